Source: an optimization exercise on an open RTL-to-GDS flow (aim: small area, a short achievable clock period and few clock cycles per item). Production flows keep margins and buffers that such runs may drop. In this exercise RTL edits were held to simulation tests only and were not proved equivalent to the original. Runs are listed by start time; runs that overlapped did not see each other's results, and the first one shown may already differ from the original design. Some runs may be left out. An edit can pass the tests and still lose a function that they never use.

--- design.v ---
package tpbe_pkg;
  localparam int unsigned CMD_W      = 2;
  localparam int unsigned COORD_W    = 16;
  localparam int unsigned VALUE_W    = 18;
  localparam int unsigned TERM_W     = 4;
  localparam int unsigned ORDER_W    = 2;
  localparam int unsigned CFG_IDX_W  = 1;
  localparam int unsigned CFG_DATA_W = 2;
endpackage
module tensor_polynomial_basis_eval_top (
  input  logic                                clk_i,
  input  logic                                rst_ni,
  input  logic                                item_valid_i,
  output logic                                item_ready_o,
  input  logic [tpbe_pkg::CMD_W-1:0]          item_command_i,
  input  logic signed [tpbe_pkg::COORD_W-1:0] item_coord_a_i,
  input  logic signed [tpbe_pkg::COORD_W-1:0] item_coord_b_i,
  output logic                                result_valid_o,
  input  logic                                result_ready_i,
  output logic signed [tpbe_pkg::VALUE_W-1:0] result_value_o,
  output logic [tpbe_pkg::TERM_W-1:0]         result_term_index_o,
  output logic                                result_last_o,
  output logic                                result_bad_setting_o,
  input  logic                                cfg_we_i,
  input  logic [tpbe_pkg::CFG_IDX_W-1:0]      cfg_idx_i,
  input  logic [tpbe_pkg::CFG_DATA_W-1:0]     cfg_wdata_i
);
  localparam logic [2:0] OP_B2 = 3'd0;   
  localparam logic [2:0] OP_D3 = 3'd1;   
  localparam logic [2:0] OP_T  = 3'd2;   
  localparam logic [2:0] OP_LO = 3'd3;   
  localparam logic [2:0] OP_HI = 3'd4;   
  localparam logic [2:0] OP_L0 = 3'd5;   
  localparam logic [2:0] OP_L1 = 3'd6;   
  localparam logic [2:0] OP_L2 = 3'd7;   
  function automatic logic signed [15:0] clamp(input logic signed [15:0] x);
    if (x > 16'sd16384)       clamp = 16'sd16384;
    else if (x < -16'sd16384) clamp = -16'sd16384;
    else                      clamp = x;
  endfunction
  function automatic logic [4:0] op_at(input logic lag, input logic [1:0] p, input logic dm,
                                       input logic [3:0] st);
    op_at = '0;
    if (!lag && p == 2'd2) begin
      case (st)
        4'd0: op_at = {2'b10, OP_B2};
        4'd1: if (!dm) op_at = {2'b11, OP_B2};
        default: ;
      endcase
    end else if (!lag && p == 2'd3) begin
      case (st)
        4'd0: op_at = {2'b10, OP_T};
        4'd1: op_at = {2'b10, OP_B2};
        4'd2: op_at = {2'b10, OP_LO};
        4'd3: op_at = dm ? {2'b11, OP_D3} : {2'b11, OP_B2};
        4'd4: op_at = {2'b10, OP_HI};
        4'd5: if (!dm) op_at = {2'b11, OP_T};
        4'd6: if (!dm) op_at = {2'b11, OP_LO};
        4'd7: if (!dm) op_at = {2'b11, OP_HI};
        default: ;
      endcase
    end else if (lag && p == 2'd2) begin
      case (st)
        4'd0: op_at = {2'b10, OP_L0};
        4'd1: op_at = {2'b10, OP_L1};
        4'd2: op_at = {2'b10, OP_L2};
        4'd3: if (!dm) op_at = {2'b11, OP_L0};
        4'd4: if (!dm) op_at = {2'b11, OP_L1};
        4'd5: if (!dm) op_at = {2'b11, OP_L2};
        default: ;
      endcase
    end
  endfunction
  logic       kind_q;
  logic [1:0] ord_q;
  always_ff @(posedge clk_i or negedge rst_ni) begin
    if (!rst_ni) begin
      kind_q <= 1'b0;
      ord_q  <= 2'd1;
    end else if (cfg_we_i) begin
      if (cfg_idx_i[0]) ord_q  <= cfg_wdata_i;
      else              kind_q <= cfg_wdata_i[0];
    end
  end
  logic lag, bad;
  assign lag = kind_q;
  assign bad = kind_q && (ord_q[1] == ord_q[0]);
  logic               fv_q;
  logic [1:0]         fcmd_q;
  logic signed [15:0] za_q, zb_q;
  logic [3:0]         fstep_q;
  logic signed [15:0] fx0_q, fx1_q, fx2_q, fy0_q, fy1_q;
  logic signed [17:0] fy2_q;
  logic signed [17:0] th_q;      
  logic signed [14:0] tlo_q;     
  logic               bv_q;
  logic [1:0]         bcmd_q;
  logic [1:0]         bi_q, bj_q;
  logic [3:0]         bk_q;
  logic signed [15:0] bx0_q, bx1_q, bx2_q, by0_q;
  logic signed [16:0] by1_q;
  logic signed [17:0] by2_q;
  logic               s0_bv_q, s0_triv_q, s0_last_q, s0_bad_q;
  logic [3:0]         s0_k_q;
  logic signed [17:0] s0_tval_q;
  logic               s0_opv_q, s0_opa_q, s0_neg_q;
  logic [2:0]         s0_opt_q;
  logic signed [18:0] s0_a_q;
  logic signed [15:0] s0_b_q;
  logic               ov_q, olast_q, obad_q;
  logic signed [17:0] oval_q;
  logic [3:0]         ok_q;
  logic               sv_q, slast_q, sbad_q;
  logic signed [17:0] sval_q;
  logic [3:0]         sk_q;
  logic adv;
  assign adv = !sv_q;
  logic [4:0]  cur_op;
  logic        op_v, op_a, dep_wait, op_go, fdone;
  logic [2:0]  op_t;
  logic        fdm;
  assign fdm    = (fcmd_q != 2'd0);
  assign cur_op = op_at(lag, ord_q, fdm, fstep_q);
  assign op_v   = fv_q && cur_op[4];
  assign op_a   = cur_op[3];
  assign op_t   = cur_op[2:0];
  assign dep_wait = s0_opv_q && (s0_opt_q == OP_T || s0_opt_q == OP_LO) &&
                    (op_t == OP_LO || op_t == OP_HI);
  assign fdone  = fv_q && !cur_op[4] && !s0_opv_q;
  logic signed [15:0] oz;
  logic signed [18:0] zz, ad_p1, ad_p2, ad_sum;
  logic               ad_ci;
  assign oz = (op_a || fdone) ? za_q : zb_q;
  assign zz = 19'(oz);
  always_comb begin
    ad_p1 = '0;
    ad_p2 = '0;
    ad_ci = 1'b0;
    if (fdone) begin
      if (lag) begin             
        ad_p2 = ~(zz <<< 1);
        ad_ci = 1'b1;
      end else begin             
        ad_p1 = zz <<< 1;
        ad_p2 = zz;
      end
    end else begin
      case (op_t)
        OP_B2: begin ad_p1 = zz <<< 1; ad_p2 = zz; end
        OP_T:  begin ad_p1 = zz <<< 2; ad_p2 = zz; end
        OP_D3: begin ad_p1 = zz <<< 4; ad_p2 = ~zz; ad_ci = 1'b1; end
        OP_L0: begin ad_p1 = zz; ad_p2 = -19'sd16384; end
        OP_L2: begin ad_p1 = zz; ad_p2 = 19'sd16384; end
        OP_L1: begin ad_p2 = ~zz; ad_ci = 1'b1; end
        default: ;
      endcase
    end
  end
  assign ad_sum = ad_p1 + ad_p2 + 19'(ad_ci);
  logic signed [18:0] op_av;
  logic               op_neg;
  logic               zabs_lt9460, zabs_lt7328;
  assign zabs_lt9460 = (oz < 16'sd9460) && (oz > -16'sd9460);
  assign zabs_lt7328 = (oz < 16'sd7328) && (oz > -16'sd7328);
  always_comb begin
    op_av  = ad_sum;
    op_neg = 1'b0;
    case (op_t)
      OP_B2: op_neg = zabs_lt9460;
      OP_D3: op_neg = zabs_lt7328;
      OP_LO: begin op_av = 19'($signed({1'b0, tlo_q[12:0]})); op_neg = oz[15] ^ th_q[17]; end
      OP_HI: op_av = 19'(th_q);
      OP_L0: op_neg = (oz > 16'sd0) && (oz < 16'sd16384);
      OP_L2: op_neg = (oz < 16'sd0) && (oz > -16'sd16384);
      default: ;
    endcase
  end
  logic       bdm, bswap, b_last, xconst, yc16k;
  logic [1:0] xn, yn, xs, ys;
  logic signed [15:0] xv;
  logic signed [17:0] yv, tval;
  logic       triv, b_mac;
  assign bdm    = (bcmd_q != 2'd0);
  assign bswap  = (bcmd_q == 2'd2);
  assign xn     = bswap ? bj_q : bi_q;
  assign yn     = bswap ? bi_q : bj_q;
  assign b_last = (bi_q == ord_q) && (bj_q == ord_q);
  assign xs     = lag ? xn : xn - 2'd1;
  assign ys     = lag ? yn : yn - 2'd1;
  assign xconst = !lag && (xn == 2'd0);
  assign yc16k  = !lag && (bdm ? (yn == 2'd1) : (yn == 2'd0));
  always_comb begin
    case (xs)
      2'd0:    xv = bx0_q;
      2'd1:    xv = bx1_q;
      default: xv = bx2_q;
    endcase
    if (xconst) xv = 16'sd16384;
    case (ys)
      2'd0:    yv = 18'(by0_q);
      2'd1:    yv = 18'(by1_q);
      default: yv = by2_q;
    endcase
    if (yc16k) yv = 18'sd16384;
    else if (!lag && yn == 2'd0) yv = 18'sd0;
  end
  assign triv = bad || xconst || yc16k || (!lag && yn == 2'd0);
  assign tval = bad ? 18'sd0 : xconst ? yv : yc16k ? 18'(xv) : 18'sd0;
  assign b_mac = bv_q && !triv;
  logic op_prio, b_go;
  assign op_prio = lag || (bi_q == ord_q);
  assign op_go   = op_v && !dep_wait && (!b_mac || op_prio);
  assign b_go    = bv_q && !(b_mac && op_go);
  logic xfer;
  assign xfer = fdone && (!bv_q || (b_last && b_go));
  assign item_ready_o = !fv_q || (xfer && adv);
  function automatic logic signed [15:0] lag1_b0(input logic signed [15:0] z);
    lag1_b0 = 16'sd8192 - (z >>> 1);
  endfunction
  function automatic logic signed [15:0] lag1_b1(input logic signed [15:0] z);
    lag1_b1 = 16'sd8192 + (z >>> 1) + $signed({15'd0, z[0]});
  endfunction
  logic signed [15:0] nbx0, nbx1, nbx2, nby0;
  logic signed [16:0] nby1;
  logic signed [17:0] nby2;
  always_comb begin
    nbx0 = fx0_q;
    nbx1 = fx1_q;
    nbx2 = fx2_q;
    nby0 = fy0_q;
    nby1 = 17'(fy1_q);
    nby2 = fy2_q;
    if (!lag) begin
      nbx0 = zb_q;
      nby0 = za_q;
      if (fdm) nby1 = ad_sum[16:0];
    end else if (ord_q == 2'd1) begin
      nbx0 = lag1_b0(zb_q);
      nbx1 = lag1_b1(zb_q);
      nby0 = fdm ? -16'sd8192 : lag1_b0(za_q);
      nby1 = fdm ? 17'sd8192 : 17'(lag1_b1(za_q));
    end else if (fdm) begin
      nby0 = za_q - 16'sd8192;
      nby1 = ad_sum[16:0];
      nby2 = 18'(za_q) + 18'sd8192;
    end
  end
  logic signed [32:0] mac_c, mac_r;
  logic signed [34:0] mac_p;
  logic signed [32:0] negc, tloc;
  assign negc = {32'd0, s0_neg_q};
  assign tloc = {{18{tlo_q[14]}}, tlo_q};
  always_comb begin
    if (!s0_opv_q) begin
      mac_c = 33'sd8192 - negc;
    end else begin
      case (s0_opt_q)
        OP_B2:   mac_c = -33'sd268435456 + 33'sd16384 - negc;
        OP_D3:   mac_c = -33'sd805306368 + 33'sd16384 - negc;
        OP_T:    mac_c = -33'sd805306368;
        OP_LO:   mac_c = 33'sd0 - negc;
        OP_HI:   mac_c = 33'sd32768 + tloc;
        OP_L1:   mac_c = 33'sd268435456 + 33'sd8192;
        default: mac_c = 33'sd16384 - negc;
      endcase
    end
  end
  assign mac_p = s0_a_q * s0_b_q;
  assign mac_r = mac_p[32:0] + mac_c;
  logic signed [17:0] beat_val;
  assign beat_val = s0_triv_q ? s0_tval_q : mac_r[31:14];
  always_ff @(posedge clk_i or negedge rst_ni) begin
    if (!rst_ni) begin
      fv_q     <= 1'b0;
      bv_q     <= 1'b0;
      s0_bv_q  <= 1'b0;
      s0_opv_q <= 1'b0;
      ov_q     <= 1'b0;
      sv_q     <= 1'b0;
    end else begin
      if (item_valid_i && item_ready_o) begin
        fv_q <= (item_command_i != 2'd3);
      end else if (xfer && adv) begin
        fv_q <= 1'b0;
      end
      if (adv) begin
        if (xfer)             bv_q <= 1'b1;
        else if (b_go && b_last) bv_q <= 1'b0;
        s0_bv_q  <= b_go;
        s0_opv_q <= op_go;
      end
      if (sv_q) begin
        if (result_ready_i) begin
          ov_q <= 1'b1;
          sv_q <= 1'b0;
        end
      end else if (!ov_q || result_ready_i) begin
        ov_q <= s0_bv_q;
      end else begin
        sv_q <= s0_bv_q;
      end
    end
  end
  always_ff @(posedge clk_i) begin
    if (item_valid_i && item_ready_o) begin
      fcmd_q  <= item_command_i;
      za_q    <= clamp(item_coord_a_i);
      zb_q    <= clamp(item_coord_b_i);
      fstep_q <= '0;
    end else if (adv && op_go) begin
      fstep_q <= fstep_q + 4'd1;
    end
    if (adv) begin
      if (xfer) begin
        bcmd_q <= fcmd_q;
        bi_q   <= '0;
        bj_q   <= '0;
        bk_q   <= '0;
        bx0_q  <= nbx0;
        bx1_q  <= nbx1;
        bx2_q  <= nbx2;
        by0_q  <= nby0;
        by1_q  <= nby1;
        by2_q  <= nby2;
      end else if (b_go) begin
        bk_q <= bk_q + 4'd1;
        if (bj_q == ord_q) begin
          bj_q <= '0;
          bi_q <= bi_q + 2'd1;
        end else begin
          bj_q <= bj_q + 2'd1;
        end
      end
      s0_triv_q <= triv;
      s0_tval_q <= tval;
      s0_last_q <= b_last;
      s0_bad_q  <= bad;
      s0_k_q    <= bk_q;
      s0_opa_q  <= op_a;
      s0_opt_q  <= op_t;
      if (b_mac && !op_go) begin
        s0_a_q   <= 19'(yv);
        s0_b_q   <= xv;
        s0_neg_q <= xv[15] ^ yv[17];
      end else begin
        s0_a_q   <= op_av;
        s0_b_q   <= oz;
        s0_neg_q <= op_neg;
      end
      if (s0_opv_q) begin
        case (s0_opt_q)
          OP_B2: if (s0_opa_q) fy1_q <= mac_r[30:15]; else fx1_q <= mac_r[30:15];
          OP_D3: fy2_q <= mac_r[32:15];
          OP_T: begin
            th_q  <= mac_r[30:13];
            tlo_q <= {2'b00, mac_r[12:0]};
          end
          OP_LO: tlo_q <= mac_r[27:13];
          OP_HI: if (s0_opa_q) fy2_q <= 18'($signed(mac_r[31:16])); else fx2_q <= mac_r[31:16];
          OP_L0: if (s0_opa_q) fy0_q <= mac_r[30:15]; else fx0_q <= mac_r[30:15];
          OP_L1: if (s0_opa_q) fy1_q <= mac_r[29:14]; else fx1_q <= mac_r[29:14];
          default: if (s0_opa_q) fy2_q <= 18'($signed(mac_r[30:15])); else fx2_q <= mac_r[30:15];
        endcase
      end
    end
    if (sv_q) begin
      if (result_ready_i) begin
        oval_q  <= sval_q;
        ok_q    <= sk_q;
        olast_q <= slast_q;
        obad_q  <= sbad_q;
      end
    end else if (!ov_q || result_ready_i) begin
      oval_q  <= beat_val;
      ok_q    <= s0_k_q;
      olast_q <= s0_last_q;
      obad_q  <= s0_bad_q;
    end else begin
      sval_q  <= beat_val;
      sk_q    <= s0_k_q;
      slast_q <= s0_last_q;
      sbad_q  <= s0_bad_q;
    end
  end
  assign result_valid_o       = ov_q;
  assign result_value_o       = oval_q;
  assign result_term_index_o  = ok_q;
  assign result_last_o        = olast_q;
  assign result_bad_setting_o = obad_q;
endmodule
--- run.sh ---
#!/bin/bash
# synth_recipe.tcl (not shown) runs the flow's synth.tcl, then flattens the netlist and writes it again
# the make line also repeats each setting of config.mk as NAME=value (left out here)
make -C /OpenROAD-flow-scripts/flow DESIGN_CONFIG=/design/flow/config.mk WORK_HOME=/design/flow/orfs CLKGATE_MAP_FILE= SYNTH_SCRIPT=/design/flow/synth_recipe.tcl finish
--- config.mk ---
export PLATFORM = sky130hd
export DESIGN_NAME = tensor_polynomial_basis_eval_top
export DESIGN_NICKNAME = tensor_polynomial_basis_eval_top
export VERILOG_FILES = /design/flow/design.v
export SDC_FILE = /design/flow/constraint.sdc
export NUM_CORES = 4
export LEC_CHECK = 0
export CAP_MARGIN = 20
export CORE_MARGIN = 2
export CORE_UTILIZATION = 40
export SLEW_MARGIN = 20
--- constraint.sdc ---
create_clock -name core_clock -period 12.0 [get_ports {clk_i}]
set_input_delay 2.4000 -clock core_clock [delete_from_list [all_inputs] [get_ports {clk_i}]]
set_output_delay 2.4000 -clock core_clock [all_outputs]
set_load 0.01 [all_outputs]
==> results of run 1 <==
==> flip-flops by register name, summed over array words and instances (netlist names), 17 cells and up <==
signal     count
sval_q        18
s0_tval_q     18
s0_a_q        19
oval_q        18
by1_q         17
th_q          18
by2_q         18
fy2_q         18
==> cell usage after synthesis, drive strengths merged, types with 22 or more instances <==
cell type	n	area, sq um
buf	27	126
a21o	22	165
o21ai	184	925
xnor2	77	682
a31oi	24	150
nor3	46	257
edfxtp	387	11600
a21oi	153	785
mux2	57	642
fa	318	6370
nor2	206	778
nand2b	28	175
xor2	33	289
ha	128	1600
nand2	353	1330
nand3	35	175
and2	178	1110
a211oi	31	238
mux2i	91	911
inv	412	1550
clkbuf	154	578
==> cells by family after synthesis <==
family,count (synthesis),share of synthesized area (%)
adder cells (fa/ha/maj),446,24.0
buffers and inverters,595,6.82
flip-flops,400,35.9
XOR/XNOR,110,2.92
multiplexers,148,4.68
AO/OA/AOI/OAI,603,11.9
AND/OR/NAND/NOR,955,13.7
==> area by class of cell <==
type | count | area, sq um
well taps | 1070 | 1340
inverters | 414 | 1560
clock buffers | 50 | 1140
fillers | 7774 | 45700
flip-flops and latches | 400 | 11900
repair buffers | 114 | 1020
clock inverters | 32 | 274
multi-input cells | 2262 | 19100
==> worst max path at each step <==
| stage | slack [ns] | from | to |
|---|---|---|---|
| final | 4.02 | s0_opt_q[1] | oval_q[16] |
| after global routing | 3.43 | s0_opt_q[1] | fy2_q[17] |
| after CTS | 4.07 | s0_opt_q[1] | oval_q[16] |
| after detailed placement | 4.10 | s0_opt_q[1] | oval_q[16] |
| after global placement | 4.25 | s0_opt_q[1] | oval_q[16] |
| after floorplan | 4.89 | ord_q[0] | bcmd_q[0] |
==> placed cells by master, fill, tap and decap left out, types with 20 or more instances in the layout <==
cell,instances
a211oi_1,30
a21o_1,22
a21oi_1,148
a31oi_1,24
and2_1,177
buf_4,47
clkbuf_16,45
clkdlybuf4s50_1,67
edfxtp_1,387
fa_1,318
ha_1,127
inv_1,409
mux2_2,57
mux2i_1,91
nand2_1,352
nand2b_1,28
nand3_1,35
nor2_1,201
nor3_1,36
o211ai_1,20
o21ai_0,174
xnor2_1,75
xor2_1,33
==> per-layer routing <==
| metal | share of wire, % | wire (um) | global-route usage (%) | vias up |
|---|---|---|---|---|
| li1 | - | - | - | 11000 |
| met1 | 43 | 41300 | 31.8 | 12100 |
| met2 | 46 | 44300 | 36.7 | 928 |
| met3 | 8.0 | 7650 | 3.56 | 142 |
| met4 | 2.9 | 2760 | 6.84 | 0 |
| met5 | 0 | 0 | 0 | - |
==> stage by stage <==
| step | setup WS [ns] | utilization [%] | cells | hold WS [ns] | instance area (sq um) |
|---|---|---|---|---|---|
| finish | 4.02 | 44.3 | 4342 | 0.419 | 36400 |
| global route | 3.43 | 44.3 | 4342 | 0.428 | 36400 |
| CTS | 4.07 | 44.3 | 4342 | 0.416 | 36400 |
| detailed placement | 4.10 | 42.6 | 4260 | 0.405 | 35000 |
| global placement | 4.25 | 42.6 | 4259 | 0.401 | 35000 |
| floorplan | 4.89 | - | 3257 | 0.400 | 33200 |
==> flow_metrics.py, run 1 <==
metrics = {
    "outcome": {
        "status": "timing/DRC/antenna clean",
    },
    "clocking": {
        "cts_root_buffer": "clkbuf_16",
        "cts_tree": "done",
        "cts_buffers": 44,
        "htree_levels": 2,
        "cts_hold_buf": 0,
        "clkLatencyLatePin_ns": 0.59,
        "cts_max_path_buffers": 3,
        "numClockSinks": 400,
        "clk_transition_reported_paths_ns": 0.07,
        "cts_resized": 0,
        "cts_setup_buffers": 0,
    },
    "timing": {
        "slew_viol_final": 0,
        "fin_skew_ns": 0.0245,
        "clock.fmax_ghz": 0.125,
        "finalHoldViolCount": 0,
        "post-route-min-period_ns": 7.98,
        "grt_setup_unrepaired": "no",
        "setup_viol": 0,
        "slew-limit-headroom_pct": 20.1,
        "worst_slew_pin_slew_ns": 1.17,
        "timing.final.crit_share_pct": 66.5,
        "tns_ns": 0,
    },
    "place": {
        "port_buffers": 67,
        "dp_hpwl_um": 73400,
        "place_congestion": 0.897,
    },
    "worst_setup_path": {
        "r2r_slack_ns": 4.02,
        "ff2ff_path_depth": 23,
        "path_delay_family": "adder cells",
        "end_kind": "flop",
        "crit_fanout": 18,
        "r2r_end": "oval_q[16]",
        "worstPathArrival_ns": 8.31,
        "path_depth": 23,
        "timing.critical_path.buf_inv": 5,
        "max_stage_delay_ns": 0.70,
        "cpMaxStageDelayCell": "fa_1",
        "r2r-start": "s0_opt_q[1]",
        "path_class": "reg2reg",
        "cp.required_ns": 12.33,
        "worstPathCellList": "clkinv_1 > nor2_1 > nand2_1 > nor3_1 > ha_1 > inv_1 > fa_1 > inv_1 > fa_1 > fa_1 > inv_1 > fa_1 > inv_1 > ha_1 > nand3_1 > a21oi_1 > o21ai_0 > nand2b_1 > a2111o_1 > o221ai_1 > xnor2_1 > mux2_2 > mux2_2",
        "startpoint_type": "flop",
    },
    "global_route": {
        "antenna_found_initial": 3,
        "grt_pass1_vias": 24200,
        "grt_max_degree": 75,
        "grt_usage_pct": 22.8,
        "grt_overflow": 0,
        "grt_pass1_wl_um": 149000,
    },
    "die": {
        "dieWidth_um": 292,
        "rows": 105,
        "initial_utilization_pct": 40.4,
        "coreArea_sq_um": 82100,
        "die_h_um": 292,
        "io_pins": 68,
        "die_area_sq_um": 85300,
    },
    "detailed_routing": {
        "postRouteAntennaNets": 0,
        "first_iter_violations": 2030,
        "routed_wl_um": 95900,
        "routed_via_density": 5.56,
        "wl_per_cell_um": 22.1,
        "drc": 0,
        "drt-pass1-iter-count": 6,
        "dr_total_vias": 24100,
    },
    "logic_synthesis": {
        "syn_area_per_cell_sq_um": 10.2,
        "synth-async-reset-ratio_pct": 2.25,
        "seq_area_frac_synth_pct": 35.9,
        "synth-seq-cells": 400,
        "ys_warn_count": 1,
        "netlist_area_sq_um": 33200,
        "ys.flop_type": "edfxtp_1",
        "synth_cells": 3257,
        "ys_types": 99,
        "synth_edf_count": 387,
        "synthesis.nets": 3745,
    },
    "run": {
        "cap_viol_max_count": 0,
    },
    "cells_and_area": {
        "nNetsFinal": 3724,
        "drive_above_1_share_pct": 7.37,
        "syn_to_final_growth_pct": 9.62,
        "antenna-diode-count": 0,
    },
    "worst_hold_path": {
        "hp-start": "fx2_q[1]",
        "hold_path_end": "bx2_q[1]",
        "min_path_type": "reg2reg",
        "whs_path_depth": 0,
    },
}
Testbench counts, summed over its fixed seeds: cycles 20,471, beats 18,820.
Power of run 1 is not shown: default switching activity piles up to over one toggle a cycle in this logic, so the estimate is an artifact.
==> run 2, diff against run 1 <==
--- a/config.mk
+++ b/config.mk
@@ -8,4 +8,6 @@
 export CAP_MARGIN = 20
 export CORE_MARGIN = 2
 export CORE_UTILIZATION = 40
+export SETUP_SLACK_MARGIN = 5
 export SLEW_MARGIN = 20
+export TNS_END_PERCENT = 100
==> flow_metrics.py, run 2 <==
metrics = {
    "worst_setup_path": {
        "ff2ff_path_depth": 23,
        "max_stage_delay_ns": 0.54,
        "timing.critical_path.to": "oval_q[16]",
        "path_class": "reg2reg",
        "startpoint": "s0_a_q[17]",
        "crit_fanout": 10,
        "timing.critical_path.buf_inv": 6,
        "r2r_slack_ns": 5.11,
        "cp.required_ns": 12.33,
        "path_depth": 23,
        "startpoint_type": "flop",
        "path_delay_family": "adder cells",
        "critical_path.most_common_cell": "fa_1",
        "end_kind": "flop",
        "worstPathCellList": "buf_4 > buf_4 > and2_1 > fa_1 > inv_1 > fa_1 > inv_1 > fa_1 > fa_1 > fa_1 > inv_1 > fa_1 > inv_1 > ha_2 > a21oi_1 > a21oi_1 > o21ai_0 > nand2b_1 > a2111o_1 > o221ai_4 > xnor2_4 > mux2_2 > mux2_2",
        "r2r-start": "s0_a_q[17]",
        "r2r_end": "oval_q[16]",
        "cpMaxStageDelayCell": "fa_1",
        "worstPathArrival_ns": 7.22,
    },
    "logic_synthesis": {
        "synth_top_cell_by_area": "edfxtp_1",
        "ys.flop_type": "edfxtp_1",
        "ys_warn_count": 1,
        "ys_types": 99,
        "yosysTopAreaCellShare_pct": 35.0,
        "syn_area_per_cell_sq_um": 10.2,
        "synth-seq-cells": 400,
        "synth_commonest_cells": "410 x inv_1, 387 x edfxtp_1, 353 x nand2_1",
        "netlist_area_sq_um": 33200,
        "synth_area_leaders": "edfxtp_1 35%, fa_1 19%, ha_1 4.8%",
        "post-synth-top-count-cell": "inv_1",
        "synthesis.nets": 3745,
        "synth-async-reset-ratio_pct": 2.25,
        "synth_cells": 3257,
        "synth_edf_count": 387,
        "seq_area_frac_synth_pct": 35.9,
    },
    "cells_and_area": {
        "nNetsFinal": 3837,
        "layout_common_cells": "407 x inv_1, 387 x edfxtp_1, 346 x nand2_1, 311 x fa_1, 197 x nor2_1",
        "stdcell_count": 4451,
        "largest_reg_flops": 19,
        "regMostFlops": "s0_a_q",
        "final_common_cell": "inv_1",
        "drive_above_1_share_pct": 12.1,
        "syn_to_final_growth_pct": 14.1,
        "final.fill_count": 7673,
        "antenna-diode-count": 0,
    },
    "detailed_routing": {
        "dr_total_vias": 24800,
        "wl_per_cell_um": 22.3,
        "routed_via_density": 5.56,
        "first_iter_violations": 2256,
        "postRouteAntennaNets": 0,
        "drc": 0,
        "drt-pass1-iter-count": 5,
        "routed_wl_um": 99400,
    },
    "worst_hold_path": {
        "min_path_type": "reg2reg",
        "hp-start": "fx2_q[3]",
    },
    "timing": {
        "post-route-min-period_ns": 6.89,
        "slew_viol_final": 0,
        "fin_skew_ns": 0.0223,
        "setup_viol": 0,
        "timing.final.crit_share_pct": 57.4,
        "tns_ns": 0,
        "finalHoldViolCount": 0,
        "clock.fmax_ghz": 0.145,
        "slew-limit-headroom_pct": 20.1,
        "grt_setup_unrepaired": "yes",
        "worst_slew_pin_slew_ns": 1.17,
        "layout_setup_ws_ns": 5.11,
    },
    "global_route": {
        "grt_pass1_vias": 24700,
        "grt_usage_pct": 23.5,
        "grt_max_degree": 66,
        "grt_overflow": 0,
        "antenna_found_initial": 3,
        "grt_pass1_wl_um": 152000,
    },
    "place": {
        "dpl_worst_slack_ns": 4.02,
        "port_buffers": 67,
        "place_inst": 4261,
        "dp_hpwl_um": 73900,
        "place_congestion": 0.903,
    },
    "outcome": {
        "status": "timing/DRC/antenna clean",
    },
    "clocking": {
        "clk_transition_reported_paths_ns": 0.07,
        "numClockSinks": 400,
        "cts_tree": "done",
        "cts_root_buffer": "clkbuf_16",
        "cts_buffers": 44,
        "htree_levels": 2,
        "clkLatencyLatePin_ns": 0.59,
        "cts_max_path_buffers": 3,
    },
    "die": {
        "die_area_sq_um": 85300,
        "initial_utilization_pct": 40.4,
        "die_h_um": 292,
        "io_pins": 68,
        "rows": 105,
        "dieWidth_um": 292,
        "coreArea_sq_um": 82100,
    },
    "run": {
        "cap_viol_max_count": 0,
    },
}
run 2: worst reg2reg max path: stages (launching register included):
cell and delay, ns:
edfxtp_1 0.53, buf_4 0.19, buf_4 0.17, and2_1 0.18, fa_1 0.53, inv_1 0.05, fa_1 0.50, inv_1 0.05
fa_1 0.48, fa_1 0.54, fa_1 0.51, inv_1 0.06, fa_1 0.48, inv_1 0.05, ha_2 0.32, a21oi_1 0.14
a21oi_1 0.08, o21ai_0 0.18, nand2b_1 0.11, a2111o_1 0.46, o221ai_4 0.27, xnor2_4 0.19, mux2_2 0.31, mux2_2 0.27
run 2: per-layer routing:
metal	track usage (%)	share of wire (%)	routed length, um	vias up
met5	0	0	0	-
met4	7.29	3.1	3090	0
met3	5.01	8.2	8160	171
met2	37.4	46	45800	947
met1	32.1	43	42400	12400
li1	-	-	-	11200
run 2: cell families (layout without fill, tap and decap cells):
| kind of cell | Yosys count | after routing | share of synthesized area [%] |
|---|---|---|---|
| buffers and inverters | 595 | 719 | 6.82 |
| and+or+nand+nor | 955 | 955 | 13.7 |
| muxes | 148 | 148 | 4.68 |
| xor gates and xnor gates | 110 | 110 | 2.92 |
| adders and majority gates | 446 | 446 | 24.0 |
| DFF | 400 | 400 | 35.9 |
| AOI/OAI and AO/OA | 603 | 603 | 11.9 |
run 2: how the worst min path moves through the flow:
stage / endpoint / cells after the start
after floorplan: bx2_q[0] / 0
after global placement: bx2_q[3] / 0
after detailed placement: bx2_q[3] / 0
after CTS: bx2_q[3] / 0
after global routing: bx2_q[7] / 0
final: bx2_q[3] / 0
run 2: layout make-up:
type	count	area, sq um	area share (%)
repair buffers	227	2100	5.53
well taps	1070	1340	3.53
inverters	414	1570	4.14
clock inverters	26	335	0.885
clock buffers	52	1130	2.99
flip-flops and latches	400	11900	31.5
multi-input cells	2262	19500	51.4
run 2: metrics by stage:
stage,cell area (sq um),hold slack [ns],util (%)
2_1_floorplan,33200,0.400,-
3_3_place_gp,35000,0.401,42.6
3_5_place_dp,35000,0.405,42.6
4_1_cts,37400,0.420,45.6
5_1_grt,37900,0.426,46.1
6_report,37900,0.422,46.1
run 2: what timing repair did:
action / in CTS / in global routing
resized for setup: 27 / 52
setup endpoints to repair: 156 / 113
gates cloned: 0 / 0
pin swaps: 1 / 17
hold buffers: 0 / 0
setup buffers: 88 / 22
Power of run 2 is left out for the same reason.
==> run 3, diff against run 2 <==
--- a/design.v
+++ b/design.v
@@ -25,6 +25,7 @@
   input  logic [tpbe_pkg::CFG_IDX_W-1:0]      cfg_idx_i,
   input  logic [tpbe_pkg::CFG_DATA_W-1:0]     cfg_wdata_i
 );
+  localparam int unsigned MAC_ROWS = 2;   
   localparam logic [2:0] OP_B2 = 3'd0;   
   localparam logic [2:0] OP_D3 = 3'd1;   
   localparam logic [2:0] OP_T  = 3'd2;   
@@ -50,12 +51,12 @@
     end else if (!lag && p == 2'd3) begin
       case (st)
         4'd0: op_at = {2'b10, OP_T};
-        4'd1: op_at = {2'b10, OP_B2};
-        4'd2: op_at = {2'b10, OP_LO};
-        4'd3: op_at = dm ? {2'b11, OP_D3} : {2'b11, OP_B2};
-        4'd4: op_at = {2'b10, OP_HI};
-        4'd5: if (!dm) op_at = {2'b11, OP_T};
-        4'd6: if (!dm) op_at = {2'b11, OP_LO};
+        4'd1: op_at = dm ? {2'b10, OP_B2} : {2'b11, OP_T};
+        4'd2: op_at = dm ? {2'b11, OP_D3} : {2'b10, OP_B2};
+        4'd3: op_at = {2'b10, OP_LO};
+        4'd4: op_at = dm ? {2'b10, OP_HI} : {2'b11, OP_LO};
+        4'd5: if (!dm) op_at = {2'b11, OP_B2};
+        4'd6: if (!dm) op_at = {2'b10, OP_HI};
         4'd7: if (!dm) op_at = {2'b11, OP_HI};
         default: ;
       endcase
@@ -89,13 +90,20 @@
   logic [1:0]         fcmd_q;
   logic signed [15:0] za_q, zb_q;
   logic [3:0]         fstep_q;
+  logic [4:0]         fop_q;     
   logic signed [15:0] fx0_q, fx1_q, fx2_q, fy0_q, fy1_q;
   logic signed [17:0] fy2_q;
-  logic signed [17:0] th_q;      
-  logic signed [14:0] tlo_q;     
+  logic signed [17:0] tha_q, thb_q;     
+  logic signed [14:0] tloa_q, tlob_q;   
+  logic signed [17:0] th_c;
+  logic signed [14:0] tlo_c, tlo_s0;
+  assign th_c   = op_a ? tha_q : thb_q;
+  assign tlo_c  = op_a ? tloa_q : tlob_q;
+  assign tlo_s0 = s0_opa_q ? tloa_q : tlob_q;
   logic               bv_q;
   logic [1:0]         bcmd_q;
   logic [1:0]         bi_q, bj_q;
+  logic               blast_q;   
   logic [3:0]         bk_q;
   logic signed [15:0] bx0_q, bx1_q, bx2_q, by0_q;
   logic signed [16:0] by1_q;
@@ -107,6 +115,12 @@
   logic [2:0]         s0_opt_q;
   logic signed [18:0] s0_a_q;
   logic signed [15:0] s0_b_q;
+  logic               s1_bv_q, s1_triv_q, s1_last_q, s1_bad_q;
+  logic [3:0]         s1_k_q;
+  logic signed [17:0] s1_tval_q;
+  logic               s1_opv_q, s1_opa_q;
+  logic [2:0]         s1_opt_q;
+  logic [MAC_ROWS-1:0][32:0] s1_row_q;
   logic               ov_q, olast_q, obad_q;
   logic signed [17:0] oval_q;
   logic [3:0]         ok_q;
@@ -120,23 +134,24 @@
   logic [2:0]  op_t;
   logic        fdm;
   assign fdm    = (fcmd_q != 2'd0);
-  assign cur_op = op_at(lag, ord_q, fdm, fstep_q);
+  assign cur_op = fop_q;
   assign op_v   = fv_q && cur_op[4];
   assign op_a   = cur_op[3];
   assign op_t   = cur_op[2:0];
-  assign dep_wait = s0_opv_q && (s0_opt_q == OP_T || s0_opt_q == OP_LO) &&
-                    (op_t == OP_LO || op_t == OP_HI);
-  assign fdone  = fv_q && !cur_op[4] && !s0_opv_q;
+  assign dep_wait = (op_t == OP_LO || op_t == OP_HI) &&
+                    ((s0_opv_q && s0_opa_q == op_a && (s0_opt_q == OP_T || s0_opt_q == OP_LO)) ||
+                     (s1_opv_q && s1_opa_q == op_a && (s1_opt_q == OP_T || s1_opt_q == OP_LO)));
+  assign fdone  = fv_q && !cur_op[4] && !s0_opv_q && !s1_opv_q;
   logic signed [15:0] oz;
   logic signed [18:0] zz, ad_p1, ad_p2, ad_sum;
   logic               ad_ci;
-  assign oz = (op_a || fdone) ? za_q : zb_q;
+  assign oz = (op_a || !cur_op[4]) ? za_q : zb_q;
   assign zz = 19'(oz);
   always_comb begin
     ad_p1 = '0;
     ad_p2 = '0;
     ad_ci = 1'b0;
-    if (fdone) begin
+    if (!cur_op[4]) begin
       if (lag) begin             
         ad_p2 = ~(zz <<< 1);
         ad_ci = 1'b1;
@@ -168,8 +183,8 @@
     case (op_t)
       OP_B2: op_neg = zabs_lt9460;
       OP_D3: op_neg = zabs_lt7328;
-      OP_LO: begin op_av = 19'($signed({1'b0, tlo_q[12:0]})); op_neg = oz[15] ^ th_q[17]; end
-      OP_HI: op_av = 19'(th_q);
+      OP_LO: begin op_av = 19'($signed({1'b0, tlo_c[12:0]})); op_neg = oz[15] ^ th_c[17]; end
+      OP_HI: op_av = 19'(th_c);
       OP_L0: op_neg = (oz > 16'sd0) && (oz < 16'sd16384);
       OP_L2: op_neg = (oz < 16'sd0) && (oz > -16'sd16384);
       default: ;
@@ -184,7 +199,7 @@
   assign bswap  = (bcmd_q == 2'd2);
   assign xn     = bswap ? bj_q : bi_q;
   assign yn     = bswap ? bi_q : bj_q;
-  assign b_last = (bi_q == ord_q) && (bj_q == ord_q);
+  assign b_last = blast_q;
   assign xs     = lag ? xn : xn - 2'd1;
   assign ys     = lag ? yn : yn - 2'd1;
   assign xconst = !lag && (xn == 2'd0);
@@ -213,7 +228,37 @@
   assign b_go    = bv_q && !(b_mac && op_go);
   logic xfer;
   assign xfer = fdone && (!bv_q || (b_last && b_go));
-  assign item_ready_o = !fv_q || (xfer && adv);
+  logic       rdy_q, rdy_d, accept;
+  logic       fv_d, bv_d, blast_d, s0_opv_d, s1_opv_d, sv_d;
+  logic [4:0] fop_acc, fop_nxt, fop_d;
+  assign item_ready_o = rdy_q;
+  assign accept       = item_valid_i && rdy_q;
+  assign fop_acc      = op_at(lag, ord_q, item_command_i != 2'd0, 4'd0);
+  assign fop_nxt      = op_at(lag, ord_q, fdm, fstep_q + 4'd1);
+  always_comb begin
+    fv_d = fv_q;
+    if (accept)           fv_d = (item_command_i != 2'd3);
+    else if (xfer && adv) fv_d = 1'b0;
+    fop_d = fop_q;
+    if (accept)           fop_d = fop_acc;
+    else if (adv && op_go) fop_d = fop_nxt;
+    bv_d     = bv_q;
+    blast_d  = blast_q;
+    s0_opv_d = s0_opv_q;
+    s1_opv_d = s1_opv_q;
+    if (adv) begin
+      if (xfer)                bv_d = 1'b1;
+      else if (b_go && b_last) bv_d = 1'b0;
+      if (xfer)                blast_d = (ord_q == 2'd0);
+      else if (b_go)           blast_d = (bj_q != ord_q) && (bi_q == ord_q) && (bj_q + 2'd1 == ord_q);
+      s0_opv_d = op_go;
+      s1_opv_d = s0_opv_q;
+    end
+    if (sv_q)                           sv_d = !result_ready_i;
+    else if (!ov_q || result_ready_i)   sv_d = 1'b0;
+    else                                sv_d = s1_bv_q;
+    rdy_d = !fv_d || (!fop_d[4] && !s0_opv_d && !s1_opv_d && (!bv_d || blast_d) && !sv_d);
+  end
   function automatic logic signed [15:0] lag1_b0(input logic signed [15:0] z);
     lag1_b0 = 16'sd8192 - (z >>> 1);
   endfunction
@@ -246,48 +291,146 @@
     end
   end
   logic signed [32:0] mac_c, mac_r;
-  logic signed [34:0] mac_p;
-  logic signed [32:0] negc, tloc;
+  logic signed [32:0] negc, hic;
   assign negc = {32'd0, s0_neg_q};
-  assign tloc = {{18{tlo_q[14]}}, tlo_q};
+  assign hic  = {14'd0, 1'b1, 1'b0, ~tlo_s0[14], tlo_s0[14], tlo_s0[14], tlo_s0[13:0]};
   always_comb begin
     if (!s0_opv_q) begin
-      mac_c = 33'sd8192 - negc;
+      mac_c = 33'sd8192 + 33'sd294912 - negc;
     end else begin
       case (s0_opt_q)
-        OP_B2:   mac_c = -33'sd268435456 + 33'sd16384 - negc;
-        OP_D3:   mac_c = -33'sd805306368 + 33'sd16384 - negc;
-        OP_T:    mac_c = -33'sd805306368;
-        OP_LO:   mac_c = 33'sd0 - negc;
-        OP_HI:   mac_c = 33'sd32768 + tloc;
-        OP_L1:   mac_c = 33'sd268435456 + 33'sd8192;
-        default: mac_c = 33'sd16384 - negc;
+        OP_B2:   mac_c = -33'sd268435456 + 33'sd16384 + 33'sd294912 - negc;
+        OP_D3:   mac_c = -33'sd805306368 + 33'sd16384 + 33'sd294912 - negc;
+        OP_T:    mac_c = -33'sd805306368 + 33'sd294912;
+        OP_LO:   mac_c = 33'sd294912 - negc;
+        OP_HI:   mac_c = hic;
+        OP_L1:   mac_c = 33'sd268435456 + 33'sd8192 + 33'sd294912;
+        default: mac_c = 33'sd16384 + 33'sd294912 - negc;
       endcase
     end
   end
-  assign mac_p = s0_a_q * s0_b_q;
-  assign mac_r = mac_p[32:0] + mac_c;
+  logic [MAC_ROWS-1:0][32:0] mac_row;
+  logic [32:0] pp0;
+  assign pp0 = {1'b0, 1'b0, 1'b0, 1'b0, 1'b0, 1'b0, 1'b0, 1'b0, 1'b0, 1'b0, 1'b0, 1'b0, 1'b0, 1'b0, ~(s0_a_q[18] & s0_b_q[0]), (s0_a_q[17] & s0_b_q[0]), (s0_a_q[16] & s0_b_q[0]), (s0_a_q[15] & s0_b_q[0]), (s0_a_q[14] & s0_b_q[0]), (s0_a_q[13] & s0_b_q[0]), (s0_a_q[12] & s0_b_q[0]), (s0_a_q[11] & s0_b_q[0]), (s0_a_q[10] & s0_b_q[0]), (s0_a_q[9] & s0_b_q[0]), (s0_a_q[8] & s0_b_q[0]), (s0_a_q[7] & s0_b_q[0]), (s0_a_q[6] & s0_b_q[0]), (s0_a_q[5] & s0_b_q[0]), (s0_a_q[4] & s0_b_q[0]), (s0_a_q[3] & s0_b_q[0]), (s0_a_q[2] & s0_b_q[0]), (s0_a_q[1] & s0_b_q[0]), (s0_a_q[0] & s0_b_q[0])};
+  logic [32:0] pp1;
+  assign pp1 = {1'b0, 1'b0, 1'b0, 1'b0, 1'b0, 1'b0, 1'b0, 1'b0, 1'b0, 1'b0, 1'b0, 1'b0, 1'b0, ~(s0_a_q[18] & s0_b_q[1]), (s0_a_q[17] & s0_b_q[1]), (s0_a_q[16] & s0_b_q[1]), (s0_a_q[15] & s0_b_q[1]), (s0_a_q[14] & s0_b_q[1]), (s0_a_q[13] & s0_b_q[1]), (s0_a_q[12] & s0_b_q[1]), (s0_a_q[11] & s0_b_q[1]), (s0_a_q[10] & s0_b_q[1]), (s0_a_q[9] & s0_b_q[1]), (s0_a_q[8] & s0_b_q[1]), (s0_a_q[7] & s0_b_q[1]), (s0_a_q[6] & s0_b_q[1]), (s0_a_q[5] & s0_b_q[1]), (s0_a_q[4] & s0_b_q[1]), (s0_a_q[3] & s0_b_q[1]), (s0_a_q[2] & s0_b_q[1]), (s0_a_q[1] & s0_b_q[1]), (s0_a_q[0] & s0_b_q[1]), 1'b0};
+  logic [32:0] pp2;
+  assign pp2 = {1'b0, 1'b0, 1'b0, 1'b0, 1'b0, 1'b0, 1'b0, 1'b0, 1'b0, 1'b0, 1'b0, 1'b0, ~(s0_a_q[18] & s0_b_q[2]), (s0_a_q[17] & s0_b_q[2]), (s0_a_q[16] & s0_b_q[2]), (s0_a_q[15] & s0_b_q[2]), (s0_a_q[14] & s0_b_q[2]), (s0_a_q[13] & s0_b_q[2]), (s0_a_q[12] & s0_b_q[2]), (s0_a_q[11] & s0_b_q[2]), (s0_a_q[10] & s0_b_q[2]), (s0_a_q[9] & s0_b_q[2]), (s0_a_q[8] & s0_b_q[2]), (s0_a_q[7] & s0_b_q[2]), (s0_a_q[6] & s0_b_q[2]), (s0_a_q[5] & s0_b_q[2]), (s0_a_q[4] & s0_b_q[2]), (s0_a_q[3] & s0_b_q[2]), (s0_a_q[2] & s0_b_q[2]), (s0_a_q[1] & s0_b_q[2]), (s0_a_q[0] & s0_b_q[2]), 1'b0, 1'b0};
+  logic [32:0] pp3;
+  assign pp3 = {1'b0, 1'b0, 1'b0, 1'b0, 1'b0, 1'b0, 1'b0, 1'b0, 1'b0, 1'b0, 1'b0, ~(s0_a_q[18] & s0_b_q[3]), (s0_a_q[17] & s0_b_q[3]), (s0_a_q[16] & s0_b_q[3]), (s0_a_q[15] & s0_b_q[3]), (s0_a_q[14] & s0_b_q[3]), (s0_a_q[13] & s0_b_q[3]), (s0_a_q[12] & s0_b_q[3]), (s0_a_q[11] & s0_b_q[3]), (s0_a_q[10] & s0_b_q[3]), (s0_a_q[9] & s0_b_q[3]), (s0_a_q[8] & s0_b_q[3]), (s0_a_q[7] & s0_b_q[3]), (s0_a_q[6] & s0_b_q[3]), (s0_a_q[5] & s0_b_q[3]), (s0_a_q[4] & s0_b_q[3]), (s0_a_q[3] & s0_b_q[3]), (s0_a_q[2] & s0_b_q[3]), (s0_a_q[1] & s0_b_q[3]), (s0_a_q[0] & s0_b_q[3]), 1'b0, 1'b0, 1'b0};
+  logic [32:0] pp4;
+  assign pp4 = {1'b0, 1'b0, 1'b0, 1'b0, 1'b0, 1'b0, 1'b0, 1'b0, 1'b0, 1'b0, ~(s0_a_q[18] & s0_b_q[4]), (s0_a_q[17] & s0_b_q[4]), (s0_a_q[16] & s0_b_q[4]), (s0_a_q[15] & s0_b_q[4]), (s0_a_q[14] & s0_b_q[4]), (s0_a_q[13] & s0_b_q[4]), (s0_a_q[12] & s0_b_q[4]), (s0_a_q[11] & s0_b_q[4]), (s0_a_q[10] & s0_b_q[4]), (s0_a_q[9] & s0_b_q[4]), (s0_a_q[8] & s0_b_q[4]), (s0_a_q[7] & s0_b_q[4]), (s0_a_q[6] & s0_b_q[4]), (s0_a_q[5] & s0_b_q[4]), (s0_a_q[4] & s0_b_q[4]), (s0_a_q[3] & s0_b_q[4]), (s0_a_q[2] & s0_b_q[4]), (s0_a_q[1] & s0_b_q[4]), (s0_a_q[0] & s0_b_q[4]), 1'b0, 1'b0, 1'b0, 1'b0};
+  logic [32:0] pp5;
+  assign pp5 = {1'b0, 1'b0, 1'b0, 1'b0, 1'b0, 1'b0, 1'b0, 1'b0, 1'b0, ~(s0_a_q[18] & s0_b_q[5]), (s0_a_q[17] & s0_b_q[5]), (s0_a_q[16] & s0_b_q[5]), (s0_a_q[15] & s0_b_q[5]), (s0_a_q[14] & s0_b_q[5]), (s0_a_q[13] & s0_b_q[5]), (s0_a_q[12] & s0_b_q[5]), (s0_a_q[11] & s0_b_q[5]), (s0_a_q[10] & s0_b_q[5]), (s0_a_q[9] & s0_b_q[5]), (s0_a_q[8] & s0_b_q[5]), (s0_a_q[7] & s0_b_q[5]), (s0_a_q[6] & s0_b_q[5]), (s0_a_q[5] & s0_b_q[5]), (s0_a_q[4] & s0_b_q[5]), (s0_a_q[3] & s0_b_q[5]), (s0_a_q[2] & s0_b_q[5]), (s0_a_q[1] & s0_b_q[5]), (s0_a_q[0] & s0_b_q[5]), 1'b0, 1'b0, 1'b0, 1'b0, 1'b0};
+  logic [32:0] pp6;
+  assign pp6 = {1'b0, 1'b0, 1'b0, 1'b0, 1'b0, 1'b0, 1'b0, 1'b0, ~(s0_a_q[18] & s0_b_q[6]), (s0_a_q[17] & s0_b_q[6]), (s0_a_q[16] & s0_b_q[6]), (s0_a_q[15] & s0_b_q[6]), (s0_a_q[14] & s0_b_q[6]), (s0_a_q[13] & s0_b_q[6]), (s0_a_q[12] & s0_b_q[6]), (s0_a_q[11] & s0_b_q[6]), (s0_a_q[10] & s0_b_q[6]), (s0_a_q[9] & s0_b_q[6]), (s0_a_q[8] & s0_b_q[6]), (s0_a_q[7] & s0_b_q[6]), (s0_a_q[6] & s0_b_q[6]), (s0_a_q[5] & s0_b_q[6]), (s0_a_q[4] & s0_b_q[6]), (s0_a_q[3] & s0_b_q[6]), (s0_a_q[2] & s0_b_q[6]), (s0_a_q[1] & s0_b_q[6]), (s0_a_q[0] & s0_b_q[6]), 1'b0, 1'b0, 1'b0, 1'b0, 1'b0, 1'b0};
+  logic [32:0] pp7;
+  assign pp7 = {1'b0, 1'b0, 1'b0, 1'b0, 1'b0, 1'b0, 1'b0, ~(s0_a_q[18] & s0_b_q[7]), (s0_a_q[17] & s0_b_q[7]), (s0_a_q[16] & s0_b_q[7]), (s0_a_q[15] & s0_b_q[7]), (s0_a_q[14] & s0_b_q[7]), (s0_a_q[13] & s0_b_q[7]), (s0_a_q[12] & s0_b_q[7]), (s0_a_q[11] & s0_b_q[7]), (s0_a_q[10] & s0_b_q[7]), (s0_a_q[9] & s0_b_q[7]), (s0_a_q[8] & s0_b_q[7]), (s0_a_q[7] & s0_b_q[7]), (s0_a_q[6] & s0_b_q[7]), (s0_a_q[5] & s0_b_q[7]), (s0_a_q[4] & s0_b_q[7]), (s0_a_q[3] & s0_b_q[7]), (s0_a_q[2] & s0_b_q[7]), (s0_a_q[1] & s0_b_q[7]), (s0_a_q[0] & s0_b_q[7]), 1'b0, 1'b0, 1'b0, 1'b0, 1'b0, 1'b0, 1'b0};
+  logic [32:0] pp8;
+  assign pp8 = {1'b0, 1'b0, 1'b0, 1'b0, 1'b0, 1'b0, ~(s0_a_q[18] & s0_b_q[8]), (s0_a_q[17] & s0_b_q[8]), (s0_a_q[16] & s0_b_q[8]), (s0_a_q[15] & s0_b_q[8]), (s0_a_q[14] & s0_b_q[8]), (s0_a_q[13] & s0_b_q[8]), (s0_a_q[12] & s0_b_q[8]), (s0_a_q[11] & s0_b_q[8]), (s0_a_q[10] & s0_b_q[8]), (s0_a_q[9] & s0_b_q[8]), (s0_a_q[8] & s0_b_q[8]), (s0_a_q[7] & s0_b_q[8]), (s0_a_q[6] & s0_b_q[8]), (s0_a_q[5] & s0_b_q[8]), (s0_a_q[4] & s0_b_q[8]), (s0_a_q[3] & s0_b_q[8]), (s0_a_q[2] & s0_b_q[8]), (s0_a_q[1] & s0_b_q[8]), (s0_a_q[0] & s0_b_q[8]), 1'b0, 1'b0, 1'b0, 1'b0, 1'b0, 1'b0, 1'b0, 1'b0};
+  logic [32:0] pp9;
+  assign pp9 = {1'b0, 1'b0, 1'b0, 1'b0, 1'b0, ~(s0_a_q[18] & s0_b_q[9]), (s0_a_q[17] & s0_b_q[9]), (s0_a_q[16] & s0_b_q[9]), (s0_a_q[15] & s0_b_q[9]), (s0_a_q[14] & s0_b_q[9]), (s0_a_q[13] & s0_b_q[9]), (s0_a_q[12] & s0_b_q[9]), (s0_a_q[11] & s0_b_q[9]), (s0_a_q[10] & s0_b_q[9]), (s0_a_q[9] & s0_b_q[9]), (s0_a_q[8] & s0_b_q[9]), (s0_a_q[7] & s0_b_q[9]), (s0_a_q[6] & s0_b_q[9]), (s0_a_q[5] & s0_b_q[9]), (s0_a_q[4] & s0_b_q[9]), (s0_a_q[3] & s0_b_q[9]), (s0_a_q[2] & s0_b_q[9]), (s0_a_q[1] & s0_b_q[9]), (s0_a_q[0] & s0_b_q[9]), 1'b0, 1'b0, 1'b0, 1'b0, 1'b0, 1'b0, 1'b0, 1'b0, 1'b0};
+  logic [32:0] pp10;
+  assign pp10 = {1'b0, 1'b0, 1'b0, 1'b0, ~(s0_a_q[18] & s0_b_q[10]), (s0_a_q[17] & s0_b_q[10]), (s0_a_q[16] & s0_b_q[10]), (s0_a_q[15] & s0_b_q[10]), (s0_a_q[14] & s0_b_q[10]), (s0_a_q[13] & s0_b_q[10]), (s0_a_q[12] & s0_b_q[10]), (s0_a_q[11] & s0_b_q[10]), (s0_a_q[10] & s0_b_q[10]), (s0_a_q[9] & s0_b_q[10]), (s0_a_q[8] & s0_b_q[10]), (s0_a_q[7] & s0_b_q[10]), (s0_a_q[6] & s0_b_q[10]), (s0_a_q[5] & s0_b_q[10]), (s0_a_q[4] & s0_b_q[10]), (s0_a_q[3] & s0_b_q[10]), (s0_a_q[2] & s0_b_q[10]), (s0_a_q[1] & s0_b_q[10]), (s0_a_q[0] & s0_b_q[10]), 1'b0, 1'b0, 1'b0, 1'b0, 1'b0, 1'b0, 1'b0, 1'b0, 1'b0, 1'b0};
+  logic [32:0] pp11;
+  assign pp11 = {1'b0, 1'b0, 1'b0, ~(s0_a_q[18] & s0_b_q[11]), (s0_a_q[17] & s0_b_q[11]), (s0_a_q[16] & s0_b_q[11]), (s0_a_q[15] & s0_b_q[11]), (s0_a_q[14] & s0_b_q[11]), (s0_a_q[13] & s0_b_q[11]), (s0_a_q[12] & s0_b_q[11]), (s0_a_q[11] & s0_b_q[11]), (s0_a_q[10] & s0_b_q[11]), (s0_a_q[9] & s0_b_q[11]), (s0_a_q[8] & s0_b_q[11]), (s0_a_q[7] & s0_b_q[11]), (s0_a_q[6] & s0_b_q[11]), (s0_a_q[5] & s0_b_q[11]), (s0_a_q[4] & s0_b_q[11]), (s0_a_q[3] & s0_b_q[11]), (s0_a_q[2] & s0_b_q[11]), (s0_a_q[1] & s0_b_q[11]), (s0_a_q[0] & s0_b_q[11]), 1'b0, 1'b0, 1'b0, 1'b0, 1'b0, 1'b0, 1'b0, 1'b0, 1'b0, 1'b0, 1'b0};
+  logic [32:0] pp12;
+  assign pp12 = {1'b0, 1'b0, ~(s0_a_q[18] & s0_b_q[12]), (s0_a_q[17] & s0_b_q[12]), (s0_a_q[16] & s0_b_q[12]), (s0_a_q[15] & s0_b_q[12]), (s0_a_q[14] & s0_b_q[12]), (s0_a_q[13] & s0_b_q[12]), (s0_a_q[12] & s0_b_q[12]), (s0_a_q[11] & s0_b_q[12]), (s0_a_q[10] & s0_b_q[12]), (s0_a_q[9] & s0_b_q[12]), (s0_a_q[8] & s0_b_q[12]), (s0_a_q[7] & s0_b_q[12]), (s0_a_q[6] & s0_b_q[12]), (s0_a_q[5] & s0_b_q[12]), (s0_a_q[4] & s0_b_q[12]), (s0_a_q[3] & s0_b_q[12]), (s0_a_q[2] & s0_b_q[12]), (s0_a_q[1] & s0_b_q[12]), (s0_a_q[0] & s0_b_q[12]), 1'b0, 1'b0, 1'b0, 1'b0, 1'b0, 1'b0, 1'b0, 1'b0, 1'b0, 1'b0, 1'b0, 1'b0};
+  logic [32:0] pp13;
+  assign pp13 = {1'b0, ~(s0_a_q[18] & s0_b_q[13]), (s0_a_q[17] & s0_b_q[13]), (s0_a_q[16] & s0_b_q[13]), (s0_a_q[15] & s0_b_q[13]), (s0_a_q[14] & s0_b_q[13]), (s0_a_q[13] & s0_b_q[13]), (s0_a_q[12] & s0_b_q[13]), (s0_a_q[11] & s0_b_q[13]), (s0_a_q[10] & s0_b_q[13]), (s0_a_q[9] & s0_b_q[13]), (s0_a_q[8] & s0_b_q[13]), (s0_a_q[7] & s0_b_q[13]), (s0_a_q[6] & s0_b_q[13]), (s0_a_q[5] & s0_b_q[13]), (s0_a_q[4] & s0_b_q[13]), (s0_a_q[3] & s0_b_q[13]), (s0_a_q[2] & s0_b_q[13]), (s0_a_q[1] & s0_b_q[13]), (s0_a_q[0] & s0_b_q[13]), 1'b0, 1'b0, 1'b0, 1'b0, 1'b0, 1'b0, 1'b0, 1'b0, 1'b0, 1'b0, 1'b0, 1'b0, 1'b0};
+  logic [32:0] pp14;
+  assign pp14 = {~(s0_a_q[18] & s0_b_q[14]), (s0_a_q[17] & s0_b_q[14]), (s0_a_q[16] & s0_b_q[14]), (s0_a_q[15] & s0_b_q[14]), (s0_a_q[14] & s0_b_q[14]), (s0_a_q[13] & s0_b_q[14]), (s0_a_q[12] & s0_b_q[14]), (s0_a_q[11] & s0_b_q[14]), (s0_a_q[10] & s0_b_q[14]), (s0_a_q[9] & s0_b_q[14]), (s0_a_q[8] & s0_b_q[14]), (s0_a_q[7] & s0_b_q[14]), (s0_a_q[6] & s0_b_q[14]), (s0_a_q[5] & s0_b_q[14]), (s0_a_q[4] & s0_b_q[14]), (s0_a_q[3] & s0_b_q[14]), (s0_a_q[2] & s0_b_q[14]), (s0_a_q[1] & s0_b_q[14]), (s0_a_q[0] & s0_b_q[14]), 1'b0, 1'b0, 1'b0, 1'b0, 1'b0, 1'b0, 1'b0, 1'b0, 1'b0, 1'b0, 1'b0, 1'b0, 1'b0, 1'b0};
+  logic [32:0] pp15;
+  assign pp15 = {~(s0_a_q[17] & s0_b_q[15]), ~(s0_a_q[16] & s0_b_q[15]), ~(s0_a_q[15] & s0_b_q[15]), ~(s0_a_q[14] & s0_b_q[15]), ~(s0_a_q[13] & s0_b_q[15]), ~(s0_a_q[12] & s0_b_q[15]), ~(s0_a_q[11] & s0_b_q[15]), ~(s0_a_q[10] & s0_b_q[15]), ~(s0_a_q[9] & s0_b_q[15]), ~(s0_a_q[8] & s0_b_q[15]), ~(s0_a_q[7] & s0_b_q[15]), ~(s0_a_q[6] & s0_b_q[15]), ~(s0_a_q[5] & s0_b_q[15]), ~(s0_a_q[4] & s0_b_q[15]), ~(s0_a_q[3] & s0_b_q[15]), ~(s0_a_q[2] & s0_b_q[15]), ~(s0_a_q[1] & s0_b_q[15]), ~(s0_a_q[0] & s0_b_q[15]), 1'b0, 1'b0, 1'b0, 1'b0, 1'b0, 1'b0, 1'b0, 1'b0, 1'b0, 1'b0, 1'b0, 1'b0, 1'b0, 1'b0, 1'b0};
+  logic [32:0] cs0_0s, cs0_0c, cs0_0m;
+  assign cs0_0s = pp0 ^ pp1 ^ pp2;
+  assign cs0_0m = (pp0 & pp1) | (pp0 & pp2) | (pp1 & pp2);
+  assign cs0_0c = {cs0_0m[31:0], 1'b0};
+  logic [32:0] cs0_1s, cs0_1c, cs0_1m;
+  assign cs0_1s = pp3 ^ pp4 ^ pp5;
+  assign cs0_1m = (pp3 & pp4) | (pp3 & pp5) | (pp4 & pp5);
+  assign cs0_1c = {cs0_1m[31:0], 1'b0};
+  logic [32:0] cs0_2s, cs0_2c, cs0_2m;
+  assign cs0_2s = pp6 ^ pp7 ^ pp8;
+  assign cs0_2m = (pp6 & pp7) | (pp6 & pp8) | (pp7 & pp8);
+  assign cs0_2c = {cs0_2m[31:0], 1'b0};
+  logic [32:0] cs0_3s, cs0_3c, cs0_3m;
+  assign cs0_3s = pp9 ^ pp10 ^ pp11;
+  assign cs0_3m = (pp9 & pp10) | (pp9 & pp11) | (pp10 & pp11);
+  assign cs0_3c = {cs0_3m[31:0], 1'b0};
+  logic [32:0] cs0_4s, cs0_4c, cs0_4m;
+  assign cs0_4s = pp12 ^ pp13 ^ pp14;
+  assign cs0_4m = (pp12 & pp13) | (pp12 & pp14) | (pp13 & pp14);
+  assign cs0_4c = {cs0_4m[31:0], 1'b0};
+  logic [32:0] cs1_0s, cs1_0c, cs1_0m;
+  assign cs1_0s = cs0_0s ^ cs0_0c ^ cs0_1s;
+  assign cs1_0m = (cs0_0s & cs0_0c) | (cs0_0s & cs0_1s) | (cs0_0c & cs0_1s);
+  assign cs1_0c = {cs1_0m[31:0], 1'b0};
+  logic [32:0] cs1_1s, cs1_1c, cs1_1m;
+  assign cs1_1s = cs0_1c ^ cs0_2s ^ cs0_2c;
+  assign cs1_1m = (cs0_1c & cs0_2s) | (cs0_1c & cs0_2c) | (cs0_2s & cs0_2c);
+  assign cs1_1c = {cs1_1m[31:0], 1'b0};
+  logic [32:0] cs1_2s, cs1_2c, cs1_2m;
+  assign cs1_2s = cs0_3s ^ cs0_3c ^ cs0_4s;
+  assign cs1_2m = (cs0_3s & cs0_3c) | (cs0_3s & cs0_4s) | (cs0_3c & cs0_4s);
+  assign cs1_2c = {cs1_2m[31:0], 1'b0};
+  logic [32:0] cs1_3s, cs1_3c, cs1_3m;
+  assign cs1_3s = cs0_4c ^ pp15 ^ mac_c;
+  assign cs1_3m = (cs0_4c & pp15) | (cs0_4c & mac_c) | (pp15 & mac_c);
+  assign cs1_3c = {cs1_3m[31:0], 1'b0};
+  logic [32:0] cs2_0s, cs2_0c, cs2_0m;
+  assign cs2_0s = cs1_0s ^ cs1_0c ^ cs1_1s;
+  assign cs2_0m = (cs1_0s & cs1_0c) | (cs1_0s & cs1_1s) | (cs1_0c & cs1_1s);
+  assign cs2_0c = {cs2_0m[31:0], 1'b0};
+  logic [32:0] cs2_1s, cs2_1c, cs2_1m;
+  assign cs2_1s = cs1_1c ^ cs1_2s ^ cs1_2c;
+  assign cs2_1m = (cs1_1c & cs1_2s) | (cs1_1c & cs1_2c) | (cs1_2s & cs1_2c);
+  assign cs2_1c = {cs2_1m[31:0], 1'b0};
+  logic [32:0] cs3_0s, cs3_0c, cs3_0m;
+  assign cs3_0s = cs2_0s ^ cs2_0c ^ cs2_1s;
+  assign cs3_0m = (cs2_0s & cs2_0c) | (cs2_0s & cs2_1s) | (cs2_0c & cs2_1s);
+  assign cs3_0c = {cs3_0m[31:0], 1'b0};
+  logic [32:0] cs3_1s, cs3_1c, cs3_1m;
+  assign cs3_1s = cs2_1c ^ cs1_3s ^ cs1_3c;
+  assign cs3_1m = (cs2_1c & cs1_3s) | (cs2_1c & cs1_3c) | (cs1_3s & cs1_3c);
+  assign cs3_1c = {cs3_1m[31:0], 1'b0};
+  logic [32:0] cs4_0s, cs4_0c, cs4_0m;
+  assign cs4_0s = cs3_0s ^ cs3_0c ^ cs3_1s;
+  assign cs4_0m = (cs3_0s & cs3_0c) | (cs3_0s & cs3_1s) | (cs3_0c & cs3_1s);
+  assign cs4_0c = {cs4_0m[31:0], 1'b0};
+  logic [32:0] cs5_0s, cs5_0c, cs5_0m;
+  assign cs5_0s = cs4_0s ^ cs4_0c ^ cs3_1c;
+  assign cs5_0m = (cs4_0s & cs4_0c) | (cs4_0s & cs3_1c) | (cs4_0c & cs3_1c);
+  assign cs5_0c = {cs5_0m[31:0], 1'b0};
+  assign mac_row[0] = cs5_0s;
+  assign mac_row[1] = cs5_0c;
+  always_comb begin
+    mac_r = '0;
+    for (int r = 0; r < MAC_ROWS; r++) mac_r = mac_r + s1_row_q[r];
+  end
   logic signed [17:0] beat_val;
-  assign beat_val = s0_triv_q ? s0_tval_q : mac_r[31:14];
+  assign beat_val = s1_triv_q ? s1_tval_q : mac_r[31:14];
   always_ff @(posedge clk_i or negedge rst_ni) begin
     if (!rst_ni) begin
       fv_q     <= 1'b0;
+      rdy_q    <= 1'b1;
       bv_q     <= 1'b0;
       s0_bv_q  <= 1'b0;
       s0_opv_q <= 1'b0;
+      s1_bv_q  <= 1'b0;
+      s1_opv_q <= 1'b0;
       ov_q     <= 1'b0;
       sv_q     <= 1'b0;
     end else begin
-      if (item_valid_i && item_ready_o) begin
-        fv_q <= (item_command_i != 2'd3);
-      end else if (xfer && adv) begin
-        fv_q <= 1'b0;
-      end
+      fv_q  <= fv_d;
+      rdy_q <= rdy_d;
       if (adv) begin
         if (xfer)             bv_q <= 1'b1;
         else if (b_go && b_last) bv_q <= 1'b0;
         s0_bv_q  <= b_go;
         s0_opv_q <= op_go;
+        s1_bv_q  <= s0_bv_q;
+        s1_opv_q <= s0_opv_q;
       end
       if (sv_q) begin
         if (result_ready_i) begin
@@ -295,9 +438,9 @@
           sv_q <= 1'b0;
         end
       end else if (!ov_q || result_ready_i) begin
-        ov_q <= s0_bv_q;
+        ov_q <= s1_bv_q;
       end else begin
-        sv_q <= s0_bv_q;
+        sv_q <= s1_bv_q;
       end
     end
   end
@@ -310,6 +453,8 @@
     end else if (adv && op_go) begin
       fstep_q <= fstep_q + 4'd1;
     end
+    fop_q   <= fop_d;
+    blast_q <= blast_d;
     if (adv) begin
       if (xfer) begin
         bcmd_q <= fcmd_q;
@@ -347,19 +492,32 @@
         s0_b_q   <= oz;
         s0_neg_q <= op_neg;
       end
-      if (s0_opv_q) begin
-        case (s0_opt_q)
-          OP_B2: if (s0_opa_q) fy1_q <= mac_r[30:15]; else fx1_q <= mac_r[30:15];
+      s1_triv_q <= s0_triv_q;
+      s1_tval_q <= s0_tval_q;
+      s1_last_q <= s0_last_q;
+      s1_bad_q  <= s0_bad_q;
+      s1_k_q    <= s0_k_q;
+      s1_opa_q  <= s0_opa_q;
+      s1_opt_q  <= s0_opt_q;
+      s1_row_q  <= mac_row;
+      if (s1_opv_q) begin
+        case (s1_opt_q)
+          OP_B2: if (s1_opa_q) fy1_q <= mac_r[30:15]; else fx1_q <= mac_r[30:15];
           OP_D3: fy2_q <= mac_r[32:15];
           OP_T: begin
-            th_q  <= mac_r[30:13];
-            tlo_q <= {2'b00, mac_r[12:0]};
+            if (s1_opa_q) begin
+              tha_q  <= mac_r[30:13];
+              tloa_q <= {2'b00, mac_r[12:0]};
+            end else begin
+              thb_q  <= mac_r[30:13];
+              tlob_q <= {2'b00, mac_r[12:0]};
+            end
           end
-          OP_LO: tlo_q <= mac_r[27:13];
-          OP_HI: if (s0_opa_q) fy2_q <= 18'($signed(mac_r[31:16])); else fx2_q <= mac_r[31:16];
-          OP_L0: if (s0_opa_q) fy0_q <= mac_r[30:15]; else fx0_q <= mac_r[30:15];
-          OP_L1: if (s0_opa_q) fy1_q <= mac_r[29:14]; else fx1_q <= mac_r[29:14];
-          default: if (s0_opa_q) fy2_q <= 18'($signed(mac_r[30:15])); else fx2_q <= mac_r[30:15];
+          OP_LO: if (s1_opa_q) tloa_q <= mac_r[27:13]; else tlob_q <= mac_r[27:13];
+          OP_HI: if (s1_opa_q) fy2_q <= 18'($signed(mac_r[31:16])); else fx2_q <= mac_r[31:16];
+          OP_L0: if (s1_opa_q) fy0_q <= mac_r[30:15]; else fx0_q <= mac_r[30:15];
+          OP_L1: if (s1_opa_q) fy1_q <= mac_r[29:14]; else fx1_q <= mac_r[29:14];
+          default: if (s1_opa_q) fy2_q <= 18'($signed(mac_r[30:15])); else fx2_q <= mac_r[30:15];
         endcase
       end
     end
@@ -372,14 +530,14 @@
       end
     end else if (!ov_q || result_ready_i) begin
       oval_q  <= beat_val;
-      ok_q    <= s0_k_q;
-      olast_q <= s0_last_q;
-      obad_q  <= s0_bad_q;
+      ok_q    <= s1_k_q;
+      olast_q <= s1_last_q;
+      obad_q  <= s1_bad_q;
     end else begin
       sval_q  <= beat_val;
-      sk_q    <= s0_k_q;
-      slast_q <= s0_last_q;
-      sbad_q  <= s0_bad_q;
+      sk_q    <= s1_k_q;
+      slast_q <= s1_last_q;
+      sbad_q  <= s1_bad_q;
     end
   end
   assign result_valid_o       = ov_q;
==> flow_metrics.py, run 3 <==
metrics = {
    "logic_synthesis": {
        "ys_types": 93,
        "yosysTopAreaCellShare_pct": 43.0,
        "synth-async-reset-ratio_pct": 2.24,
        "netlist_area_sq_um": 36100,
        "synth_top_cell_by_area": "edfxtp_1",
        "post-synth-top-count-cell": "edfxtp_1",
        "synthesis.nets": 3688,
        "seq_area_frac_synth_pct": 44.1,
        "synth_area_leaders": "edfxtp_1 43%, fa_1 14%, ha_1 4.8%",
        "syn_area_per_cell_sq_um": 11.1,
        "synth-seq-cells": 535,
        "synth_commonest_cells": "517 x edfxtp_1, 322 x nand2_1, 268 x inv_1",
        "ys.flop_type": "edfxtp_1",
        "synth_edf_count": 517,
        "ys_warn_count": 1,
        "synth_cells": 3249,
    },
    "die": {
        "coreArea_sq_um": 89700,
        "io_pins": 68,
        "rows": 110,
        "dieWidth_um": 305,
        "initial_utilization_pct": 40.3,
        "die_area_sq_um": 92800,
        "die_h_um": 305,
    },
    "worst_setup_path": {
        "end_kind": "flop",
        "cp.required_ns": 12.36,
        "r2r_slack_ns": 6.89,
        "crit_fanout": 36,
        "r2r_end": "s0_a_q[18]",
        "startpoint_type": "flop",
        "ff2ff_path_depth": 16,
        "worstPathArrival_ns": 5.47,
        "timing.critical_path.to": "s0_a_q[18]",
        "r2r-start": "fop_q[2]",
        "startpoint": "fop_q[2]",
        "path_class": "reg2reg",
    },
    "clocking": {
        "cts_buffers": 57,
        "cts_tree": "done",
        "clk_transition_reported_paths_ns": 0.06,
        "cts_max_path_buffers": 3,
        "cts_root_buffer": "clkbuf_16",
        "htree_levels": 2,
        "clkLatencyLatePin_ns": 0.62,
        "cts_hold_buf": 0,
        "cts_setup_buffers": 0,
        "cts_resized": 0,
        "numClockSinks": 535,
    },
    "cells_and_area": {
        "largest_reg_flops": 64,
        "regMostFlops": "s1_row_q",
        "layout_common_cells": "517 x edfxtp_1, 321 x nand2_1, 266 x inv_1, 258 x fa_1, 199 x nor2_1",
        "drive_above_1_share_pct": 8.08,
        "final.fill_count": 8440,
        "final_common_cell": "edfxtp_1",
        "nNetsFinal": 3674,
        "syn_to_final_growth_pct": 10.4,
        "largestRegisters": "s1_row_q x64, s0_a_q x19",
    },
    "detailed_routing": {
        "top_layer_used": "met4",
        "wl_met1_um": 46400,
        "postRouteAntennaNets": 0,
        "routed_via_density": 5.54,
        "wl_per_cell_um": 22.8,
        "routed_wl_um": 102000,
        "drc": 0,
        "first_iter_violations": 2445,
        "wl_met3_um": 6750,
        "route.met2.wl_um": 46400,
        "drt-pass1-iter-count": 6,
        "dr_total_vias": 24700,
    },
    "global_route": {
        "antenna_found_initial": 0,
        "grt_overflow": 0,
        "grt_max_degree": 66,
        "grt_pass1_wl_um": 156000,
        "grt_usage_pct": 22.1,
        "grt_pass1_vias": 24500,
    },
    "timing": {
        "finalHoldViolCount": 0,
        "post-route-min-period_ns": 5.11,
        "setup_viol": 0,
        "clock.fmax_ghz": 0.196,
        "worst_slew_pin_slew_ns": 1.05,
        "slew-limit-headroom_pct": 27.9,
        "slew_viol_final": 0,
        "fin_skew_ns": 0.0179,
        "tns_ns": 0,
        "grt_setup_unrepaired": "no",
        "timing.final.crit_share_pct": 42.6,
    },
    "place": {
        "place_congestion": 0.919,
        "port_buffers": 67,
        "dp_hpwl_um": 75600,
    },
    "run": {
        "cap_viol_max_count": 0,
    },
    "worst_hold_path": {
        "min_path_type": "reg2reg",
    },
    "outcome": {
        "status": "timing/DRC/antenna clean",
    },
}
[run 3: how the worst min path moves through the flow]
stage / from / to / slack (ns) / cells past startpoint
4_1_cts: fx2_q[2] / bx2_q[2] / 0.42 / 0
3_3_place_gp: fx2_q[14] / bx2_q[14] / 0.40 / 0
2_1_floorplan: fx2_q[0] / bx2_q[0] / 0.40 / 0
6_report: s0_tval_q[14] / s1_tval_q[14] / 0.42 / 0
5_1_grt: s0_tval_q[17] / s1_tval_q[17] / 0.42 / 0
3_5_place_dp: s0_tval_q[17] / s1_tval_q[17] / 0.40 / 0
[run 3: through the flow]
stage | worst slack [ns] | cell area (sq um) | util, % | hold slack (ns) | std cells
3_3_place_gp | 7.06 | 38000 | 42.3 | 0.401 | 4352
3_5_place_dp | 7.02 | 38000 | 42.3 | 0.405 | 4352
6_report | 6.89 | 39900 | 44.5 | 0.418 | 4459
2_1_floorplan | 6.39 | 36100 | - | 0.400 | 3249
5_1_grt | 6.47 | 39900 | 44.4 | 0.424 | 4457
4_1_cts | 6.98 | 39900 | 44.4 | 0.419 | 4457
[run 3: area by class of cell]
type	count	area, sq um	area share, %
timing repair buffer	117	1050	2.62
tap	1176	1470	3.69
sequential	535	15900	40.0
multi-input combinational	2253	18500	46.4
clock buffer	69	1520	3.82
inverter	271	1020	2.56
clock inverter	36	372	0.932
antenna	2	5.00	0.0125
[run 3: metal layers]
| metal | vias up | GRT usage (%) |
|---|---|---|
| met2 | 844 | 34.6 |
| met3 | 133 | 2.82 |
| li1 | 11300 | - |
| met4 | 0 | 5.47 |
| met5 | - | 0 |
| met1 | 12400 | 32.7 |
[run 3: cell families after synthesis]
kind of cell | synth area share (%)
adder cells (fa/ha/maj) | 19.1
flip-flops | 44.1
XOR/XNOR | 2.78
AO/OA/AOI/OAI | 10.8
buffers and inverters | 4.90
AND/OR/NAND/NOR | 12.4
multiplexers | 5.91
[run 3: critical path, cell delays in order (launching register included)]
cell and delay (ns):
edfxtp_1 0.35, buf_4 0.25, or3b_1 0.77, nand2_1 0.53, nand2_1 0.40, o221ai_1 0.18
a21oi_1 0.18, ha_1 0.31, or4_1 0.47, o21ai_0 0.11, a211oi_1 0.11, o221ai_1 0.20
nand2b_1 0.12, a41o_1 0.28, o41ai_1 0.33, or4_1 0.17, nand3_1 0.07
Testbench counts for the RTL of run 3, summed over its fixed seeds: cycles 20,563, beats 18,820.
Power of run 3 is left out for the same reason.
==> run 4, diff against run 3 <==
--- a/design.v
+++ b/design.v
@@ -74,18 +74,25 @@
   endfunction
   logic       kind_q;
   logic [1:0] ord_q;
+  logic       bad_q;    
   always_ff @(posedge clk_i or negedge rst_ni) begin
     if (!rst_ni) begin
       kind_q <= 1'b0;
       ord_q  <= 2'd1;
+      bad_q  <= 1'b0;
     end else if (cfg_we_i) begin
-      if (cfg_idx_i[0]) ord_q  <= cfg_wdata_i;
-      else              kind_q <= cfg_wdata_i[0];
+      if (cfg_idx_i[0]) begin
+        ord_q <= cfg_wdata_i;
+        bad_q <= kind_q && (cfg_wdata_i[1] == cfg_wdata_i[0]);
+      end else begin
+        kind_q <= cfg_wdata_i[0];
+        bad_q  <= cfg_wdata_i[0] && (ord_q[1] == ord_q[0]);
+      end
     end
   end
   logic lag, bad;
   assign lag = kind_q;
-  assign bad = kind_q && (ord_q[1] == ord_q[0]);
+  assign bad = bad_q;
   logic               fv_q;
   logic [1:0]         fcmd_q;
   logic signed [15:0] za_q, zb_q;
@@ -104,29 +111,25 @@
   logic [1:0]         bcmd_q;
   logic [1:0]         bi_q, bj_q;
   logic               blast_q;   
-  logic [3:0]         bk_q;
   logic signed [15:0] bx0_q, bx1_q, bx2_q, by0_q;
   logic signed [16:0] by1_q;
   logic signed [17:0] by2_q;
-  logic               s0_bv_q, s0_triv_q, s0_last_q, s0_bad_q;
-  logic [3:0]         s0_k_q;
+  logic               s0_bv_q, s0_triv_q, s0_last_q;
   logic signed [17:0] s0_tval_q;
   logic               s0_opv_q, s0_opa_q, s0_neg_q;
   logic [2:0]         s0_opt_q;
   logic signed [18:0] s0_a_q;
   logic signed [15:0] s0_b_q;
-  logic               s1_bv_q, s1_triv_q, s1_last_q, s1_bad_q;
-  logic [3:0]         s1_k_q;
+  logic               s1_bv_q, s1_triv_q, s1_last_q;
   logic signed [17:0] s1_tval_q;
   logic               s1_opv_q, s1_opa_q;
   logic [2:0]         s1_opt_q;
   logic [MAC_ROWS-1:0][32:0] s1_row_q;
-  logic               ov_q, olast_q, obad_q;
+  logic               ov_q, olast_q, onew_q;
   logic signed [17:0] oval_q;
   logic [3:0]         ok_q;
-  logic               sv_q, slast_q, sbad_q;
+  logic               sv_q, slast_q;
   logic signed [17:0] sval_q;
-  logic [3:0]         sk_q;
   logic adv;
   assign adv = !sv_q;
   logic [4:0]  cur_op;
@@ -145,31 +148,33 @@
   logic signed [15:0] oz;
   logic signed [18:0] zz, ad_p1, ad_p2, ad_sum;
   logic               ad_ci;
-  assign oz = (op_a || !cur_op[4]) ? za_q : zb_q;
-  assign zz = 19'(oz);
-  always_comb begin
-    ad_p1 = '0;
-    ad_p2 = '0;
-    ad_ci = 1'b0;
-    if (!cur_op[4]) begin
-      if (lag) begin             
-        ad_p2 = ~(zz <<< 1);
-        ad_ci = 1'b1;
-      end else begin             
-        ad_p1 = zz <<< 1;
-        ad_p2 = zz;
-      end
+  logic [9:0] adm_q, adm_d;
+  logic signed [15:0] oz_q, oz_d;
+  function automatic logic [9:0] ad_mode(input logic [4:0] op, input logic lag);
+    ad_mode = '0;
+    if (!op[4]) begin
+      ad_mode = lag ? 10'b0000_00001_1 : 10'b1000_10000_0;    
     end else begin
-      case (op_t)
-        OP_B2: begin ad_p1 = zz <<< 1; ad_p2 = zz; end
-        OP_T:  begin ad_p1 = zz <<< 2; ad_p2 = zz; end
-        OP_D3: begin ad_p1 = zz <<< 4; ad_p2 = ~zz; ad_ci = 1'b1; end
-        OP_L0: begin ad_p1 = zz; ad_p2 = -19'sd16384; end
-        OP_L2: begin ad_p1 = zz; ad_p2 = 19'sd16384; end
-        OP_L1: begin ad_p2 = ~zz; ad_ci = 1'b1; end
-        default: ;
+      case (op[2:0])
+        OP_B2:   ad_mode = 10'b1000_10000_0;
+        OP_T:    ad_mode = 10'b0100_10000_0;
+        OP_D3:   ad_mode = 10'b0010_01000_1;
+        OP_L0:   ad_mode = 10'b0001_00100_0;
+        OP_L2:   ad_mode = 10'b0001_00010_0;
+        OP_L1:   ad_mode = 10'b0000_01000_1;
+        default: ad_mode = '0;
       endcase
     end
+  endfunction
+  assign oz = oz_q;
+  assign zz = 19'(oz);
+  always_comb begin
+    ad_p1 = ({19{adm_q[9]}} & (zz <<< 1)) | ({19{adm_q[8]}} & (zz <<< 2)) |
+            ({19{adm_q[7]}} & (zz <<< 4)) | ({19{adm_q[6]}} & zz);
+    ad_p2 = ({19{adm_q[5]}} & zz) | ({19{adm_q[4]}} & ~zz) |
+            ({19{adm_q[3]}} & -19'sd16384) | ({19{adm_q[2]}} & 19'sd16384) |
+            ({19{adm_q[1]}} & ~(zz <<< 1));
+    ad_ci = adm_q[0];
   end
   assign ad_sum = ad_p1 + ad_p2 + 19'(ad_ci);
   logic signed [18:0] op_av;
@@ -257,6 +262,9 @@
     if (sv_q)                           sv_d = !result_ready_i;
     else if (!ov_q || result_ready_i)   sv_d = 1'b0;
     else                                sv_d = s1_bv_q;
+    adm_d = ad_mode(fop_d, lag);
+    oz_d  = (fop_d[4] && !fop_d[3]) ?
+            (accept ? clamp(item_coord_b_i) : zb_q) : (accept ? clamp(item_coord_a_i) : za_q);
     rdy_d = !fv_d || (!fop_d[4] && !s0_opv_d && !s1_opv_d && (!bv_d || blast_d) && !sv_d);
   end
   function automatic logic signed [15:0] lag1_b0(input logic signed [15:0] z);
@@ -420,6 +428,7 @@
       s1_bv_q  <= 1'b0;
       s1_opv_q <= 1'b0;
       ov_q     <= 1'b0;
+      onew_q   <= 1'b1;
       sv_q     <= 1'b0;
     end else begin
       fv_q  <= fv_d;
@@ -435,10 +444,12 @@
       if (sv_q) begin
         if (result_ready_i) begin
           ov_q <= 1'b1;
+          onew_q <= slast_q;
           sv_q <= 1'b0;
         end
       end else if (!ov_q || result_ready_i) begin
         ov_q <= s1_bv_q;
+        if (s1_bv_q) onew_q <= s1_last_q;
       end else begin
         sv_q <= s1_bv_q;
       end
@@ -454,13 +465,14 @@
       fstep_q <= fstep_q + 4'd1;
     end
     fop_q   <= fop_d;
+    adm_q   <= adm_d;
+    oz_q    <= oz_d;
     blast_q <= blast_d;
     if (adv) begin
       if (xfer) begin
         bcmd_q <= fcmd_q;
         bi_q   <= '0;
         bj_q   <= '0;
-        bk_q   <= '0;
         bx0_q  <= nbx0;
         bx1_q  <= nbx1;
         bx2_q  <= nbx2;
@@ -468,7 +480,6 @@
         by1_q  <= nby1;
         by2_q  <= nby2;
       end else if (b_go) begin
-        bk_q <= bk_q + 4'd1;
         if (bj_q == ord_q) begin
           bj_q <= '0;
           bi_q <= bi_q + 2'd1;
@@ -479,8 +490,6 @@
       s0_triv_q <= triv;
       s0_tval_q <= tval;
       s0_last_q <= b_last;
-      s0_bad_q  <= bad;
-      s0_k_q    <= bk_q;
       s0_opa_q  <= op_a;
       s0_opt_q  <= op_t;
       if (b_mac && !op_go) begin
@@ -495,8 +504,6 @@
       s1_triv_q <= s0_triv_q;
       s1_tval_q <= s0_tval_q;
       s1_last_q <= s0_last_q;
-      s1_bad_q  <= s0_bad_q;
-      s1_k_q    <= s0_k_q;
       s1_opa_q  <= s0_opa_q;
       s1_opt_q  <= s0_opt_q;
       s1_row_q  <= mac_row;
@@ -524,25 +531,21 @@
     if (sv_q) begin
       if (result_ready_i) begin
         oval_q  <= sval_q;
-        ok_q    <= sk_q;
+        ok_q    <= onew_q ? 4'd0 : ok_q + 4'd1;
         olast_q <= slast_q;
-        obad_q  <= sbad_q;
       end
     end else if (!ov_q || result_ready_i) begin
       oval_q  <= beat_val;
-      ok_q    <= s1_k_q;
+      if (s1_bv_q) ok_q <= onew_q ? 4'd0 : ok_q + 4'd1;
       olast_q <= s1_last_q;
-      obad_q  <= s1_bad_q;
     end else begin
       sval_q  <= beat_val;
-      sk_q    <= s1_k_q;
       slast_q <= s1_last_q;
-      sbad_q  <= s1_bad_q;
     end
   end
   assign result_valid_o       = ov_q;
   assign result_value_o       = oval_q;
   assign result_term_index_o  = ok_q;
   assign result_last_o        = olast_q;
-  assign result_bad_setting_o = obad_q;
+  assign result_bad_setting_o = bad;
 endmodule
==> flow_metrics.py, run 4 <==
metrics = {
    "cells_and_area": {
        "drive_above_1_share_pct": 7.63,
        "regMostFlops": "s1_row_q",
        "nNetsFinal": 3694,
        "syn_to_final_growth_pct": 10.0,
        "antenna-diode-count": 0,
        "final_common_cell": "edfxtp_1",
        "largestRegisters": "s1_row_q x64, s0_a_q x19",
        "stdcell_count": 4468,
        "layout_common_cells": "461 x edfxtp_1, 375 x nand2_1, 297 x inv_1, 258 x fa_1, 183 x o21ai_0",
        "largest_reg_flops": 64,
    },
    "logic_synthesis": {
        "synth_commonest_cells": "461 x edfxtp_1, 376 x nand2_1, 298 x inv_1",
        "synth-seq-cells": 543,
        "seq_area_frac_synth_pct": 43.6,
        "ys.flop_type": "edfxtp_1",
        "ys_types": 95,
        "synth-async-reset-ratio_pct": 2.58,
        "syn_area_per_cell_sq_um": 10.9,
        "ys_warn_count": 1,
        "synth_cells": 3282,
        "synth_top_cell_by_area": "edfxtp_1",
        "netlist_area_sq_um": 35700,
        "post-synth-top-count-cell": "edfxtp_1",
        "synth_edf_count": 461,
        "synthesis.nets": 3720,
        "synth_area_leaders": "edfxtp_1 39%, fa_1 14%, ha_1 4.8%",
        "yosysTopAreaCellShare_pct": 38.8,
    },
    "worst_setup_path": {
        "path_class": "in2reg",
        "path_delay_family": "buffers and inverters",
        "startpoint": "item_valid_i",
        "end_kind": "flop",
        "max_stage_delay_ns": 0.65,
        "r2r-start": "s0_b_q[1]",
        "worstPathArrival_ns": 5.45,
        "cp.required_ns": 12.51,
        "startpoint_type": "primary input",
        "crit_fanout": 35,
        "worstPathCellList": "clkdlybuf4s50_1 > nand2_1 > buf_4 > inv_1 > nor3_1 > and3_1 > a31oi_1 > o21ai_1 > nor2b_4 > mux2_2",
        "cpMaxStageDelayCell": "inv_1",
        "timing.critical_path.buf_inv": 3,
    },
    "timing": {
        "fin_skew_ns": 0.0210,
        "worst_slew_pin_slew_ns": 1.07,
        "clock.fmax_ghz": 0.203,
        "finalHoldViolCount": 0,
        "slew_viol_final": 0,
        "timing.final.crit_share_pct": 41.1,
        "grt_setup_unrepaired": "no",
        "setup_viol": 0,
        "post-route-min-period_ns": 4.94,
        "slew-limit-headroom_pct": 28.2,
        "tns_ns": 0,
        "timing.hold.ws_ns": 0.401,
    },
    "detailed_routing": {
        "routed_wl_um": 99200,
        "wl_per_cell_um": 22.2,
        "drc": 0,
        "postRouteAntennaNets": 0,
        "first_iter_violations": 2412,
        "dr_total_vias": 24700,
        "drt-pass1-iter-count": 5,
        "routed_via_density": 5.52,
    },
    "worst_hold_path": {
        "hp-start": "s0_triv_q",
        "min_path_type": "reg2reg",
    },
    "clocking": {
        "cts_hold_buf": 0,
        "cts_root_buffer": "clkbuf_16",
        "clk_transition_reported_paths_ns": 0.06,
        "cts_max_path_buffers": 3,
        "clkLatencyLatePin_ns": 0.64,
        "cts_buffers": 59,
        "cts_tree": "done",
        "numClockSinks": 543,
        "htree_levels": 2,
        "cts_setup_buffers": 0,
        "cts_resized": 0,
    },
    "place": {
        "place_congestion": 0.873,
        "port_buffers": 67,
        "dp_hpwl_um": 72000,
        "place_inst": 4360,
    },
    "die": {
        "io_pins": 68,
        "die_h_um": 303,
        "die_area_sq_um": 91700,
        "initial_utilization_pct": 40.4,
        "dieWidth_um": 303,
        "coreArea_sq_um": 88400,
        "rows": 109,
    },
    "outcome": {
        "status": "timing/DRC/antenna clean",
    },
    "global_route": {
        "grt_max_degree": 71,
        "grt_usage_pct": 22.0,
        "grt_pass1_wl_um": 152000,
        "grt_pass1_vias": 24400,
        "antenna_found_initial": 1,
        "grt_overflow": 0,
    },
    "run": {
        "cap_viol_max_count": 0,
    },
}
## run 4: cell count changes after synthesis, sizes merged, moves of 23 or more
cell / delta
nand2: +55
a21oi: -26
nor2: -42
a22o: +23
o21ai: +34
and2: -34
edfxtp: -56
dfxtp: +62
inv: +30
## run 4: worst reg2reg max path, stage by stage (launching register included)
cell,delay [ns]
edfxtp_1,0.97
nand2_1,0.22
fa_1,0.56
fa_1,0.54
fa_1,0.53
fa_1,0.57
fa_1,0.58
inv_1,0.06
fa_1,0.46
## run 4: routing by layer
layer | GRT usage, % | part of all wire, % | vias up | routed length [um]
met5 | 0 | 0 | - | 0
met4 | 6.47 | 2.9 | 0 | 2890
met3 | 4.25 | 7.8 | 140 | 7730
met2 | 33.1 | 44 | 874 | 43600
met1 | 32.1 | 45 | 12300 | 45000
li1 | - | - | 11300 | -
## run 4: path summary, 6_finish.rpt
kind	to	slack [ns]	depth (start not counted)
setup / recovery	oz_q[15]	7.06	10
hold / removal	s1_triv_q	0.40	0
setup reg to reg	s1_row_q[17]	7.25	8
hold reg to reg	s1_triv_q	0.40	0
max in group asynchronous	kind_q	9.34	1
min in group asynchronous	ov_q	2.17	1
## run 4: cells by family (layout without fill, tap and decap cells)
family / after synthesis / count (layout) / share of synthesized area, %
and+or+nand+nor: 917 / 917 / 12.2
AOI/OAI and AO/OA: 614 / 614 / 10.8
DFF: 543 / 543 / 43.6
buffers and inverters: 501 / 522 / 5.37
adders and majority gates: 396 / 396 / 19.3
muxes: 203 / 203 / 6.01
xor gates and xnor gates: 108 / 108 / 2.80
## run 4: cell type report
type	count	area, sq um
multi-input combinational	2238	18300
fill	8339	49100
clock buffer	73	1570
tap	1165	1460
clock inverter	35	253
inverter	303	1140
timing repair buffer	111	1000
sequential	543	15600
## run 4: metrics by stage
stage,utilization [%],setup slack [ns],cell area [sq um]
after floorplan,-,6.59,35700
after global placement,42.4,5.95,37500
after detailed placement,42.4,6.38,37500
after CTS,44.5,7.03,39300
after global routing,44.5,6.81,39300
final,44.5,7.06,39300
Testbench counts for the RTL of run 4, summed over its fixed seeds: cycles 20,563, beats 18,820.
Power of run 4 is left out for the same reason.
==> run 5, diff against run 4 <==
--- a/design.v
+++ b/design.v
@@ -34,6 +34,17 @@
   localparam logic [2:0] OP_L0 = 3'd5;   
   localparam logic [2:0] OP_L1 = 3'd6;   
   localparam logic [2:0] OP_L2 = 3'd7;   
+  function automatic logic [23:0] booth(input logic [15:0] b);
+    logic bm, b0, b1;
+    for (int k = 0; k < 8; k++) begin
+      bm = (k == 0) ? 1'b0 : b[2*k-1];
+      b0 = b[2*k];
+      b1 = b[2*k+1];
+      booth[3*k]   = b0 ^ bm;
+      booth[3*k+1] = (b1 & !b0 & !bm) | (!b1 & b0 & bm);
+      booth[3*k+2] = b1 & !(b0 & bm);
+    end
+  endfunction
   function automatic logic signed [15:0] clamp(input logic signed [15:0] x);
     if (x > 16'sd16384)       clamp = 16'sd16384;
     else if (x < -16'sd16384) clamp = -16'sd16384;
@@ -92,7 +103,7 @@
   end
   logic lag, bad;
   assign lag = kind_q;
-  assign bad = bad_q;
+  assign bad = kind_q && (ord_q[1] == ord_q[0]);
   logic               fv_q;
   logic [1:0]         fcmd_q;
   logic signed [15:0] za_q, zb_q;
@@ -119,7 +130,9 @@
   logic               s0_opv_q, s0_opa_q, s0_neg_q;
   logic [2:0]         s0_opt_q;
   logic signed [18:0] s0_a_q;
-  logic signed [15:0] s0_b_q;
+  logic [23:0]        s0_be_q;   
+  logic [18:0]        s0_an_q;
+  logic [23:0]        s0_ben_q;
   logic               s1_bv_q, s1_triv_q, s1_last_q;
   logic signed [17:0] s1_tval_q;
   logic               s1_opv_q, s1_opa_q;
@@ -149,7 +162,7 @@
   logic signed [18:0] zz, ad_p1, ad_p2, ad_sum;
   logic               ad_ci;
   logic [9:0] adm_q, adm_d;
-  logic signed [15:0] oz_q, oz_d;
+  logic signed [15:0] oz_q, oz_d;    
   function automatic logic [9:0] ad_mode(input logic [4:0] op, input logic lag);
     ad_mode = '0;
     if (!op[4]) begin
@@ -263,8 +276,9 @@
     else if (!ov_q || result_ready_i)   sv_d = 1'b0;
     else                                sv_d = s1_bv_q;
     adm_d = ad_mode(fop_d, lag);
-    oz_d  = (fop_d[4] && !fop_d[3]) ?
-            (accept ? clamp(item_coord_b_i) : zb_q) : (accept ? clamp(item_coord_a_i) : za_q);
+    if (accept)             oz_d = clamp(item_coord_b_i);
+    else if (adv && op_go)  oz_d = (fop_nxt[4] && !fop_nxt[3]) ? zb_q : za_q;
+    else                    oz_d = oz_q;
     rdy_d = !fv_d || (!fop_d[4] && !s0_opv_d && !s1_opv_d && (!bv_d || blast_d) && !sv_d);
   end
   function automatic logic signed [15:0] lag1_b0(input logic signed [15:0] z);
@@ -301,55 +315,41 @@
   logic signed [32:0] mac_c, mac_r;
   logic signed [32:0] negc, hic;
   assign negc = {32'd0, s0_neg_q};
-  assign hic  = {14'd0, 1'b1, 1'b0, ~tlo_s0[14], tlo_s0[14], tlo_s0[14], tlo_s0[13:0]};
+  assign hic  = {17'd0, ~tlo_s0[14], tlo_s0[14], tlo_s0[13:0]};    
   always_comb begin
     if (!s0_opv_q) begin
-      mac_c = 33'sd8192 + 33'sd294912 - negc;
+      mac_c = 33'sd8192 - negc;
     end else begin
       case (s0_opt_q)
-        OP_B2:   mac_c = -33'sd268435456 + 33'sd16384 + 33'sd294912 - negc;
-        OP_D3:   mac_c = -33'sd805306368 + 33'sd16384 + 33'sd294912 - negc;
-        OP_T:    mac_c = -33'sd805306368 + 33'sd294912;
-        OP_LO:   mac_c = 33'sd294912 - negc;
+        OP_B2:   mac_c = -33'sd268435456 + 33'sd16384 - negc;
+        OP_D3:   mac_c = -33'sd805306368 + 33'sd16384 - negc;
+        OP_T:    mac_c = -33'sd805306368;
+        OP_LO:   mac_c = 33'sd0 - negc;
         OP_HI:   mac_c = hic;
-        OP_L1:   mac_c = 33'sd268435456 + 33'sd8192 + 33'sd294912;
-        default: mac_c = 33'sd16384 + 33'sd294912 - negc;
+        OP_L1:   mac_c = 33'sd268435456 + 33'sd8192;
+        default: mac_c = 33'sd16384 - negc;
       endcase
     end
   end
   logic [MAC_ROWS-1:0][32:0] mac_row;
   logic [32:0] pp0;
-  assign pp0 = {1'b0, 1'b0, 1'b0, 1'b0, 1'b0, 1'b0, 1'b0, 1'b0, 1'b0, 1'b0, 1'b0, 1'b0, 1'b0, 1'b0, ~(s0_a_q[18] & s0_b_q[0]), (s0_a_q[17] & s0_b_q[0]), (s0_a_q[16] & s0_b_q[0]), (s0_a_q[15] & s0_b_q[0]), (s0_a_q[14] & s0_b_q[0]), (s0_a_q[13] & s0_b_q[0]), (s0_a_q[12] & s0_b_q[0]), (s0_a_q[11] & s0_b_q[0]), (s0_a_q[10] & s0_b_q[0]), (s0_a_q[9] & s0_b_q[0]), (s0_a_q[8] & s0_b_q[0]), (s0_a_q[7] & s0_b_q[0]), (s0_a_q[6] & s0_b_q[0]), (s0_a_q[5] & s0_b_q[0]), (s0_a_q[4] & s0_b_q[0]), (s0_a_q[3] & s0_b_q[0]), (s0_a_q[2] & s0_b_q[0]), (s0_a_q[1] & s0_b_q[0]), (s0_a_q[0] & s0_b_q[0])};
+  assign pp0 = {1'b0, 1'b0, 1'b0, 1'b0, 1'b0, 1'b0, 1'b0, 1'b0, 1'b0, 1'b0, 1'b0, 1'b0, 1'b0, ~(((~s0_ben_q[0] | ~s0_ben_q[1]) & s0_a_q[18]) ^ ~s0_ben_q[2]), (((~s0_ben_q[0] & s0_a_q[18]) | (~s0_ben_q[1] & s0_a_q[17])) ^ ~s0_ben_q[2]), (((~s0_ben_q[0] & s0_a_q[17]) | (~s0_ben_q[1] & s0_a_q[16])) ^ ~s0_ben_q[2]), (((~s0_ben_q[0] & s0_a_q[16]) | (~s0_ben_q[1] & s0_a_q[15])) ^ ~s0_ben_q[2]), (((~s0_ben_q[0] & s0_a_q[15]) | (~s0_ben_q[1] & s0_a_q[14])) ^ ~s0_ben_q[2]), (((~s0_ben_q[0] & s0_a_q[14]) | (~s0_ben_q[1] & s0_a_q[13])) ^ ~s0_ben_q[2]), (((~s0_ben_q[0] & s0_a_q[13]) | (~s0_ben_q[1] & s0_a_q[12])) ^ ~s0_ben_q[2]), (((~s0_ben_q[0] & s0_a_q[12]) | (~s0_ben_q[1] & s0_a_q[11])) ^ ~s0_ben_q[2]), (((~s0_ben_q[0] & s0_a_q[11]) | (~s0_ben_q[1] & s0_a_q[10])) ^ ~s0_ben_q[2]), (((~s0_ben_q[0] & s0_a_q[10]) | (~s0_ben_q[1] & s0_a_q[9])) ^ ~s0_ben_q[2]), (((s0_be_q[0] & s0_a_q[9]) | (s0_be_q[1] & s0_a_q[8])) ^ s0_be_q[2]), (((s0_be_q[0] & s0_a_q[8]) | (s0_be_q[1] & s0_a_q[7])) ^ s0_be_q[2]), (((s0_be_q[0] & s0_a_q[7]) | (s0_be_q[1] & s0_a_q[6])) ^ s0_be_q[2]), (((s0_be_q[0] & s0_a_q[6]) | (s0_be_q[1] & s0_a_q[5])) ^ s0_be_q[2]), (((s0_be_q[0] & s0_a_q[5]) | (s0_be_q[1] & s0_a_q[4])) ^ s0_be_q[2]), (((s0_be_q[0] & s0_a_q[4]) | (s0_be_q[1] & s0_a_q[3])) ^ s0_be_q[2]), (((s0_be_q[0] & s0_a_q[3]) | (s0_be_q[1] & s0_a_q[2])) ^ s0_be_q[2]), (((s0_be_q[0] & s0_a_q[2]) | (s0_be_q[1] & s0_a_q[1])) ^ s0_be_q[2]), (((s0_be_q[0] & s0_a_q[1]) | (s0_be_q[1] & s0_a_q[0])) ^ s0_be_q[2]), ((s0_be_q[0] & s0_a_q[0]) ^ s0_be_q[2])};
   logic [32:0] pp1;
-  assign pp1 = {1'b0, 1'b0, 1'b0, 1'b0, 1'b0, 1'b0, 1'b0, 1'b0, 1'b0, 1'b0, 1'b0, 1'b0, 1'b0, ~(s0_a_q[18] & s0_b_q[1]), (s0_a_q[17] & s0_b_q[1]), (s0_a_q[16] & s0_b_q[1]), (s0_a_q[15] & s0_b_q[1]), (s0_a_q[14] & s0_b_q[1]), (s0_a_q[13] & s0_b_q[1]), (s0_a_q[12] & s0_b_q[1]), (s0_a_q[11] & s0_b_q[1]), (s0_a_q[10] & s0_b_q[1]), (s0_a_q[9] & s0_b_q[1]), (s0_a_q[8] & s0_b_q[1]), (s0_a_q[7] & s0_b_q[1]), (s0_a_q[6] & s0_b_q[1]), (s0_a_q[5] & s0_b_q[1]), (s0_a_q[4] & s0_b_q[1]), (s0_a_q[3] & s0_b_q[1]), (s0_a_q[2] & s0_b_q[1]), (s0_a_q[1] & s0_b_q[1]), (s0_a_q[0] & s0_b_q[1]), 1'b0};
+  assign pp1 = {1'b0, 1'b0, 1'b0, 1'b0, 1'b0, 1'b0, 1'b0, 1'b0, 1'b0, 1'b0, 1'b0, ~(((~s0_ben_q[3] | ~s0_ben_q[4]) & s0_a_q[18]) ^ ~s0_ben_q[5]), (((~s0_ben_q[3] & s0_a_q[18]) | (~s0_ben_q[4] & s0_a_q[17])) ^ ~s0_ben_q[5]), (((~s0_ben_q[3] & s0_a_q[17]) | (~s0_ben_q[4] & s0_a_q[16])) ^ ~s0_ben_q[5]), (((~s0_ben_q[3] & s0_a_q[16]) | (~s0_ben_q[4] & s0_a_q[15])) ^ ~s0_ben_q[5]), (((~s0_ben_q[3] & s0_a_q[15]) | (~s0_ben_q[4] & s0_a_q[14])) ^ ~s0_ben_q[5]), (((~s0_ben_q[3] & s0_a_q[14]) | (~s0_ben_q[4] & s0_a_q[13])) ^ ~s0_ben_q[5]), (((~s0_ben_q[3] & s0_a_q[13]) | (~s0_ben_q[4] & s0_a_q[12])) ^ ~s0_ben_q[5]), (((~s0_ben_q[3] & s0_a_q[12]) | (~s0_ben_q[4] & s0_a_q[11])) ^ ~s0_ben_q[5]), (((~s0_ben_q[3] & s0_a_q[11]) | (~s0_ben_q[4] & s0_a_q[10])) ^ ~s0_ben_q[5]), (((~s0_ben_q[3] & s0_a_q[10]) | (~s0_ben_q[4] & s0_a_q[9])) ^ ~s0_ben_q[5]), (((s0_be_q[3] & s0_a_q[9]) | (s0_be_q[4] & s0_a_q[8])) ^ s0_be_q[5]), (((s0_be_q[3] & s0_a_q[8]) | (s0_be_q[4] & s0_a_q[7])) ^ s0_be_q[5]), (((s0_be_q[3] & s0_a_q[7]) | (s0_be_q[4] & s0_a_q[6])) ^ s0_be_q[5]), (((s0_be_q[3] & s0_a_q[6]) | (s0_be_q[4] & s0_a_q[5])) ^ s0_be_q[5]), (((s0_be_q[3] & s0_a_q[5]) | (s0_be_q[4] & s0_a_q[4])) ^ s0_be_q[5]), (((s0_be_q[3] & s0_a_q[4]) | (s0_be_q[4] & s0_a_q[3])) ^ s0_be_q[5]), (((s0_be_q[3] & s0_a_q[3]) | (s0_be_q[4] & s0_a_q[2])) ^ s0_be_q[5]), (((s0_be_q[3] & s0_a_q[2]) | (s0_be_q[4] & s0_a_q[1])) ^ s0_be_q[5]), (((s0_be_q[3] & s0_a_q[1]) | (s0_be_q[4] & s0_a_q[0])) ^ s0_be_q[5]), ((s0_be_q[3] & s0_a_q[0]) ^ s0_be_q[5]), 1'b0, s0_be_q[2]};
   logic [32:0] pp2;
-  assign pp2 = {1'b0, 1'b0, 1'b0, 1'b0, 1'b0, 1'b0, 1'b0, 1'b0, 1'b0, 1'b0, 1'b0, 1'b0, ~(s0_a_q[18] & s0_b_q[2]), (s0_a_q[17] & s0_b_q[2]), (s0_a_q[16] & s0_b_q[2]), (s0_a_q[15] & s0_b_q[2]), (s0_a_q[14] & s0_b_q[2]), (s0_a_q[13] & s0_b_q[2]), (s0_a_q[12] & s0_b_q[2]), (s0_a_q[11] & s0_b_q[2]), (s0_a_q[10] & s0_b_q[2]), (s0_a_q[9] & s0_b_q[2]), (s0_a_q[8] & s0_b_q[2]), (s0_a_q[7] & s0_b_q[2]), (s0_a_q[6] & s0_b_q[2]), (s0_a_q[5] & s0_b_q[2]), (s0_a_q[4] & s0_b_q[2]), (s0_a_q[3] & s0_b_q[2]), (s0_a_q[2] & s0_b_q[2]), (s0_a_q[1] & s0_b_q[2]), (s0_a_q[0] & s0_b_q[2]), 1'b0, 1'b0};
+  assign pp2 = {1'b0, 1'b0, 1'b0, 1'b0, 1'b0, 1'b0, 1'b0, 1'b0, 1'b0, ~(((~s0_ben_q[6] | ~s0_ben_q[7]) & s0_a_q[18]) ^ ~s0_ben_q[8]), (((~s0_ben_q[6] & s0_a_q[18]) | (~s0_ben_q[7] & s0_a_q[17])) ^ ~s0_ben_q[8]), (((~s0_ben_q[6] & s0_a_q[17]) | (~s0_ben_q[7] & s0_a_q[16])) ^ ~s0_ben_q[8]), (((~s0_ben_q[6] & s0_a_q[16]) | (~s0_ben_q[7] & s0_a_q[15])) ^ ~s0_ben_q[8]), (((~s0_ben_q[6] & s0_a_q[15]) | (~s0_ben_q[7] & s0_a_q[14])) ^ ~s0_ben_q[8]), (((~s0_ben_q[6] & s0_a_q[14]) | (~s0_ben_q[7] & s0_a_q[13])) ^ ~s0_ben_q[8]), (((~s0_ben_q[6] & s0_a_q[13]) | (~s0_ben_q[7] & s0_a_q[12])) ^ ~s0_ben_q[8]), (((~s0_ben_q[6] & s0_a_q[12]) | (~s0_ben_q[7] & s0_a_q[11])) ^ ~s0_ben_q[8]), (((~s0_ben_q[6] & s0_a_q[11]) | (~s0_ben_q[7] & s0_a_q[10])) ^ ~s0_ben_q[8]), (((~s0_ben_q[6] & s0_a_q[10]) | (~s0_ben_q[7] & s0_a_q[9])) ^ ~s0_ben_q[8]), (((s0_be_q[6] & s0_a_q[9]) | (s0_be_q[7] & s0_a_q[8])) ^ s0_be_q[8]), (((s0_be_q[6] & s0_a_q[8]) | (s0_be_q[7] & s0_a_q[7])) ^ s0_be_q[8]), (((s0_be_q[6] & s0_a_q[7]) | (s0_be_q[7] & s0_a_q[6])) ^ s0_be_q[8]), (((s0_be_q[6] & s0_a_q[6]) | (s0_be_q[7] & s0_a_q[5])) ^ s0_be_q[8]), (((s0_be_q[6] & s0_a_q[5]) | (s0_be_q[7] & s0_a_q[4])) ^ s0_be_q[8]), (((s0_be_q[6] & s0_a_q[4]) | (s0_be_q[7] & s0_a_q[3])) ^ s0_be_q[8]), (((s0_be_q[6] & s0_a_q[3]) | (s0_be_q[7] & s0_a_q[2])) ^ s0_be_q[8]), (((s0_be_q[6] & s0_a_q[2]) | (s0_be_q[7] & s0_a_q[1])) ^ s0_be_q[8]), (((s0_be_q[6] & s0_a_q[1]) | (s0_be_q[7] & s0_a_q[0])) ^ s0_be_q[8]), ((s0_be_q[6] & s0_a_q[0]) ^ s0_be_q[8]), 1'b0, s0_be_q[5], 1'b0, 1'b0};
   logic [32:0] pp3;
-  assign pp3 = {1'b0, 1'b0, 1'b0, 1'b0, 1'b0, 1'b0, 1'b0, 1'b0, 1'b0, 1'b0, 1'b0, ~(s0_a_q[18] & s0_b_q[3]), (s0_a_q[17] & s0_b_q[3]), (s0_a_q[16] & s0_b_q[3]), (s0_a_q[15] & s0_b_q[3]), (s0_a_q[14] & s0_b_q[3]), (s0_a_q[13] & s0_b_q[3]), (s0_a_q[12] & s0_b_q[3]), (s0_a_q[11] & s0_b_q[3]), (s0_a_q[10] & s0_b_q[3]), (s0_a_q[9] & s0_b_q[3]), (s0_a_q[8] & s0_b_q[3]), (s0_a_q[7] & s0_b_q[3]), (s0_a_q[6] & s0_b_q[3]), (s0_a_q[5] & s0_b_q[3]), (s0_a_q[4] & s0_b_q[3]), (s0_a_q[3] & s0_b_q[3]), (s0_a_q[2] & s0_b_q[3]), (s0_a_q[1] & s0_b_q[3]), (s0_a_q[0] & s0_b_q[3]), 1'b0, 1'b0, 1'b0};
+  assign pp3 = {1'b0, 1'b0, 1'b0, 1'b0, 1'b0, 1'b0, 1'b0, ~(((~s0_ben_q[9] | ~s0_ben_q[10]) & s0_a_q[18]) ^ ~s0_ben_q[11]), (((~s0_ben_q[9] & s0_a_q[18]) | (~s0_ben_q[10] & s0_a_q[17])) ^ ~s0_ben_q[11]), (((~s0_ben_q[9] & s0_a_q[17]) | (~s0_ben_q[10] & s0_a_q[16])) ^ ~s0_ben_q[11]), (((~s0_ben_q[9] & s0_a_q[16]) | (~s0_ben_q[10] & s0_a_q[15])) ^ ~s0_ben_q[11]), (((~s0_ben_q[9] & s0_a_q[15]) | (~s0_ben_q[10] & s0_a_q[14])) ^ ~s0_ben_q[11]), (((~s0_ben_q[9] & s0_a_q[14]) | (~s0_ben_q[10] & s0_a_q[13])) ^ ~s0_ben_q[11]), (((~s0_ben_q[9] & s0_a_q[13]) | (~s0_ben_q[10] & s0_a_q[12])) ^ ~s0_ben_q[11]), (((~s0_ben_q[9] & s0_a_q[12]) | (~s0_ben_q[10] & s0_a_q[11])) ^ ~s0_ben_q[11]), (((~s0_ben_q[9] & s0_a_q[11]) | (~s0_ben_q[10] & s0_a_q[10])) ^ ~s0_ben_q[11]), (((~s0_ben_q[9] & s0_a_q[10]) | (~s0_ben_q[10] & s0_a_q[9])) ^ ~s0_ben_q[11]), (((s0_be_q[9] & s0_a_q[9]) | (s0_be_q[10] & s0_a_q[8])) ^ s0_be_q[11]), (((s0_be_q[9] & s0_a_q[8]) | (s0_be_q[10] & s0_a_q[7])) ^ s0_be_q[11]), (((s0_be_q[9] & s0_a_q[7]) | (s0_be_q[10] & s0_a_q[6])) ^ s0_be_q[11]), (((s0_be_q[9] & s0_a_q[6]) | (s0_be_q[10] & s0_a_q[5])) ^ s0_be_q[11]), (((s0_be_q[9] & s0_a_q[5]) | (s0_be_q[10] & s0_a_q[4])) ^ s0_be_q[11]), (((s0_be_q[9] & s0_a_q[4]) | (s0_be_q[10] & s0_a_q[3])) ^ s0_be_q[11]), (((s0_be_q[9] & s0_a_q[3]) | (s0_be_q[10] & s0_a_q[2])) ^ s0_be_q[11]), (((s0_be_q[9] & s0_a_q[2]) | (s0_be_q[10] & s0_a_q[1])) ^ s0_be_q[11]), (((s0_be_q[9] & s0_a_q[1]) | (s0_be_q[10] & s0_a_q[0])) ^ s0_be_q[11]), ((s0_be_q[9] & s0_a_q[0]) ^ s0_be_q[11]), 1'b0, s0_be_q[8], 1'b0, 1'b0, 1'b0, 1'b0};
   logic [32:0] pp4;
-  assign pp4 = {1'b0, 1'b0, 1'b0, 1'b0, 1'b0, 1'b0, 1'b0, 1'b0, 1'b0, 1'b0, ~(s0_a_q[18] & s0_b_q[4]), (s0_a_q[17] & s0_b_q[4]), (s0_a_q[16] & s0_b_q[4]), (s0_a_q[15] & s0_b_q[4]), (s0_a_q[14] & s0_b_q[4]), (s0_a_q[13] & s0_b_q[4]), (s0_a_q[12] & s0_b_q[4]), (s0_a_q[11] & s0_b_q[4]), (s0_a_q[10] & s0_b_q[4]), (s0_a_q[9] & s0_b_q[4]), (s0_a_q[8] & s0_b_q[4]), (s0_a_q[7] & s0_b_q[4]), (s0_a_q[6] & s0_b_q[4]), (s0_a_q[5] & s0_b_q[4]), (s0_a_q[4] & s0_b_q[4]), (s0_a_q[3] & s0_b_q[4]), (s0_a_q[2] & s0_b_q[4]), (s0_a_q[1] & s0_b_q[4]), (s0_a_q[0] & s0_b_q[4]), 1'b0, 1'b0, 1'b0, 1'b0};
+  assign pp4 = {1'b0, 1'b0, 1'b0, 1'b0, 1'b0, ~(((~s0_ben_q[12] | ~s0_ben_q[13]) & ~s0_an_q[18]) ^ ~s0_ben_q[14]), (((~s0_ben_q[12] & ~s0_an_q[18]) | (~s0_ben_q[13] & ~s0_an_q[17])) ^ ~s0_ben_q[14]), (((~s0_ben_q[12] & ~s0_an_q[17]) | (~s0_ben_q[13] & ~s0_an_q[16])) ^ ~s0_ben_q[14]), (((~s0_ben_q[12] & ~s0_an_q[16]) | (~s0_ben_q[13] & ~s0_an_q[15])) ^ ~s0_ben_q[14]), (((~s0_ben_q[12] & ~s0_an_q[15]) | (~s0_ben_q[13] & ~s0_an_q[14])) ^ ~s0_ben_q[14]), (((~s0_ben_q[12] & ~s0_an_q[14]) | (~s0_ben_q[13] & ~s0_an_q[13])) ^ ~s0_ben_q[14]), (((~s0_ben_q[12] & ~s0_an_q[13]) | (~s0_ben_q[13] & ~s0_an_q[12])) ^ ~s0_ben_q[14]), (((~s0_ben_q[12] & ~s0_an_q[12]) | (~s0_ben_q[13] & ~s0_an_q[11])) ^ ~s0_ben_q[14]), (((~s0_ben_q[12] & ~s0_an_q[11]) | (~s0_ben_q[13] & ~s0_an_q[10])) ^ ~s0_ben_q[14]), (((~s0_ben_q[12] & ~s0_an_q[10]) | (~s0_ben_q[13] & ~s0_an_q[9])) ^ ~s0_ben_q[14]), (((s0_be_q[12] & ~s0_an_q[9]) | (s0_be_q[13] & ~s0_an_q[8])) ^ s0_be_q[14]), (((s0_be_q[12] & ~s0_an_q[8]) | (s0_be_q[13] & ~s0_an_q[7])) ^ s0_be_q[14]), (((s0_be_q[12] & ~s0_an_q[7]) | (s0_be_q[13] & ~s0_an_q[6])) ^ s0_be_q[14]), (((s0_be_q[12] & ~s0_an_q[6]) | (s0_be_q[13] & ~s0_an_q[5])) ^ s0_be_q[14]), (((s0_be_q[12] & ~s0_an_q[5]) | (s0_be_q[13] & ~s0_an_q[4])) ^ s0_be_q[14]), (((s0_be_q[12] & ~s0_an_q[4]) | (s0_be_q[13] & ~s0_an_q[3])) ^ s0_be_q[14]), (((s0_be_q[12] & ~s0_an_q[3]) | (s0_be_q[13] & ~s0_an_q[2])) ^ s0_be_q[14]), (((s0_be_q[12] & ~s0_an_q[2]) | (s0_be_q[13] & ~s0_an_q[1])) ^ s0_be_q[14]), (((s0_be_q[12] & ~s0_an_q[1]) | (s0_be_q[13] & ~s0_an_q[0])) ^ s0_be_q[14]), ((s0_be_q[12] & ~s0_an_q[0]) ^ s0_be_q[14]), 1'b0, s0_be_q[11], 1'b0, 1'b0, 1'b0, 1'b0, 1'b0, 1'b0};
   logic [32:0] pp5;
-  assign pp5 = {1'b0, 1'b0, 1'b0, 1'b0, 1'b0, 1'b0, 1'b0, 1'b0, 1'b0, ~(s0_a_q[18] & s0_b_q[5]), (s0_a_q[17] & s0_b_q[5]), (s0_a_q[16] & s0_b_q[5]), (s0_a_q[15] & s0_b_q[5]), (s0_a_q[14] & s0_b_q[5]), (s0_a_q[13] & s0_b_q[5]), (s0_a_q[12] & s0_b_q[5]), (s0_a_q[11] & s0_b_q[5]), (s0_a_q[10] & s0_b_q[5]), (s0_a_q[9] & s0_b_q[5]), (s0_a_q[8] & s0_b_q[5]), (s0_a_q[7] & s0_b_q[5]), (s0_a_q[6] & s0_b_q[5]), (s0_a_q[5] & s0_b_q[5]), (s0_a_q[4] & s0_b_q[5]), (s0_a_q[3] & s0_b_q[5]), (s0_a_q[2] & s0_b_q[5]), (s0_a_q[1] & s0_b_q[5]), (s0_a_q[0] & s0_b_q[5]), 1'b0, 1'b0, 1'b0, 1'b0, 1'b0};
+  assign pp5 = {1'b0, 1'b0, 1'b0, ~(((~s0_ben_q[15] | ~s0_ben_q[16]) & ~s0_an_q[18]) ^ ~s0_ben_q[17]), (((~s0_ben_q[15] & ~s0_an_q[18]) | (~s0_ben_q[16] & ~s0_an_q[17])) ^ ~s0_ben_q[17]), (((~s0_ben_q[15] & ~s0_an_q[17]) | (~s0_ben_q[16] & ~s0_an_q[16])) ^ ~s0_ben_q[17]), (((~s0_ben_q[15] & ~s0_an_q[16]) | (~s0_ben_q[16] & ~s0_an_q[15])) ^ ~s0_ben_q[17]), (((~s0_ben_q[15] & ~s0_an_q[15]) | (~s0_ben_q[16] & ~s0_an_q[14])) ^ ~s0_ben_q[17]), (((~s0_ben_q[15] & ~s0_an_q[14]) | (~s0_ben_q[16] & ~s0_an_q[13])) ^ ~s0_ben_q[17]), (((~s0_ben_q[15] & ~s0_an_q[13]) | (~s0_ben_q[16] & ~s0_an_q[12])) ^ ~s0_ben_q[17]), (((~s0_ben_q[15] & ~s0_an_q[12]) | (~s0_ben_q[16] & ~s0_an_q[11])) ^ ~s0_ben_q[17]), (((~s0_ben_q[15] & ~s0_an_q[11]) | (~s0_ben_q[16] & ~s0_an_q[10])) ^ ~s0_ben_q[17]), (((~s0_ben_q[15] & ~s0_an_q[10]) | (~s0_ben_q[16] & ~s0_an_q[9])) ^ ~s0_ben_q[17]), (((s0_be_q[15] & ~s0_an_q[9]) | (s0_be_q[16] & ~s0_an_q[8])) ^ s0_be_q[17]), (((s0_be_q[15] & ~s0_an_q[8]) | (s0_be_q[16] & ~s0_an_q[7])) ^ s0_be_q[17]), (((s0_be_q[15] & ~s0_an_q[7]) | (s0_be_q[16] & ~s0_an_q[6])) ^ s0_be_q[17]), (((s0_be_q[15] & ~s0_an_q[6]) | (s0_be_q[16] & ~s0_an_q[5])) ^ s0_be_q[17]), (((s0_be_q[15] & ~s0_an_q[5]) | (s0_be_q[16] & ~s0_an_q[4])) ^ s0_be_q[17]), (((s0_be_q[15] & ~s0_an_q[4]) | (s0_be_q[16] & ~s0_an_q[3])) ^ s0_be_q[17]), (((s0_be_q[15] & ~s0_an_q[3]) | (s0_be_q[16] & ~s0_an_q[2])) ^ s0_be_q[17]), (((s0_be_q[15] & ~s0_an_q[2]) | (s0_be_q[16] & ~s0_an_q[1])) ^ s0_be_q[17]), (((s0_be_q[15] & ~s0_an_q[1]) | (s0_be_q[16] & ~s0_an_q[0])) ^ s0_be_q[17]), ((s0_be_q[15] & ~s0_an_q[0]) ^ s0_be_q[17]), 1'b0, s0_be_q[14], 1'b0, 1'b0, 1'b0, 1'b0, 1'b0, 1'b0, 1'b0, 1'b0};
   logic [32:0] pp6;
-  assign pp6 = {1'b0, 1'b0, 1'b0, 1'b0, 1'b0, 1'b0, 1'b0, 1'b0, ~(s0_a_q[18] & s0_b_q[6]), (s0_a_q[17] & s0_b_q[6]), (s0_a_q[16] & s0_b_q[6]), (s0_a_q[15] & s0_b_q[6]), (s0_a_q[14] & s0_b_q[6]), (s0_a_q[13] & s0_b_q[6]), (s0_a_q[12] & s0_b_q[6]), (s0_a_q[11] & s0_b_q[6]), (s0_a_q[10] & s0_b_q[6]), (s0_a_q[9] & s0_b_q[6]), (s0_a_q[8] & s0_b_q[6]), (s0_a_q[7] & s0_b_q[6]), (s0_a_q[6] & s0_b_q[6]), (s0_a_q[5] & s0_b_q[6]), (s0_a_q[4] & s0_b_q[6]), (s0_a_q[3] & s0_b_q[6]), (s0_a_q[2] & s0_b_q[6]), (s0_a_q[1] & s0_b_q[6]), (s0_a_q[0] & s0_b_q[6]), 1'b0, 1'b0, 1'b0, 1'b0, 1'b0, 1'b0};
+  assign pp6 = {1'b0, ~(((~s0_ben_q[18] | ~s0_ben_q[19]) & ~s0_an_q[18]) ^ ~s0_ben_q[20]), (((~s0_ben_q[18] & ~s0_an_q[18]) | (~s0_ben_q[19] & ~s0_an_q[17])) ^ ~s0_ben_q[20]), (((~s0_ben_q[18] & ~s0_an_q[17]) | (~s0_ben_q[19] & ~s0_an_q[16])) ^ ~s0_ben_q[20]), (((~s0_ben_q[18] & ~s0_an_q[16]) | (~s0_ben_q[19] & ~s0_an_q[15])) ^ ~s0_ben_q[20]), (((~s0_ben_q[18] & ~s0_an_q[15]) | (~s0_ben_q[19] & ~s0_an_q[14])) ^ ~s0_ben_q[20]), (((~s0_ben_q[18] & ~s0_an_q[14]) | (~s0_ben_q[19] & ~s0_an_q[13])) ^ ~s0_ben_q[20]), (((~s0_ben_q[18] & ~s0_an_q[13]) | (~s0_ben_q[19] & ~s0_an_q[12])) ^ ~s0_ben_q[20]), (((~s0_ben_q[18] & ~s0_an_q[12]) | (~s0_ben_q[19] & ~s0_an_q[11])) ^ ~s0_ben_q[20]), (((~s0_ben_q[18] & ~s0_an_q[11]) | (~s0_ben_q[19] & ~s0_an_q[10])) ^ ~s0_ben_q[20]), (((~s0_ben_q[18] & ~s0_an_q[10]) | (~s0_ben_q[19] & ~s0_an_q[9])) ^ ~s0_ben_q[20]), (((s0_be_q[18] & ~s0_an_q[9]) | (s0_be_q[19] & ~s0_an_q[8])) ^ s0_be_q[20]), (((s0_be_q[18] & ~s0_an_q[8]) | (s0_be_q[19] & ~s0_an_q[7])) ^ s0_be_q[20]), (((s0_be_q[18] & ~s0_an_q[7]) | (s0_be_q[19] & ~s0_an_q[6])) ^ s0_be_q[20]), (((s0_be_q[18] & ~s0_an_q[6]) | (s0_be_q[19] & ~s0_an_q[5])) ^ s0_be_q[20]), (((s0_be_q[18] & ~s0_an_q[5]) | (s0_be_q[19] & ~s0_an_q[4])) ^ s0_be_q[20]), (((s0_be_q[18] & ~s0_an_q[4]) | (s0_be_q[19] & ~s0_an_q[3])) ^ s0_be_q[20]), (((s0_be_q[18] & ~s0_an_q[3]) | (s0_be_q[19] & ~s0_an_q[2])) ^ s0_be_q[20]), (((s0_be_q[18] & ~s0_an_q[2]) | (s0_be_q[19] & ~s0_an_q[1])) ^ s0_be_q[20]), (((s0_be_q[18] & ~s0_an_q[1]) | (s0_be_q[19] & ~s0_an_q[0])) ^ s0_be_q[20]), ((s0_be_q[18] & ~s0_an_q[0]) ^ s0_be_q[20]), 1'b0, s0_be_q[17], 1'b0, 1'b0, 1'b0, 1'b0, 1'b0, 1'b0, 1'b0, 1'b0, 1'b0, 1'b0};
   logic [32:0] pp7;
-  assign pp7 = {1'b0, 1'b0, 1'b0, 1'b0, 1'b0, 1'b0, 1'b0, ~(s0_a_q[18] & s0_b_q[7]), (s0_a_q[17] & s0_b_q[7]), (s0_a_q[16] & s0_b_q[7]), (s0_a_q[15] & s0_b_q[7]), (s0_a_q[14] & s0_b_q[7]), (s0_a_q[13] & s0_b_q[7]), (s0_a_q[12] & s0_b_q[7]), (s0_a_q[11] & s0_b_q[7]), (s0_a_q[10] & s0_b_q[7]), (s0_a_q[9] & s0_b_q[7]), (s0_a_q[8] & s0_b_q[7]), (s0_a_q[7] & s0_b_q[7]), (s0_a_q[6] & s0_b_q[7]), (s0_a_q[5] & s0_b_q[7]), (s0_a_q[4] & s0_b_q[7]), (s0_a_q[3] & s0_b_q[7]), (s0_a_q[2] & s0_b_q[7]), (s0_a_q[1] & s0_b_q[7]), (s0_a_q[0] & s0_b_q[7]), 1'b0, 1'b0, 1'b0, 1'b0, 1'b0, 1'b0, 1'b0};
-  logic [32:0] pp8;
-  assign pp8 = {1'b0, 1'b0, 1'b0, 1'b0, 1'b0, 1'b0, ~(s0_a_q[18] & s0_b_q[8]), (s0_a_q[17] & s0_b_q[8]), (s0_a_q[16] & s0_b_q[8]), (s0_a_q[15] & s0_b_q[8]), (s0_a_q[14] & s0_b_q[8]), (s0_a_q[13] & s0_b_q[8]), (s0_a_q[12] & s0_b_q[8]), (s0_a_q[11] & s0_b_q[8]), (s0_a_q[10] & s0_b_q[8]), (s0_a_q[9] & s0_b_q[8]), (s0_a_q[8] & s0_b_q[8]), (s0_a_q[7] & s0_b_q[8]), (s0_a_q[6] & s0_b_q[8]), (s0_a_q[5] & s0_b_q[8]), (s0_a_q[4] & s0_b_q[8]), (s0_a_q[3] & s0_b_q[8]), (s0_a_q[2] & s0_b_q[8]), (s0_a_q[1] & s0_b_q[8]), (s0_a_q[0] & s0_b_q[8]), 1'b0, 1'b0, 1'b0, 1'b0, 1'b0, 1'b0, 1'b0, 1'b0};
-  logic [32:0] pp9;
-  assign pp9 = {1'b0, 1'b0, 1'b0, 1'b0, 1'b0, ~(s0_a_q[18] & s0_b_q[9]), (s0_a_q[17] & s0_b_q[9]), (s0_a_q[16] & s0_b_q[9]), (s0_a_q[15] & s0_b_q[9]), (s0_a_q[14] & s0_b_q[9]), (s0_a_q[13] & s0_b_q[9]), (s0_a_q[12] & s0_b_q[9]), (s0_a_q[11] & s0_b_q[9]), (s0_a_q[10] & s0_b_q[9]), (s0_a_q[9] & s0_b_q[9]), (s0_a_q[8] & s0_b_q[9]), (s0_a_q[7] & s0_b_q[9]), (s0_a_q[6] & s0_b_q[9]), (s0_a_q[5] & s0_b_q[9]), (s0_a_q[4] & s0_b_q[9]), (s0_a_q[3] & s0_b_q[9]), (s0_a_q[2] & s0_b_q[9]), (s0_a_q[1] & s0_b_q[9]), (s0_a_q[0] & s0_b_q[9]), 1'b0, 1'b0, 1'b0, 1'b0, 1'b0, 1'b0, 1'b0, 1'b0, 1'b0};
-  logic [32:0] pp10;
-  assign pp10 = {1'b0, 1'b0, 1'b0, 1'b0, ~(s0_a_q[18] & s0_b_q[10]), (s0_a_q[17] & s0_b_q[10]), (s0_a_q[16] & s0_b_q[10]), (s0_a_q[15] & s0_b_q[10]), (s0_a_q[14] & s0_b_q[10]), (s0_a_q[13] & s0_b_q[10]), (s0_a_q[12] & s0_b_q[10]), (s0_a_q[11] & s0_b_q[10]), (s0_a_q[10] & s0_b_q[10]), (s0_a_q[9] & s0_b_q[10]), (s0_a_q[8] & s0_b_q[10]), (s0_a_q[7] & s0_b_q[10]), (s0_a_q[6] & s0_b_q[10]), (s0_a_q[5] & s0_b_q[10]), (s0_a_q[4] & s0_b_q[10]), (s0_a_q[3] & s0_b_q[10]), (s0_a_q[2] & s0_b_q[10]), (s0_a_q[1] & s0_b_q[10]), (s0_a_q[0] & s0_b_q[10]), 1'b0, 1'b0, 1'b0, 1'b0, 1'b0, 1'b0, 1'b0, 1'b0, 1'b0, 1'b0};
-  logic [32:0] pp11;
-  assign pp11 = {1'b0, 1'b0, 1'b0, ~(s0_a_q[18] & s0_b_q[11]), (s0_a_q[17] & s0_b_q[11]), (s0_a_q[16] & s0_b_q[11]), (s0_a_q[15] & s0_b_q[11]), (s0_a_q[14] & s0_b_q[11]), (s0_a_q[13] & s0_b_q[11]), (s0_a_q[12] & s0_b_q[11]), (s0_a_q[11] & s0_b_q[11]), (s0_a_q[10] & s0_b_q[11]), (s0_a_q[9] & s0_b_q[11]), (s0_a_q[8] & s0_b_q[11]), (s0_a_q[7] & s0_b_q[11]), (s0_a_q[6] & s0_b_q[11]), (s0_a_q[5] & s0_b_q[11]), (s0_a_q[4] & s0_b_q[11]), (s0_a_q[3] & s0_b_q[11]), (s0_a_q[2] & s0_b_q[11]), (s0_a_q[1] & s0_b_q[11]), (s0_a_q[0] & s0_b_q[11]), 1'b0, 1'b0, 1'b0, 1'b0, 1'b0, 1'b0, 1'b0, 1'b0, 1'b0, 1'b0, 1'b0};
-  logic [32:0] pp12;
-  assign pp12 = {1'b0, 1'b0, ~(s0_a_q[18] & s0_b_q[12]), (s0_a_q[17] & s0_b_q[12]), (s0_a_q[16] & s0_b_q[12]), (s0_a_q[15] & s0_b_q[12]), (s0_a_q[14] & s0_b_q[12]), (s0_a_q[13] & s0_b_q[12]), (s0_a_q[12] & s0_b_q[12]), (s0_a_q[11] & s0_b_q[12]), (s0_a_q[10] & s0_b_q[12]), (s0_a_q[9] & s0_b_q[12]), (s0_a_q[8] & s0_b_q[12]), (s0_a_q[7] & s0_b_q[12]), (s0_a_q[6] & s0_b_q[12]), (s0_a_q[5] & s0_b_q[12]), (s0_a_q[4] & s0_b_q[12]), (s0_a_q[3] & s0_b_q[12]), (s0_a_q[2] & s0_b_q[12]), (s0_a_q[1] & s0_b_q[12]), (s0_a_q[0] & s0_b_q[12]), 1'b0, 1'b0, 1'b0, 1'b0, 1'b0, 1'b0, 1'b0, 1'b0, 1'b0, 1'b0, 1'b0, 1'b0};
-  logic [32:0] pp13;
-  assign pp13 = {1'b0, ~(s0_a_q[18] & s0_b_q[13]), (s0_a_q[17] & s0_b_q[13]), (s0_a_q[16] & s0_b_q[13]), (s0_a_q[15] & s0_b_q[13]), (s0_a_q[14] & s0_b_q[13]), (s0_a_q[13] & s0_b_q[13]), (s0_a_q[12] & s0_b_q[13]), (s0_a_q[11] & s0_b_q[13]), (s0_a_q[10] & s0_b_q[13]), (s0_a_q[9] & s0_b_q[13]), (s0_a_q[8] & s0_b_q[13]), (s0_a_q[7] & s0_b_q[13]), (s0_a_q[6] & s0_b_q[13]), (s0_a_q[5] & s0_b_q[13]), (s0_a_q[4] & s0_b_q[13]), (s0_a_q[3] & s0_b_q[13]), (s0_a_q[2] & s0_b_q[13]), (s0_a_q[1] & s0_b_q[13]), (s0_a_q[0] & s0_b_q[13]), 1'b0, 1'b0, 1'b0, 1'b0, 1'b0, 1'b0, 1'b0, 1'b0, 1'b0, 1'b0, 1'b0, 1'b0, 1'b0};
-  logic [32:0] pp14;
-  assign pp14 = {~(s0_a_q[18] & s0_b_q[14]), (s0_a_q[17] & s0_b_q[14]), (s0_a_q[16] & s0_b_q[14]), (s0_a_q[15] & s0_b_q[14]), (s0_a_q[14] & s0_b_q[14]), (s0_a_q[13] & s0_b_q[14]), (s0_a_q[12] & s0_b_q[14]), (s0_a_q[11] & s0_b_q[14]), (s0_a_q[10] & s0_b_q[14]), (s0_a_q[9] & s0_b_q[14]), (s0_a_q[8] & s0_b_q[14]), (s0_a_q[7] & s0_b_q[14]), (s0_a_q[6] & s0_b_q[14]), (s0_a_q[5] & s0_b_q[14]), (s0_a_q[4] & s0_b_q[14]), (s0_a_q[3] & s0_b_q[14]), (s0_a_q[2] & s0_b_q[14]), (s0_a_q[1] & s0_b_q[14]), (s0_a_q[0] & s0_b_q[14]), 1'b0, 1'b0, 1'b0, 1'b0, 1'b0, 1'b0, 1'b0, 1'b0, 1'b0, 1'b0, 1'b0, 1'b0, 1'b0, 1'b0};
-  logic [32:0] pp15;
-  assign pp15 = {~(s0_a_q[17] & s0_b_q[15]), ~(s0_a_q[16] & s0_b_q[15]), ~(s0_a_q[15] & s0_b_q[15]), ~(s0_a_q[14] & s0_b_q[15]), ~(s0_a_q[13] & s0_b_q[15]), ~(s0_a_q[12] & s0_b_q[15]), ~(s0_a_q[11] & s0_b_q[15]), ~(s0_a_q[10] & s0_b_q[15]), ~(s0_a_q[9] & s0_b_q[15]), ~(s0_a_q[8] & s0_b_q[15]), ~(s0_a_q[7] & s0_b_q[15]), ~(s0_a_q[6] & s0_b_q[15]), ~(s0_a_q[5] & s0_b_q[15]), ~(s0_a_q[4] & s0_b_q[15]), ~(s0_a_q[3] & s0_b_q[15]), ~(s0_a_q[2] & s0_b_q[15]), ~(s0_a_q[1] & s0_b_q[15]), ~(s0_a_q[0] & s0_b_q[15]), 1'b0, 1'b0, 1'b0, 1'b0, 1'b0, 1'b0, 1'b0, 1'b0, 1'b0, 1'b0, 1'b0, 1'b0, 1'b0, 1'b0, 1'b0};
+  assign pp7 = {(((~s0_ben_q[21] & ~s0_an_q[18]) | (~s0_ben_q[22] & ~s0_an_q[17])) ^ ~s0_ben_q[23]), (((~s0_ben_q[21] & ~s0_an_q[17]) | (~s0_ben_q[22] & ~s0_an_q[16])) ^ ~s0_ben_q[23]), (((~s0_ben_q[21] & ~s0_an_q[16]) | (~s0_ben_q[22] & ~s0_an_q[15])) ^ ~s0_ben_q[23]), (((~s0_ben_q[21] & ~s0_an_q[15]) | (~s0_ben_q[22] & ~s0_an_q[14])) ^ ~s0_ben_q[23]), (((~s0_ben_q[21] & ~s0_an_q[14]) | (~s0_ben_q[22] & ~s0_an_q[13])) ^ ~s0_ben_q[23]), (((~s0_ben_q[21] & ~s0_an_q[13]) | (~s0_ben_q[22] & ~s0_an_q[12])) ^ ~s0_ben_q[23]), (((~s0_ben_q[21] & ~s0_an_q[12]) | (~s0_ben_q[22] & ~s0_an_q[11])) ^ ~s0_ben_q[23]), (((~s0_ben_q[21] & ~s0_an_q[11]) | (~s0_ben_q[22] & ~s0_an_q[10])) ^ ~s0_ben_q[23]), (((~s0_ben_q[21] & ~s0_an_q[10]) | (~s0_ben_q[22] & ~s0_an_q[9])) ^ ~s0_ben_q[23]), (((s0_be_q[21] & ~s0_an_q[9]) | (s0_be_q[22] & ~s0_an_q[8])) ^ s0_be_q[23]), (((s0_be_q[21] & ~s0_an_q[8]) | (s0_be_q[22] & ~s0_an_q[7])) ^ s0_be_q[23]), (((s0_be_q[21] & ~s0_an_q[7]) | (s0_be_q[22] & ~s0_an_q[6])) ^ s0_be_q[23]), (((s0_be_q[21] & ~s0_an_q[6]) | (s0_be_q[22] & ~s0_an_q[5])) ^ s0_be_q[23]), (((s0_be_q[21] & ~s0_an_q[5]) | (s0_be_q[22] & ~s0_an_q[4])) ^ s0_be_q[23]), (((s0_be_q[21] & ~s0_an_q[4]) | (s0_be_q[22] & ~s0_an_q[3])) ^ s0_be_q[23]), (((s0_be_q[21] & ~s0_an_q[3]) | (s0_be_q[22] & ~s0_an_q[2])) ^ s0_be_q[23]), (((s0_be_q[21] & ~s0_an_q[2]) | (s0_be_q[22] & ~s0_an_q[1])) ^ s0_be_q[23]), (((s0_be_q[21] & ~s0_an_q[1]) | (s0_be_q[22] & ~s0_an_q[0])) ^ s0_be_q[23]), ((s0_be_q[21] & ~s0_an_q[0]) ^ s0_be_q[23]), 1'b0, s0_be_q[20], 1'b0, 1'b0, 1'b0, 1'b0, 1'b0, 1'b0, 1'b0, 1'b0, 1'b0, 1'b0, 1'b0, 1'b0};
+  logic [32:0] krow;
+  assign krow = 33'd5726797824 | {18'd0, s0_be_q[23], 14'd0};
   logic [32:0] cs0_0s, cs0_0c, cs0_0m;
   assign cs0_0s = pp0 ^ pp1 ^ pp2;
   assign cs0_0m = (pp0 & pp1) | (pp0 & pp2) | (pp1 & pp2);
@@ -359,17 +359,9 @@
   assign cs0_1m = (pp3 & pp4) | (pp3 & pp5) | (pp4 & pp5);
   assign cs0_1c = {cs0_1m[31:0], 1'b0};
   logic [32:0] cs0_2s, cs0_2c, cs0_2m;
-  assign cs0_2s = pp6 ^ pp7 ^ pp8;
-  assign cs0_2m = (pp6 & pp7) | (pp6 & pp8) | (pp7 & pp8);
+  assign cs0_2s = pp6 ^ pp7 ^ krow;
+  assign cs0_2m = (pp6 & pp7) | (pp6 & krow) | (pp7 & krow);
   assign cs0_2c = {cs0_2m[31:0], 1'b0};
-  logic [32:0] cs0_3s, cs0_3c, cs0_3m;
-  assign cs0_3s = pp9 ^ pp10 ^ pp11;
-  assign cs0_3m = (pp9 & pp10) | (pp9 & pp11) | (pp10 & pp11);
-  assign cs0_3c = {cs0_3m[31:0], 1'b0};
-  logic [32:0] cs0_4s, cs0_4c, cs0_4m;
-  assign cs0_4s = pp12 ^ pp13 ^ pp14;
-  assign cs0_4m = (pp12 & pp13) | (pp12 & pp14) | (pp13 & pp14);
-  assign cs0_4c = {cs0_4m[31:0], 1'b0};
   logic [32:0] cs1_0s, cs1_0c, cs1_0m;
   assign cs1_0s = cs0_0s ^ cs0_0c ^ cs0_1s;
   assign cs1_0m = (cs0_0s & cs0_0c) | (cs0_0s & cs0_1s) | (cs0_0c & cs0_1s);
@@ -378,40 +370,20 @@
   assign cs1_1s = cs0_1c ^ cs0_2s ^ cs0_2c;
   assign cs1_1m = (cs0_1c & cs0_2s) | (cs0_1c & cs0_2c) | (cs0_2s & cs0_2c);
   assign cs1_1c = {cs1_1m[31:0], 1'b0};
-  logic [32:0] cs1_2s, cs1_2c, cs1_2m;
-  assign cs1_2s = cs0_3s ^ cs0_3c ^ cs0_4s;
-  assign cs1_2m = (cs0_3s & cs0_3c) | (cs0_3s & cs0_4s) | (cs0_3c & cs0_4s);
-  assign cs1_2c = {cs1_2m[31:0], 1'b0};
-  logic [32:0] cs1_3s, cs1_3c, cs1_3m;
-  assign cs1_3s = cs0_4c ^ pp15 ^ mac_c;
-  assign cs1_3m = (cs0_4c & pp15) | (cs0_4c & mac_c) | (pp15 & mac_c);
-  assign cs1_3c = {cs1_3m[31:0], 1'b0};
   logic [32:0] cs2_0s, cs2_0c, cs2_0m;
   assign cs2_0s = cs1_0s ^ cs1_0c ^ cs1_1s;
   assign cs2_0m = (cs1_0s & cs1_0c) | (cs1_0s & cs1_1s) | (cs1_0c & cs1_1s);
   assign cs2_0c = {cs2_0m[31:0], 1'b0};
-  logic [32:0] cs2_1s, cs2_1c, cs2_1m;
-  assign cs2_1s = cs1_1c ^ cs1_2s ^ cs1_2c;
-  assign cs2_1m = (cs1_1c & cs1_2s) | (cs1_1c & cs1_2c) | (cs1_2s & cs1_2c);
-  assign cs2_1c = {cs2_1m[31:0], 1'b0};
   logic [32:0] cs3_0s, cs3_0c, cs3_0m;
-  assign cs3_0s = cs2_0s ^ cs2_0c ^ cs2_1s;
-  assign cs3_0m = (cs2_0s & cs2_0c) | (cs2_0s & cs2_1s) | (cs2_0c & cs2_1s);
+  assign cs3_0s = cs2_0s ^ cs2_0c ^ cs1_1c;
+  assign cs3_0m = (cs2_0s & cs2_0c) | (cs2_0s & cs1_1c) | (cs2_0c & cs1_1c);
   assign cs3_0c = {cs3_0m[31:0], 1'b0};
-  logic [32:0] cs3_1s, cs3_1c, cs3_1m;
-  assign cs3_1s = cs2_1c ^ cs1_3s ^ cs1_3c;
-  assign cs3_1m = (cs2_1c & cs1_3s) | (cs2_1c & cs1_3c) | (cs1_3s & cs1_3c);
-  assign cs3_1c = {cs3_1m[31:0], 1'b0};
   logic [32:0] cs4_0s, cs4_0c, cs4_0m;
-  assign cs4_0s = cs3_0s ^ cs3_0c ^ cs3_1s;
-  assign cs4_0m = (cs3_0s & cs3_0c) | (cs3_0s & cs3_1s) | (cs3_0c & cs3_1s);
+  assign cs4_0s = cs3_0s ^ cs3_0c ^ mac_c;
+  assign cs4_0m = (cs3_0s & cs3_0c) | (cs3_0s & mac_c) | (cs3_0c & mac_c);
   assign cs4_0c = {cs4_0m[31:0], 1'b0};
-  logic [32:0] cs5_0s, cs5_0c, cs5_0m;
-  assign cs5_0s = cs4_0s ^ cs4_0c ^ cs3_1c;
-  assign cs5_0m = (cs4_0s & cs4_0c) | (cs4_0s & cs3_1c) | (cs4_0c & cs3_1c);
-  assign cs5_0c = {cs5_0m[31:0], 1'b0};
-  assign mac_row[0] = cs5_0s;
-  assign mac_row[1] = cs5_0c;
+  assign mac_row[0] = cs4_0s;
+  assign mac_row[1] = cs4_0c;
   always_comb begin
     mac_r = '0;
     for (int r = 0; r < MAC_ROWS; r++) mac_r = mac_r + s1_row_q[r];
@@ -494,11 +466,15 @@
       s0_opt_q  <= op_t;
       if (b_mac && !op_go) begin
         s0_a_q   <= 19'(yv);
-        s0_b_q   <= xv;
+        s0_be_q  <= booth(xv);
+        s0_ben_q <= ~booth(xv);
+        s0_an_q  <= ~{yv[17], yv};
         s0_neg_q <= xv[15] ^ yv[17];
       end else begin
         s0_a_q   <= op_av;
-        s0_b_q   <= oz;
+        s0_be_q  <= booth(oz);
+        s0_ben_q <= ~booth(oz);
+        s0_an_q  <= ~op_av;
         s0_neg_q <= op_neg;
       end
       s1_triv_q <= s0_triv_q;
@@ -547,5 +523,5 @@
   assign result_value_o       = oval_q;
   assign result_term_index_o  = ok_q;
   assign result_last_o        = olast_q;
-  assign result_bad_setting_o = bad;
+  assign result_bad_setting_o = bad_q;
 endmodule
==> flow_metrics.py, run 5 <==
metrics = {
    "outcome": {
        "status": "timing/DRC/antenna clean",
    },
    "global_route": {
        "grt_max_degree": 78,
        "antenna_found_initial": 3,
        "grt_pass1_wl_um": 168000,
        "grt_usage_pct": 23.7,
        "grt_pass1_vias": 25400,
        "grt_overflow": 0,
    },
    "cells_and_area": {
        "seqCellArea_sq_um": 17600,
        "fin_util_pct": 44.5,
        "finish.instance_area_sq_um": 41300,
        "syn_to_final_growth_pct": 10.6,
        "regMostFlops": "s1_row_q",
        "final_common_cell": "edfxtp_1",
        "final.fill_count": 8747,
        "nNetsFinal": 3673,
        "largestRegisters": "s1_row_q x65, s0_be_q x24, s0_ben_q x24",
        "largest_reg_flops": 65,
        "layout_common_cells": "562 x edfxtp_1, 266 x nand2_1, 250 x inv_1, 187 x o21ai_0, 185 x nor2_1",
        "drive_above_1_share_pct": 7.83,
        "multi_input_area_sq_um": 17900,
    },
    "worst_setup_path": {
        "worstPathCellList": "clkdlybuf4s50_1 > nand2_1 > buf_4 > inv_2 > nand2_1 > o21ai_0 > a31oi_1 > or3_1 > a21boi_0",
        "timing.critical_path.buf_inv": 3,
        "critical_path.most_common_cell": "nand2_1",
        "crit_fanout": 46,
        "worstPathArrival_ns": 4.88,
        "end_kind": "flop",
        "path_class": "in2reg",
        "path_delay_family": "buffers and inverters",
        "r2r-start": "adm_q[4]",
        "cpMaxStageDelayCell": "inv_2",
        "startpoint_type": "primary input",
        "max_stage_delay_ns": 0.77,
        "r2r_slack_ns": 7.73,
        "startpoint": "item_valid_i",
        "cp.required_ns": 12.54,
    },
    "logic_synthesis": {
        "ys_warn_count": 1,
        "syn_area_per_cell_sq_um": 11.0,
        "yosysTopAreaCellShare_pct": 45.2,
        "synth-seq-cells": 595,
        "synth_cells": 3405,
        "ys.flop_type": "edfxtp_1",
        "synth_top_cell_by_area": "edfxtp_1",
        "ys_types": 107,
        "synth-async-reset-ratio_pct": 2.35,
        "synth_commonest_cells": "562 x edfxtp_1, 267 x nand2_1, 253 x inv_1",
        "post-synth-top-count-cell": "edfxtp_1",
        "seq_area_frac_synth_pct": 47.1,
        "netlist_area_sq_um": 37400,
        "synth_edf_count": 562,
        "synthesis.nets": 3731,
        "synth_area_leaders": "edfxtp_1 45%, fa_1 7.0%, ha_1 5.1%",
    },
    "die": {
        "rows": 112,
        "die_h_um": 310,
        "initial_utilization_pct": 40.2,
        "io_pins": 68,
        "coreArea_sq_um": 92900,
        "dieWidth_um": 310,
        "die_area_sq_um": 95900,
    },
    "place": {
        "port_buffers": 67,
        "place_congestion": 0.926,
        "dp_hpwl_um": 85700,
        "placed_cell_area_sq_um": 39100,
    },
    "detailed_routing": {
        "drc": 0,
        "routed_via_density": 5.73,
        "dr_total_vias": 26700,
        "first_iter_violations": 2880,
        "wl_per_cell_um": 24.4,
        "drt-pass1-iter-count": 6,
        "postRouteAntennaNets": 0,
        "routed_wl_um": 114000,
    },
    "clocking": {
        "cts_tree": "done",
        "numClockSinks": 595,
        "htree_levels": 3,
        "cts_hold_buf": 0,
        "cts_root_buffer": "clkbuf_16",
        "clkLatencyLatePin_ns": 0.63,
        "cts_max_path_buffers": 3,
        "clk_transition_reported_paths_ns": 0.06,
        "cts_resized": 0,
        "cts_setup_buffers": 0,
        "cts_buffers": 68,
    },
    "timing": {
        "tns_ns": 0,
        "post-route-min-period_ns": 4.34,
        "fin_skew_ns": 0.0240,
        "worst_slew_pin_slew_ns": 1.13,
        "setup_viol": 0,
        "clock.fmax_ghz": 0.230,
        "finalHoldViolCount": 0,
        "slew_viol_final": 0,
        "slew-limit-headroom_pct": 24.3,
        "grt_setup_unrepaired": "no",
        "timing.final.crit_share_pct": 36.2,
    },
    "worst_hold_path": {
        "hp-start": "s0_tval_q[12]",
        "min_path_type": "reg2reg",
    },
    "run": {
        "cap_viol_max_count": 0,
    },
}
run 5: kinds of logic after synthesis:
logic type,after synthesis,synth area share (%)
AOI/OAI and AO/OA,800,13.9
xor gates and xnor gates,264,6.29
adders and majority gates,284,12.1
buffers and inverters,502,5.18
DFF,595,47.1
muxes,193,5.51
and+or+nand+nor,767,9.85
run 5: path summary, 6_finish.rpt:
check | endpoint | depth (start not counted)
worst min register to register | s1_tval_q[12] | 0
max in group asynchronous | kind_q | 1
worst max-delay path | adm_q[4] | 9
min in group asynchronous | ord_q[1] | 1
worst min-delay path | s1_tval_q[12] | 0
worst max register to register | s0_an_q[16] | 12
run 5: cell type report:
type	instances	area share (%)
diodes	3	0.0182
clock buffers	87	4.44
clock inverters	35	0.869
inverters	263	2.41
multi-input cells	2308	43.4
flip-flops and latches	595	42.6
well taps	1254	3.80
repair buffers	111	2.44
run 5: per-stage QoR:
step	worst slack (ns)	instances	hold slack [ns]
floorplan	6.23	3405	0.400
global placement	6.95	4530	0.401
detailed placement	7.01	4530	0.405
CTS	7.64	4652	0.400
global route	7.45	4653	0.410
finish	7.66	4656	0.402
run 5: per-layer routing:
metal | part of all wire [%] | global-route usage, % | wire length [um] | up-vias
li1 | - | - | - | 12200
met3 | 7.9 | 3.68 | 8940 | 187
met2 | 46 | 37.4 | 52200 | 1114
met5 | 0 | 0 | 0 | -
met1 | 42 | 33.0 | 48100 | 13200
met4 | 3.8 | 8.78 | 4310 | 0
Testbench counts for the RTL of run 5, summed over its fixed seeds: cycles 20,563, beats 18,820.
Power of run 5 is left out for the same reason.
==> run 6, diff against run 5 <==
--- a/design.v
+++ b/design.v
@@ -62,13 +62,13 @@
     end else if (!lag && p == 2'd3) begin
       case (st)
         4'd0: op_at = {2'b10, OP_T};
-        4'd1: op_at = dm ? {2'b10, OP_B2} : {2'b11, OP_T};
-        4'd2: op_at = dm ? {2'b11, OP_D3} : {2'b10, OP_B2};
-        4'd3: op_at = {2'b10, OP_LO};
-        4'd4: op_at = dm ? {2'b10, OP_HI} : {2'b11, OP_LO};
-        4'd5: if (!dm) op_at = {2'b11, OP_B2};
-        4'd6: if (!dm) op_at = {2'b10, OP_HI};
-        4'd7: if (!dm) op_at = {2'b11, OP_HI};
+        4'd1: op_at = dm ? {2'b11, OP_D3} : {2'b11, OP_T};
+        4'd2: op_at = {2'b10, OP_LO};
+        4'd3: op_at = dm ? {2'b10, OP_HI} : {2'b11, OP_LO};
+        4'd4: op_at = dm ? {2'b10, OP_B2} : {2'b10, OP_HI};
+        4'd5: if (!dm) op_at = {2'b11, OP_HI};
+        4'd6: if (!dm) op_at = {2'b10, OP_B2};
+        4'd7: if (!dm) op_at = {2'b11, OP_B2};
         default: ;
       endcase
     end else if (lag && p == 2'd2) begin
@@ -109,15 +109,13 @@
   logic signed [15:0] za_q, zb_q;
   logic [3:0]         fstep_q;
   logic [4:0]         fop_q;     
-  logic signed [15:0] fx0_q, fx1_q, fx2_q, fy0_q, fy1_q;
-  logic signed [17:0] fy2_q;
-  logic signed [17:0] tha_q, thb_q;     
-  logic signed [14:0] tloa_q, tlob_q;   
+  logic signed [15:0] fx0_q, fx1_q, fy0_q, fy1_q;
+  logic signed [17:0] fx2_q, fy2_q;
   logic signed [17:0] th_c;
   logic signed [14:0] tlo_c, tlo_s0;
-  assign th_c   = op_a ? tha_q : thb_q;
-  assign tlo_c  = op_a ? tloa_q : tlob_q;
-  assign tlo_s0 = s0_opa_q ? tloa_q : tlob_q;
+  assign th_c   = op_a ? fy2_q : fx2_q;
+  assign tlo_c  = op_a ? fy1_q[14:0] : fx1_q[14:0];
+  assign tlo_s0 = s0_opa_q ? fy1_q[14:0] : fx1_q[14:0];
   logic               bv_q;
   logic [1:0]         bcmd_q;
   logic [1:0]         bi_q, bj_q;
@@ -245,7 +243,7 @@
   assign op_go   = op_v && !dep_wait && (!b_mac || op_prio);
   assign b_go    = bv_q && !(b_mac && op_go);
   logic xfer;
-  assign xfer = fdone && (!bv_q || (b_last && b_go));
+  assign xfer = fdone && (!bv_q || b_last);
   logic       rdy_q, rdy_d, accept;
   logic       fv_d, bv_d, blast_d, s0_opv_d, s1_opv_d, sv_d;
   logic [4:0] fop_acc, fop_nxt, fop_d;
@@ -293,7 +291,7 @@
   always_comb begin
     nbx0 = fx0_q;
     nbx1 = fx1_q;
-    nbx2 = fx2_q;
+    nbx2 = fx2_q[15:0];
     nby0 = fy0_q;
     nby1 = 17'(fy1_q);
     nby2 = fy2_q;
@@ -489,18 +487,18 @@
           OP_D3: fy2_q <= mac_r[32:15];
           OP_T: begin
             if (s1_opa_q) begin
-              tha_q  <= mac_r[30:13];
-              tloa_q <= {2'b00, mac_r[12:0]};
+              fy2_q <= mac_r[30:13];
+              fy1_q <= {3'b000, mac_r[12:0]};
             end else begin
-              thb_q  <= mac_r[30:13];
-              tlob_q <= {2'b00, mac_r[12:0]};
+              fx2_q <= mac_r[30:13];
+              fx1_q <= {3'b000, mac_r[12:0]};
             end
           end
-          OP_LO: if (s1_opa_q) tloa_q <= mac_r[27:13]; else tlob_q <= mac_r[27:13];
-          OP_HI: if (s1_opa_q) fy2_q <= 18'($signed(mac_r[31:16])); else fx2_q <= mac_r[31:16];
+          OP_LO: if (s1_opa_q) fy1_q <= 16'($signed(mac_r[27:13])); else fx1_q <= 16'($signed(mac_r[27:13]));
+          OP_HI: if (s1_opa_q) fy2_q <= 18'($signed(mac_r[31:16])); else fx2_q <= 18'($signed(mac_r[31:16]));
           OP_L0: if (s1_opa_q) fy0_q <= mac_r[30:15]; else fx0_q <= mac_r[30:15];
           OP_L1: if (s1_opa_q) fy1_q <= mac_r[29:14]; else fx1_q <= mac_r[29:14];
-          default: if (s1_opa_q) fy2_q <= 18'($signed(mac_r[30:15])); else fx2_q <= mac_r[30:15];
+          default: if (s1_opa_q) fy2_q <= 18'($signed(mac_r[30:15])); else fx2_q <= 18'($signed(mac_r[30:15]));
         endcase
       end
     end
==> flow_metrics.py, run 6 <==
metrics = {
    "outcome": {
        "status": "timing/DRC/antenna clean",
    },
    "logic_synthesis": {
        "synth-seq-cells": 531,
        "synth_commonest_cells": "498 x edfxtp_1, 250 x inv_1, 247 x nand2_1",
        "netlist_area_sq_um": 35300,
        "seq_area_frac_synth_pct": 44.4,
        "post-synth-top-count-cell": "edfxtp_1",
        "synth_top_cell_by_area": "edfxtp_1",
        "synth-async-reset-ratio_pct": 2.64,
        "synthesis.nets": 3642,
        "ys_warn_count": 1,
        "synth_edf_count": 498,
        "synth_area_leaders": "edfxtp_1 42%, fa_1 7.5%, ha_1 5.4%",
        "yosysTopAreaCellShare_pct": 42.4,
        "ys.flop_type": "edfxtp_1",
        "syn_area_per_cell_sq_um": 10.6,
        "ys_types": 89,
        "synth_cells": 3315,
    },
    "clocking": {
        "cts_root_buffer": "clkbuf_16",
        "cts_resized": 0,
        "cts_hold_buf": 0,
        "numClockSinks": 531,
        "clk_transition_reported_paths_ns": 0.06,
        "cts_setup_buffers": 0,
        "htree_levels": 2,
        "cts_tree": "done",
        "cts_max_path_buffers": 3,
        "cts_buffers": 59,
        "clkLatencyLatePin_ns": 0.64,
    },
    "worst_setup_path": {
        "worstPathArrival_ns": 5.00,
        "max_stage_delay_ns": 0.90,
        "ff2ff_path_depth": 14,
        "path_delay_family": "compound AO/OA/AOI/OAI gates",
        "r2r-start": "s1_row_q[34]",
        "timing.critical_path.buf_inv": 3,
        "r2r_slack_ns": 7.37,
        "cp.required_ns": 12.36,
        "crit_fanout": 7,
        "end_kind": "flop",
        "r2r_end": "fy2_q[14]",
        "path_depth": 14,
        "path_class": "reg2reg",
        "worstPathCellList": "ha_1 > inv_1 > fa_1 > nor2b_1 > o31ai_1 > o41ai_1 > o21ai_0 > a21oi_1 > a41oi_1 > xnor2_2 > buf_4 > inv_1 > a22oi_1 > o21ai_0",
        "cpMaxStageDelayCell": "o41ai_1",
        "startpoint_type": "flop",
    },
    "detailed_routing": {
        "dr_total_vias": 25800,
        "routed_wl_um": 106000,
        "routed_via_density": 5.78,
        "drt-pass1-iter-count": 6,
        "drc": 0,
        "postRouteAntennaNets": 0,
        "first_iter_violations": 2611,
        "wl_per_cell_um": 23.8,
    },
    "place": {
        "port_buffers": 67,
        "place_congestion": 0.915,
        "dp_hpwl_um": 80900,
    },
    "run": {
        "cap_viol_max_count": 0,
    },
    "cells_and_area": {
        "largest_reg_flops": 65,
        "final.fill_count": 8163,
        "largestRegisters": "s1_row_q x65, s0_be_q x24, s0_ben_q x24",
        "final_common_cell": "edfxtp_1",
        "nNetsFinal": 3580,
        "layout_common_cells": "498 x edfxtp_1, 250 x inv_1, 246 x nand2_1, 197 x nor2_1, 186 x o21ai_0",
        "drive_above_1_share_pct": 8.09,
        "multi_input_area_sq_um": 17800,
        "seqCellArea_sq_um": 15700,
        "syn_to_final_growth_pct": 10.1,
        "regMostFlops": "s1_row_q",
        "fin_util_pct": 44.6,
        "antenna-diode-count": 0,
    },
    "timing": {
        "timing.final.crit_share_pct": 38.6,
        "slew-limit-headroom_pct": 24.6,
        "tns_ns": 0,
        "clock.fmax_ghz": 0.216,
        "setup_viol": 0,
        "slew_viol_final": 0,
        "post-route-min-period_ns": 4.63,
        "worst_slew_pin_slew_ns": 1.13,
        "fin_skew_ns": 0.0374,
        "grt_setup_unrepaired": "no",
        "finalHoldViolCount": 0,
        "timing.hold.ws_ns": 0.418,
    },
    "die": {
        "die_h_um": 301,
        "die_area_sq_um": 90600,
        "coreArea_sq_um": 87200,
        "dieWidth_um": 301,
        "rows": 108,
        "initial_utilization_pct": 40.5,
        "io_pins": 68,
    },
    "global_route": {
        "grt_usage_pct": 23.3,
        "grt_pass1_vias": 24700,
        "grt_overflow": 0,
        "grt_max_degree": 95,
        "grt_pass1_wl_um": 159000,
        "antenna_found_initial": 0,
    },
    "worst_hold_path": {
        "whs_path_depth": 0,
        "min_path_type": "reg2reg",
        "hold_path_end": "s1_tval_q[16]",
        "hp-start": "s0_tval_q[16]",
    },
}
run 6: changes by cell type after synthesis, moves of 14 or more:
cell,previous run,this run
a21oi_1,153,167
nand2b_1,33,18
o221ai_1,7,22
mux2i_1,146,113
edfxtp_1,562,498
and3_1,25,10
nand2_1,267,247
mux2_2,41,74
run 6: how the worst max path moves through the flow:
stage	from	endpoint	slack, ns
2_1_floorplan	sv_q	fy0_q[0]	6.24
3_3_place_gp	item_valid_i	adm_q[0]	6.75
3_5_place_dp	item_valid_i	adm_q[0]	6.73
4_1_cts	item_valid_i	adm_q[0]	7.42
5_1_grt	item_valid_i	adm_q[0]	7.12
6_report	s1_row_q[34]	fy2_q[14]	7.37
run 6: layout make-up:
| type | instances | area share (%) |
|---|---|---|
| Clock buffer | 72 | 3.98 |
| Clock inverter | 38 | 0.860 |
| Inverter | 261 | 2.54 |
| Multi-Input combinational cell | 2288 | 45.9 |
| Sequential cell | 531 | 40.4 |
| Tap cell | 1155 | 3.72 |
| Timing Repair Buffer | 112 | 2.60 |
run 6: metrics by stage:
step	std cells	instance area [sq um]	setup slack (ns)
global route	4457	38900	7.12
detailed placement	4347	37000	6.73
CTS	4457	38800	7.42
finish	4457	38900	7.37
global placement	4347	36900	6.75
floorplan	3315	35300	6.24
run 6: kinds of logic after synthesis:
family	count (synthesis)	share of synthesized area, %
AND/OR/NAND/NOR	715	9.38
XOR/XNOR	269	6.81
multiplexers	193	5.95
buffers and inverters	496	5.34
AO/OA/AOI/OAI	826	15.2
flip-flops	531	44.4
adder cells (fa/ha/maj)	285	12.9
run 6: per-layer routing:
metal | GRT usage, % | share of wire (%) | vias up
met3 | 3.36 | 8.0 | 189
met1 | 32.8 | 43 | 12600
li1 | - | - | 11800
met4 | 10.2 | 4.7 | 0
met2 | 36.0 | 44 | 1130
met5 | 0 | 0 | -
run 6: worst reg2reg max path: cells and delay by family (launching register included):
family          cells  cell delay [ns]
flops               1             0.33
buf+inv             3             0.57
xor+xnor            1             0.19
compound gates      7             2.44
simple gates        1             0.26
fa+ha+maj           2             0.58
Testbench counts for the RTL of run 6, summed over its fixed seeds: cycles 20,767, beats 18,820.
Power of run 6 is left out for the same reason.
==> run 7, diff against run 6 <==
--- a/design.v
+++ b/design.v
@@ -62,13 +62,13 @@
     end else if (!lag && p == 2'd3) begin
       case (st)
         4'd0: op_at = {2'b10, OP_T};
-        4'd1: op_at = dm ? {2'b11, OP_D3} : {2'b11, OP_T};
-        4'd2: op_at = {2'b10, OP_LO};
-        4'd3: op_at = dm ? {2'b10, OP_HI} : {2'b11, OP_LO};
-        4'd4: op_at = dm ? {2'b10, OP_B2} : {2'b10, OP_HI};
-        4'd5: if (!dm) op_at = {2'b11, OP_HI};
-        4'd6: if (!dm) op_at = {2'b10, OP_B2};
-        4'd7: if (!dm) op_at = {2'b11, OP_B2};
+        4'd1: op_at = dm ? {2'b10, OP_B2} : {2'b11, OP_T};
+        4'd2: op_at = dm ? {2'b11, OP_D3} : {2'b10, OP_B2};
+        4'd3: op_at = {2'b10, OP_LO};
+        4'd4: op_at = dm ? {2'b10, OP_HI} : {2'b11, OP_LO};
+        4'd5: if (!dm) op_at = {2'b11, OP_B2};
+        4'd6: if (!dm) op_at = {2'b10, OP_HI};
+        4'd7: if (!dm) op_at = {2'b11, OP_HI};
         default: ;
       endcase
     end else if (lag && p == 2'd2) begin
@@ -109,13 +109,15 @@
   logic signed [15:0] za_q, zb_q;
   logic [3:0]         fstep_q;
   logic [4:0]         fop_q;     
-  logic signed [15:0] fx0_q, fx1_q, fy0_q, fy1_q;
-  logic signed [17:0] fx2_q, fy2_q;
+  logic signed [15:0] fx0_q, fx1_q, fx2_q, fy0_q, fy1_q;
+  logic signed [17:0] fy2_q;
+  logic signed [17:0] tha_q, thb_q;     
+  logic signed [14:0] tloa_q, tlob_q;   
   logic signed [17:0] th_c;
   logic signed [14:0] tlo_c, tlo_s0;
-  assign th_c   = op_a ? fy2_q : fx2_q;
-  assign tlo_c  = op_a ? fy1_q[14:0] : fx1_q[14:0];
-  assign tlo_s0 = s0_opa_q ? fy1_q[14:0] : fx1_q[14:0];
+  assign th_c   = op_a ? tha_q : thb_q;
+  assign tlo_c  = op_a ? tloa_q : tlob_q;
+  assign tlo_s0 = s0_opa_q ? tloa_q : tlob_q;
   logic               bv_q;
   logic [1:0]         bcmd_q;
   logic [1:0]         bi_q, bj_q;
@@ -243,7 +245,7 @@
   assign op_go   = op_v && !dep_wait && (!b_mac || op_prio);
   assign b_go    = bv_q && !(b_mac && op_go);
   logic xfer;
-  assign xfer = fdone && (!bv_q || b_last);
+  assign xfer = fdone && (!bv_q || (b_last && b_go));
   logic       rdy_q, rdy_d, accept;
   logic       fv_d, bv_d, blast_d, s0_opv_d, s1_opv_d, sv_d;
   logic [4:0] fop_acc, fop_nxt, fop_d;
@@ -256,7 +258,7 @@
     if (accept)           fv_d = (item_command_i != 2'd3);
     else if (xfer && adv) fv_d = 1'b0;
     fop_d = fop_q;
-    if (accept)           fop_d = fop_acc;
+    if (rdy_q)            fop_d = fop_acc;
     else if (adv && op_go) fop_d = fop_nxt;
     bv_d     = bv_q;
     blast_d  = blast_q;
@@ -274,7 +276,7 @@
     else if (!ov_q || result_ready_i)   sv_d = 1'b0;
     else                                sv_d = s1_bv_q;
     adm_d = ad_mode(fop_d, lag);
-    if (accept)             oz_d = clamp(item_coord_b_i);
+    if (rdy_q)              oz_d = clamp(item_coord_b_i);
     else if (adv && op_go)  oz_d = (fop_nxt[4] && !fop_nxt[3]) ? zb_q : za_q;
     else                    oz_d = oz_q;
     rdy_d = !fv_d || (!fop_d[4] && !s0_opv_d && !s1_opv_d && (!bv_d || blast_d) && !sv_d);
@@ -291,7 +293,7 @@
   always_comb begin
     nbx0 = fx0_q;
     nbx1 = fx1_q;
-    nbx2 = fx2_q[15:0];
+    nbx2 = fx2_q;
     nby0 = fy0_q;
     nby1 = 17'(fy1_q);
     nby2 = fy2_q;
@@ -426,7 +428,7 @@
     end
   end
   always_ff @(posedge clk_i) begin
-    if (item_valid_i && item_ready_o) begin
+    if (rdy_q) begin
       fcmd_q  <= item_command_i;
       za_q    <= clamp(item_coord_a_i);
       zb_q    <= clamp(item_coord_b_i);
@@ -487,18 +489,18 @@
           OP_D3: fy2_q <= mac_r[32:15];
           OP_T: begin
             if (s1_opa_q) begin
-              fy2_q <= mac_r[30:13];
-              fy1_q <= {3'b000, mac_r[12:0]};
+              tha_q  <= mac_r[30:13];
+              tloa_q <= {2'b00, mac_r[12:0]};
             end else begin
-              fx2_q <= mac_r[30:13];
-              fx1_q <= {3'b000, mac_r[12:0]};
+              thb_q  <= mac_r[30:13];
+              tlob_q <= {2'b00, mac_r[12:0]};
             end
           end
-          OP_LO: if (s1_opa_q) fy1_q <= 16'($signed(mac_r[27:13])); else fx1_q <= 16'($signed(mac_r[27:13]));
-          OP_HI: if (s1_opa_q) fy2_q <= 18'($signed(mac_r[31:16])); else fx2_q <= 18'($signed(mac_r[31:16]));
+          OP_LO: if (s1_opa_q) tloa_q <= mac_r[27:13]; else tlob_q <= mac_r[27:13];
+          OP_HI: if (s1_opa_q) fy2_q <= 18'($signed(mac_r[31:16])); else fx2_q <= mac_r[31:16];
           OP_L0: if (s1_opa_q) fy0_q <= mac_r[30:15]; else fx0_q <= mac_r[30:15];
           OP_L1: if (s1_opa_q) fy1_q <= mac_r[29:14]; else fx1_q <= mac_r[29:14];
-          default: if (s1_opa_q) fy2_q <= 18'($signed(mac_r[30:15])); else fx2_q <= 18'($signed(mac_r[30:15]));
+          default: if (s1_opa_q) fy2_q <= 18'($signed(mac_r[30:15])); else fx2_q <= mac_r[30:15];
         endcase
       end
     end
--- a/config.mk
+++ b/config.mk
@@ -7,7 +7,7 @@
 export LEC_CHECK = 0
 export CAP_MARGIN = 20
 export CORE_MARGIN = 2
-export CORE_UTILIZATION = 40
+export CORE_UTILIZATION = 55
 export SETUP_SLACK_MARGIN = 5
 export SLEW_MARGIN = 20
 export TNS_END_PERCENT = 100
==> flow_metrics.py, run 7 <==
metrics = {
    "outcome": {
        "status": "timing/DRC/antenna clean",
    },
    "logic_synthesis": {
        "synthMuxAreaShare_pct": 6.62,
        "synth-compound-area-share_pct": 12.6,
        "ys_warn_count": 1,
        "synth-async-reset-ratio_pct": 2.35,
        "syn_area_per_cell_sq_um": 11.2,
        "synth-seq-cells": 595,
        "synth_commonest_cells": "562 x edfxtp_1, 258 x nand2_1, 242 x inv_1",
        "yosys.area_share.simple_pct": 9.27,
        "synth_comb_area_leader": "compound AO/OA/AOI/OAI gates",
        "yosysTopAreaCellShare_pct": 45.6,
        "ys_types": 105,
        "synth_area_leaders": "edfxtp_1 46%, fa_1 7.1%, ha_1 5.2%",
        "synth_top_cell_by_area": "edfxtp_1",
        "synth_cells": 3312,
        "post-synth-top-count-cell": "edfxtp_1",
        "yosys.area_share.adder_pct": 12.3,
        "synthesis.nets": 3638,
        "synth_edf_count": 562,
        "netlist_area_sq_um": 37000,
        "synth_xor_area_share_pct": 6.55,
        "ys.flop_type": "edfxtp_1",
        "seq_area_frac_synth_pct": 47.6,
    },
    "worst_setup_path": {
        "r2r_end": "bx0_q[1]",
        "r2r-start": "bcmd_q[0]",
        "end_kind": "flop",
        "crit_fanout": 57,
        "path_delay_family": "compound AO/OA/AOI/OAI gates",
        "timing.critical_path.buf_inv": 3,
        "critical_path.most_common_cell": "buf_4",
        "cpMaxStageDelayCell": "a21oi_2",
        "r2r_slack_ns": 7.22,
        "worstPathCellList": "nor2b_1 > mux2i_1 > ha_1 > o21ai_0 > a21oi_2 > a211oi_2 > inv_2 > o21ai_1 > a21o_1 > nor2_4 > buf_4 > buf_4",
        "worstPathArrival_ns": 5.03,
        "path_depth": 12,
        "ff2ff_path_depth": 12,
        "path_class": "reg2reg",
        "startpoint_type": "flop",
        "cp.required_ns": 12.25,
        "max_stage_delay_ns": 0.81,
    },
    "clocking": {
        "htree_levels": 3,
        "cts_buffers": 69,
        "numClockSinks": 595,
        "cts_resized": 0,
        "clk_transition_reported_paths_ns": 0.06,
        "cts_tree": "done",
        "cts_max_path_buffers": 3,
        "cts_root_buffer": "clkbuf_16",
        "cts_setup_buffers": 0,
        "clkLatencyLatePin_ns": 0.62,
        "cts_hold_buf": 0,
    },
    "die": {
        "die_h_um": 263,
        "coreArea_sq_um": 66900,
        "io_pins": 68,
        "die_area_sq_um": 69400,
        "dieWidth_um": 263,
        "initial_utilization_pct": 55.3,
        "rows": 95,
    },
    "cells_and_area": {
        "nNetsFinal": 3588,
        "stdcell_count": 4189,
        "layout_common_cells": "562 x edfxtp_1, 257 x nand2_1, 242 x inv_1, 192 x o21ai_0, 174 x nor2_1",
        "drive_above_1_share_pct": 8.90,
        "antenna-diode-count": 0,
        "regMostFlops": "s1_row_q",
        "largestRegisters": "s1_row_q x65, s0_be_q x24, s0_ben_q x24",
        "syn_to_final_growth_pct": 9.52,
        "final_common_cell": "edfxtp_1",
        "final.fill_count": 5462,
        "largest_reg_flops": 65,
        "finish.instance_area_sq_um": 40600,
    },
    "place": {
        "dp_hpwl_um": 82800,
        "port_buffers": 67,
        "dpl_worst_slack_ns": 7.20,
        "place_congestion": 0.938,
        "place_inst": 4064,
        "placed_cell_area_sq_um": 38300,
    },
    "timing": {
        "setup_viol": 0,
        "clock.fmax_ghz": 0.209,
        "tns_ns": 0,
        "finalHoldViolCount": 0,
        "worst_slew_pin_slew_ns": 1.12,
        "layout_setup_ws_ns": 7.22,
        "timing.final.crit_share_pct": 39.8,
        "slew_viol_final": 0,
        "post-route-min-period_ns": 4.78,
        "slew-limit-headroom_pct": 25.3,
        "fin_skew_ns": 0.0210,
        "grt_setup_unrepaired": "no",
    },
    "detailed_routing": {
        "drt-pass1-iter-count": 8,
        "drc": 0,
        "routed_wl_um": 111000,
        "postRouteAntennaNets": 0,
        "routed_via_density": 6.25,
        "wl_per_cell_um": 26.4,
        "first_iter_violations": 2653,
        "dr_total_vias": 26200,
    },
    "global_route": {
        "grt_max_degree": 94,
        "grt_pass1_wl_um": 166000,
        "antenna_found_initial": 0,
        "grt_usage_pct": 32.0,
        "grt_pass1_vias": 25800,
        "grt_overflow": 0,
    },
    "worst_hold_path": {
        "hp-start": "fx2_q[9]",
        "hold_path_end": "bx2_q[9]",
        "min_path_type": "reg2reg",
        "whs_path_depth": 0,
    },
    "run": {
        "cap_viol_max_count": 0,
    },
}
[run 7: cell types whose count changed after synthesis, moves of 13 or more]
cell	before	now
edfxtp_1	498	562
mux2i_1	113	155
a21oi_1	167	131
nor2_1	197	178
o221ai_1	22	4
o21a_1	33	20
[run 7: layout make-up]
class	count	area (sq um)	area share, %
repair buffers	107	978	2.41
inverters	254	961	2.37
clock buffers	79	1810	4.45
multi-input cells	2235	17600	43.5
well taps	873	1090	2.69
clock inverters	46	479	1.18
flip-flops and latches	595	17600	43.4
[run 7: per-stage QoR]
step	hold slack (ns)	utilization [%]
after floorplan	0.400	-
after global placement	0.401	57.2
after detailed placement	0.405	57.2
after CTS	0.409	60.6
after global routing	0.421	60.6
final	0.405	60.6
[run 7: cells by family (layout without fill, tap and decap cells)]
logic type      Yosys count  in the layout
compound gates          728            728
simple gates            722            722
flops                   595            595
buf+inv                 482            486
fa+ha+maj               284            284
xor+xnor                273            273
mux                     228            228
[run 7: how the worst max path moves through the flow]
stage          slack (ns)       from         to
2_1_floorplan        5.98       sv_q   thb_q[0]
3_3_place_gp         7.33  bcmd_q[0]   bx1_q[0]
3_5_place_dp         7.20  bcmd_q[0]   bx1_q[1]
4_1_cts              7.19  bcmd_q[0]  bx1_q[10]
5_1_grt              6.79  bcmd_q[0]   bx0_q[3]
6_report             7.22  bcmd_q[0]   bx0_q[1]
[run 7: per-layer routing]
metal	up-vias	track usage, %	wire length (um)
met1	13100	44.2	46800
met2	1105	53.1	53400
met3	188	3.70	7280
met5	-	0	0
met4	0	9.84	3240
li1	11800	-	-
Testbench counts for the RTL of run 7, summed over its fixed seeds: cycles 20,563, beats 18,820.
Power of run 7 is left out for the same reason.
==> run 8, diff against run 7 <==
--- a/design.v
+++ b/design.v
@@ -62,13 +62,13 @@
     end else if (!lag && p == 2'd3) begin
       case (st)
         4'd0: op_at = {2'b10, OP_T};
-        4'd1: op_at = dm ? {2'b10, OP_B2} : {2'b11, OP_T};
-        4'd2: op_at = dm ? {2'b11, OP_D3} : {2'b10, OP_B2};
-        4'd3: op_at = {2'b10, OP_LO};
-        4'd4: op_at = dm ? {2'b10, OP_HI} : {2'b11, OP_LO};
-        4'd5: if (!dm) op_at = {2'b11, OP_B2};
-        4'd6: if (!dm) op_at = {2'b10, OP_HI};
-        4'd7: if (!dm) op_at = {2'b11, OP_HI};
+        4'd1: op_at = dm ? {2'b11, OP_D3} : {2'b11, OP_T};
+        4'd2: op_at = {2'b10, OP_LO};
+        4'd3: op_at = dm ? {2'b10, OP_HI} : {2'b11, OP_LO};
+        4'd4: op_at = dm ? {2'b10, OP_B2} : {2'b10, OP_HI};
+        4'd5: if (!dm) op_at = {2'b11, OP_HI};
+        4'd6: if (!dm) op_at = {2'b10, OP_B2};
+        4'd7: if (!dm) op_at = {2'b11, OP_B2};
         default: ;
       endcase
     end else if (lag && p == 2'd2) begin
@@ -109,15 +109,13 @@
   logic signed [15:0] za_q, zb_q;
   logic [3:0]         fstep_q;
   logic [4:0]         fop_q;     
-  logic signed [15:0] fx0_q, fx1_q, fx2_q, fy0_q, fy1_q;
-  logic signed [17:0] fy2_q;
-  logic signed [17:0] tha_q, thb_q;     
-  logic signed [14:0] tloa_q, tlob_q;   
+  logic signed [15:0] fx0_q, fx1_q, fy0_q, fy1_q;
+  logic signed [17:0] fx2_q, fy2_q;
   logic signed [17:0] th_c;
   logic signed [14:0] tlo_c, tlo_s0;
-  assign th_c   = op_a ? tha_q : thb_q;
-  assign tlo_c  = op_a ? tloa_q : tlob_q;
-  assign tlo_s0 = s0_opa_q ? tloa_q : tlob_q;
+  assign th_c   = op_a ? fy2_q : fx2_q;
+  assign tlo_c  = op_a ? fy1_q[14:0] : fx1_q[14:0];
+  assign tlo_s0 = s0_opa_q ? fy1_q[14:0] : fx1_q[14:0];
   logic               bv_q;
   logic [1:0]         bcmd_q;
   logic [1:0]         bi_q, bj_q;
@@ -245,7 +243,7 @@
   assign op_go   = op_v && !dep_wait && (!b_mac || op_prio);
   assign b_go    = bv_q && !(b_mac && op_go);
   logic xfer;
-  assign xfer = fdone && (!bv_q || (b_last && b_go));
+  assign xfer = fdone && (!bv_q || b_last);
   logic       rdy_q, rdy_d, accept;
   logic       fv_d, bv_d, blast_d, s0_opv_d, s1_opv_d, sv_d;
   logic [4:0] fop_acc, fop_nxt, fop_d;
@@ -293,7 +291,7 @@
   always_comb begin
     nbx0 = fx0_q;
     nbx1 = fx1_q;
-    nbx2 = fx2_q;
+    nbx2 = fx2_q[15:0];
     nby0 = fy0_q;
     nby1 = 17'(fy1_q);
     nby2 = fy2_q;
@@ -388,6 +386,23 @@
     mac_r = '0;
     for (int r = 0; r < MAC_ROWS; r++) mac_r = mac_r + s1_row_q[r];
   end
+  logic signed [17:0] wb;
+  logic signed [15:0] wb_lo;
+  logic               wb_s0, wb_s1, wb_s2;
+  always_comb begin
+    case (s1_opt_q)
+      OP_L1:   wb = 18'($signed(mac_r[29:14]));
+      OP_HI:   wb = 18'($signed(mac_r[31:16]));
+      OP_D3:   wb = mac_r[32:15];
+      OP_T:    wb = mac_r[30:13];
+      OP_LO:   wb = 18'($signed(mac_r[27:13]));
+      default: wb = 18'($signed(mac_r[30:15]));    
+    endcase
+    wb_lo = (s1_opt_q == OP_T) ? {3'b000, mac_r[12:0]} : wb[15:0];
+    wb_s0 = (s1_opt_q == OP_L0);
+    wb_s1 = (s1_opt_q == OP_B2) || (s1_opt_q == OP_L1) || (s1_opt_q == OP_LO) || (s1_opt_q == OP_T);
+    wb_s2 = (s1_opt_q == OP_HI) || (s1_opt_q == OP_L2) || (s1_opt_q == OP_T) || (s1_opt_q == OP_D3);
+  end
   logic signed [17:0] beat_val;
   assign beat_val = s1_triv_q ? s1_tval_q : mac_r[31:14];
   always_ff @(posedge clk_i or negedge rst_ni) begin
@@ -484,24 +499,15 @@
       s1_opt_q  <= s0_opt_q;
       s1_row_q  <= mac_row;
       if (s1_opv_q) begin
-        case (s1_opt_q)
-          OP_B2: if (s1_opa_q) fy1_q <= mac_r[30:15]; else fx1_q <= mac_r[30:15];
-          OP_D3: fy2_q <= mac_r[32:15];
-          OP_T: begin
-            if (s1_opa_q) begin
-              tha_q  <= mac_r[30:13];
-              tloa_q <= {2'b00, mac_r[12:0]};
-            end else begin
-              thb_q  <= mac_r[30:13];
-              tlob_q <= {2'b00, mac_r[12:0]};
-            end
-          end
-          OP_LO: if (s1_opa_q) tloa_q <= mac_r[27:13]; else tlob_q <= mac_r[27:13];
-          OP_HI: if (s1_opa_q) fy2_q <= 18'($signed(mac_r[31:16])); else fx2_q <= mac_r[31:16];
-          OP_L0: if (s1_opa_q) fy0_q <= mac_r[30:15]; else fx0_q <= mac_r[30:15];
-          OP_L1: if (s1_opa_q) fy1_q <= mac_r[29:14]; else fx1_q <= mac_r[29:14];
-          default: if (s1_opa_q) fy2_q <= 18'($signed(mac_r[30:15])); else fx2_q <= mac_r[30:15];
-        endcase
+        if (wb_s0) begin
+          if (s1_opa_q) fy0_q <= wb[15:0]; else fx0_q <= wb[15:0];
+        end
+        if (wb_s1) begin
+          if (s1_opa_q) fy1_q <= wb_lo; else fx1_q <= wb_lo;
+        end
+        if (wb_s2) begin
+          if (s1_opa_q) fy2_q <= wb; else fx2_q <= wb;
+        end
       end
     end
     if (sv_q) begin
==> flow_metrics.py, run 8 <==
metrics = {
    "global_route": {
        "grt_overflow": 0,
        "antenna_found_initial": 1,
        "grt_max_degree": 112,
        "grt_pass1_wl_um": 165000,
        "grt_usage_pct": 33.2,
        "grt_pass1_vias": 25800,
    },
    "logic_synthesis": {
        "ys_types": 97,
        "seq_area_frac_synth_pct": 44.4,
        "post-synth-top-count-cell": "edfxtp_1",
        "synth_commonest_cells": "498 x edfxtp_1, 264 x nand2_1, 245 x inv_1",
        "yosys.area_share.adder_pct": 12.9,
        "synth_edf_count": 498,
        "synthMuxAreaShare_pct": 5.43,
        "syn_area_per_cell_sq_um": 10.6,
        "netlist_area_sq_um": 35300,
        "synth-async-reset-ratio_pct": 2.64,
        "synth-seq-cells": 531,
        "synth_xor_area_share_pct": 6.72,
        "synth_comb_area_leader": "compound AO/OA/AOI/OAI gates",
        "ys.flop_type": "edfxtp_1",
        "ys_warn_count": 1,
        "synthesis.nets": 3667,
        "yosysTopAreaCellShare_pct": 42.3,
        "synth_area_leaders": "edfxtp_1 42%, fa_1 7.5%, ha_1 5.4%",
        "synth_cells": 3340,
        "synth_top_cell_by_area": "edfxtp_1",
        "yosys.area_share.simple_pct": 10.2,
        "synth-compound-area-share_pct": 15.0,
    },
    "timing": {
        "timing.hold.ws_ns": 0.416,
        "timing.final.crit_share_pct": 41.0,
        "grt_setup_unrepaired": "no",
        "slew-limit-headroom_pct": 21.0,
        "finalHoldViolCount": 0,
        "tns_ns": 0,
        "post-route-min-period_ns": 4.91,
        "slew_viol_final": 0,
        "setup_viol": 0,
        "clock.fmax_ghz": 0.203,
        "worst_slew_pin_slew_ns": 1.17,
        "fin_skew_ns": 0.0456,
    },
    "worst_setup_path": {
        "max_stage_delay_ns": 0.68,
        "r2r_slack_ns": 7.59,
        "ff2ff_path_depth": 13,
        "cp.required_ns": 9.60,
        "cpMaxStageDelayCell": "clkdlybuf4s50_1",
        "path_class": "reg2out",
        "crit_fanout": 83,
        "r2r_end": "s0_a_q[1]",
        "end_kind": "primary output",
        "r2r-start": "bcmd_q[0]",
        "worstPathCellList": "buf_4 > clkdlybuf4s50_1",
        "startpoint_type": "flop",
        "worstPathArrival_ns": 2.51,
    },
    "clocking": {
        "cts_tree": "done",
        "cts_hold_buf": 0,
        "cts_resized": 0,
        "clk_transition_reported_paths_ns": 0.06,
        "clkLatencyLatePin_ns": 0.65,
        "cts_root_buffer": "clkbuf_16",
        "cts_setup_buffers": 0,
        "cts_max_path_buffers": 3,
        "numClockSinks": 531,
        "htree_levels": 2,
        "cts_buffers": 57,
    },
    "detailed_routing": {
        "wl_per_cell_um": 26.7,
        "routed_wl_um": 111000,
        "routed_via_density": 6.40,
        "drc": 0,
        "drt-pass1-iter-count": 8,
        "first_iter_violations": 3661,
        "postRouteAntennaNets": 0,
        "dr_total_vias": 26700,
    },
    "die": {
        "die_area_sq_um": 66300,
        "dieWidth_um": 257,
        "rows": 92,
        "die_h_um": 257,
        "io_pins": 68,
        "initial_utilization_pct": 55.8,
        "coreArea_sq_um": 63300,
    },
    "cells_and_area": {
        "largestRegisters": "s1_row_q x65, s0_be_q x24, s0_ben_q x24",
        "largest_reg_flops": 65,
        "syn_to_final_growth_pct": 9.18,
        "fin_util_pct": 60.9,
        "seqCellArea_sq_um": 15700,
        "final.fill_count": 5262,
        "final_common_cell": "edfxtp_1",
        "layout_common_cells": "498 x edfxtp_1, 263 x nand2_1, 244 x inv_1, 202 x nor2_1, 182 x o21ai_0",
        "multi_input_area_sq_um": 17800,
        "nNetsFinal": 3594,
        "regMostFlops": "s1_row_q",
        "drive_above_1_share_pct": 7.54,
        "stdcell_count": 4162,
    },
    "worst_hold_path": {
        "whs_path_depth": 0,
        "hp-start": "s0_tval_q[0]",
        "min_path_type": "reg2reg",
        "hold_path_end": "s1_tval_q[0]",
    },
    "outcome": {
        "status": "timing/DRC/antenna clean",
    },
    "run": {
        "cap_viol_max_count": 0,
    },
    "place": {
        "dp_hpwl_um": 84400,
        "port_buffers": 67,
        "place_congestion": 0.953,
        "place_inst": 4053,
    },
}
==> run 8: cell count changes after synthesis, sizes merged, moves of 16 or more <==
| cell | change |
|---|---|
| xnor2 | -19 |
| nor2 | +24 |
| edfxtp | -64 |
| mux2i | -39 |
| a21oi | +16 |
| o21ai | -18 |
| and3 | +17 |
==> run 8: worst max path at each step <==
stage                            from            to  slack (ns)  depth (start not counted)
finish                          rdy_q  item_ready_o        7.09                          2
CTS                             rdy_q  item_ready_o        7.07                          2
global placement    item_coord_b_i[9]       oz_q[0]        7.50                          7
floorplan                        sv_q      fy0_q[0]        6.42                          5
global route                    rdy_q  item_ready_o        6.97                          2
detailed placement  item_coord_b_i[9]       oz_q[6]        7.51                          7
==> run 8: metal layers <==
layer	GRT usage, %	part of all wire, %	vias to the layer above
met1	44.2	39	13100
met4	15.4	5.0	0
li1	-	-	11900
met3	5.29	9.1	248
met2	53.5	47	1432
met5	0	0	-
==> run 8: kinds of logic (layout without fill, tap and decap cells) <==
| logic type | count (synthesis) | in the layout |
|---|---|---|
| flops | 531 | 531 |
| xor+xnor | 268 | 268 |
| buf+inv | 495 | 470 |
| other cells | 0 | 1 |
| mux | 177 | 177 |
| fa+ha+maj | 285 | 285 |
| compound gates | 816 | 816 |
| simple gates | 768 | 768 |
==> run 8: worst max-delay path, delay by kind of cell, from the launching register on <==
kind	cells	cell delay, ns
buf+inv	2	1.28
flops	1	0.51
==> run 8: stage by stage <==
stage / setup slack (ns) / cell area, sq um
after CTS: 7.07 / 38500
after global placement: 7.50 / 36500
after floorplan: 6.42 / 35300
after detailed placement: 7.51 / 36500
final: 7.09 / 38600
after global routing: 6.97 / 38600
==> run 8: layout make-up <==
| class | instances | area share (%) |
|---|---|---|
| timing repair buffer | 107 | 2.52 |
| inverter | 256 | 2.51 |
| clock buffer | 65 | 3.85 |
| tap | 846 | 2.74 |
| multi-input combinational | 2314 | 46.1 |
| antenna | 1 | 0.00649 |
| sequential | 531 | 40.7 |
| clock inverter | 42 | 1.55 |
Testbench counts for the RTL of run 8, summed over its fixed seeds: cycles 20,767, beats 18,820.
Power of run 8 is left out for the same reason.
==> run 9, diff against run 8 <==
--- a/design.v
+++ b/design.v
@@ -62,13 +62,13 @@
     end else if (!lag && p == 2'd3) begin
       case (st)
         4'd0: op_at = {2'b10, OP_T};
-        4'd1: op_at = dm ? {2'b11, OP_D3} : {2'b11, OP_T};
-        4'd2: op_at = {2'b10, OP_LO};
-        4'd3: op_at = dm ? {2'b10, OP_HI} : {2'b11, OP_LO};
-        4'd4: op_at = dm ? {2'b10, OP_B2} : {2'b10, OP_HI};
-        4'd5: if (!dm) op_at = {2'b11, OP_HI};
-        4'd6: if (!dm) op_at = {2'b10, OP_B2};
-        4'd7: if (!dm) op_at = {2'b11, OP_B2};
+        4'd1: op_at = dm ? {2'b10, OP_B2} : {2'b11, OP_T};
+        4'd2: op_at = dm ? {2'b11, OP_D3} : {2'b10, OP_B2};
+        4'd3: op_at = {2'b10, OP_LO};
+        4'd4: op_at = dm ? {2'b10, OP_HI} : {2'b11, OP_LO};
+        4'd5: if (!dm) op_at = {2'b11, OP_B2};
+        4'd6: if (!dm) op_at = {2'b10, OP_HI};
+        4'd7: if (!dm) op_at = {2'b11, OP_HI};
         default: ;
       endcase
     end else if (lag && p == 2'd2) begin
@@ -109,13 +109,15 @@
   logic signed [15:0] za_q, zb_q;
   logic [3:0]         fstep_q;
   logic [4:0]         fop_q;     
-  logic signed [15:0] fx0_q, fx1_q, fy0_q, fy1_q;
-  logic signed [17:0] fx2_q, fy2_q;
+  logic signed [15:0] fx0_q, fx1_q, fx2_q, fy0_q, fy1_q;
+  logic signed [17:0] fy2_q;
+  logic signed [17:0] tha_q, thb_q;     
+  logic signed [14:0] tloa_q, tlob_q;   
   logic signed [17:0] th_c;
   logic signed [14:0] tlo_c, tlo_s0;
-  assign th_c   = op_a ? fy2_q : fx2_q;
-  assign tlo_c  = op_a ? fy1_q[14:0] : fx1_q[14:0];
-  assign tlo_s0 = s0_opa_q ? fy1_q[14:0] : fx1_q[14:0];
+  assign th_c   = op_a ? tha_q : thb_q;
+  assign tlo_c  = op_a ? tloa_q : tlob_q;
+  assign tlo_s0 = s0_opa_q ? tloa_q : tlob_q;
   logic               bv_q;
   logic [1:0]         bcmd_q;
   logic [1:0]         bi_q, bj_q;
@@ -245,6 +247,9 @@
   logic xfer;
   assign xfer = fdone && (!bv_q || b_last);
   logic       rdy_q, rdy_d, accept;
+  logic       xf_q;    
+  logic       ld;      
+  assign ld = !fv_q || xf_q;
   logic       fv_d, bv_d, blast_d, s0_opv_d, s1_opv_d, sv_d;
   logic [4:0] fop_acc, fop_nxt, fop_d;
   assign item_ready_o = rdy_q;
@@ -254,18 +259,18 @@
   always_comb begin
     fv_d = fv_q;
     if (accept)           fv_d = (item_command_i != 2'd3);
-    else if (xfer && adv) fv_d = 1'b0;
+    else if (xf_q)        fv_d = 1'b0;
     fop_d = fop_q;
-    if (rdy_q)            fop_d = fop_acc;
+    if (ld)               fop_d = fop_acc;
     else if (adv && op_go) fop_d = fop_nxt;
     bv_d     = bv_q;
     blast_d  = blast_q;
     s0_opv_d = s0_opv_q;
     s1_opv_d = s1_opv_q;
     if (adv) begin
-      if (xfer)                bv_d = 1'b1;
+      if (xf_q)                bv_d = 1'b1;
       else if (b_go && b_last) bv_d = 1'b0;
-      if (xfer)                blast_d = (ord_q == 2'd0);
+      if (xf_q)                blast_d = (ord_q == 2'd0);
       else if (b_go)           blast_d = (bj_q != ord_q) && (bi_q == ord_q) && (bj_q + 2'd1 == ord_q);
       s0_opv_d = op_go;
       s1_opv_d = s0_opv_q;
@@ -274,7 +279,7 @@
     else if (!ov_q || result_ready_i)   sv_d = 1'b0;
     else                                sv_d = s1_bv_q;
     adm_d = ad_mode(fop_d, lag);
-    if (rdy_q)              oz_d = clamp(item_coord_b_i);
+    if (ld)                 oz_d = clamp(item_coord_b_i);
     else if (adv && op_go)  oz_d = (fop_nxt[4] && !fop_nxt[3]) ? zb_q : za_q;
     else                    oz_d = oz_q;
     rdy_d = !fv_d || (!fop_d[4] && !s0_opv_d && !s1_opv_d && (!bv_d || blast_d) && !sv_d);
@@ -291,7 +296,7 @@
   always_comb begin
     nbx0 = fx0_q;
     nbx1 = fx1_q;
-    nbx2 = fx2_q[15:0];
+    nbx2 = fx2_q;
     nby0 = fy0_q;
     nby1 = 17'(fy1_q);
     nby2 = fy2_q;
@@ -386,29 +391,13 @@
     mac_r = '0;
     for (int r = 0; r < MAC_ROWS; r++) mac_r = mac_r + s1_row_q[r];
   end
-  logic signed [17:0] wb;
-  logic signed [15:0] wb_lo;
-  logic               wb_s0, wb_s1, wb_s2;
-  always_comb begin
-    case (s1_opt_q)
-      OP_L1:   wb = 18'($signed(mac_r[29:14]));
-      OP_HI:   wb = 18'($signed(mac_r[31:16]));
-      OP_D3:   wb = mac_r[32:15];
-      OP_T:    wb = mac_r[30:13];
-      OP_LO:   wb = 18'($signed(mac_r[27:13]));
-      default: wb = 18'($signed(mac_r[30:15]));    
-    endcase
-    wb_lo = (s1_opt_q == OP_T) ? {3'b000, mac_r[12:0]} : wb[15:0];
-    wb_s0 = (s1_opt_q == OP_L0);
-    wb_s1 = (s1_opt_q == OP_B2) || (s1_opt_q == OP_L1) || (s1_opt_q == OP_LO) || (s1_opt_q == OP_T);
-    wb_s2 = (s1_opt_q == OP_HI) || (s1_opt_q == OP_L2) || (s1_opt_q == OP_T) || (s1_opt_q == OP_D3);
-  end
   logic signed [17:0] beat_val;
   assign beat_val = s1_triv_q ? s1_tval_q : mac_r[31:14];
   always_ff @(posedge clk_i or negedge rst_ni) begin
     if (!rst_ni) begin
       fv_q     <= 1'b0;
       rdy_q    <= 1'b1;
+      xf_q     <= 1'b0;
       bv_q     <= 1'b0;
       s0_bv_q  <= 1'b0;
       s0_opv_q <= 1'b0;
@@ -420,8 +409,9 @@
     end else begin
       fv_q  <= fv_d;
       rdy_q <= rdy_d;
+      xf_q  <= fv_d && rdy_d;
       if (adv) begin
-        if (xfer)             bv_q <= 1'b1;
+        if (xf_q)             bv_q <= 1'b1;
         else if (b_go && b_last) bv_q <= 1'b0;
         s0_bv_q  <= b_go;
         s0_opv_q <= op_go;
@@ -443,7 +433,7 @@
     end
   end
   always_ff @(posedge clk_i) begin
-    if (rdy_q) begin
+    if (ld) begin
       fcmd_q  <= item_command_i;
       za_q    <= clamp(item_coord_a_i);
       zb_q    <= clamp(item_coord_b_i);
@@ -456,7 +446,7 @@
     oz_q    <= oz_d;
     blast_q <= blast_d;
     if (adv) begin
-      if (xfer) begin
+      if (xf_q) begin
         bcmd_q <= fcmd_q;
         bi_q   <= '0;
         bj_q   <= '0;
@@ -499,15 +489,24 @@
       s1_opt_q  <= s0_opt_q;
       s1_row_q  <= mac_row;
       if (s1_opv_q) begin
-        if (wb_s0) begin
-          if (s1_opa_q) fy0_q <= wb[15:0]; else fx0_q <= wb[15:0];
-        end
-        if (wb_s1) begin
-          if (s1_opa_q) fy1_q <= wb_lo; else fx1_q <= wb_lo;
-        end
-        if (wb_s2) begin
-          if (s1_opa_q) fy2_q <= wb; else fx2_q <= wb;
-        end
+        case (s1_opt_q)
+          OP_B2: if (s1_opa_q) fy1_q <= mac_r[30:15]; else fx1_q <= mac_r[30:15];
+          OP_D3: fy2_q <= mac_r[32:15];
+          OP_T: begin
+            if (s1_opa_q) begin
+              tha_q  <= mac_r[30:13];
+              tloa_q <= {2'b00, mac_r[12:0]};
+            end else begin
+              thb_q  <= mac_r[30:13];
+              tlob_q <= {2'b00, mac_r[12:0]};
+            end
+          end
+          OP_LO: if (s1_opa_q) tloa_q <= mac_r[27:13]; else tlob_q <= mac_r[27:13];
+          OP_HI: if (s1_opa_q) fy2_q <= 18'($signed(mac_r[31:16])); else fx2_q <= mac_r[31:16];
+          OP_L0: if (s1_opa_q) fy0_q <= mac_r[30:15]; else fx0_q <= mac_r[30:15];
+          OP_L1: if (s1_opa_q) fy1_q <= mac_r[29:14]; else fx1_q <= mac_r[29:14];
+          default: if (s1_opa_q) fy2_q <= 18'($signed(mac_r[30:15])); else fx2_q <= mac_r[30:15];
+        endcase
       end
     end
     if (sv_q) begin
==> flow_metrics.py, run 9 <==
metrics = {
    "die": {
        "die_area_sq_um": 69300,
        "rows": 95,
        "die_h_um": 263,
        "io_pins": 68,
        "coreArea_sq_um": 66800,
        "initial_utilization_pct": 55.3,
        "dieWidth_um": 263,
    },
    "global_route": {
        "grt_max_degree": 98,
        "grt_overflow": 0,
        "antenna_found_initial": 4,
        "grt_pass1_wl_um": 168000,
        "grt_usage_pct": 32.9,
        "grt_pass1_vias": 26200,
    },
    "logic_synthesis": {
        "syn_area_per_cell_sq_um": 11.0,
        "synth-async-reset-ratio_pct": 2.52,
        "post-synth-top-count-cell": "edfxtp_1",
        "synth_comb_area_leader": "compound AO/OA/AOI/OAI gates",
        "synth_commonest_cells": "562 x edfxtp_1, 250 x inv_1, 247 x nand2_1",
        "synthMuxAreaShare_pct": 5.86,
        "netlist_area_sq_um": 37000,
        "synth_area_leaders": "edfxtp_1 46%, fa_1 7.1%, ha_1 5.2%",
        "synth_top_cell_by_area": "edfxtp_1",
        "yosysTopAreaCellShare_pct": 45.6,
        "synth-compound-area-share_pct": 13.5,
        "ys_warn_count": 1,
        "synth_edf_count": 562,
        "seq_area_frac_synth_pct": 47.7,
        "ys_types": 83,
        "synthesis.nets": 3684,
        "synth_cells": 3358,
        "yosys.area_share.adder_pct": 12.3,
        "synth-seq-cells": 596,
        "yosys.area_share.simple_pct": 9.17,
        "ys.flop_type": "edfxtp_1",
        "synth_xor_area_share_pct": 6.37,
    },
    "clocking": {
        "cts_max_path_buffers": 3,
        "numClockSinks": 596,
        "cts_tree": "done",
        "cts_setup_buffers": 0,
        "cts_resized": 0,
        "htree_levels": 3,
        "cts_hold_buf": 0,
        "cts_root_buffer": "clkbuf_16",
        "clkLatencyLatePin_ns": 0.64,
        "cts_buffers": 68,
        "clk_transition_reported_paths_ns": 0.06,
    },
    "place": {
        "place_congestion": 0.933,
        "port_buffers": 67,
        "dp_hpwl_um": 87100,
    },
    "cells_and_area": {
        "layout_common_cells": "562 x edfxtp_1, 248 x inv_1, 245 x nand2_1, 207 x o21ai_0, 194 x nor2_1",
        "fin_util_pct": 61.0,
        "regMostFlops": "s1_row_q",
        "drive_above_1_share_pct": 8.16,
        "final_common_cell": "edfxtp_1",
        "largest_reg_flops": 65,
        "final.fill_count": 5455,
        "nNetsFinal": 3640,
        "syn_to_final_growth_pct": 10.1,
        "largestRegisters": "s1_row_q x65, s0_be_q x24, s0_ben_q x24",
    },
    "timing": {
        "setup_viol": 0,
        "grt_setup_unrepaired": "no",
        "tns_ns": 0,
        "fin_skew_ns": 0.0536,
        "finalHoldViolCount": 0,
        "slew-limit-headroom_pct": 19.7,
        "clock.fmax_ghz": 0.225,
        "slew_viol_final": 0,
        "post-route-min-period_ns": 4.44,
        "worst_slew_pin_slew_ns": 1.20,
        "timing.final.crit_share_pct": 37.0,
    },
    "detailed_routing": {
        "routed_via_density": 6.30,
        "routed_wl_um": 115000,
        "postRouteAntennaNets": 0,
        "drt-pass1-iter-count": 6,
        "first_iter_violations": 3066,
        "dr_total_vias": 26700,
        "drc": 0,
        "wl_per_cell_um": 27.0,
    },
    "worst_setup_path": {
        "cp.required_ns": 12.40,
        "end_kind": "flop",
        "cpMaxStageDelayCell": "dfxtp_1",
        "path_class": "reg2reg",
        "max_stage_delay_ns": 0.72,
        "worstPathCellList": "nor2b_1 > a211oi_1 > fa_1 > fa_1 > nor2b_1 > o21ai_0 > a21boi_0 > o31ai_1 > a211oi_1 > o211ai_1 > a21boi_0 > mux2i_1 > a21o_1",
        "worstPathArrival_ns": 4.84,
        "startpoint_type": "flop",
        "crit_fanout": 17,
    },
    "worst_hold_path": {
        "min_path_type": "reg2reg",
    },
    "outcome": {
        "status": "timing/DRC/antenna clean",
    },
    "run": {
        "cap_viol_max_count": 0,
    },
}
[run 9: cells by family after synthesis]
group | after synthesis
buf+inv | 496
mux | 202
xor+xnor | 267
fa+ha+maj | 284
flops | 596
simple gates | 725
compound gates | 788
[run 9: per-layer routing]
| layer | track usage (%) | vias to the layer above | wire length (um) |
|---|---|---|---|
| li1 | - | 12000 | - |
| met1 | 43.0 | 13300 | 45600 |
| met2 | 54.2 | 1181 | 54700 |
| met3 | 4.63 | 259 | 7860 |
| met4 | 16.5 | 2 | 6550 |
| met5 | 0 | - | 13 |
[run 9: critical path: cells and delay by family (launching register included)]
| kind | cells | cell delay, ns |
|---|---|---|
| multiplexers | 1 | 0.29 |
| flip-flops | 1 | 0.72 |
| adder cells (fa/ha/maj) | 2 | 0.87 |
| AO/OA/AOI/OAI | 8 | 1.97 |
| AND/OR/NAND/NOR | 2 | 0.34 |
[run 9: cell type report]
class	instances	area [sq um]	share of cell area, %
flip-flops and latches	596	17600	43.3
well taps	873	1090	2.68
clock buffers	79	1770	4.36
inverters	258	976	2.40
clock inverters	46	559	1.37
multi-input cells	2266	17600	43.2
diodes	2	5.00	0.0123
repair buffers	124	1110	2.72
[run 9: final timing paths]
check | slack (ns) | start | endpoint | cells past startpoint
worst max-delay path | 7.56 | adm_q[4] | s0_a_q[18] | 13
worst min-delay path | 0.42 | s0_tval_q[0] | s1_tval_q[0] | 0
worst max register to register | 7.56 | adm_q[4] | s0_a_q[18] | 13
worst min register to register | 0.42 | s0_tval_q[0] | s1_tval_q[0] | 0
max in group asynchronous | 9.31 | rst_ni | kind_q | 1
min in group asynchronous | 2.20 | rst_ni | bv_q | 1
[run 9: stage by stage]
stage               area [sq um]  instances  setup slack (ns)  hold WS, ns
floorplan                  37000       3358              5.94        0.400
global placement           38300       4116              7.41        0.402
detailed placement         38300       4116              7.32        0.405
CTS                        40700       4241              7.65        0.418
global route               40700       4242              7.32        0.421
finish                     40700       4244              7.56        0.418
Testbench counts for the RTL of run 9, summed over its fixed seeds: cycles 20,563, beats 18,820.
Power of run 9 is left out for the same reason.
==> run 10, diff against run 9 <==
--- a/design.v
+++ b/design.v
@@ -62,13 +62,13 @@
     end else if (!lag && p == 2'd3) begin
       case (st)
         4'd0: op_at = {2'b10, OP_T};
-        4'd1: op_at = dm ? {2'b10, OP_B2} : {2'b11, OP_T};
-        4'd2: op_at = dm ? {2'b11, OP_D3} : {2'b10, OP_B2};
-        4'd3: op_at = {2'b10, OP_LO};
-        4'd4: op_at = dm ? {2'b10, OP_HI} : {2'b11, OP_LO};
-        4'd5: if (!dm) op_at = {2'b11, OP_B2};
-        4'd6: if (!dm) op_at = {2'b10, OP_HI};
-        4'd7: if (!dm) op_at = {2'b11, OP_HI};
+        4'd1: op_at = dm ? {2'b11, OP_D3} : {2'b11, OP_T};
+        4'd2: op_at = {2'b10, OP_LO};
+        4'd3: op_at = dm ? {2'b10, OP_HI} : {2'b11, OP_LO};
+        4'd4: op_at = dm ? {2'b10, OP_B2} : {2'b10, OP_HI};
+        4'd5: if (!dm) op_at = {2'b11, OP_HI};
+        4'd6: if (!dm) op_at = {2'b10, OP_B2};
+        4'd7: if (!dm) op_at = {2'b11, OP_B2};
         default: ;
       endcase
     end else if (lag && p == 2'd2) begin
@@ -109,15 +109,13 @@
   logic signed [15:0] za_q, zb_q;
   logic [3:0]         fstep_q;
   logic [4:0]         fop_q;     
-  logic signed [15:0] fx0_q, fx1_q, fx2_q, fy0_q, fy1_q;
-  logic signed [17:0] fy2_q;
-  logic signed [17:0] tha_q, thb_q;     
-  logic signed [14:0] tloa_q, tlob_q;   
+  logic signed [15:0] fx0_q, fx1_q, fy0_q, fy1_q;
+  logic signed [17:0] fx2_q, fy2_q;
   logic signed [17:0] th_c;
   logic signed [14:0] tlo_c, tlo_s0;
-  assign th_c   = op_a ? tha_q : thb_q;
-  assign tlo_c  = op_a ? tloa_q : tlob_q;
-  assign tlo_s0 = s0_opa_q ? tloa_q : tlob_q;
+  assign th_c   = op_a ? fy2_q : fx2_q;
+  assign tlo_c  = op_a ? fy1_q[14:0] : fx1_q[14:0];
+  assign tlo_s0 = s0_opa_q ? fy1_q[14:0] : fx1_q[14:0];
   logic               bv_q;
   logic [1:0]         bcmd_q;
   logic [1:0]         bi_q, bj_q;
@@ -296,7 +294,7 @@
   always_comb begin
     nbx0 = fx0_q;
     nbx1 = fx1_q;
-    nbx2 = fx2_q;
+    nbx2 = fx2_q[15:0];
     nby0 = fy0_q;
     nby1 = 17'(fy1_q);
     nby2 = fy2_q;
@@ -391,6 +389,23 @@
     mac_r = '0;
     for (int r = 0; r < MAC_ROWS; r++) mac_r = mac_r + s1_row_q[r];
   end
+  logic signed [17:0] wb;
+  logic signed [15:0] wb_lo;
+  logic               wb_s0, wb_s1, wb_s2;
+  always_comb begin
+    case (s1_opt_q)
+      OP_L1:   wb = 18'($signed(mac_r[29:14]));
+      OP_HI:   wb = 18'($signed(mac_r[31:16]));
+      OP_D3:   wb = mac_r[32:15];
+      OP_T:    wb = mac_r[30:13];
+      OP_LO:   wb = 18'($signed(mac_r[27:13]));
+      default: wb = 18'($signed(mac_r[30:15]));    
+    endcase
+    wb_lo = (s1_opt_q == OP_T) ? {3'b000, mac_r[12:0]} : wb[15:0];
+    wb_s0 = (s1_opt_q == OP_L0);
+    wb_s1 = (s1_opt_q == OP_B2) || (s1_opt_q == OP_L1) || (s1_opt_q == OP_LO) || (s1_opt_q == OP_T);
+    wb_s2 = (s1_opt_q == OP_HI) || (s1_opt_q == OP_L2) || (s1_opt_q == OP_T) || (s1_opt_q == OP_D3);
+  end
   logic signed [17:0] beat_val;
   assign beat_val = s1_triv_q ? s1_tval_q : mac_r[31:14];
   always_ff @(posedge clk_i or negedge rst_ni) begin
@@ -489,24 +504,15 @@
       s1_opt_q  <= s0_opt_q;
       s1_row_q  <= mac_row;
       if (s1_opv_q) begin
-        case (s1_opt_q)
-          OP_B2: if (s1_opa_q) fy1_q <= mac_r[30:15]; else fx1_q <= mac_r[30:15];
-          OP_D3: fy2_q <= mac_r[32:15];
-          OP_T: begin
-            if (s1_opa_q) begin
-              tha_q  <= mac_r[30:13];
-              tloa_q <= {2'b00, mac_r[12:0]};
-            end else begin
-              thb_q  <= mac_r[30:13];
-              tlob_q <= {2'b00, mac_r[12:0]};
-            end
-          end
-          OP_LO: if (s1_opa_q) tloa_q <= mac_r[27:13]; else tlob_q <= mac_r[27:13];
-          OP_HI: if (s1_opa_q) fy2_q <= 18'($signed(mac_r[31:16])); else fx2_q <= mac_r[31:16];
-          OP_L0: if (s1_opa_q) fy0_q <= mac_r[30:15]; else fx0_q <= mac_r[30:15];
-          OP_L1: if (s1_opa_q) fy1_q <= mac_r[29:14]; else fx1_q <= mac_r[29:14];
-          default: if (s1_opa_q) fy2_q <= 18'($signed(mac_r[30:15])); else fx2_q <= mac_r[30:15];
-        endcase
+        if (wb_s0) begin
+          if (s1_opa_q) fy0_q <= wb[15:0]; else fx0_q <= wb[15:0];
+        end
+        if (wb_s1) begin
+          if (s1_opa_q) fy1_q <= wb_lo; else fx1_q <= wb_lo;
+        end
+        if (wb_s2) begin
+          if (s1_opa_q) fy2_q <= wb; else fx2_q <= wb;
+        end
       end
     end
     if (sv_q) begin
==> flow_metrics.py, run 10 <==
metrics = {
    "outcome": {
        "status": "timing/DRC/antenna clean",
    },
    "global_route": {
        "grt_use_met3_pct": 4.57,
        "grt_overflow": 0,
        "use_met2_pct": 53.8,
        "grt-busiest-layer": "met2",
        "grt_pass1_wl_um": 164000,
        "antenna_found_initial": 1,
        "grt_usage_pct": 32.9,
        "grt_pass1_vias": 25700,
        "grt_max_degree": 99,
        "use_met1_pct": 44.9,
    },
    "cells_and_area": {
        "largest_reg_flops": 65,
        "layout_common_cells": "498 x edfxtp_1, 252 x inv_1, 250 x nand2_1, 228 x nor2_1, 183 x o21ai_0",
        "final.fill_count": 5251,
        "drive_above_1_share_pct": 7.66,
        "regMostFlops": "s1_row_q",
        "stdcell_count": 4162,
        "syn_to_final_growth_pct": 8.96,
        "final_common_cell": "edfxtp_1",
        "largestRegisters": "s1_row_q x65, s0_be_q x24, s0_ben_q x24",
        "nNetsFinal": 3592,
    },
    "logic_synthesis": {
        "netlist_area_sq_um": 35300,
        "ys_types": 92,
        "yosysTopAreaCellShare_pct": 42.4,
        "ys.flop_type": "edfxtp_1",
        "synth_commonest_cells": "498 x edfxtp_1, 254 x inv_1, 250 x nand2_1",
        "synth-async-reset-ratio_pct": 2.82,
        "synth-seq-cells": 532,
        "ys_warn_count": 1,
        "post-synth-top-count-cell": "edfxtp_1",
        "seq_area_frac_synth_pct": 44.5,
        "synth_edf_count": 498,
        "syn_area_per_cell_sq_um": 10.6,
        "synth_cells": 3335,
        "synth_top_cell_by_area": "edfxtp_1",
        "synth_area_leaders": "edfxtp_1 42%, fa_1 7.5%, ha_1 5.4%",
        "synthesis.nets": 3662,
    },
    "clocking": {
        "cts_resized": 0,
        "numClockSinks": 532,
        "cts_buffers": 58,
        "cts_hold_buf": 0,
        "cts_root_buffer": "clkbuf_16",
        "clkLatencyLatePin_ns": 0.66,
        "cts_max_path_buffers": 3,
        "clk_transition_reported_paths_ns": 0.07,
        "htree_levels": 2,
        "cts_setup_buffers": 0,
        "cts_tree": "done",
    },
    "worst_setup_path": {
        "max_stage_delay_ns": 0.77,
        "cpMaxStageDelayCell": "o311ai_0",
        "r2r_end": "fy1_q[8]",
        "end_kind": "flop",
        "startpoint_type": "flop",
        "cp.required_ns": 12.33,
        "r2r_slack_ns": 7.58,
        "worstPathCellList": "ha_1 > inv_1 > fa_1 > nand2b_1 > a211oi_1 > o21ba_2 > a41o_1 > o21ai_0 > o21a_1 > o311a_1 > mux2_2 > o311ai_0",
        "path_class": "reg2reg",
        "crit_fanout": 5,
        "path_delay_family": "compound AO/OA/AOI/OAI gates",
        "r2r-start": "s1_row_q[1]",
        "ff2ff_path_depth": 12,
        "worstPathArrival_ns": 4.75,
        "timing.critical_path.buf_inv": 1,
    },
    "worst_hold_path": {
        "hold_path_end": "s1_last_q",
        "whs_path_depth": 0,
        "min_path_type": "reg2reg",
        "hp-start": "s0_last_q",
    },
    "timing": {
        "post-route-min-period_ns": 4.42,
        "timing.final.crit_share_pct": 36.8,
        "clock.fmax_ghz": 0.226,
        "worst_slew_pin_slew_ns": 1.21,
        "fin_skew_ns": 0.0338,
        "slew_viol_final": 0,
        "setup_viol": 0,
        "tns_ns": 0,
        "grt_setup_unrepaired": "no",
        "layout_setup_ws_ns": 7.58,
        "finalHoldViolCount": 0,
        "slew-limit-headroom_pct": 19.1,
    },
    "die": {
        "dieWidth_um": 257,
        "io_pins": 68,
        "rows": 92,
        "die_area_sq_um": 66200,
        "coreArea_sq_um": 63200,
        "initial_utilization_pct": 55.8,
        "die_h_um": 257,
    },
    "detailed_routing": {
        "postRouteAntennaNets": 0,
        "drc": 0,
        "routed_via_density": 6.32,
        "wl_per_cell_um": 26.1,
        "drt-pass1-iter-count": 5,
        "dr_total_vias": 26300,
        "routed_wl_um": 109000,
        "first_iter_violations": 2511,
    },
    "place": {
        "dpl_worst_slack_ns": 7.51,
        "place_inst": 4050,
        "place_congestion": 0.991,
        "port_buffers": 67,
        "dp_hpwl_um": 82800,
    },
    "run": {
        "cap_viol_max_count": 0,
    },
}
run 10: changes by cell type in the layout (fill, tap and decap cells not counted), sizes merged, moves of 7 or more:
| cell | previous run | this run |
|---|---|---|
| edfxtp | 562 | 498 |
| nor2 | 196 | 228 |
| o21ai | 213 | 186 |
| mux2i | 143 | 117 |
| buf | 57 | 37 |
| mux2 | 53 | 72 |
| a21oi | 149 | 167 |
| clkbuf | 79 | 68 |
| nand3 | 37 | 48 |
| nand2b | 27 | 17 |
| and2 | 36 | 44 |
| and3 | 20 | 13 |
| or3 | 16 | 23 |
run 10: final cells by class:
| cell class | count | area [sq um] | area share (%) |
|---|---|---|---|
| Multi-Input combinational cell | 2305 | 17800 | 46.2 |
| Sequential cell | 532 | 15700 | 40.9 |
| Clock buffer | 68 | 1530 | 3.98 |
| Tap cell | 846 | 1060 | 2.75 |
| Inverter | 264 | 998 | 2.60 |
| Timing Repair Buffer | 104 | 952 | 2.48 |
| Clock inverter | 42 | 415 | 1.08 |
| Antenna cell | 1 | 2.50 | 0.00651 |
run 10: metal layers:
layer	wire (um)	share of wire [%]
met4	4210	3.9
met2	51500	47
met1	44400	41
met5	13	0.012
met3	8620	7.9
run 10: cells by family after synthesis:
kind of cell | count (synthesis) | share of synthesized area [%]
xor+xnor | 269 | 6.74
simple gates | 765 | 10.1
buf+inv | 498 | 5.36
compound gates | 791 | 14.4
mux | 195 | 6.00
fa+ha+maj | 285 | 12.9
flops | 532 | 44.5
run 10: worst max-delay path by stage:
stage	from	end	slack, ns	cells after the start
after floorplan	xf_q	xf_q	5.55	4
after global placement	item_coord_b_i[9]	oz_q[0]	7.50	7
after detailed placement	item_coord_b_i[9]	oz_q[0]	7.51	7
after CTS	s1_row_q[1]	oval_q[11]	7.67	13
after global routing	bcmd_q[0]	s0_be_q[21]	7.39	11
final	s1_row_q[1]	fy1_q[8]	7.58	12
run 10: per-stage QoR:
step	hold WS (ns)	instance area [sq um]	util, %
2_1_floorplan	0.400	35300	-
3_3_place_gp	0.402	36500	57.7
3_5_place_dp	0.405	36500	57.7
4_1_cts	0.419	38400	60.8
5_1_grt	0.423	38400	60.8
6_report	0.418	38400	60.8
Testbench counts for the RTL of run 10, summed over its fixed seeds: cycles 20,767, beats 18,820.
Power of run 10 is left out for the same reason.
==> run 11, diff against run 10 <==
--- a/design.v
+++ b/design.v
@@ -206,20 +206,33 @@
       default: ;
     endcase
   end
-  logic       bdm, bswap, b_last, xconst, yc16k;
-  logic [1:0] xn, yn, xs, ys;
+  logic       b_last, xconst, yc16k;
+  logic [1:0] xs, ys;
   logic signed [15:0] xv;
   logic signed [17:0] yv, tval;
   logic       triv, b_mac;
-  assign bdm    = (bcmd_q != 2'd0);
-  assign bswap  = (bcmd_q == 2'd2);
-  assign xn     = bswap ? bj_q : bi_q;
-  assign yn     = bswap ? bi_q : bj_q;
+  function automatic logic [7:0] term_dec(input logic [1:0] i, input logic [1:0] j,
+                                          input logic [1:0] cmd, input logic lag,
+                                          input logic bad);
+    logic [1:0] xn_, yn_;
+    logic       xc_, y16_, yz_;
+    xn_ = (cmd == 2'd2) ? j : i;
+    yn_ = (cmd == 2'd2) ? i : j;
+    xc_ = !lag && (xn_ == 2'd0);
+    y16_ = !lag && ((cmd != 2'd0) ? (yn_ == 2'd1) : (yn_ == 2'd0));
+    yz_ = !lag && (cmd != 2'd0) && (yn_ == 2'd0);
+    term_dec = {lag ? xn_ : xn_ - 2'd1, lag ? yn_ : yn_ - 2'd1, xc_, y16_, yz_,
+                bad || xc_ || y16_ || yz_};
+  endfunction
+  logic [7:0] dec_q, dec_d;
+  logic [1:0] bi_d, bj_d, bcmd_d;
+  logic       yzero;
   assign b_last = blast_q;
-  assign xs     = lag ? xn : xn - 2'd1;
-  assign ys     = lag ? yn : yn - 2'd1;
-  assign xconst = !lag && (xn == 2'd0);
-  assign yc16k  = !lag && (bdm ? (yn == 2'd1) : (yn == 2'd0));
+  assign xs     = dec_q[7:6];
+  assign ys     = dec_q[5:4];
+  assign xconst = dec_q[3];
+  assign yc16k  = dec_q[2];
+  assign yzero  = dec_q[1];
   always_comb begin
     case (xs)
       2'd0:    xv = bx0_q;
@@ -233,9 +246,9 @@
       default: yv = by2_q;
     endcase
     if (yc16k) yv = 18'sd16384;
-    else if (!lag && yn == 2'd0) yv = 18'sd0;
+    else if (yzero) yv = 18'sd0;
   end
-  assign triv = bad || xconst || yc16k || (!lag && yn == 2'd0);
+  assign triv = dec_q[0];
   assign tval = bad ? 18'sd0 : xconst ? yv : yc16k ? 18'(xv) : 18'sd0;
   assign b_mac = bv_q && !triv;
   logic op_prio, b_go;
@@ -280,6 +293,22 @@
     if (ld)                 oz_d = clamp(item_coord_b_i);
     else if (adv && op_go)  oz_d = (fop_nxt[4] && !fop_nxt[3]) ? zb_q : za_q;
     else                    oz_d = oz_q;
+    bi_d   = bi_q;
+    bj_d   = bj_q;
+    bcmd_d = bcmd_q;
+    if (xf_q) begin
+      bi_d   = '0;
+      bj_d   = '0;
+      bcmd_d = fcmd_q;
+    end else if (adv && b_go) begin
+      if (bj_q == ord_q) begin
+        bj_d = '0;
+        bi_d = bi_q + 2'd1;
+      end else begin
+        bj_d = bj_q + 2'd1;
+      end
+    end
+    dec_d = term_dec(bi_d, bj_d, bcmd_d, lag, bad);
     rdy_d = !fv_d || (!fop_d[4] && !s0_opv_d && !s1_opv_d && (!bv_d || blast_d) && !sv_d);
   end
   function automatic logic signed [15:0] lag1_b0(input logic signed [15:0] z);
@@ -460,24 +489,18 @@
     adm_q   <= adm_d;
     oz_q    <= oz_d;
     blast_q <= blast_d;
+    bi_q    <= bi_d;
+    bj_q    <= bj_d;
+    bcmd_q  <= bcmd_d;
+    dec_q   <= dec_d;
     if (adv) begin
       if (xf_q) begin
-        bcmd_q <= fcmd_q;
-        bi_q   <= '0;
-        bj_q   <= '0;
         bx0_q  <= nbx0;
         bx1_q  <= nbx1;
         bx2_q  <= nbx2;
         by0_q  <= nby0;
         by1_q  <= nby1;
         by2_q  <= nby2;
-      end else if (b_go) begin
-        if (bj_q == ord_q) begin
-          bj_q <= '0;
-          bi_q <= bi_q + 2'd1;
-        end else begin
-          bj_q <= bj_q + 2'd1;
-        end
       end
       s0_triv_q <= triv;
       s0_tval_q <= tval;
==> flow_metrics.py, run 11 <==
metrics = {
    "detailed_routing": {
        "first_iter_violations": 2997,
        "wl_per_cell_um": 26.2,
        "drt-pass1-iter-count": 8,
        "routed_via_density": 6.30,
        "routed_wl_um": 110000,
        "drc": 0,
        "dr_total_vias": 26500,
        "postRouteAntennaNets": 0,
    },
    "global_route": {
        "grt_usage_pct": 32.8,
        "grt_overflow": 0,
        "grt_pass1_vias": 25600,
        "grt_pass1_wl_um": 164000,
        "antenna_found_initial": 1,
        "grt_max_degree": 81,
    },
    "timing": {
        "finalHoldViolCount": 0,
        "layout_setup_ws_ns": 7.44,
        "setup_viol": 0,
        "timing.hold.ws_ns": 0.418,
        "post-route-min-period_ns": 4.56,
        "worst_slew_pin_slew_ns": 1.19,
        "slew_viol_final": 0,
        "timing.final.crit_share_pct": 38.0,
        "tns_ns": 0,
        "clock.fmax_ghz": 0.219,
        "slew-limit-headroom_pct": 20.3,
        "fin_skew_ns": 0.0310,
        "grt_setup_unrepaired": "no",
    },
    "clocking": {
        "clk_transition_reported_paths_ns": 0.06,
        "cts_root_buffer": "clkbuf_16",
        "numClockSinks": 540,
        "cts_max_path_buffers": 3,
        "cts_setup_buffers": 0,
        "cts_resized": 0,
        "clkLatencyLatePin_ns": 0.65,
        "htree_levels": 2,
        "cts_buffers": 59,
        "cts_hold_buf": 0,
        "cts_tree": "done",
    },
    "cells_and_area": {
        "largestRegisters": "s1_row_q x65, s0_be_q x24, s0_ben_q x24",
        "drive_above_1_share_pct": 8.65,
        "regMostFlops": "s1_row_q",
        "multi_input_area_sq_um": 18100,
        "seqCellArea_sq_um": 15800,
        "nNetsFinal": 3630,
        "largest_reg_flops": 65,
        "final.fill_count": 5317,
        "final_common_cell": "edfxtp_1",
        "syn_to_final_growth_pct": 8.87,
        "layout_common_cells": "492 x edfxtp_1, 247 x inv_1, 247 x nand2_1, 245 x nor2_1, 193 x a21oi_1",
    },
    "die": {
        "coreArea_sq_um": 64300,
        "rows": 93,
        "initial_utilization_pct": 55.6,
        "die_h_um": 259,
        "io_pins": 68,
        "die_area_sq_um": 67100,
        "dieWidth_um": 259,
    },
    "logic_synthesis": {
        "synth_top_cell_by_area": "edfxtp_1",
        "synth_commonest_cells": "492 x edfxtp_1, 249 x inv_1, 248 x nand2_1",
        "netlist_area_sq_um": 35800,
        "synth-async-reset-ratio_pct": 2.78,
        "post-synth-top-count-cell": "edfxtp_1",
        "synthesis.nets": 3699,
        "synth_edf_count": 492,
        "ys.flop_type": "edfxtp_1",
        "synth_cells": 3372,
        "ys_warn_count": 1,
        "synth-seq-cells": 540,
        "seq_area_frac_synth_pct": 44.2,
        "ys_types": 108,
        "syn_area_per_cell_sq_um": 10.6,
        "synth_area_leaders": "edfxtp_1 41%, fa_1 7.4%, ha_1 5.4%",
        "yosysTopAreaCellShare_pct": 41.3,
    },
    "worst_setup_path": {
        "startpoint_type": "flop",
        "startpoint": "s1_row_q[18]",
        "cp.required_ns": 12.23,
        "end_kind": "flop",
        "r2r-start": "s1_row_q[18]",
        "path_class": "reg2reg",
        "crit_fanout": 12,
        "worstPathArrival_ns": 4.79,
    },
    "place": {
        "place_congestion": 1.02,
        "port_buffers": 67,
        "dp_hpwl_um": 85100,
        "dpl_worst_slack_ns": 7.56,
    },
    "outcome": {
        "status": "timing/DRC/antenna clean",
    },
    "worst_hold_path": {
        "min_path_type": "reg2reg",
        "hp-start": "s0_tval_q[16]",
    },
    "run": {
        "cap_viol_max_count": 0,
    },
}
-- run 11: logic make-up (layout without fill, tap and decap cells) --
| kind of cell | after synthesis | count (layout) | share of synthesized area (%) |
|---|---|---|---|
| other | 0 | 1 | 0 |
| buffers and inverters | 490 | 470 | 5.26 |
| AND/OR/NAND/NOR | 793 | 793 | 10.4 |
| AO/OA/AOI/OAI | 799 | 799 | 14.6 |
| multiplexers | 204 | 204 | 6.23 |
| XOR/XNOR | 261 | 261 | 6.46 |
| flip-flops | 540 | 540 | 44.2 |
| adder cells (fa/ha/maj) | 285 | 285 | 12.7 |
-- run 11: final cells by class --
| class | count | area share, % |
|---|---|---|
| antenna | 1 | 0.00643 |
| clock buffer | 73 | 4.15 |
| clock inverter | 37 | 0.971 |
| inverter | 257 | 2.50 |
| multi-input combinational | 2342 | 46.6 |
| sequential | 540 | 40.6 |
| tap | 855 | 2.75 |
| timing repair buffer | 103 | 2.42 |
-- run 11: worst paths after layout --
path	cells after the start	slack (ns)	end
hold / removal	0	0.42	s1_tval_q[16]
min in group asynchronous	1	2.18	ord_q[1]
setup / recovery	10	7.44	fx0_q[15]
setup reg to reg	10	7.44	fx0_q[15]
max in group asynchronous	1	9.31	kind_q
hold reg to reg	0	0.42	s1_tval_q[16]
-- run 11: per-layer routing --
metal | up-vias | part of all wire, % | routed length, um | track usage, %
met2 | 1218 | 47 | 52400 | 54.0
li1 | 12000 | - | - | -
met3 | 211 | 7.9 | 8660 | 5.11
met4 | 0 | 3.9 | 4260 | 11.4
met5 | - | 0 | 0 | 0
met1 | 13100 | 41 | 45000 | 44.3
-- run 11: worst max-delay path, stage by stage (launching register included) --
cell,delay (ns)
edfxtp_1,0.37
ha_1,0.58
a21oi_1,0.18
o21ai_1,0.80
nand2_1,0.13
a21boi_0,0.59
nor4_1,0.17
nor3b_2,0.52
nor2_1,0.12
a211oi_2,0.28
o2111ai_1,0.42
-- run 11: per-stage QoR --
| step | utilization (%) | area [sq um] | instances |
|---|---|---|---|
| 2_1_floorplan | - | 35800 | 3372 |
| 3_3_place_gp | 57.4 | 36900 | 4097 |
| 3_5_place_dp | 57.4 | 36900 | 4097 |
| 4_1_cts | 60.5 | 38900 | 4207 |
| 5_1_grt | 60.5 | 38900 | 4207 |
| 6_report | 60.5 | 38900 | 4208 |
Testbench counts for the RTL of run 11, summed over its fixed seeds: cycles 20,767, beats 18,820.
Power of run 11 is left out for the same reason.
==> run 12, diff against run 11 <==
--- a/config.mk
+++ b/config.mk
@@ -5,6 +5,7 @@
 export SDC_FILE = /design/flow/constraint.sdc
 export NUM_CORES = 4
 export LEC_CHECK = 0
+export ABC_AREA = 1
 export CAP_MARGIN = 20
 export CORE_MARGIN = 2
 export CORE_UTILIZATION = 55
==> flow_metrics.py, run 12 <==
metrics = {
    "timing": {
        "slew-limit-headroom_pct": 23.6,
        "clock.fmax_ghz": 0.225,
        "post-route-min-period_ns": 4.45,
        "tns_ns": 0,
        "timing.final.crit_share_pct": 37.1,
        "setup_viol": 0,
        "fin_skew_ns": 0.0470,
        "timing.hold.ws_ns": 0.419,
        "layout_setup_ws_ns": 7.55,
        "finalHoldViolCount": 0,
        "grt_setup_unrepaired": "no",
        "slew_viol_final": 0,
        "worst_slew_pin_slew_ns": 1.14,
    },
    "worst_setup_path": {
        "crit_fanout": 8,
        "startpoint_type": "flop",
        "path_class": "reg2reg",
        "worstPathCellList": "inv_1 > o22ai_1 > xor2_1 > fa_1 > inv_1 > fa_1 > fa_1 > inv_1 > fa_1 > inv_1 > fa_1 > inv_1",
        "cpMaxStageDelayCell": "fa_1",
        "worstPathArrival_ns": 4.85,
        "path_delay_family": "adder cells",
        "end_kind": "flop",
        "max_stage_delay_ns": 0.64,
        "timing.critical_path.buf_inv": 5,
        "cp.required_ns": 12.40,
    },
    "place": {
        "dpl_worst_slack_ns": 7.58,
        "place_congestion": 1.06,
        "port_buffers": 67,
        "placed_cell_area_sq_um": 36700,
        "dp_hpwl_um": 96000,
    },
    "logic_synthesis": {
        "post-synth-top-count-cell": "nand2_1",
        "seq_area_frac_synth_pct": 44.8,
        "synth_cells": 3933,
        "synthesis.nets": 4260,
        "synth_area_leaders": "edfxtp_1 42%, nand2_1 8.2%, fa_1 7.5%",
        "synth-seq-cells": 540,
        "synth-async-reset-ratio_pct": 2.78,
        "yosysTopAreaCellShare_pct": 41.8,
        "ys.flop_type": "edfxtp_1",
        "ys_warn_count": 1,
        "synth_top_cell_by_area": "edfxtp_1",
        "synth_edf_count": 492,
        "synth_commonest_cells": "774 x nand2_1, 526 x inv_1, 492 x edfxtp_1",
        "syn_area_per_cell_sq_um": 8.98,
        "netlist_area_sq_um": 35300,
        "ys_types": 62,
    },
    "clocking": {
        "cts_tree": "done",
        "clk_transition_reported_paths_ns": 0.07,
        "cts_max_path_buffers": 3,
        "cts_buffers": 58,
        "cts_setup_buffers": 0,
        "numClockSinks": 540,
        "htree_levels": 2,
        "cts_resized": 0,
        "clkLatencyLatePin_ns": 0.66,
        "cts_hold_buf": 0,
        "cts_root_buffer": "clkbuf_16",
    },
    "detailed_routing": {
        "first_iter_violations": 4090,
        "postRouteAntennaNets": 0,
        "routed_wl_um": 122000,
        "wl_per_cell_um": 25.3,
        "dr_total_vias": 29500,
        "drc": 0,
        "drt-pass1-iter-count": 6,
        "routed_via_density": 6.11,
    },
    "cells_and_area": {
        "nNetsFinal": 4258,
        "final_common_cell": "nand2_1",
        "layout_common_cells": "772 x nand2_1, 525 x inv_1, 492 x edfxtp_1, 263 x nor2_1, 254 x o21ai_0",
        "drive_above_1_share_pct": 4.55,
        "regMostFlops": "s1_row_q",
        "largest_reg_flops": 65,
        "finish.instance_area_sq_um": 38800,
        "largestRegisters": "s1_row_q x65, s0_be_q x24, s0_ben_q x24",
        "syn_to_final_growth_pct": 9.79,
    },
    "global_route": {
        "grt_overflow": 0,
        "grt_pass1_vias": 29000,
        "grt_max_degree": 105,
        "grt_pass1_wl_um": 181000,
        "grt_usage_pct": 36.9,
        "antenna_found_initial": 1,
    },
    "die": {
        "dieWidth_um": 257,
        "die_area_sq_um": 66200,
        "coreArea_sq_um": 63300,
        "initial_utilization_pct": 55.8,
        "io_pins": 68,
        "rows": 92,
        "die_h_um": 257,
    },
    "run": {
        "cap_viol_max_count": 0,
    },
    "worst_hold_path": {
        "min_path_type": "reg2reg",
    },
    "outcome": {
        "status": "timing/DRC/antenna clean",
    },
}
## run 12: cell count changes after synthesis, sizes merged, moves of 37 or more
cell    change
xnor2     -132
xor2       +85
o22ai      +37
nand2     +530
mux2       -85
mux2i     -110
and2       -38
a22oi      -61
nand3     +182
clkbuf     -50
o21ai     +128
inv       +287
## run 12: per-stage QoR
step | std cells | util (%)
floorplan | 3933 | -
global placement | 4717 | 58.0
detailed placement | 4717 | 58.0
CTS | 4827 | 61.2
global route | 4828 | 61.2
finish | 4828 | 61.2
## run 12: final timing paths
check,slack (ns),from,end,depth (start not counted)
worst max-delay path,7.55,s0_a_q[14],s1_row_q[15],12
worst min-delay path,0.42,s0_tval_q[4],s1_tval_q[4],0
worst max register to register,7.55,s0_a_q[14],s1_row_q[15],12
worst min register to register,0.42,s0_tval_q[4],s1_tval_q[4],0
max in group asynchronous,9.28,rst_ni,ov_q,1
min in group asynchronous,2.21,rst_ni,ord_q[1],1
## run 12: logic make-up after synthesis
| group | count (synthesis) | synth area share (%) |
|---|---|---|
| DFF | 540 | 44.8 |
| xor gates and xnor gates | 214 | 5.33 |
| muxes | 3 | 0.0851 |
| buffers and inverters | 722 | 7.75 |
| and+or+nand+nor | 1391 | 16.4 |
| adders and majority gates | 285 | 12.9 |
| AOI/OAI and AO/OA | 778 | 12.7 |
## run 12: area by class of cell
| class | instances | area (sq um) |
|---|---|---|
| Fill cell | 5434 | 24500 |
| Multi-Input combinational cell | 2671 | 16800 |
| Sequential cell | 540 | 15800 |
| Inverter | 560 | 2110 |
| Clock buffer | 76 | 1570 |
| Tap cell | 846 | 1060 |
| Timing Repair Buffer | 100 | 918 |
| Clock inverter | 34 | 487 |
| Antenna cell | 1 | 2.50 |
## run 12: routing by layer
| metal | GRT usage, % | vias up | share of wire, % |
|---|---|---|---|
| li1 | - | 13300 | - |
| met3 | 6.22 | 337 | 9.4 |
| met2 | 58.1 | 1673 | 45 |
| met4 | 24.2 | 0 | 7.7 |
| met1 | 47.3 | 14100 | 37 |
| met5 | 0 | - | 0 |
## run 12: worst reg2reg max path: cells and delay by family (launching register included)
kind / cells / cell delay [ns]
fa+ha+maj: 5 / 2.83
buf+inv: 5 / 0.65
flops: 1 / 0.38
xor+xnor: 1 / 0.19
compound gates: 1 / 0.17
Power of run 12 is left out for the same reason.
==> run 13, diff against run 12 <==
--- a/design.v
+++ b/design.v
@@ -25,7 +25,8 @@
   input  logic [tpbe_pkg::CFG_IDX_W-1:0]      cfg_idx_i,
   input  logic [tpbe_pkg::CFG_DATA_W-1:0]     cfg_wdata_i
 );
-  localparam int unsigned MAC_ROWS = 2;   
+  localparam int unsigned MAC_ROWS = 2;    
+  localparam int unsigned MAC_LOW  = 12;   
   localparam logic [2:0] OP_B2 = 3'd0;   
   localparam logic [2:0] OP_D3 = 3'd1;   
   localparam logic [2:0] OP_T  = 3'd2;   
@@ -135,7 +136,8 @@
   logic signed [17:0] s1_tval_q;
   logic               s1_opv_q, s1_opa_q;
   logic [2:0]         s1_opt_q;
-  logic [MAC_ROWS-1:0][32:0] s1_row_q;
+  logic [32:MAC_LOW]  s1_hi0_q, s1_hi1_q;   
+  logic [MAC_LOW:0]   s1_lo_q;              
   logic               ov_q, olast_q, onew_q;
   logic signed [17:0] oval_q;
   logic [3:0]         ok_q;
@@ -414,10 +416,11 @@
   assign cs4_0c = {cs4_0m[31:0], 1'b0};
   assign mac_row[0] = cs4_0s;
   assign mac_row[1] = cs4_0c;
-  always_comb begin
-    mac_r = '0;
-    for (int r = 0; r < MAC_ROWS; r++) mac_r = mac_r + s1_row_q[r];
-  end
+  logic [MAC_LOW:0]   mac_lo;
+  logic [32:MAC_LOW]  mac_hi;
+  assign mac_lo = {1'b0, mac_row[0][MAC_LOW-1:0]} + {1'b0, mac_row[1][MAC_LOW-1:0]};
+  assign mac_hi = s1_hi0_q + s1_hi1_q + (33-MAC_LOW)'(s1_lo_q[MAC_LOW]);
+  assign mac_r  = {mac_hi, s1_lo_q[MAC_LOW-1:0]};
   logic signed [17:0] wb;
   logic signed [15:0] wb_lo;
   logic               wb_s0, wb_s1, wb_s2;
@@ -525,7 +528,9 @@
       s1_last_q <= s0_last_q;
       s1_opa_q  <= s0_opa_q;
       s1_opt_q  <= s0_opt_q;
-      s1_row_q  <= mac_row;
+      s1_hi0_q  <= mac_row[0][32:MAC_LOW];
+      s1_hi1_q  <= mac_row[1][32:MAC_LOW];
+      s1_lo_q   <= mac_lo;
       if (s1_opv_q) begin
         if (wb_s0) begin
           if (s1_opa_q) fy0_q <= wb[15:0]; else fx0_q <= wb[15:0];
--- a/config.mk
+++ b/config.mk
@@ -5,7 +5,6 @@
 export SDC_FILE = /design/flow/constraint.sdc
 export NUM_CORES = 4
 export LEC_CHECK = 0
-export ABC_AREA = 1
 export CAP_MARGIN = 20
 export CORE_MARGIN = 2
 export CORE_UTILIZATION = 55
==> flow_metrics.py, run 13 <==
metrics = {
    "outcome": {
        "status": "timing/DRC/antenna clean",
    },
    "clocking": {
        "htree_levels": 2,
        "clk_transition_reported_paths_ns": 0.06,
        "cts_tree": "done",
        "cts_resized": 0,
        "cts_setup_buffers": 0,
        "cts_buffers": 59,
        "numClockSinks": 530,
        "cts_max_path_buffers": 3,
        "clkLatencyLatePin_ns": 0.67,
        "cts_root_buffer": "clkbuf_16",
        "cts_hold_buf": 0,
    },
    "cells_and_area": {
        "final.fill_count": 5169,
        "layout_common_cells": "482 x edfxtp_1, 294 x inv_1, 251 x nand2_1, 201 x nor2_1, 175 x a21oi_1",
        "nNetsFinal": 3610,
        "syn_to_final_growth_pct": 9.24,
        "drive_above_1_share_pct": 7.48,
        "final_common_cell": "edfxtp_1",
        "largestRegisters": "s0_be_q x24, s0_ben_q x24",
    },
    "logic_synthesis": {
        "netlist_area_sq_um": 35200,
        "ys.flop_type": "edfxtp_1",
        "synthesis.nets": 3672,
        "synth_top_cell_by_area": "edfxtp_1",
        "synth_area_leaders": "edfxtp_1 41%, fa_1 7.6%, ha_1 5.4%",
        "syn_area_per_cell_sq_um": 10.5,
        "ys_types": 98,
        "synth_commonest_cells": "482 x edfxtp_1, 296 x inv_1, 252 x nand2_1",
        "seq_area_frac_synth_pct": 44.1,
        "synth-async-reset-ratio_pct": 2.83,
        "yosysTopAreaCellShare_pct": 41.1,
        "post-synth-top-count-cell": "edfxtp_1",
        "synth_edf_count": 482,
        "ys_warn_count": 1,
        "synth-seq-cells": 530,
        "synth_cells": 3344,
    },
    "worst_setup_path": {
        "crit_fanout": 11,
        "ff2ff_path_depth": 15,
        "path_class": "reg2reg",
        "end_kind": "flop",
        "worstPathCellList": "xor2_1 > fa_1 > inv_1 > fa_1 > inv_1 > fa_1 > fa_1 > inv_1 > fa_1 > ha_1 > inv_1 > nor4_1 > a31oi_1 > nand2_1 > or3_1",
        "critical_path.most_common_cell": "fa_1",
        "cp.required_ns": 12.39,
        "max_stage_delay_ns": 0.78,
        "cpMaxStageDelayCell": "edfxtp_1",
        "worstPathArrival_ns": 5.39,
        "startpoint_type": "flop",
    },
    "global_route": {
        "grt_overflow": 0,
        "grt_pass1_wl_um": 157000,
        "antenna_found_initial": 2,
        "grt_usage_pct": 31.5,
        "grt_max_degree": 76,
        "grt_pass1_vias": 25100,
    },
    "timing": {
        "slew-limit-headroom_pct": 16.8,
        "slew_viol_final": 0,
        "tns_ns": 0,
        "fin_skew_ns": 0.0422,
        "clock.fmax_ghz": 0.200,
        "grt_setup_unrepaired": "no",
        "setup_viol": 0,
        "post-route-min-period_ns": 5.00,
        "worst_slew_pin_slew_ns": 1.24,
        "finalHoldViolCount": 0,
        "timing.final.crit_share_pct": 41.7,
    },
    "worst_hold_path": {
        "min_path_type": "reg2reg",
        "whs_path_depth": 0,
    },
    "detailed_routing": {
        "dr_total_vias": 26000,
        "routed_via_density": 6.24,
        "drc": 0,
        "postRouteAntennaNets": 0,
        "wl_per_cell_um": 25.1,
        "drt-pass1-iter-count": 8,
        "first_iter_violations": 3210,
        "routed_wl_um": 105000,
    },
    "die": {
        "die_h_um": 257,
        "rows": 92,
        "initial_utilization_pct": 55.7,
        "io_pins": 68,
        "die_area_sq_um": 66000,
        "dieWidth_um": 257,
        "coreArea_sq_um": 63200,
    },
    "place": {
        "place_congestion": 0.972,
        "dp_hpwl_um": 81300,
        "port_buffers": 67,
    },
    "run": {
        "cap_viol_max_count": 0,
    },
}
==> run 13: changes by cell type after synthesis, moves of 67 or more <==
cell / previous run / this run
xnor2_1: 28 / 163
xor2_1: 185 / 99
mux2i_1: 3 / 119
nand3_1: 217 / 43
nand2_1: 774 / 252
inv_1: 526 / 296
mux2_2: 0 / 67
o21ai_0: 255 / 161
==> run 13: critical path: cells and delay by family (launching register included) <==
| kind | cells | cell delay, ns |
|---|---|---|
| flip-flops | 1 | 0.78 |
| adder cells (fa/ha/maj) | 6 | 2.87 |
| XOR/XNOR | 1 | 0.20 |
| buffers and inverters | 4 | 0.30 |
| AND/OR/NAND/NOR | 3 | 0.44 |
| AO/OA/AOI/OAI | 1 | 0.15 |
==> run 13: final timing paths <==
| check | slack, ns | to | from |
|---|---|---|---|
| max in group asynchronous | 9.29 | kind_q | rst_ni |
| worst min register to register | 0.42 | s1_tval_q[11] | s0_tval_q[11] |
| worst max-delay path | 7.00 | s1_lo_q[11] | s0_be_q[8] |
| worst min-delay path | 0.42 | s1_tval_q[11] | s0_tval_q[11] |
| min in group asynchronous | 2.20 | kind_q | rst_ni |
| worst max register to register | 7.00 | s1_lo_q[11] | s0_be_q[8] |
==> run 13: metal layers <==
layer / share of wire [%] / GRT usage, % / vias to the layer above
met5: 0 / 0 / -
met3: 7.1 / 4.26 / 234
li1: - / - / 11800
met4: 4.9 / 13.7 / 0
met2: 47 / 51.0 / 1139
met1: 41 / 42.5 / 12800
==> run 13: kinds of logic (layout without fill, tap and decap cells) <==
kind of cell             Yosys count  after routing  share of synthesized area (%)
AO/OA/AOI/OAI                    777            777                           14.2
other                              0              1                              0
flip-flops                       530            530                           44.1
multiplexers                     193            193                           6.00
XOR/XNOR                         263            263                           6.57
AND/OR/NAND/NOR                  763            763                           10.3
buffers and inverters            532            517                           5.76
adder cells (fa/ha/maj)          286            286                           13.0
==> run 13: layout make-up <==
class                      count  area [sq um]  area share [%]
sequential                   530         15500            40.4
multi-input combinational   2282         17700            46.1
timing repair buffer         105           960            2.50
clock buffer                  67          1510            3.92
tap                          846          1060            2.75
inverter                     304          1150            2.99
clock inverter                41           539            1.40
antenna                        1          2.50         0.00651
==> run 13: per-stage QoR <==
step                      setup slack (ns)  utilization (%)  hold WS, ns  std cells  instance area, sq um
after global routing                  6.72             60.8        0.417       4175                 38400
after global placement                7.00             57.5        0.404       4066                 36300
after detailed placement              6.99             57.5        0.405       4066                 36400
after floorplan                       6.42                -        0.400       3344                 35200
after CTS                             7.00             60.8        0.416       4174                 38400
final                                 7.00             60.8        0.416       4176                 38400
Testbench counts for the RTL of run 13, summed over its fixed seeds: cycles 20,767, beats 18,820.
Power of run 13 is left out for the same reason.
==> run 14, diff against run 13 <==
==> design.v: back to that of run 10 <==
--- a/config.mk
+++ b/config.mk
@@ -5,9 +5,10 @@
 export SDC_FILE = /design/flow/constraint.sdc
 export NUM_CORES = 4
 export LEC_CHECK = 0
+export ABC_AREA = 1
 export CAP_MARGIN = 20
 export CORE_MARGIN = 2
-export CORE_UTILIZATION = 55
+export CORE_UTILIZATION = 60
 export SETUP_SLACK_MARGIN = 5
 export SLEW_MARGIN = 20
 export TNS_END_PERCENT = 100
==> flow_metrics.py, run 14 <==
metrics = {
    "detailed_routing": {
        "wl_per_cell_um": 25.6,
        "drt-pass1-iter-count": 7,
        "routed_wl_um": 120000,
        "postRouteAntennaNets": 0,
        "first_iter_violations": 4807,
        "drc": 0,
        "routed_via_density": 6.30,
        "dr_total_vias": 29600,
    },
    "timing": {
        "timing.final.crit_share_pct": 40.1,
        "finalHoldViolCount": 0,
        "post-route-min-period_ns": 4.82,
        "setup_viol": 0,
        "fin_skew_ns": 0.0462,
        "grt_setup_unrepaired": "no",
        "tns_ns": 0,
        "slew-limit-headroom_pct": 27.5,
        "clock.fmax_ghz": 0.208,
        "worst_slew_pin_slew_ns": 1.08,
        "slew_viol_final": 0,
    },
    "worst_setup_path": {
        "path_delay_family": "compound AO/OA/AOI/OAI gates",
        "r2r-start": "adm_q[4]",
        "path_depth": 15,
        "cpMaxStageDelayCell": "o21ai_0",
        "timing.critical_path.buf_inv": 2,
        "end_kind": "flop",
        "worstPathArrival_ns": 5.13,
        "max_stage_delay_ns": 0.74,
        "startpoint_type": "flop",
        "startpoint": "adm_q[4]",
        "path_class": "reg2reg",
        "r2r_slack_ns": 7.18,
        "ff2ff_path_depth": 15,
        "worstPathCellList": "inv_1 > nor2_1 > a2111oi_0 > o21ai_0 > ha_1 > nand2_1 > nor3_1 > nand2_1 > inv_1 > nand3_1 > o221ai_1 > a21oi_1 > o21ai_0 > nand2_1 > o21ai_0",
        "cp.required_ns": 12.32,
        "crit_fanout": 16,
    },
    "clocking": {
        "cts_hold_buf": 0,
        "cts_tree": "done",
        "cts_resized": 0,
        "clkLatencyLatePin_ns": 0.66,
        "cts_root_buffer": "clkbuf_16",
        "cts_buffers": 56,
        "cts_setup_buffers": 0,
        "clk_transition_reported_paths_ns": 0.06,
        "cts_max_path_buffers": 3,
        "numClockSinks": 532,
        "htree_levels": 2,
    },
    "outcome": {
        "status": "timing/DRC/antenna clean",
    },
    "logic_synthesis": {
        "synthesis.nets": 4205,
        "ys_types": 75,
        "post-synth-top-count-cell": "nand2_1",
        "yosysTopAreaCellShare_pct": 42.2,
        "synth-seq-cells": 532,
        "seq_area_frac_synth_pct": 44.3,
        "synth_cells": 3878,
        "ys.flop_type": "edfxtp_1",
        "synth-async-reset-ratio_pct": 2.82,
        "ys_warn_count": 1,
        "syn_area_per_cell_sq_um": 9.14,
        "synth_top_cell_by_area": "edfxtp_1",
        "synth_area_leaders": "edfxtp_1 42%, nand2_1 7.8%, fa_1 7.5%",
        "synth_commonest_cells": "740 x nand2_1, 502 x inv_1, 498 x edfxtp_1",
        "synth_edf_count": 498,
        "netlist_area_sq_um": 35400,
    },
    "cells_and_area": {
        "largestRegisters": "s1_row_q x65, s0_be_q x24, s0_ben_q x24",
        "layout_common_cells": "739 x nand2_1, 501 x inv_1, 498 x edfxtp_1, 251 x nor2_1, 223 x o21ai_0",
        "drive_above_1_share_pct": 6.45,
        "final.fill_count": 4686,
        "regMostFlops": "s1_row_q",
        "syn_to_final_growth_pct": 8.77,
        "final_common_cell": "nand2_1",
        "largest_reg_flops": 65,
        "nNetsFinal": 4203,
    },
    "die": {
        "io_pins": 68,
        "initial_utilization_pct": 60.4,
        "coreArea_sq_um": 58700,
        "dieWidth_um": 247,
        "rows": 89,
        "die_h_um": 247,
        "die_area_sq_um": 61000,
    },
    "global_route": {
        "grt_pass1_vias": 28100,
        "grt_overflow": 0,
        "grt_usage_pct": 39.6,
        "grt_max_degree": 89,
        "antenna_found_initial": 3,
        "grt_pass1_wl_um": 177000,
    },
    "place": {
        "port_buffers": 67,
        "place_congestion": 1.12,
        "dp_hpwl_um": 92200,
    },
    "worst_hold_path": {
        "whs_path_depth": 0,
        "min_path_type": "reg2reg",
        "hp-start": "s0_tval_q[4]",
    },
    "run": {
        "cap_viol_max_count": 0,
    },
}
## run 14: changes by cell type in the layout (fill, tap and decap cells not counted), moves of 41 or more
cell / before / now
o21ai_0: 155 / 223
and2_1: 44 / 3
xnor2_1: 163 / 26
mux2i_1: 119 / 6
nand2_2: 1 / 43
nand2_1: 251 / 739
inv_1: 294 / 501
xor2_1: 99 / 189
nor2_1: 201 / 251
mux2_2: 67 / 0
nand3_1: 43 / 207
a22oi_1: 65 / 7
## run 14: worst paths after layout
check                               endpoint
worst max-delay path              s0_a_q[18]
worst min-delay path            s1_tval_q[4]
worst max register to register    s0_a_q[18]
worst min register to register  s1_tval_q[4]
max in group asynchronous             kind_q
min in group asynchronous               bv_q
## run 14: final cells by class
type / instances / area [sq um] / share of cell area (%)
Sequential cell: 532 / 15700 / 40.8
Timing Repair Buffer: 95 / 885 / 2.29
Clock inverter: 34 / 347 / 0.899
Tap cell: 773 / 967 / 2.51
Inverter: 549 / 2080 / 5.38
Clock buffer: 71 / 1540 / 3.99
Antenna cell: 4 / 10.0 / 0.0260
Multi-Input combinational cell: 2642 / 17000 / 44.1
## run 14: cell families after synthesis
family / Yosys count / share of synthesized area (%)
compound gates: 729 / 12.2
xor+xnor: 217 / 5.40
fa+ha+maj: 285 / 12.9
buf+inv: 704 / 7.70
flops: 532 / 44.3
mux: 6 / 0.169
simple gates: 1405 / 17.3
## run 14: per-stage QoR
| stage | worst slack (ns) | utilization (%) | instance area (sq um) | hold WS (ns) | instances |
|---|---|---|---|---|---|
| after detailed placement | 7.26 | 62.4 | 36600 | 0.405 | 4590 |
| after global placement | 7.17 | 62.4 | 36600 | 0.406 | 4590 |
| after global routing | 6.88 | 65.7 | 38500 | 0.438 | 4696 |
| after CTS | 7.24 | 65.7 | 38500 | 0.419 | 4695 |
| final | 7.18 | 65.7 | 38600 | 0.420 | 4700 |
| after floorplan | 6.10 | - | 35400 | 0.400 | 3878 |
## run 14: routing by layer
| metal | track usage, % | part of all wire [%] |
|---|---|---|
| met1 | 51.5 | 37 |
| met2 | 60.5 | 44 |
| met3 | 8.48 | 11 |
| met4 | 24.9 | 7.8 |
| met5 | 0 | 0.0066 |
Testbench counts for the RTL of run 14, summed over its fixed seeds: cycles 20,767, beats 18,820.
Power of run 14 is left out for the same reason.

-- separate check: timing with driven ports --
Ports are ideal in the flow. The routed layouts listed here were re-timed in OpenROAD.
Step 1, drivers: a clkbuf_16 drives clk_i and a buf_2 each remaining input, both assumed.
Step 2 moves the port delays by t, midway between the first and last clock arrival at a register: inputs arrive t later, outputs are due t later. That takes back most of the time a late clock gives input paths.
Three values: ideal ports, drivers, drivers and shift; two values: the first two.
run	shift t [ns]	setup slack, ns	worst setup path at the end	clock arrival spread, ns
run 1	0.641	4.020 / 4.020 / 4.020	register to register	0.025 / 0.025
run 2	0.636	5.112 / 5.112 / 5.112	register to register	0.022 / 0.022
run 3	0.676	6.893 / 6.893 / 6.893	register to register	0.018 / 0.018
run 4	0.696	7.064 / 7.096 / 6.401	input to register	0.021 / 0.021
run 5	0.685	7.655 / 7.691 / 7.006	input to register	0.025 / 0.026
run 6	0.690	7.368 / 7.368 / 6.724	input to register	0.041 / 0.040
run 7	0.677	7.219 / 7.219 / 7.219	register to register	0.024 / 0.024
run 8	0.701	7.086 / 7.016 / 7.575	input to register	0.046 / 0.046
run 9	0.681	7.562 / 7.562 / 7.350	input to register	0.053 / 0.053
run 10	0.703	7.579 / 7.579 / 7.550	input to register	0.033 / 0.034
run 11	0.703	7.441 / 7.441 / 7.441	register to register	0.033 / 0.033
run 12	0.709	7.548 / 7.548 / 7.548	register to register	0.048 / 0.048
run 13	0.718	6.997 / 6.997 / 6.997	register to register	0.043 / 0.042
run 14	0.704	7.183 / 7.183 / 7.183	register to register	0.047 / 0.047
After both steps setup and hold are still met in every run listed. The setup slack of run 4, which loses most, moves by +0.032 ns with the drivers and by -0.663 ns with both steps.
